From an optimization exercise on the open Yosys and OpenROAD flow, aimed at small area; shortcuts taken in it are not production practice. Only simulation tests tie the RTL to the original design; equivalence was not proved. The runs stand in the order in which they began. Some may have run side by side, so a run need not build on the results above it, and the first need not be the original design. Not every run is shown, and edits may drop behaviour that the tests do not exercise. Power figures rest on the tool's default switching activity, not on a simulated workload.

[design.v]
module boron_round_key_store #(
  parameter int Key_Bit_Size     = 80,
  parameter int Number_of_Rounds = 26
) (
  input  logic                    clk,
  input  logic                    reset,
  input  logic                    key_load,
  input  logic [Key_Bit_Size-1:0] Key,
  input  logic [4:0]              rk_idx,
  output logic [63:0]             round_key,
  output logic                    busy,
  output logic                    ready
);
  function automatic logic [3:0] sbox(input logic [3:0] x);
    logic [3:0] y;
    case (x)
      4'h0: y = 4'hE;
      4'h1: y = 4'h4;
      4'h2: y = 4'hB;
      4'h3: y = 4'h1;
      4'h4: y = 4'h7;
      4'h5: y = 4'h9;
      4'h6: y = 4'hC;
      4'h7: y = 4'hA;
      4'h8: y = 4'hD;
      4'h9: y = 4'h2;
      4'hA: y = 4'h0;
      4'hB: y = 4'hF;
      4'hC: y = 4'h8;
      4'hD: y = 4'h5;
      4'hE: y = 4'h3;
      default: y = 4'h6;
    endcase
    sbox = y;
  endfunction
  logic [79:0] k_q;
  logic        busy_q, ready_q;
  logic [4:0]  c_q;
  logic        accept;
  assign accept = key_load & ~busy_q;
  always_ff @(posedge clk) begin
    if (reset) begin
      busy_q  <= 1'b0;
      ready_q <= 1'b0;
    end else if (accept) begin
      busy_q  <= 1'b1;
      ready_q <= 1'b0;
    end else if (busy_q && c_q == 5'd25) begin
      busy_q  <= 1'b0;
      ready_q <= 1'b1;
    end
  end
  always_ff @(posedge clk) begin
    if (accept) c_q <= 5'd0;
    else        c_q <= c_q + 5'd1;
  end
  always_ff @(posedge clk) begin
    if (!reset && accept) k_q <= Key;
  end
  assign busy  = busy_q;
  assign ready = ready_q;
  logic [3:0] s1, s2, s3, s4, s5, s6, s7, s8, s9, s10, s11, s12, s13, s14, s15, s16, s17, s18, s19, s20, s21, s22, s23, s24, s25;
  assign s1 = sbox({k_q[70], k_q[69], k_q[68], k_q[67]});
  assign s2 = sbox({k_q[57], k_q[56], k_q[55], k_q[54]});
  assign s3 = sbox({k_q[44], k_q[43], k_q[42], k_q[41]});
  assign s4 = sbox({k_q[31], k_q[30], k_q[29], k_q[28]});
  assign s5 = sbox({k_q[18], k_q[17], k_q[16], k_q[15]});
  assign s6 = sbox({k_q[5], k_q[4], k_q[3], k_q[2]});
  assign s7 = sbox({k_q[72], k_q[71], s1[3], s1[2]});
  assign s8 = sbox({k_q[59], k_q[58], s2[3], s2[2]});
  assign s9 = sbox({~k_q[46], k_q[45], s3[3], s3[2]});
  assign s10 = sbox({k_q[33], k_q[32], s4[3], s4[2]});
  assign s11 = sbox({~k_q[20], k_q[19], s5[3], s5[2]});
  assign s12 = sbox({k_q[7], k_q[6], s6[3], s6[2]});
  assign s13 = sbox({~k_q[74], k_q[73], s7[3], s7[2]});
  assign s14 = sbox({k_q[61], k_q[60], s8[3], s8[2]});
  assign s15 = sbox({~k_q[48], k_q[47], s9[3], s9[2]});
  assign s16 = sbox({k_q[35], ~k_q[34], s10[3], s10[2]});
  assign s17 = sbox({~k_q[22], ~k_q[21], s11[3], s11[2]});
  assign s18 = sbox({~k_q[9], k_q[8], s12[3], s12[2]});
  assign s19 = sbox({k_q[76], k_q[75], s13[3], s13[2]});
  assign s20 = sbox({~k_q[63], ~k_q[62], s14[3], s14[2]});
  assign s21 = sbox({k_q[50], ~k_q[49], s15[3], s15[2]});
  assign s22 = sbox({k_q[37], k_q[36], s16[3], s16[2]});
  assign s23 = sbox({~k_q[24], k_q[23], s17[3], s17[2]});
  assign s24 = sbox({k_q[11], ~k_q[10], s18[3], s18[2]});
  assign s25 = sbox({~k_q[78], ~k_q[77], s19[3], s19[2]});
  logic [4:0] r;
  assign r = rk_idx;
  logic ge1;
  assign ge1 = (r == 5'd1) | (r == 5'd2) | (r == 5'd3) | (r == 5'd4) | (r == 5'd5) | (r == 5'd6) | (r == 5'd7) | (r == 5'd8) | (r == 5'd9) | (r == 5'd10) | (r == 5'd11) | (r == 5'd12) | (r == 5'd13) | (r == 5'd14) | (r == 5'd15) | (r == 5'd16) | (r == 5'd17) | (r == 5'd18) | (r == 5'd19) | (r == 5'd20) | (r == 5'd21) | (r == 5'd22) | (r == 5'd23) | (r == 5'd24) | (r == 5'd25) | (r == 5'd26) | (r == 5'd27) | (r == 5'd28) | (r == 5'd29) | (r == 5'd30) | (r == 5'd31);
  logic ge2;
  assign ge2 = (r == 5'd2) | (r == 5'd3) | (r == 5'd4) | (r == 5'd5) | (r == 5'd6) | (r == 5'd7) | (r == 5'd8) | (r == 5'd9) | (r == 5'd10) | (r == 5'd11) | (r == 5'd12) | (r == 5'd13) | (r == 5'd14) | (r == 5'd15) | (r == 5'd16) | (r == 5'd17) | (r == 5'd18) | (r == 5'd19) | (r == 5'd20) | (r == 5'd21) | (r == 5'd22) | (r == 5'd23) | (r == 5'd24) | (r == 5'd25) | (r == 5'd26) | (r == 5'd27) | (r == 5'd28) | (r == 5'd29) | (r == 5'd30) | (r == 5'd31);
  logic ge3;
  assign ge3 = (r == 5'd3) | (r == 5'd4) | (r == 5'd5) | (r == 5'd6) | (r == 5'd7) | (r == 5'd8) | (r == 5'd9) | (r == 5'd10) | (r == 5'd11) | (r == 5'd12) | (r == 5'd13) | (r == 5'd14) | (r == 5'd15) | (r == 5'd16) | (r == 5'd17) | (r == 5'd18) | (r == 5'd19) | (r == 5'd20) | (r == 5'd21) | (r == 5'd22) | (r == 5'd23) | (r == 5'd24) | (r == 5'd25) | (r == 5'd26) | (r == 5'd27) | (r == 5'd28) | (r == 5'd29) | (r == 5'd30) | (r == 5'd31);
  logic ge4;
  assign ge4 = (r == 5'd4) | (r == 5'd5) | (r == 5'd6) | (r == 5'd7) | (r == 5'd8) | (r == 5'd9) | (r == 5'd10) | (r == 5'd11) | (r == 5'd12) | (r == 5'd13) | (r == 5'd14) | (r == 5'd15) | (r == 5'd16) | (r == 5'd17) | (r == 5'd18) | (r == 5'd19) | (r == 5'd20) | (r == 5'd21) | (r == 5'd22) | (r == 5'd23) | (r == 5'd24) | (r == 5'd25) | (r == 5'd26) | (r == 5'd27) | (r == 5'd28) | (r == 5'd29) | (r == 5'd30) | (r == 5'd31);
  logic ge5;
  assign ge5 = (r == 5'd5) | (r == 5'd6) | (r == 5'd7) | (r == 5'd8) | (r == 5'd9) | (r == 5'd10) | (r == 5'd11) | (r == 5'd12) | (r == 5'd13) | (r == 5'd14) | (r == 5'd15) | (r == 5'd16) | (r == 5'd17) | (r == 5'd18) | (r == 5'd19) | (r == 5'd20) | (r == 5'd21) | (r == 5'd22) | (r == 5'd23) | (r == 5'd24) | (r == 5'd25) | (r == 5'd26) | (r == 5'd27) | (r == 5'd28) | (r == 5'd29) | (r == 5'd30) | (r == 5'd31);
  logic ge6;
  assign ge6 = (r == 5'd6) | (r == 5'd7) | (r == 5'd8) | (r == 5'd9) | (r == 5'd10) | (r == 5'd11) | (r == 5'd12) | (r == 5'd13) | (r == 5'd14) | (r == 5'd15) | (r == 5'd16) | (r == 5'd17) | (r == 5'd18) | (r == 5'd19) | (r == 5'd20) | (r == 5'd21) | (r == 5'd22) | (r == 5'd23) | (r == 5'd24) | (r == 5'd25) | (r == 5'd26) | (r == 5'd27) | (r == 5'd28) | (r == 5'd29) | (r == 5'd30) | (r == 5'd31);
  logic ge7;
  assign ge7 = (r == 5'd7) | (r == 5'd8) | (r == 5'd9) | (r == 5'd10) | (r == 5'd11) | (r == 5'd12) | (r == 5'd13) | (r == 5'd14) | (r == 5'd15) | (r == 5'd16) | (r == 5'd17) | (r == 5'd18) | (r == 5'd19) | (r == 5'd20) | (r == 5'd21) | (r == 5'd22) | (r == 5'd23) | (r == 5'd24) | (r == 5'd25) | (r == 5'd26) | (r == 5'd27) | (r == 5'd28) | (r == 5'd29) | (r == 5'd30) | (r == 5'd31);
  logic ge8;
  assign ge8 = (r == 5'd8) | (r == 5'd9) | (r == 5'd10) | (r == 5'd11) | (r == 5'd12) | (r == 5'd13) | (r == 5'd14) | (r == 5'd15) | (r == 5'd16) | (r == 5'd17) | (r == 5'd18) | (r == 5'd19) | (r == 5'd20) | (r == 5'd21) | (r == 5'd22) | (r == 5'd23) | (r == 5'd24) | (r == 5'd25) | (r == 5'd26) | (r == 5'd27) | (r == 5'd28) | (r == 5'd29) | (r == 5'd30) | (r == 5'd31);
  logic ge9;
  assign ge9 = (r == 5'd9) | (r == 5'd10) | (r == 5'd11) | (r == 5'd12) | (r == 5'd13) | (r == 5'd14) | (r == 5'd15) | (r == 5'd16) | (r == 5'd17) | (r == 5'd18) | (r == 5'd19) | (r == 5'd20) | (r == 5'd21) | (r == 5'd22) | (r == 5'd23) | (r == 5'd24) | (r == 5'd25) | (r == 5'd26) | (r == 5'd27) | (r == 5'd28) | (r == 5'd29) | (r == 5'd30) | (r == 5'd31);
  logic ge10;
  assign ge10 = (r == 5'd10) | (r == 5'd11) | (r == 5'd12) | (r == 5'd13) | (r == 5'd14) | (r == 5'd15) | (r == 5'd16) | (r == 5'd17) | (r == 5'd18) | (r == 5'd19) | (r == 5'd20) | (r == 5'd21) | (r == 5'd22) | (r == 5'd23) | (r == 5'd24) | (r == 5'd25) | (r == 5'd26) | (r == 5'd27) | (r == 5'd28) | (r == 5'd29) | (r == 5'd30) | (r == 5'd31);
  logic ge11;
  assign ge11 = (r == 5'd11) | (r == 5'd12) | (r == 5'd13) | (r == 5'd14) | (r == 5'd15) | (r == 5'd16) | (r == 5'd17) | (r == 5'd18) | (r == 5'd19) | (r == 5'd20) | (r == 5'd21) | (r == 5'd22) | (r == 5'd23) | (r == 5'd24) | (r == 5'd25) | (r == 5'd26) | (r == 5'd27) | (r == 5'd28) | (r == 5'd29) | (r == 5'd30) | (r == 5'd31);
  logic ge12;
  assign ge12 = (r == 5'd12) | (r == 5'd13) | (r == 5'd14) | (r == 5'd15) | (r == 5'd16) | (r == 5'd17) | (r == 5'd18) | (r == 5'd19) | (r == 5'd20) | (r == 5'd21) | (r == 5'd22) | (r == 5'd23) | (r == 5'd24) | (r == 5'd25) | (r == 5'd26) | (r == 5'd27) | (r == 5'd28) | (r == 5'd29) | (r == 5'd30) | (r == 5'd31);
  logic ge13;
  assign ge13 = (r == 5'd13) | (r == 5'd14) | (r == 5'd15) | (r == 5'd16) | (r == 5'd17) | (r == 5'd18) | (r == 5'd19) | (r == 5'd20) | (r == 5'd21) | (r == 5'd22) | (r == 5'd23) | (r == 5'd24) | (r == 5'd25) | (r == 5'd26) | (r == 5'd27) | (r == 5'd28) | (r == 5'd29) | (r == 5'd30) | (r == 5'd31);
  logic ge14;
  assign ge14 = (r == 5'd14) | (r == 5'd15) | (r == 5'd16) | (r == 5'd17) | (r == 5'd18) | (r == 5'd19) | (r == 5'd20) | (r == 5'd21) | (r == 5'd22) | (r == 5'd23) | (r == 5'd24) | (r == 5'd25) | (r == 5'd26) | (r == 5'd27) | (r == 5'd28) | (r == 5'd29) | (r == 5'd30) | (r == 5'd31);
  logic ge15;
  assign ge15 = (r == 5'd15) | (r == 5'd16) | (r == 5'd17) | (r == 5'd18) | (r == 5'd19) | (r == 5'd20) | (r == 5'd21) | (r == 5'd22) | (r == 5'd23) | (r == 5'd24) | (r == 5'd25) | (r == 5'd26) | (r == 5'd27) | (r == 5'd28) | (r == 5'd29) | (r == 5'd30) | (r == 5'd31);
  logic ge16;
  assign ge16 = (r == 5'd16) | (r == 5'd17) | (r == 5'd18) | (r == 5'd19) | (r == 5'd20) | (r == 5'd21) | (r == 5'd22) | (r == 5'd23) | (r == 5'd24) | (r == 5'd25) | (r == 5'd26) | (r == 5'd27) | (r == 5'd28) | (r == 5'd29) | (r == 5'd30) | (r == 5'd31);
  logic ge17;
  assign ge17 = (r == 5'd17) | (r == 5'd18) | (r == 5'd19) | (r == 5'd20) | (r == 5'd21) | (r == 5'd22) | (r == 5'd23) | (r == 5'd24) | (r == 5'd25) | (r == 5'd26) | (r == 5'd27) | (r == 5'd28) | (r == 5'd29) | (r == 5'd30) | (r == 5'd31);
  logic ge18;
  assign ge18 = (r == 5'd18) | (r == 5'd19) | (r == 5'd20) | (r == 5'd21) | (r == 5'd22) | (r == 5'd23) | (r == 5'd24) | (r == 5'd25) | (r == 5'd26) | (r == 5'd27) | (r == 5'd28) | (r == 5'd29) | (r == 5'd30) | (r == 5'd31);
  logic ge19;
  assign ge19 = (r == 5'd19) | (r == 5'd20) | (r == 5'd21) | (r == 5'd22) | (r == 5'd23) | (r == 5'd24) | (r == 5'd25) | (r == 5'd26) | (r == 5'd27) | (r == 5'd28) | (r == 5'd29) | (r == 5'd30) | (r == 5'd31);
  logic ge20;
  assign ge20 = (r == 5'd20) | (r == 5'd21) | (r == 5'd22) | (r == 5'd23) | (r == 5'd24) | (r == 5'd25) | (r == 5'd26) | (r == 5'd27) | (r == 5'd28) | (r == 5'd29) | (r == 5'd30) | (r == 5'd31);
  logic ge21;
  assign ge21 = (r == 5'd21) | (r == 5'd22) | (r == 5'd23) | (r == 5'd24) | (r == 5'd25) | (r == 5'd26) | (r == 5'd27) | (r == 5'd28) | (r == 5'd29) | (r == 5'd30) | (r == 5'd31);
  logic ge22;
  assign ge22 = (r == 5'd22) | (r == 5'd23) | (r == 5'd24) | (r == 5'd25) | (r == 5'd26) | (r == 5'd27) | (r == 5'd28) | (r == 5'd29) | (r == 5'd30) | (r == 5'd31);
  logic ge23;
  assign ge23 = (r == 5'd23) | (r == 5'd24) | (r == 5'd25) | (r == 5'd26) | (r == 5'd27) | (r == 5'd28) | (r == 5'd29) | (r == 5'd30) | (r == 5'd31);
  logic ge24;
  assign ge24 = (r == 5'd24) | (r == 5'd25) | (r == 5'd26) | (r == 5'd27) | (r == 5'd28) | (r == 5'd29) | (r == 5'd30) | (r == 5'd31);
  logic ge25;
  assign ge25 = (r == 5'd25) | (r == 5'd26) | (r == 5'd27) | (r == 5'd28) | (r == 5'd29) | (r == 5'd30) | (r == 5'd31);
  logic sel_c0;
  assign sel_c0 = (r == 5'd0) | (r == 5'd3) | (r == 5'd6) | (r == 5'd9) | (r == 5'd12) | (r == 5'd15) | (r == 5'd18) | (r == 5'd21) | (r == 5'd24);
  logic sel_c1;
  assign sel_c1 = (r == 5'd1) | (r == 5'd4) | (r == 5'd7) | (r == 5'd10) | (r == 5'd13) | (r == 5'd16) | (r == 5'd19) | (r == 5'd22) | (r == 5'd25);
  logic sel_c2;
  assign sel_c2 = (r == 5'd2) | (r == 5'd5) | (r == 5'd8) | (r == 5'd11) | (r == 5'd14) | (r == 5'd17) | (r == 5'd20) | (r == 5'd23);
  logic sel_b0;
  assign sel_b0 = ~reset & ((r == 5'd0) | (r == 5'd1) | (r == 5'd2) | (r == 5'd9) | (r == 5'd10) | (r == 5'd11) | (r == 5'd18) | (r == 5'd19) | (r == 5'd20));
  logic sel_b1;
  assign sel_b1 = ~reset & ((r == 5'd3) | (r == 5'd4) | (r == 5'd5) | (r == 5'd12) | (r == 5'd13) | (r == 5'd14) | (r == 5'd21) | (r == 5'd22) | (r == 5'd23));
  logic sel_b2;
  assign sel_b2 = ~reset & ((r == 5'd6) | (r == 5'd7) | (r == 5'd8) | (r == 5'd15) | (r == 5'd16) | (r == 5'd17) | (r == 5'd24) | (r == 5'd25));
  logic sel_a0;
  assign sel_a0 = (r == 5'd0) | (r == 5'd1) | (r == 5'd2) | (r == 5'd3) | (r == 5'd4) | (r == 5'd5) | (r == 5'd6) | (r == 5'd7) | (r == 5'd8);
  logic sel_a1;
  assign sel_a1 = (r == 5'd9) | (r == 5'd10) | (r == 5'd11) | (r == 5'd12) | (r == 5'd13) | (r == 5'd14) | (r == 5'd15) | (r == 5'd16) | (r == 5'd17);
  logic sel_a2;
  assign sel_a2 = (r == 5'd18) | (r == 5'd19) | (r == 5'd20) | (r == 5'd21) | (r == 5'd22) | (r == 5'd23) | (r == 5'd24) | (r == 5'd25);
  logic v_0, v_1, v_2, v_3, v_4, v_5, v_6, v_7, v_8, v_9, v_10, v_11, v_12, v_13, v_14, v_15, v_16, v_17, v_18, v_19, v_20, v_21, v_22, v_23, v_24, v_25, v_26, v_27, v_28, v_29, v_30, v_31, v_32, v_33, v_34, v_35, v_36, v_37, v_38, v_39, v_40, v_41, v_42, v_43, v_44, v_45, v_46, v_47, v_48, v_49, v_50, v_51, v_52, v_53, v_54, v_55, v_56, v_57, v_58, v_59, v_60, v_61, v_62, v_63, v_64, v_65, v_66, v_67, v_68, v_69, v_70, v_71, v_72, v_73, v_74, v_75, v_76, v_77, v_78, v_79;
  assign v_0 = ge23 ? ~k_q[0] : (k_q[0]);
  assign v_1 = ge23 ? ~k_q[1] : (k_q[1]);
  assign v_2 = ge23 ? s6[0] : (ge17 ? ~s6[0] : (ge6 ? s6[0] : (k_q[2])));
  assign v_3 = ge6 ? s6[1] : (k_q[3]);
  assign v_4 = ge23 ? ~s12[0] : (ge12 ? s12[0] : (ge6 ? s6[2] : (k_q[4])));
  assign v_5 = ge12 ? s12[1] : (ge6 ? s6[3] : (k_q[5]));
  assign v_6 = ge18 ? s18[0] : (ge12 ? s12[2] : (k_q[6]));
  assign v_7 = ge18 ? s18[1] : (ge12 ? s12[3] : (k_q[7]));
  assign v_8 = ge24 ? s24[0] : (ge18 ? s18[2] : (k_q[8]));
  assign v_9 = ge24 ? s24[1] : (ge18 ? s18[3] : (ge4 ? ~k_q[9] : (k_q[9])));
  assign v_10 = ge24 ? s24[2] : (ge10 ? ~k_q[10] : (k_q[10]));
  assign v_11 = ge24 ? s24[3] : (k_q[11]);
  assign v_12 = ge10 ? ~k_q[12] : (k_q[12]);
  assign v_13 = k_q[13];
  assign v_14 = ge22 ? ~k_q[14] : (k_q[14]);
  assign v_15 = ge22 ? s5[0] : (ge16 ? ~s5[0] : (ge5 ? s5[0] : (k_q[15])));
  assign v_16 = ge5 ? s5[1] : (k_q[16]);
  assign v_17 = ge22 ? ~s11[0] : (ge11 ? s11[0] : (ge5 ? s5[2] : (k_q[17])));
  assign v_18 = ge11 ? s11[1] : (ge5 ? s5[3] : (k_q[18]));
  assign v_19 = ge17 ? s17[0] : (ge11 ? s11[2] : (k_q[19]));
  assign v_20 = ge17 ? s17[1] : (ge11 ? s11[3] : (ge3 ? ~k_q[20] : (k_q[20])));
  assign v_21 = ge23 ? s23[0] : (ge17 ? s17[2] : (ge3 ? ~k_q[21] : (k_q[21])));
  assign v_22 = ge23 ? s23[1] : (ge17 ? s17[3] : (ge9 ? ~k_q[22] : (k_q[22])));
  assign v_23 = ge23 ? s23[2] : (k_q[23]);
  assign v_24 = ge23 ? s23[3] : (ge15 ? ~k_q[24] : (k_q[24]));
  assign v_25 = ge15 ? k_q[25] : (ge9 ? ~k_q[25] : (k_q[25]));
  assign v_26 = ge21 ? k_q[26] : (ge15 ? ~k_q[26] : (k_q[26]));
  assign v_27 = ge15 ? ~k_q[27] : (k_q[27]);
  assign v_28 = ge21 ? ~s4[0] : (ge4 ? s4[0] : (k_q[28]));
  assign v_29 = ge4 ? s4[1] : (k_q[29]);
  assign v_30 = ge21 ? ~s10[0] : (ge10 ? s10[0] : (ge4 ? s4[2] : (k_q[30])));
  assign v_31 = ge10 ? s10[1] : (ge4 ? s4[3] : (k_q[31]));
  assign v_32 = ge16 ? s16[0] : (ge10 ? s10[2] : (k_q[32]));
  assign v_33 = ge16 ? s16[1] : (ge10 ? s10[3] : (k_q[33]));
  assign v_34 = ge22 ? s22[0] : (ge16 ? s16[2] : (ge2 ? ~k_q[34] : (k_q[34])));
  assign v_35 = ge22 ? s22[1] : (ge16 ? s16[3] : (k_q[35]));
  assign v_36 = ge22 ? s22[2] : (k_q[36]);
  assign v_37 = ge22 ? s22[3] : (k_q[37]);
  assign v_38 = ge14 ? k_q[38] : (ge8 ? ~k_q[38] : (k_q[38]));
  assign v_39 = ge14 ? ~k_q[39] : (k_q[39]);
  assign v_40 = ge14 ? ~k_q[40] : (k_q[40]);
  assign v_41 = ge20 ? ~s3[0] : (ge3 ? s3[0] : (k_q[41]));
  assign v_42 = ge3 ? s3[1] : (k_q[42]);
  assign v_43 = ge20 ? ~s9[0] : (ge9 ? s9[0] : (ge3 ? s3[2] : (k_q[43])));
  assign v_44 = ge9 ? s9[1] : (ge3 ? s3[3] : (k_q[44]));
  assign v_45 = ge15 ? s15[0] : (ge9 ? s9[2] : (k_q[45]));
  assign v_46 = ge15 ? s15[1] : (ge9 ? s9[3] : (ge1 ? ~k_q[46] : (k_q[46])));
  assign v_47 = ge21 ? s21[0] : (ge15 ? s15[2] : (k_q[47]));
  assign v_48 = ge21 ? s21[1] : (ge15 ? s15[3] : (ge7 ? ~k_q[48] : (k_q[48])));
  assign v_49 = ge21 ? s21[2] : (ge7 ? ~k_q[49] : (k_q[49]));
  assign v_50 = ge21 ? s21[3] : (ge13 ? k_q[50] : (ge7 ? ~k_q[50] : (k_q[50])));
  assign v_51 = k_q[51];
  assign v_52 = ge19 ? k_q[52] : (ge13 ? ~k_q[52] : (k_q[52]));
  assign v_53 = ge19 ? k_q[53] : (ge13 ? ~k_q[53] : (k_q[53]));
  assign v_54 = ge25 ? ~s2[0] : (ge2 ? s2[0] : (k_q[54]));
  assign v_55 = ge2 ? s2[1] : (k_q[55]);
  assign v_56 = ge19 ? ~s8[0] : (ge8 ? s8[0] : (ge2 ? s2[2] : (k_q[56])));
  assign v_57 = ge25 ? ~s8[1] : (ge8 ? s8[1] : (ge2 ? s2[3] : (k_q[57])));
  assign v_58 = ge25 ? ~s14[0] : (ge14 ? s14[0] : (ge8 ? s8[2] : (k_q[58])));
  assign v_59 = ge14 ? s14[1] : (ge8 ? s8[3] : (k_q[59]));
  assign v_60 = ge20 ? s20[0] : (ge14 ? s14[2] : (k_q[60]));
  assign v_61 = ge20 ? s20[1] : (ge14 ? s14[3] : (k_q[61]));
  assign v_62 = ge20 ? s20[2] : (ge6 ? ~k_q[62] : (k_q[62]));
  assign v_63 = ge20 ? s20[3] : (ge6 ? ~k_q[63] : (k_q[63]));
  assign v_64 = k_q[64];
  assign v_65 = ge12 ? ~k_q[65] : (k_q[65]);
  assign v_66 = ge18 ? k_q[66] : (ge12 ? ~k_q[66] : (k_q[66]));
  assign v_67 = s1[0];
  assign v_68 = s1[1];
  assign v_69 = ge18 ? ~s7[0] : (ge7 ? s7[0] : (s1[2]));
  assign v_70 = ge24 ? ~s7[1] : (ge7 ? s7[1] : (s1[3]));
  assign v_71 = ge24 ? ~s13[0] : (ge13 ? s13[0] : (ge7 ? s7[2] : (k_q[71])));
  assign v_72 = ge13 ? s13[1] : (ge7 ? s7[3] : (k_q[72]));
  assign v_73 = ge19 ? s19[0] : (ge13 ? s13[2] : (k_q[73]));
  assign v_74 = ge19 ? s19[1] : (ge13 ? s13[3] : (ge5 ? ~k_q[74] : (k_q[74])));
  assign v_75 = ge25 ? s25[0] : (ge19 ? s19[2] : (k_q[75]));
  assign v_76 = ge25 ? s25[1] : (ge19 ? s19[3] : (ge11 ? k_q[76] : (ge5 ? ~k_q[76] : (k_q[76]))));
  assign v_77 = ge25 ? s25[2] : (ge11 ? ~k_q[77] : (k_q[77]));
  assign v_78 = ge25 ? s25[3] : (ge17 ? ~k_q[78] : (k_q[78]));
  assign v_79 = ge11 ? ~k_q[79] : (k_q[79]);
  logic x1_0, x1_1, x1_2, x1_3, x1_4, x1_5, x1_6, x1_7, x1_8, x1_9, x1_10, x1_11, x1_12, x1_13, x1_14, x1_15, x1_16, x1_17, x1_18, x1_19, x1_20, x1_21, x1_22, x1_23, x1_24, x1_25, x1_26, x1_27, x1_28, x1_29, x1_30, x1_31, x1_32, x1_33, x1_34, x1_35, x1_36, x1_37, x1_38, x1_39, x1_40, x1_41, x1_42, x1_43, x1_44, x1_45, x1_46, x1_47, x1_48, x1_49, x1_50, x1_51, x1_52, x1_53, x1_54, x1_55, x1_56, x1_57, x1_58, x1_59, x1_60, x1_61, x1_62, x1_63, x1_64, x1_65, x1_66, x1_67, x1_68, x1_69, x1_70, x1_71, x1_72, x1_73, x1_74, x1_75, x1_76, x1_77, x1_78, x1_79;
  assign x1_0 = (sel_c0 & v_0) | (sel_c1 & v_67) | (sel_c2 & v_54);
  assign x1_1 = (sel_c0 & v_1) | (sel_c1 & v_68) | (sel_c2 & v_55);
  assign x1_2 = (sel_c0 & v_2) | (sel_c1 & v_69) | (sel_c2 & v_56);
  assign x1_3 = (sel_c0 & v_3) | (sel_c1 & v_70) | (sel_c2 & v_57);
  assign x1_4 = (sel_c0 & v_4) | (sel_c1 & v_71) | (sel_c2 & v_58);
  assign x1_5 = (sel_c0 & v_5) | (sel_c1 & v_72) | (sel_c2 & v_59);
  assign x1_6 = (sel_c0 & v_6) | (sel_c1 & v_73) | (sel_c2 & v_60);
  assign x1_7 = (sel_c0 & v_7) | (sel_c1 & v_74) | (sel_c2 & v_61);
  assign x1_8 = (sel_c0 & v_8) | (sel_c1 & v_75) | (sel_c2 & v_62);
  assign x1_9 = (sel_c0 & v_9) | (sel_c1 & v_76) | (sel_c2 & v_63);
  assign x1_10 = (sel_c0 & v_10) | (sel_c1 & v_77) | (sel_c2 & v_64);
  assign x1_11 = (sel_c0 & v_11) | (sel_c1 & v_78) | (sel_c2 & v_65);
  assign x1_12 = (sel_c0 & v_12) | (sel_c1 & v_79) | (sel_c2 & v_66);
  assign x1_13 = (sel_c0 & v_13) | (sel_c1 & v_0) | (sel_c2 & v_67);
  assign x1_14 = (sel_c0 & v_14) | (sel_c1 & v_1) | (sel_c2 & v_68);
  assign x1_15 = (sel_c0 & v_15) | (sel_c1 & v_2) | (sel_c2 & v_69);
  assign x1_16 = (sel_c0 & v_16) | (sel_c1 & v_3) | (sel_c2 & v_70);
  assign x1_17 = (sel_c0 & v_17) | (sel_c1 & v_4) | (sel_c2 & v_71);
  assign x1_18 = (sel_c0 & v_18) | (sel_c1 & v_5) | (sel_c2 & v_72);
  assign x1_19 = (sel_c0 & v_19) | (sel_c1 & v_6) | (sel_c2 & v_73);
  assign x1_20 = (sel_c0 & v_20) | (sel_c1 & v_7) | (sel_c2 & v_74);
  assign x1_21 = (sel_c0 & v_21) | (sel_c1 & v_8) | (sel_c2 & v_75);
  assign x1_22 = (sel_c0 & v_22) | (sel_c1 & v_9) | (sel_c2 & v_76);
  assign x1_23 = (sel_c0 & v_23) | (sel_c1 & v_10) | (sel_c2 & v_77);
  assign x1_24 = (sel_c0 & v_24) | (sel_c1 & v_11) | (sel_c2 & v_78);
  assign x1_25 = (sel_c0 & v_25) | (sel_c1 & v_12) | (sel_c2 & v_79);
  assign x1_26 = (sel_c0 & v_26) | (sel_c1 & v_13) | (sel_c2 & v_0);
  assign x1_27 = (sel_c0 & v_27) | (sel_c1 & v_14) | (sel_c2 & v_1);
  assign x1_28 = (sel_c0 & v_28) | (sel_c1 & v_15) | (sel_c2 & v_2);
  assign x1_29 = (sel_c0 & v_29) | (sel_c1 & v_16) | (sel_c2 & v_3);
  assign x1_30 = (sel_c0 & v_30) | (sel_c1 & v_17) | (sel_c2 & v_4);
  assign x1_31 = (sel_c0 & v_31) | (sel_c1 & v_18) | (sel_c2 & v_5);
  assign x1_32 = (sel_c0 & v_32) | (sel_c1 & v_19) | (sel_c2 & v_6);
  assign x1_33 = (sel_c0 & v_33) | (sel_c1 & v_20) | (sel_c2 & v_7);
  assign x1_34 = (sel_c0 & v_34) | (sel_c1 & v_21) | (sel_c2 & v_8);
  assign x1_35 = (sel_c0 & v_35) | (sel_c1 & v_22) | (sel_c2 & v_9);
  assign x1_36 = (sel_c0 & v_36) | (sel_c1 & v_23) | (sel_c2 & v_10);
  assign x1_37 = (sel_c0 & v_37) | (sel_c1 & v_24) | (sel_c2 & v_11);
  assign x1_38 = (sel_c0 & v_38) | (sel_c1 & v_25) | (sel_c2 & v_12);
  assign x1_39 = (sel_c0 & v_39) | (sel_c1 & v_26) | (sel_c2 & v_13);
  assign x1_40 = (sel_c0 & v_40) | (sel_c1 & v_27) | (sel_c2 & v_14);
  assign x1_41 = (sel_c0 & v_41) | (sel_c1 & v_28) | (sel_c2 & v_15);
  assign x1_42 = (sel_c0 & v_42) | (sel_c1 & v_29) | (sel_c2 & v_16);
  assign x1_43 = (sel_c0 & v_43) | (sel_c1 & v_30) | (sel_c2 & v_17);
  assign x1_44 = (sel_c0 & v_44) | (sel_c1 & v_31) | (sel_c2 & v_18);
  assign x1_45 = (sel_c0 & v_45) | (sel_c1 & v_32) | (sel_c2 & v_19);
  assign x1_46 = (sel_c0 & v_46) | (sel_c1 & v_33) | (sel_c2 & v_20);
  assign x1_47 = (sel_c0 & v_47) | (sel_c1 & v_34) | (sel_c2 & v_21);
  assign x1_48 = (sel_c0 & v_48) | (sel_c1 & v_35) | (sel_c2 & v_22);
  assign x1_49 = (sel_c0 & v_49) | (sel_c1 & v_36) | (sel_c2 & v_23);
  assign x1_50 = (sel_c0 & v_50) | (sel_c1 & v_37) | (sel_c2 & v_24);
  assign x1_51 = (sel_c0 & v_51) | (sel_c1 & v_38) | (sel_c2 & v_25);
  assign x1_52 = (sel_c0 & v_52) | (sel_c1 & v_39) | (sel_c2 & v_26);
  assign x1_53 = (sel_c0 & v_53) | (sel_c1 & v_40) | (sel_c2 & v_27);
  assign x1_54 = (sel_c0 & v_54) | (sel_c1 & v_41) | (sel_c2 & v_28);
  assign x1_55 = (sel_c0 & v_55) | (sel_c1 & v_42) | (sel_c2 & v_29);
  assign x1_56 = (sel_c0 & v_56) | (sel_c1 & v_43) | (sel_c2 & v_30);
  assign x1_57 = (sel_c0 & v_57) | (sel_c1 & v_44) | (sel_c2 & v_31);
  assign x1_58 = (sel_c0 & v_58) | (sel_c1 & v_45) | (sel_c2 & v_32);
  assign x1_59 = (sel_c0 & v_59) | (sel_c1 & v_46) | (sel_c2 & v_33);
  assign x1_60 = (sel_c0 & v_60) | (sel_c1 & v_47) | (sel_c2 & v_34);
  assign x1_61 = (sel_c0 & v_61) | (sel_c1 & v_48) | (sel_c2 & v_35);
  assign x1_62 = (sel_c0 & v_62) | (sel_c1 & v_49) | (sel_c2 & v_36);
  assign x1_63 = (sel_c0 & v_63) | (sel_c1 & v_50) | (sel_c2 & v_37);
  assign x1_64 = (sel_c0 & v_64) | (sel_c1 & v_51) | (sel_c2 & v_38);
  assign x1_65 = (sel_c0 & v_65) | (sel_c1 & v_52) | (sel_c2 & v_39);
  assign x1_66 = (sel_c0 & v_66) | (sel_c1 & v_53) | (sel_c2 & v_40);
  assign x1_67 = (sel_c0 & v_67) | (sel_c1 & v_54) | (sel_c2 & v_41);
  assign x1_68 = (sel_c0 & v_68) | (sel_c1 & v_55) | (sel_c2 & v_42);
  assign x1_69 = (sel_c0 & v_69) | (sel_c1 & v_56) | (sel_c2 & v_43);
  assign x1_70 = (sel_c0 & v_70) | (sel_c1 & v_57) | (sel_c2 & v_44);
  assign x1_71 = (sel_c0 & v_71) | (sel_c1 & v_58) | (sel_c2 & v_45);
  assign x1_72 = (sel_c0 & v_72) | (sel_c1 & v_59) | (sel_c2 & v_46);
  assign x1_73 = (sel_c0 & v_73) | (sel_c1 & v_60) | (sel_c2 & v_47);
  assign x1_74 = (sel_c0 & v_74) | (sel_c1 & v_61) | (sel_c2 & v_48);
  assign x1_75 = (sel_c0 & v_75) | (sel_c1 & v_62) | (sel_c2 & v_49);
  assign x1_76 = (sel_c0 & v_76) | (sel_c1 & v_63) | (sel_c2 & v_50);
  assign x1_77 = (sel_c0 & v_77) | (sel_c1 & v_64) | (sel_c2 & v_51);
  assign x1_78 = (sel_c0 & v_78) | (sel_c1 & v_65) | (sel_c2 & v_52);
  assign x1_79 = (sel_c0 & v_79) | (sel_c1 & v_66) | (sel_c2 & v_53);
  logic x2_0, x2_1, x2_2, x2_3, x2_4, x2_5, x2_6, x2_7, x2_8, x2_9, x2_10, x2_11, x2_12, x2_13, x2_14, x2_15, x2_16, x2_17, x2_18, x2_19, x2_20, x2_21, x2_22, x2_23, x2_24, x2_25, x2_26, x2_27, x2_28, x2_29, x2_30, x2_31, x2_32, x2_33, x2_34, x2_35, x2_36, x2_37, x2_38, x2_39, x2_40, x2_41, x2_42, x2_43, x2_44, x2_45, x2_46, x2_47, x2_48, x2_49, x2_50, x2_51, x2_52, x2_53, x2_54, x2_55, x2_56, x2_57, x2_58, x2_59, x2_60, x2_61, x2_62, x2_63, x2_64, x2_65, x2_66, x2_67, x2_68, x2_69, x2_70, x2_71, x2_72, x2_73, x2_74, x2_75, x2_76, x2_77, x2_78, x2_79;
  assign x2_0 = (sel_b0 & x1_0) | (sel_b1 & x1_41) | (sel_b2 & x1_2);
  assign x2_1 = (sel_b0 & x1_1) | (sel_b1 & x1_42) | (sel_b2 & x1_3);
  assign x2_2 = (sel_b0 & x1_2) | (sel_b1 & x1_43) | (sel_b2 & x1_4);
  assign x2_3 = (sel_b0 & x1_3) | (sel_b1 & x1_44) | (sel_b2 & x1_5);
  assign x2_4 = (sel_b0 & x1_4) | (sel_b1 & x1_45) | (sel_b2 & x1_6);
  assign x2_5 = (sel_b0 & x1_5) | (sel_b1 & x1_46) | (sel_b2 & x1_7);
  assign x2_6 = (sel_b0 & x1_6) | (sel_b1 & x1_47) | (sel_b2 & x1_8);
  assign x2_7 = (sel_b0 & x1_7) | (sel_b1 & x1_48) | (sel_b2 & x1_9);
  assign x2_8 = (sel_b0 & x1_8) | (sel_b1 & x1_49) | (sel_b2 & x1_10);
  assign x2_9 = (sel_b0 & x1_9) | (sel_b1 & x1_50) | (sel_b2 & x1_11);
  assign x2_10 = (sel_b0 & x1_10) | (sel_b1 & x1_51) | (sel_b2 & x1_12);
  assign x2_11 = (sel_b0 & x1_11) | (sel_b1 & x1_52) | (sel_b2 & x1_13);
  assign x2_12 = (sel_b0 & x1_12) | (sel_b1 & x1_53) | (sel_b2 & x1_14);
  assign x2_13 = (sel_b0 & x1_13) | (sel_b1 & x1_54) | (sel_b2 & x1_15);
  assign x2_14 = (sel_b0 & x1_14) | (sel_b1 & x1_55) | (sel_b2 & x1_16);
  assign x2_15 = (sel_b0 & x1_15) | (sel_b1 & x1_56) | (sel_b2 & x1_17);
  assign x2_16 = (sel_b0 & x1_16) | (sel_b1 & x1_57) | (sel_b2 & x1_18);
  assign x2_17 = (sel_b0 & x1_17) | (sel_b1 & x1_58) | (sel_b2 & x1_19);
  assign x2_18 = (sel_b0 & x1_18) | (sel_b1 & x1_59) | (sel_b2 & x1_20);
  assign x2_19 = (sel_b0 & x1_19) | (sel_b1 & x1_60) | (sel_b2 & x1_21);
  assign x2_20 = (sel_b0 & x1_20) | (sel_b1 & x1_61) | (sel_b2 & x1_22);
  assign x2_21 = (sel_b0 & x1_21) | (sel_b1 & x1_62) | (sel_b2 & x1_23);
  assign x2_22 = (sel_b0 & x1_22) | (sel_b1 & x1_63) | (sel_b2 & x1_24);
  assign x2_23 = (sel_b0 & x1_23) | (sel_b1 & x1_64) | (sel_b2 & x1_25);
  assign x2_24 = (sel_b0 & x1_24) | (sel_b1 & x1_65) | (sel_b2 & x1_26);
  assign x2_25 = (sel_b0 & x1_25) | (sel_b1 & x1_66) | (sel_b2 & x1_27);
  assign x2_26 = (sel_b0 & x1_26) | (sel_b1 & x1_67) | (sel_b2 & x1_28);
  assign x2_27 = (sel_b0 & x1_27) | (sel_b1 & x1_68) | (sel_b2 & x1_29);
  assign x2_28 = (sel_b0 & x1_28) | (sel_b1 & x1_69) | (sel_b2 & x1_30);
  assign x2_29 = (sel_b0 & x1_29) | (sel_b1 & x1_70) | (sel_b2 & x1_31);
  assign x2_30 = (sel_b0 & x1_30) | (sel_b1 & x1_71) | (sel_b2 & x1_32);
  assign x2_31 = (sel_b0 & x1_31) | (sel_b1 & x1_72) | (sel_b2 & x1_33);
  assign x2_32 = (sel_b0 & x1_32) | (sel_b1 & x1_73) | (sel_b2 & x1_34);
  assign x2_33 = (sel_b0 & x1_33) | (sel_b1 & x1_74) | (sel_b2 & x1_35);
  assign x2_34 = (sel_b0 & x1_34) | (sel_b1 & x1_75) | (sel_b2 & x1_36);
  assign x2_35 = (sel_b0 & x1_35) | (sel_b1 & x1_76) | (sel_b2 & x1_37);
  assign x2_36 = (sel_b0 & x1_36) | (sel_b1 & x1_77) | (sel_b2 & x1_38);
  assign x2_37 = (sel_b0 & x1_37) | (sel_b1 & x1_78) | (sel_b2 & x1_39);
  assign x2_38 = (sel_b0 & x1_38) | (sel_b1 & x1_79) | (sel_b2 & x1_40);
  assign x2_39 = (sel_b0 & x1_39) | (sel_b1 & x1_0) | (sel_b2 & x1_41);
  assign x2_40 = (sel_b0 & x1_40) | (sel_b1 & x1_1) | (sel_b2 & x1_42);
  assign x2_41 = (sel_b0 & x1_41) | (sel_b1 & x1_2) | (sel_b2 & x1_43);
  assign x2_42 = (sel_b0 & x1_42) | (sel_b1 & x1_3) | (sel_b2 & x1_44);
  assign x2_43 = (sel_b0 & x1_43) | (sel_b1 & x1_4) | (sel_b2 & x1_45);
  assign x2_44 = (sel_b0 & x1_44) | (sel_b1 & x1_5) | (sel_b2 & x1_46);
  assign x2_45 = (sel_b0 & x1_45) | (sel_b1 & x1_6) | (sel_b2 & x1_47);
  assign x2_46 = (sel_b0 & x1_46) | (sel_b1 & x1_7) | (sel_b2 & x1_48);
  assign x2_47 = (sel_b0 & x1_47) | (sel_b1 & x1_8) | (sel_b2 & x1_49);
  assign x2_48 = (sel_b0 & x1_48) | (sel_b1 & x1_9) | (sel_b2 & x1_50);
  assign x2_49 = (sel_b0 & x1_49) | (sel_b1 & x1_10) | (sel_b2 & x1_51);
  assign x2_50 = (sel_b0 & x1_50) | (sel_b1 & x1_11) | (sel_b2 & x1_52);
  assign x2_51 = (sel_b0 & x1_51) | (sel_b1 & x1_12) | (sel_b2 & x1_53);
  assign x2_52 = (sel_b0 & x1_52) | (sel_b1 & x1_13) | (sel_b2 & x1_54);
  assign x2_53 = (sel_b0 & x1_53) | (sel_b1 & x1_14) | (sel_b2 & x1_55);
  assign x2_54 = (sel_b0 & x1_54) | (sel_b1 & x1_15) | (sel_b2 & x1_56);
  assign x2_55 = (sel_b0 & x1_55) | (sel_b1 & x1_16) | (sel_b2 & x1_57);
  assign x2_56 = (sel_b0 & x1_56) | (sel_b1 & x1_17) | (sel_b2 & x1_58);
  assign x2_57 = (sel_b0 & x1_57) | (sel_b1 & x1_18) | (sel_b2 & x1_59);
  assign x2_58 = (sel_b0 & x1_58) | (sel_b1 & x1_19) | (sel_b2 & x1_60);
  assign x2_59 = (sel_b0 & x1_59) | (sel_b1 & x1_20) | (sel_b2 & x1_61);
  assign x2_60 = (sel_b0 & x1_60) | (sel_b1 & x1_21) | (sel_b2 & x1_62);
  assign x2_61 = (sel_b0 & x1_61) | (sel_b1 & x1_22) | (sel_b2 & x1_63);
  assign x2_62 = (sel_b0 & x1_62) | (sel_b1 & x1_23) | (sel_b2 & x1_64);
  assign x2_63 = (sel_b0 & x1_63) | (sel_b1 & x1_24) | (sel_b2 & x1_65);
  assign x2_64 = (sel_b0 & x1_64) | (sel_b1 & x1_25) | (sel_b2 & x1_66);
  assign x2_65 = (sel_b0 & x1_65) | (sel_b1 & x1_26) | (sel_b2 & x1_67);
  assign x2_66 = (sel_b0 & x1_66) | (sel_b1 & x1_27) | (sel_b2 & x1_68);
  assign x2_67 = (sel_b0 & x1_67) | (sel_b1 & x1_28) | (sel_b2 & x1_69);
  assign x2_68 = (sel_b0 & x1_68) | (sel_b1 & x1_29) | (sel_b2 & x1_70);
  assign x2_69 = (sel_b0 & x1_69) | (sel_b1 & x1_30) | (sel_b2 & x1_71);
  assign x2_70 = (sel_b0 & x1_70) | (sel_b1 & x1_31) | (sel_b2 & x1_72);
  assign x2_71 = (sel_b0 & x1_71) | (sel_b1 & x1_32) | (sel_b2 & x1_73);
  assign x2_72 = (sel_b0 & x1_72) | (sel_b1 & x1_33) | (sel_b2 & x1_74);
  assign x2_73 = (sel_b0 & x1_73) | (sel_b1 & x1_34) | (sel_b2 & x1_75);
  assign x2_74 = (sel_b0 & x1_74) | (sel_b1 & x1_35) | (sel_b2 & x1_76);
  assign x2_75 = (sel_b0 & x1_75) | (sel_b1 & x1_36) | (sel_b2 & x1_77);
  assign x2_76 = (sel_b0 & x1_76) | (sel_b1 & x1_37) | (sel_b2 & x1_78);
  assign x2_77 = (sel_b0 & x1_77) | (sel_b1 & x1_38) | (sel_b2 & x1_79);
  assign x2_78 = (sel_b0 & x1_78) | (sel_b1 & x1_39) | (sel_b2 & x1_0);
  assign x2_79 = (sel_b0 & x1_79) | (sel_b1 & x1_40) | (sel_b2 & x1_1);
  logic x3_0, x3_1, x3_2, x3_3, x3_4, x3_5, x3_6, x3_7, x3_8, x3_9, x3_10, x3_11, x3_12, x3_13, x3_14, x3_15, x3_16, x3_17, x3_18, x3_19, x3_20, x3_21, x3_22, x3_23, x3_24, x3_25, x3_26, x3_27, x3_28, x3_29, x3_30, x3_31, x3_32, x3_33, x3_34, x3_35, x3_36, x3_37, x3_38, x3_39, x3_40, x3_41, x3_42, x3_43, x3_44, x3_45, x3_46, x3_47, x3_48, x3_49, x3_50, x3_51, x3_52, x3_53, x3_54, x3_55, x3_56, x3_57, x3_58, x3_59, x3_60, x3_61, x3_62, x3_63, x3_64, x3_65, x3_66, x3_67, x3_68, x3_69, x3_70, x3_71, x3_72, x3_73, x3_74, x3_75, x3_76, x3_77, x3_78, x3_79;
  assign x3_0 = (sel_a0 & x2_0) | (sel_a1 & x2_43) | (sel_a2 & x2_6);
  assign x3_1 = (sel_a0 & x2_1) | (sel_a1 & x2_44) | (sel_a2 & x2_7);
  assign x3_2 = (sel_a0 & x2_2) | (sel_a1 & x2_45) | (sel_a2 & x2_8);
  assign x3_3 = (sel_a0 & x2_3) | (sel_a1 & x2_46) | (sel_a2 & x2_9);
  assign x3_4 = (sel_a0 & x2_4) | (sel_a1 & x2_47) | (sel_a2 & x2_10);
  assign x3_5 = (sel_a0 & x2_5) | (sel_a1 & x2_48) | (sel_a2 & x2_11);
  assign x3_6 = (sel_a0 & x2_6) | (sel_a1 & x2_49) | (sel_a2 & x2_12);
  assign x3_7 = (sel_a0 & x2_7) | (sel_a1 & x2_50) | (sel_a2 & x2_13);
  assign x3_8 = (sel_a0 & x2_8) | (sel_a1 & x2_51) | (sel_a2 & x2_14);
  assign x3_9 = (sel_a0 & x2_9) | (sel_a1 & x2_52) | (sel_a2 & x2_15);
  assign x3_10 = (sel_a0 & x2_10) | (sel_a1 & x2_53) | (sel_a2 & x2_16);
  assign x3_11 = (sel_a0 & x2_11) | (sel_a1 & x2_54) | (sel_a2 & x2_17);
  assign x3_12 = (sel_a0 & x2_12) | (sel_a1 & x2_55) | (sel_a2 & x2_18);
  assign x3_13 = (sel_a0 & x2_13) | (sel_a1 & x2_56) | (sel_a2 & x2_19);
  assign x3_14 = (sel_a0 & x2_14) | (sel_a1 & x2_57) | (sel_a2 & x2_20);
  assign x3_15 = (sel_a0 & x2_15) | (sel_a1 & x2_58) | (sel_a2 & x2_21);
  assign x3_16 = (sel_a0 & x2_16) | (sel_a1 & x2_59) | (sel_a2 & x2_22);
  assign x3_17 = (sel_a0 & x2_17) | (sel_a1 & x2_60) | (sel_a2 & x2_23);
  assign x3_18 = (sel_a0 & x2_18) | (sel_a1 & x2_61) | (sel_a2 & x2_24);
  assign x3_19 = (sel_a0 & x2_19) | (sel_a1 & x2_62) | (sel_a2 & x2_25);
  assign x3_20 = (sel_a0 & x2_20) | (sel_a1 & x2_63) | (sel_a2 & x2_26);
  assign x3_21 = (sel_a0 & x2_21) | (sel_a1 & x2_64) | (sel_a2 & x2_27);
  assign x3_22 = (sel_a0 & x2_22) | (sel_a1 & x2_65) | (sel_a2 & x2_28);
  assign x3_23 = (sel_a0 & x2_23) | (sel_a1 & x2_66) | (sel_a2 & x2_29);
  assign x3_24 = (sel_a0 & x2_24) | (sel_a1 & x2_67) | (sel_a2 & x2_30);
  assign x3_25 = (sel_a0 & x2_25) | (sel_a1 & x2_68) | (sel_a2 & x2_31);
  assign x3_26 = (sel_a0 & x2_26) | (sel_a1 & x2_69) | (sel_a2 & x2_32);
  assign x3_27 = (sel_a0 & x2_27) | (sel_a1 & x2_70) | (sel_a2 & x2_33);
  assign x3_28 = (sel_a0 & x2_28) | (sel_a1 & x2_71) | (sel_a2 & x2_34);
  assign x3_29 = (sel_a0 & x2_29) | (sel_a1 & x2_72) | (sel_a2 & x2_35);
  assign x3_30 = (sel_a0 & x2_30) | (sel_a1 & x2_73) | (sel_a2 & x2_36);
  assign x3_31 = (sel_a0 & x2_31) | (sel_a1 & x2_74) | (sel_a2 & x2_37);
  assign x3_32 = (sel_a0 & x2_32) | (sel_a1 & x2_75) | (sel_a2 & x2_38);
  assign x3_33 = (sel_a0 & x2_33) | (sel_a1 & x2_76) | (sel_a2 & x2_39);
  assign x3_34 = (sel_a0 & x2_34) | (sel_a1 & x2_77) | (sel_a2 & x2_40);
  assign x3_35 = (sel_a0 & x2_35) | (sel_a1 & x2_78) | (sel_a2 & x2_41);
  assign x3_36 = (sel_a0 & x2_36) | (sel_a1 & x2_79) | (sel_a2 & x2_42);
  assign x3_37 = (sel_a0 & x2_37) | (sel_a1 & x2_0) | (sel_a2 & x2_43);
  assign x3_38 = (sel_a0 & x2_38) | (sel_a1 & x2_1) | (sel_a2 & x2_44);
  assign x3_39 = (sel_a0 & x2_39) | (sel_a1 & x2_2) | (sel_a2 & x2_45);
  assign x3_40 = (sel_a0 & x2_40) | (sel_a1 & x2_3) | (sel_a2 & x2_46);
  assign x3_41 = (sel_a0 & x2_41) | (sel_a1 & x2_4) | (sel_a2 & x2_47);
  assign x3_42 = (sel_a0 & x2_42) | (sel_a1 & x2_5) | (sel_a2 & x2_48);
  assign x3_43 = (sel_a0 & x2_43) | (sel_a1 & x2_6) | (sel_a2 & x2_49);
  assign x3_44 = (sel_a0 & x2_44) | (sel_a1 & x2_7) | (sel_a2 & x2_50);
  assign x3_45 = (sel_a0 & x2_45) | (sel_a1 & x2_8) | (sel_a2 & x2_51);
  assign x3_46 = (sel_a0 & x2_46) | (sel_a1 & x2_9) | (sel_a2 & x2_52);
  assign x3_47 = (sel_a0 & x2_47) | (sel_a1 & x2_10) | (sel_a2 & x2_53);
  assign x3_48 = (sel_a0 & x2_48) | (sel_a1 & x2_11) | (sel_a2 & x2_54);
  assign x3_49 = (sel_a0 & x2_49) | (sel_a1 & x2_12) | (sel_a2 & x2_55);
  assign x3_50 = (sel_a0 & x2_50) | (sel_a1 & x2_13) | (sel_a2 & x2_56);
  assign x3_51 = (sel_a0 & x2_51) | (sel_a1 & x2_14) | (sel_a2 & x2_57);
  assign x3_52 = (sel_a0 & x2_52) | (sel_a1 & x2_15) | (sel_a2 & x2_58);
  assign x3_53 = (sel_a0 & x2_53) | (sel_a1 & x2_16) | (sel_a2 & x2_59);
  assign x3_54 = (sel_a0 & x2_54) | (sel_a1 & x2_17) | (sel_a2 & x2_60);
  assign x3_55 = (sel_a0 & x2_55) | (sel_a1 & x2_18) | (sel_a2 & x2_61);
  assign x3_56 = (sel_a0 & x2_56) | (sel_a1 & x2_19) | (sel_a2 & x2_62);
  assign x3_57 = (sel_a0 & x2_57) | (sel_a1 & x2_20) | (sel_a2 & x2_63);
  assign x3_58 = (sel_a0 & x2_58) | (sel_a1 & x2_21) | (sel_a2 & x2_64);
  assign x3_59 = (sel_a0 & x2_59) | (sel_a1 & x2_22) | (sel_a2 & x2_65);
  assign x3_60 = (sel_a0 & x2_60) | (sel_a1 & x2_23) | (sel_a2 & x2_66);
  assign x3_61 = (sel_a0 & x2_61) | (sel_a1 & x2_24) | (sel_a2 & x2_67);
  assign x3_62 = (sel_a0 & x2_62) | (sel_a1 & x2_25) | (sel_a2 & x2_68);
  assign x3_63 = (sel_a0 & x2_63) | (sel_a1 & x2_26) | (sel_a2 & x2_69);
  assign x3_64 = 1'b0;
  assign x3_65 = 1'b0;
  assign x3_66 = 1'b0;
  assign x3_67 = 1'b0;
  assign x3_68 = 1'b0;
  assign x3_69 = 1'b0;
  assign x3_70 = 1'b0;
  assign x3_71 = 1'b0;
  assign x3_72 = 1'b0;
  assign x3_73 = 1'b0;
  assign x3_74 = 1'b0;
  assign x3_75 = 1'b0;
  assign x3_76 = 1'b0;
  assign x3_77 = 1'b0;
  assign x3_78 = 1'b0;
  assign x3_79 = 1'b0;
  always_ff @(posedge clk) begin
    round_key <= {x3_63, x3_62, x3_61, x3_60, x3_59, x3_58, x3_57, x3_56, x3_55, x3_54, x3_53, x3_52, x3_51, x3_50, x3_49, x3_48, x3_47, x3_46, x3_45, x3_44, x3_43, x3_42, x3_41, x3_40, x3_39, x3_38, x3_37, x3_36, x3_35, x3_34, x3_33, x3_32, x3_31, x3_30, x3_29, x3_28, x3_27, x3_26, x3_25, x3_24, x3_23, x3_22, x3_21, x3_20, x3_19, x3_18, x3_17, x3_16, x3_15, x3_14, x3_13, x3_12, x3_11, x3_10, x3_9, x3_8, x3_7, x3_6, x3_5, x3_4, x3_3, x3_2, x3_1, x3_0};
  end
endmodule
[run.sh]
#!/bin/bash
# synth_recipe.tcl (not shown) runs the flow's synth.tcl, then flattens the netlist and writes it again
# the make line also repeats each setting of config.mk as NAME=value (left out here)
make -C /OpenROAD-flow-scripts/flow DESIGN_CONFIG=/design/flow/config.mk WORK_HOME=/design/flow/orfs CLKGATE_MAP_FILE= SYNTH_SCRIPT=/design/flow/synth_recipe.tcl finish
[config.mk]
export PLATFORM = sky130hd
export DESIGN_NAME = boron_round_key_store
export DESIGN_NICKNAME = boron_round_key_store
export VERILOG_FILES = /design/flow/design.v
export SDC_FILE = /design/flow/constraint.sdc
export NUM_CORES = 4
export LEC_CHECK = 0
export ABC_AREA = 1
export CAP_MARGIN = 20
export CORE_MARGIN = 2
export CORE_UTILIZATION = 40
export SLEW_MARGIN = 20
[constraint.sdc]
create_clock -name core_clock -period 5.0 [get_ports {clk}]
set_input_delay 1.0000 -clock core_clock [delete_from_list [all_inputs] [get_ports {clk}]]
set_output_delay 1.0000 -clock core_clock [all_outputs]
set_load 0.01 [all_outputs]
==> qor.yml, run 1 <==
r2r_start: "s1[2]$_DFF_P_"
num_vias: 16263
cpMostUsedCell: "nand2_1"
cts_tree: "done"
p_per_area_nw_per_um2: 302
core-area_sq_um: 36400
fmax_mhz: 217
vias_per_cell: 5.44
syn-num-nets: 2519
antenna_cells: 0
power.leakage_nw: 8.25
ctsHoldBuffers: 0
hold_path_class: "flip-flop to flip-flop"
path_clk_slew_ns: 0.07
endpoint_kind: "flip-flop"
cpPeakStageDelay_ns: 0.38
max_slew_margin: 0.387
min_from: "c_q[0]$_SDFF_PP0_"
gp_congestion: 1.05
overflow: 0
fin_skew_ns: 0.0152
finalSetupViolations: 0
fillCellCount: 3852
grt_pass1_wl_mm: 90.6
ir_drop_uv: 267
root_buffer: "clkbuf_16"
route.detailed.drc: 0
wire_per_inst_microns: 20.2
postCtsSetupRepairBufs: 0
critPathArrivalTime_ns: 4.96
hold_depth: 1
layout_min_cycle_time_ns: 4.61
grt_pass1_vias: 14910
synth_area_sq_um: 14700
die_h_microns: 196
cp.required_ns: 5.35
synthCells: 2390
dieArea_sq_um: 38300
cts_buffer_depth: 2
io_buffers: 153
pin_count: 154
synth_seq_cells: 175
grt_max_degree: 77
clock_sinks: 175
crit_path_start_kind: "flip-flop"
critPathMaxFanout: 4
drv_cap: 0
r2r-end: "round_key[7]$_DFF_P_"
synthDistinctLibCells: 56
p_total_w: 0.00521
rr_worst_depth: 29
yosys_most_used_dff: "dfxtp_1"
numCtsBuffers: 17
period_share: 0.922
drv_slew: 0
worst_pin_slew_ns: 0.910
layout-drive-gt1-share: 0.0726
drt_wl_total_mm: 60.2
grt_use_total: 0.315
dieWidth_microns: 196
setup_tns_ns: 0
ant_nets: 0
initial_utilization: 0.404
cts-htree-levels: 4
cp_slowest_cell: "dfxtp_1"
synth_warnings: 1
post_cts_resized: 0
status: "finished clean"
antenna_found_initial: 0
insertion_delay_ns: 0.49
syn_avg_cell_area_sq_um: 6.16
synth_edf_count: 80
reg2reg_slack_ns: 0.39
async_reset_ff_frac: 0
nets: 2636
rsz0062_at_grt: "false"
dr.pass1.iters: 6
ys_seq_area_frac: 0.292
holdPathEnd: "c_q[0]$_SDFF_PP0_"
hold_viol: 0
drt_iter0_drc: 1646
rows: 70
path_class: "flip-flop to flip-flop"
area_growth_pct: 17.4
hpwl_mm: 48.8
worst max path at each step:
stage	start	depth (start not counted)	endpoint
after floorplan	key_load	12	s2[0]$_DFF_P_
after detailed placement	rk_idx[1]	15	round_key[16]$_DFF_P_
after global routing	s1[2]$_DFF_P_	29	round_key[7]$_DFF_P_
after global placement	rk_idx[1]	15	round_key[16]$_DFF_P_
final	s1[2]$_DFF_P_	29	round_key[7]$_DFF_P_
after CTS	s1[2]$_DFF_P_	31	round_key[58]$_DFF_P_
through the flow:
| stage | hold WS [ns] | utilization | setup WS, ns | std cells | cell area (sq um) |
|---|---|---|---|---|---|
| 3_5_place_dp | 0.459 | 0.458 | 0.223 | 2956 | 16700 |
| 3_3_place_gp | 0.450 | 0.458 | 0.225 | 2956 | 16700 |
| 4_1_cts | 0.475 | 0.474 | 0.438 | 2988 | 17300 |
| 5_1_grt | 0.499 | 0.474 | 0.0537 | 2988 | 17300 |
| 6_report | 0.467 | 0.474 | 0.390 | 2988 | 17300 |
| 2_1_floorplan | 0.433 | - | 1.12 | 2390 | 14700 |
state kept, by name (all words and copies together), names as in the netlist:
register   flops
busy_q         1
c_q            5
k_q           80
ready_q        1
round_key     64
s1             4
s2             4
s3             4
s4             4
s5             4
s6             4
synthesized netlist by cell type, types with 4 or more instances:
library cell  number  area (sq um)
and2_1             4          25.0
inv_2             29           109
o22a_1             4          35.0
a21oi_1           74           370
o21ai_1           27           135
nand2_1         1026          3850
nor2_4             8          90.1
nand2_2           17           106
dfxtp_1           95          1900
edfxtp_1          80          2400
a31oi_1            8          50.1
inv_1            190           713
o211ai_1          36           270
buf_4              7          52.6
xor2_1            15           131
nand2_4            5          56.3
ha_1              41           513
a21boi_1          11          82.6
a22o_1             5          43.8
nand3_1          306          1530
nor2_2            13          81.3
inv_4              4          25.0
buf_2             31           155
xnor2_1           11          96.3
nand4_1            5          31.3
buf_1              7          26.3
o211ai_2           5          62.6
nor2_1           102           383
clkbuf_1          33           124
or2_2             17           106
a22oi_1           17           128
o21ai_0          110           551
a21oi_2            6          52.6
buf_6              6          67.6
worst max-delay path: cells and delay by family (launching register included):
family          cells  cell delay [ns]
simple gates       18             1.95
compound gates      4             0.59
fa+ha+maj           4             1.33
flops               1             0.38
buf+inv             3             0.22
placed cells by master (no fill, tap or decap), drive strengths merged, types with 2 or more instances in the layout:
cell type / n
a21boi: 12
a21oi: 82
a22o: 5
a22oi: 17
a31oi: 8
and2: 4
buf: 29
clkbuf: 19
clkdlybuf4s50: 153
clkinv: 7
dfxtp: 95
edfxtp: 80
ha: 41
inv: 228
mux2i: 3
nand2: 1049
nand3: 309
nand4: 7
nor2: 124
nor3: 6
o211ai: 41
o21a: 2
o21ai: 139
o21bai: 3
o22a: 4
or2: 18
xnor2: 11
xor2: 16
kinds of logic (layout without fill, tap and decap cells):
group / Yosys count / in the layout / share of synthesized area
compound gates: 318 / 318 / 0.131
mux: 3 / 3 / 0.00204
buf+inv: 308 / 438 / 0.0867
fa+ha+maj: 41 / 41 / 0.0349
simple gates: 1518 / 1518 / 0.436
xor+xnor: 27 / 27 / 0.0166
flops: 175 / 175 / 0.292
metal layers:
metal	GRT usage	wire (microns)
met5	0	0
met4	0.124	2110
met3	0.0540	4210
met2	0.511	27300
met1	0.418	26700
power by group:
| group | switching [W] | internal, W | total (W) | leakage [nW] |
|---|---|---|---|---|
| Clock | 0.000624 | 0.000752 | 0.00138 | 0.296 |
| Sequential | 0.0000853 | 0.00165 | 0.00173 | 1.53 |
| Combinational | 0.00142 | 0.000684 | 0.00210 | 6.43 |
cell type report:
cell class	count	area, sq um	area share
Clock inverter	13	123	0.00710
Multi-Input combinational cell	1907	9150	0.529
Clock buffer	19	475	0.0275
Tap cell	468	586	0.0339
Inverter	224	852	0.0493
Timing Repair Buffer	182	1790	0.103
Sequential cell	175	4300	0.249
==> run 2, diff against run 1 <==
==> flow/run.sh (new file) <==
#!/bin/bash
# Own layout flow: the standard synthesis, then the combinational logic between the standard
# synthesis's registers is re-mapped by ABC for area (registers keep their names and cells),
# then the standard layout steps from the floorplan to the final layout.
set -euo pipefail
W=$(pwd)
R=$W/orfs/results/$FLOW_PLATFORM/boron_round_key_store/base
LIB=$FLOW_HOME/platforms/$FLOW_PLATFORM/lib/sky130_fd_sc_hd__tt_025C_1v80.lib

bash standard.sh synth > $W/log_synth.txt 2>&1

# Functional models of the combinational cells, so that yosys can re-map them.
yosys -q -p "read_liberty -ignore_miss_func $LIB; write_verilog -noattr $W/cells_all.v" > $W/log_cells.txt 2>&1
python3 $W/flow/comb_cells.py $W/cells_all.v $W/cells_comb.v >> $W/log_cells.txt 2>&1

DU=$(grep -o -- "-dont_use [^ ]*" $W/orfs/logs/$FLOW_PLATFORM/boron_round_key_store/base/1_2_yosys.log | sort -u | tr '\n' ' ')
cp $R/1_2_yosys.v $W/synth_standard.v
yosys -l $W/log_remap.txt -p "read_verilog -lib $W/cells_comb.v; read_liberty -lib -ignore_redef $LIB; \
  read_verilog -overwrite $W/cells_comb.v; read_verilog $W/synth_standard.v; \
  hierarchy -top $FLOW_TOP; flatten; proc; techmap; opt -purge; \
  abc -liberty $LIB $DU -script $W/flow/remap.abc; opt_clean -purge; \
  hilomap -singleton -hicell sky130_fd_sc_hd__conb_1 HI -locell sky130_fd_sc_hd__conb_1 LO; \
  tee -o $W/remap_stat.txt stat -liberty $LIB; \
  write_verilog -noattr -noexpr -nohex -nodec $W/synth_remap.v" > /dev/null 2>&1

python3 $W/flow/same_regs.py $W/synth_standard.v $W/synth_remap.v > $W/log_regs.txt 2>&1

cp $W/synth_remap.v $R/1_2_yosys.v
rm -f $R/1_synth.odb $R/1_synth.sdc
bash standard.sh > $W/log_layout.txt 2>&1
==> flow/comb_cells.py (new file) <==
import re, sys
s = open(sys.argv[1]).read()
mods = re.findall(r'(module (\S+)\(.*?endmodule\n)', s, re.S)
keep = [m for m, n in mods if 'always' not in m and 'reg ' not in m]
open(sys.argv[2], 'w').write(''.join(keep))
print(len(keep), "combinational cells of", len(mods))
==> flow/remap.abc (new file) <==
strash; dch; amap; topo
==> flow/same_regs.py (new file) <==
import re, sys
def regs(f):
    s = open(f).read()
    return sorted(re.findall(r'^\s*(sky130_fd_sc_hd__(?:dfxtp|dfxbp|dfrtp|dfrbp|dfstp|dfsbp|dfbbp|dfbbn|dfrtn|edfxtp|edfxbp|sdf\w+|sedf\w+|dlx\w+|dlr\w+)\w*)\s+(\S+)\s*\(', s, re.M))
a, b = regs(sys.argv[1]), regs(sys.argv[2])
print(len(a), "registers in the standard synthesis,", len(b), "after re-mapping")
if a != b:
    print("register mismatch:", sorted(set(a) ^ set(b))[:20])
    sys.exit(1)
==> standard.sh (new file) <==
#!/bin/bash
# synth_recipe.tcl (not shown) runs the flow's synth.tcl, then flattens the netlist and writes it again
# the make line also repeats each setting of config.mk as NAME=value (left out here)
make -C /OpenROAD-flow-scripts/flow DESIGN_CONFIG=/design/flow/config.mk WORK_HOME=/design/flow/orfs CLKGATE_MAP_FILE= SYNTH_SCRIPT=/design/flow/synth_recipe.tcl "${@:-finish}"
removed: run.sh
==> run 2 against run 1 <==
Effect of this change: via count decreased by 13%; synthesized cell count decreased by 36%; sequential share of layout area increased by 1.7 points; first-iteration DRC count increased by 6.6%; clock-buffer cell count increased by 2; global-route usage increased by 0.84 points; worst setup slack got worse by 0.11 ns; sequential power about the same; largest cell class unchanged; highest routed layer unchanged.
==> qor.yml, run 2 <==
status: "finished clean"
rows: 62
antenna_found_initial: 0
critPathMaxFanout: 14
area_growth_pct: 38.6
cts-htree-levels: 4
die_h_microns: 175
overflow: 0
wl_met2_mm: 22.0
cp.required_ns: 5.33
io_buffers: 153
initial_utilization: 0.407
largest_register_ffs: 80
antenna_cells: 0
final_common_cell: "nor2_1"
worst_pin_slew_ns: 1.03
regArea_sq_um: 4310
gp_congestion: 1.01
endpoint_kind: "flip-flop"
mostFrequentLayoutCells: "nor2_1 (382), buf_4 (185), clkdlybuf4s50_1 (153), o21ai_0 (151), clkinv_1 (119)"
numCtsBuffers: 17
grt_pass1_vias: 12820
top_regs: "k_q x80, round_key x64, c_q x5"
synth_warnings: 1
grt_use_total: 0.323
setup_tns_ns: 0
dr.pass1.iters: 8
ctsHoldBuffers: 0
root_buffer: "clkbuf_16"
vias_per_cell: 6.16
finalSetupViolations: 0
fillCellCount: 2710
route.detailed.drc: 0
regMostFlops: "k_q"
hold_path_class: "flip-flop to flip-flop"
path_clk_slew_ns: 0.07
ir_drop_uv: 265
critPathArrivalTime_ns: 5.04
drt_wl_total_mm: 50.0
dieWidth_microns: 175
wl_met3_mm: 4.13
wl_met1_mm: 21.8
hpwl_mm: 39.2
multi_input_area_sq_um: 7170
max_slew_margin: 0.310
cts_buffer_depth: 2
crit_path_start_kind: "input port"
syn_avg_cell_area_sq_um: 7.64
pin_count: 154
path_class: "input port to flip-flop"
wire_per_inst_microns: 21.9
utilization: 0.564
layout_min_cycle_time_ns: 4.72
drv_cap: 0
maxUsedRoutingLayer: "met4"
drt_iter0_drc: 1755
dp_slack_ns: -0.0531
core-area_sq_um: 28700
clock_sinks: 175
synthCells: 1528
nets: 1980
dieArea_sq_um: 30600
num_vias: 14104
cts_tree: "done"
ant_nets: 0
layout_setup_ws_ns: 0.282
period_share: 0.944
syn-num-nets: 1616
synth_area_sq_um: 11700
insertion_delay_ns: 0.47
p_per_area_nw_per_um2: 311
grt_pass1_wl_mm: 75.6
hold_viol: 0
layout-drive-gt1-share: 0.144
fin_skew_ns: 0.0157
grt_max_degree: 58
drv_slew: 0
power.leakage_nw: 5.63
fmax_mhz: 212
## run 2: stage by stage
stage / instances / instance area [sq um] / power, W / hold slack, ns
floorplan: 1528 / 11900 / 0.00271 / 0.426
global placement: 2254 / 15500 / 0.00364 / 0.443
detailed placement: 2254 / 15500 / 0.00365 / 0.479
CTS: 2286 / 16100 / 0.00500 / 0.495
global route: 2289 / 16200 / 0.00526 / 0.523
finish: 2289 / 16200 / 0.00503 / 0.492
## run 2: path summary, 6_finish.rpt
path	to	slack [ns]	cells after the start	startpoint
min	c_q[0]$_SDFF_PP0_	0.49	1	c_q[0]$_SDFF_PP0_
max reg2reg	round_key[59]$_DFF_P_	0.35	24	s6[3]$_DFF_P_
max	round_key[63]$_DFF_P_	0.28	16	rk_idx[4]
min reg2reg	c_q[0]$_SDFF_PP0_	0.49	1	c_q[0]$_SDFF_PP0_
## run 2: critical path, stage by stage
cell and delay (ns):
clkdlybuf4s50_1 0.44, buf_12 0.17, clkinv_4 0.12, nor2_2 0.08, buf_4 0.16, nor2_1 0.24
clkinv_1 0.19, nor2_1 0.35, clkinv_1 0.34, a21oi_1 0.40, nor2_1 0.08, a221oi_1 0.57
nor2_1 0.08, a221oi_1 0.50, o22a_1 0.24, o21ai_0 0.07
## run 2: cell type report
| class | count | area share |
|---|---|---|
| Timing Repair Buffer | 345 | 0.189 |
| Clock buffer | 21 | 0.0312 |
| Tap cell | 384 | 0.0297 |
| Clock inverter | 11 | 0.00541 |
| Sequential cell | 175 | 0.266 |
| Multi-Input combinational cell | 1222 | 0.443 |
| Inverter | 131 | 0.0353 |
## run 2: metal layers
| metal | GRT usage | vias up |
|---|---|---|
| met5 | 0 | - |
| met1 | 0.438 | 6632 |
| met4 | 0.145 | 0 |
| li1 | - | 6687 |
| met2 | 0.500 | 693 |
| met3 | 0.0607 | 92 |
## run 2: report_power, final
part	total (W)	leakage [nW]	switching (W)	internal, W
clock network	0.00133	0.291	0.000597	0.000733
logic	0.00198	3.81	0.00115	0.000828
registers	0.00171	1.52	0.0000818	0.00163
total	0.00503	5.63	0.00183	0.00319
## run 2: what timing repair did
item	4_1_cts	5_1_grt
gates resized for setup	0	21
setup buffers	0	3
setup endpoints to repair	0	59
==> run 3, diff against run 2 <==
--- a/design.v
+++ b/design.v
@@ -13,24 +13,10 @@
 );
   function automatic logic [3:0] sbox(input logic [3:0] x);
     logic [3:0] y;
-    case (x)
-      4'h0: y = 4'hE;
-      4'h1: y = 4'h4;
-      4'h2: y = 4'hB;
-      4'h3: y = 4'h1;
-      4'h4: y = 4'h7;
-      4'h5: y = 4'h9;
-      4'h6: y = 4'hC;
-      4'h7: y = 4'hA;
-      4'h8: y = 4'hD;
-      4'h9: y = 4'h2;
-      4'hA: y = 4'h0;
-      4'hB: y = 4'hF;
-      4'hC: y = 4'h8;
-      4'hD: y = 4'h5;
-      4'hE: y = 4'h3;
-      default: y = 4'h6;
-    endcase
+    y[0] = x[1] ^ x[2] ^ (x[3] & ~x[0]);
+    y[1] = ~(x[0] ^ (x[1] & x[2]) ^ (x[3] & ~(x[0] & x[2])));
+    y[2] = ~(x[1] ^ (x[0] & x[2]) ^ (x[1] & x[2]) ^ (x[0] & x[3]) ^ (x[2] & x[3]) ^ (x[0] & x[2] & x[3]));
+    y[3] = ~(x[0] ^ x[2] ^ (x[1] & x[2]) ^ (x[0] & x[1] & x[2]) ^ (x[1] & x[3]) ^ (x[2] & x[3]) ^ (x[1] & x[2] & x[3]));
     sbox = y;
   endfunction
   logic [79:0] k_q;
@@ -55,18 +41,17 @@
     else        c_q <= c_q + 5'd1;
   end
   always_ff @(posedge clk) begin
-    if (!reset && accept) k_q <= Key;
+    if (!reset && accept) k_q <= {Key[79:71], sbox(Key[70:67]), Key[66:0]};
   end
   assign busy  = busy_q;
   assign ready = ready_q;
-  logic [3:0] s1, s2, s3, s4, s5, s6, s7, s8, s9, s10, s11, s12, s13, s14, s15, s16, s17, s18, s19, s20, s21, s22, s23, s24, s25;
-  assign s1 = sbox({k_q[70], k_q[69], k_q[68], k_q[67]});
+  logic [3:0] s2, s3, s4, s5, s6, s7, s8, s9, s10, s11, s12, s13, s14, s15, s16, s17, s18, s19, s20, s21, s22, s23, s24, s25;
   assign s2 = sbox({k_q[57], k_q[56], k_q[55], k_q[54]});
   assign s3 = sbox({k_q[44], k_q[43], k_q[42], k_q[41]});
   assign s4 = sbox({k_q[31], k_q[30], k_q[29], k_q[28]});
   assign s5 = sbox({k_q[18], k_q[17], k_q[16], k_q[15]});
   assign s6 = sbox({k_q[5], k_q[4], k_q[3], k_q[2]});
-  assign s7 = sbox({k_q[72], k_q[71], s1[3], s1[2]});
+  assign s7 = sbox({k_q[72], k_q[71], k_q[70], k_q[69]});
   assign s8 = sbox({k_q[59], k_q[58], s2[3], s2[2]});
   assign s9 = sbox({~k_q[46], k_q[45], s3[3], s3[2]});
   assign s10 = sbox({k_q[33], k_q[32], s4[3], s4[2]});
@@ -223,10 +208,10 @@
   assign v_64 = k_q[64];
   assign v_65 = ge12 ? ~k_q[65] : (k_q[65]);
   assign v_66 = ge18 ? k_q[66] : (ge12 ? ~k_q[66] : (k_q[66]));
-  assign v_67 = s1[0];
-  assign v_68 = s1[1];
-  assign v_69 = ge18 ? ~s7[0] : (ge7 ? s7[0] : (s1[2]));
-  assign v_70 = ge24 ? ~s7[1] : (ge7 ? s7[1] : (s1[3]));
+  assign v_67 = k_q[67];
+  assign v_68 = k_q[68];
+  assign v_69 = ge18 ? ~s7[0] : (ge7 ? s7[0] : (k_q[69]));
+  assign v_70 = ge24 ? ~s7[1] : (ge7 ? s7[1] : (k_q[70]));
   assign v_71 = ge24 ? ~s13[0] : (ge13 ? s13[0] : (ge7 ? s7[2] : (k_q[71])));
   assign v_72 = ge13 ? s13[1] : (ge7 ? s7[3] : (k_q[72]));
   assign v_73 = ge19 ? s19[0] : (ge13 ? s13[2] : (k_q[73]));
==> flow/run.sh (replaced) <==
#!/bin/bash
# Own layout flow for boron_round_key_store.
# 1. The standard synthesis (bash standard.sh synth) gives the registers: names and cells.
# 2. netgen.py writes the layout netlist with exactly those registers: the read rotator as
#    explicit cells, the rest as logic that yosys/ABC maps for area.
# 3. The standard layout steps run on that netlist, from the floorplan to the final layout,
#    with ports buffered by buf_1 and CTS without dummy loads.
# Each tool's full output goes to a log_*.txt file in this folder.
set -euo pipefail
W=$(pwd)
R=$W/orfs/results/$FLOW_PLATFORM/boron_round_key_store/base
LIB=$FLOW_HOME/platforms/$FLOW_PLATFORM/lib/sky130_fd_sc_hd__tt_025C_1v80.lib

bash standard.sh synth > $W/log_synth.txt 2>&1
cp $R/1_2_yosys.v $W/synth_standard.v

python3 $W/flow/netgen.py $W/synth_standard.v $W/netlist_hand.v > $W/log_netgen.txt 2>&1

DU=$(grep -o -- "-dont_use [^ ]*" $W/orfs/logs/$FLOW_PLATFORM/boron_round_key_store/base/1_2_yosys.log | sort -u | tr '\n' ' ')
yosys -l $W/log_map.txt -p "read_liberty -lib $LIB; read_verilog $W/netlist_hand.v; \
  hierarchy -check -top $FLOW_TOP; proc; opt; techmap; opt -fast; \
  abc -liberty $LIB $DU -script $W/flow/map.abc; opt_clean -purge; \
  hilomap -singleton -hicell sky130_fd_sc_hd__conb_1 HI -locell sky130_fd_sc_hd__conb_1 LO; \
  tee -o $W/map_stat.txt stat -liberty $LIB; \
  write_verilog -noattr -noexpr -nohex -nodec $W/netlist_mapped.v" > /dev/null 2>&1

python3 $W/flow/same_regs.py $W/synth_standard.v $W/netlist_mapped.v > $W/log_regs.txt 2>&1

cp $W/netlist_mapped.v $R/1_2_yosys.v
rm -f $R/1_synth.odb $R/1_synth.sdc
export BUFFER_PORTS_ARGS="-buffer_cell sky130_fd_sc_hd__buf_1"
export CTS_ARGS="-sink_clustering_enable -repair_clock_nets -dont_use_dummy_load -buf_list {sky130_fd_sc_hd__clkbuf_4 sky130_fd_sc_hd__clkbuf_8}"
bash standard.sh > $W/log_layout.txt 2>&1
==> flow/map.abc (new file) <==
strash; dch; amap; topo
==> flow/netgen.py (new file) <==
#!/usr/bin/env python3
"""Write the layout netlist of boron_round_key_store.

usage: netgen.py STANDARD_NETLIST OUT.v

The registers are the standard synthesis's (same instance names and cells, read from
STANDARD_NETLIST). The read rotator is written as explicit cells; the rest (control, S-boxes,
per-position version select, select decoding) as logic that yosys/ABC maps afterwards.
"""
import itertools, re, sys

N, R = 80, 26
AMT = [(13 << b) % N for b in range(5)]          # rotation of each bit of r


# Gate-level S-boxes y = S(x ^ m) for the input masks m that occur, found offline by ABC's
# &deepsyn; pins are cell pin = net, nets xI/yI are the S-box's inputs/outputs.
SBOX_CELLS = {0: 'clkinv_1 A=x1 Y=n14; clkinv_1 A=x2 Y=n0; clkinv_1 A=x0 Y=n1; clkinv_1 A=x3 Y=n2; nor2_1 A=x1 B=x2 Y=n3; nor2_1 A=x0 B=x3 Y=n4; nand2_1 A=x2 B=n4 Y=n5; o21ai_0 A1=n1 A2=n2 B1=n5 Y=n6; nor2_1 A=n3 B=n6 Y=n7; a21oi_1 A1=n3 A2=n6 B1=n7 Y=y2; nor3_1 A=x2 B=n1 C=n2 Y=n8; nor2_1 A=n14 B=n0 Y=n9; o32a_1 A1=n4 A2=n9 A3=n8 B1=n14 B2=n5 X=y1; nor2_1 A=n3 B=n9 Y=n10; o21ai_0 A1=x0 A2=n2 B1=n10 Y=n11; o31ai_1 A1=x0 A2=n2 A3=n10 B1=n11 Y=y0; a22oi_1 A1=n0 A2=x0 B1=x1 B2=x3 Y=n12; nor2_1 A=n8 B=n12 Y=n13; a21oi_1 A1=n14 A2=n6 B1=n13 Y=y3', 4: 'clkinv_1 A=x2 Y=n12; nor2_1 A=x1 B=n12 Y=n0; nand2b_1 A_N=x0 B=x3 Y=n1; nor2_1 A=x0 B=x2 Y=n2; o21ai_0 A1=x3 A2=n2 B1=n1 Y=n3; nand2_1 A=n0 B=n3 Y=n4; o21ai_0 A1=n0 A2=n3 B1=n4 Y=y2; nor2_1 A=x0 B=x3 Y=n5; nand2_1 A=x1 B=n12 Y=n6; and3_1 A=x0 B=x2 C=x3 X=n7; a21oi_1 A1=n5 A2=n6 B1=n7 Y=n8; o21ai_0 A1=n5 A2=n6 B1=n8 Y=y1; a21oi_1 A1=x1 A2=n12 B1=n0 Y=n9; nand2_1 A=n1 B=n9 Y=n10; o21ai_0 A1=n1 A2=n9 B1=n10 Y=y0; a22oi_1 A1=x0 A2=x2 B1=x1 B2=x3 Y=n11; o22a_1 A1=x1 A2=n3 B1=n7 B2=n11 X=y3', 8: 'clkinv_1 A=x0 Y=n14; clkinv_1 A=x2 Y=n0; clkinv_1 A=x1 Y=n1; nor2_1 A=x2 B=x1 Y=n2; nand2_1 A=n14 B=x3 Y=n3; o22ai_1 A1=n14 A2=x3 B1=n0 B2=n3 Y=n4; nor2_1 A=n2 B=n4 Y=n5; a21oi_1 A1=n2 A2=n4 B1=n5 Y=y2; nor2_1 A=n0 B=n1 Y=n6; nor3_1 A=n14 B=x2 C=x3 Y=n7; a21oi_1 A1=n3 A2=n6 B1=n7 Y=n8; o21ai_0 A1=n3 A2=n6 B1=n8 Y=y1; nor2_1 A=n2 B=n6 Y=n9; o21ai_0 A1=x0 A2=x3 B1=n9 Y=n10; o31ai_1 A1=x0 A2=x3 A3=n9 B1=n10 Y=y0; nor2_1 A=n1 B=x3 Y=n11; a21oi_1 A1=x0 A2=n0 B1=n11 Y=n12; nor2_1 A=n7 B=n12 Y=n13; a21oi_1 A1=n1 A2=n4 B1=n13 Y=y3', 12: 'clkinv_1 A=x0 Y=n16; clkinv_1 A=x1 Y=n0; clkinv_1 A=x2 Y=n1; clkinv_1 A=x3 Y=n2; nor2_1 A=n16 B=x3 Y=n3; nor2_1 A=x1 B=n1 Y=n4; clkinv_1 A=n4 Y=n5; nor2_1 A=x0 B=n2 Y=n6; nor2_1 A=n3 B=n6 Y=n7; nor2_1 A=n1 B=n2 Y=n8; o32ai_1 A1=n4 A2=n8 A3=n7 B1=n3 B2=n5 Y=y2; nor2_1 A=n0 B=x2 Y=n9; clkinv_1 A=n9 Y=n10; nor2_1 A=n16 B=x2 Y=n11; o32ai_1 A1=n9 A2=n11 A3=n7 B1=n6 B2=n10 Y=y1; nor2_1 A=n4 B=n9 Y=n12; o21ai_0 A1=x0 A2=x3 B1=n12 Y=n13; o31ai_1 A1=x0 A2=x3 A3=n12 B1=n13 Y=y0; o22ai_1 A1=n1 A2=n2 B1=n0 B2=n11 Y=n14; nor2_1 A=n7 B=n14 Y=n15; a21oi_1 A1=n7 A2=n14 B1=n15 Y=y3'}


def schedule():
    """Each key position's value after every round, in key coordinates (w0 positions)."""
    cur = [(f"k[{p}]", False) for p in range(N)]
    hist = [[cur[p]] for p in range(N)]
    sboxes = []
    for j in range(1, R):
        ins = [cur[(i - 13 * j) % N] for i in range(4)]
        if j > 1:   # k[70:67] is stored already substituted by the round-1 S-box
            sboxes.append((j, ins))
            for i in range(4):
                cur[(i - 13 * j) % N] = (f"s{j}[{i}]", False)
        for t in range(5):
            if (j >> t) & 1:
                p = (59 + t - 13 * j) % N
                n, inv = cur[p]
                cur[p] = (n, not inv)
        for p in range(N):
            hist[p].append(cur[p])
    return hist, sboxes


def stages(order):
    """Per stage, per output bit: which inputs (0: same bit, 1: rotated) some r in 0..25 uses."""
    need = [set(range(R)) if q < 64 else set() for q in range(N)]
    st = []
    for b in reversed(order):
        a = AMT[b]
        prev = [set() for _ in range(N)]
        row = []
        for q in range(N):
            u0 = {r for r in need[q] if not (r >> b) & 1}
            u1 = {r for r in need[q] if (r >> b) & 1}
            prev[q] |= u0
            prev[(q - a) % N] |= u1
            row.append((bool(u0), bool(u1)))
        st.append((b, row))
        need = prev
    st.reverse()
    return need, st


def cost(st):
    c = 0.0
    for i, (b, row) in enumerate(st):
        two = 7.51 if i % 2 else 6.26
        for u0, u1 in row:
            c += two if (u0 and u1) else (3.75 if (u0 or u1) else 0)
    return c


def regs(path):
    out = {}
    for cell, name in re.findall(r'^\s*(sky130_fd_sc_hd__\w+)\s+(\\\S+)\s*\(', open(path).read(), re.M):
        if re.match(r'sky130_fd_sc_hd__(e?df|sdf|sedf|dl[xr])', cell):
            base = name[1:].split('$')[0]
            out[base] = (cell, name)
    return out


def main():
    std, outp = sys.argv[1], sys.argv[2]
    rg = regs(std)
    want = ["busy_q", "ready_q"] + [f"c_q[{i}]" for i in range(5)] + \
           [f"k_q[{i}]" for i in range(N)] + [f"round_key[{i}]" for i in range(64)]
    if sorted(rg) != sorted(want):
        sys.exit(f"unexpected registers: {sorted(set(rg) ^ set(want))[:10]}")
    for b in want:
        exp = "sky130_fd_sc_hd__edfxtp_1" if b.startswith("k_q") else "sky130_fd_sc_hd__dfxtp_1"
        if rg[b][0] != exp:
            sys.exit(f"register {b} is {rg[b][0]}, expected {exp}")

    hist, sboxes = schedule()
    order = min(itertools.permutations(range(5)), key=lambda o: cost(stages(o)[1]))
    need0, st = stages(order)

    L = []
    w = L.append
    w("module boron_round_key_store(clk, reset, key_load, Key, rk_idx, round_key, busy, ready);")
    w("  input clk; input reset; input key_load; input [79:0] Key; input [4:0] rk_idx;")
    w("  output [63:0] round_key; output busy; output ready;")
    w("  wire [79:0] k; wire [4:0] c; wire [4:0] r; wire [63:0] rk_d;")
    w("  wire accept, k_en, busy_d, ready_d, last, valid;")
    w("  wire [4:0] c_d;")
    w("  assign r = rk_idx;")
    # registers
    def ff(base, d, q, de=None):
        cell, name = rg[base]
        pins = f".CLK(clk), .D({d}), .Q({q})" + (f", .DE({de})" if de else "")
        w(f"  {cell} {name} ({pins});")
    ff("busy_q", "busy_d", "busy")
    ff("ready_q", "ready_d", "ready")
    for i in range(5):
        ff(f"c_q[{i}]", f"c_d[{i}]", f"c[{i}]")
    w("  wire [3:0] key_s1;")
    for i in range(N):
        ff(f"k_q[{i}]", f"key_s1[{i - 67}]" if 67 <= i <= 70 else f"Key[{i}]", f"k[{i}]", "k_en")
    for i in range(64):
        ff(f"round_key[{i}]", f"rk_d[{i}]", f"round_key[{i}]")
    # control
    w("  assign accept = key_load & ~busy;")
    w("  assign k_en = accept & ~reset;")
    w("  assign last = busy & (c == 5'd25);")
    w("  assign busy_d = ~reset & (accept | (busy & ~last));")
    w("  assign ready_d = ~reset & ~accept & (ready | last);")
    w("  assign c_d = accept ? 5'd0 : c + 5'd1;")
    w("  assign valid = ~reset & (r < 5'd26);")
    # S-boxes
    def sbox_cells(tag, ins, outs):
        m = sum(1 << i for i, (n, inv) in enumerate(ins) if inv)
        net = {f"x{i}": ins[i][0] for i in range(4)}
        net.update({f"y{i}": outs[i] for i in range(4)})
        for k, c in enumerate(SBOX_CELLS[m].split("; ")):
            ct, *pins = c.split()
            conn = []
            for pv in pins:
                p, v = pv.split("=")
                if v not in net:
                    net[v] = f"{tag}_{v}"
                    w(f"  wire {net[v]};")
                conn.append(f".{p}({net[v]})")
            w(f"  sky130_fd_sc_hd__{ct} {tag}_{k} ({', '.join(conn)});")
    sbox_cells("sbox1", [(f"Key[{67 + i}]", False) for i in range(4)], [f"key_s1[{i}]" for i in range(4)])
    for j, ins in sboxes:
        w(f"  wire [3:0] s{j};")
        sbox_cells(f"sbox{j}", ins, [f"s{j}[{i}]" for i in range(4)])
    # versions: vn[p] is the inverse of position p's value in round r
    w("  wire [79:0] vn;")
    ths = set()
    vl = []
    for p in range(N):
        runs = []
        for rr in range(R):
            if rr not in need0[p]:
                continue
            v = hist[p][rr]
            if not runs:
                runs.append((0, v))
            elif runs[-1][1] != v:
                runs.append((rr, v))
        if not runs:
            continue
        ex = lambda v: ("~" if v[1] else "") + v[0]
        e = ex(runs[0][1])
        for s0, v in runs[1:]:
            ths.add(s0)
            e = f"(ge{s0} ? {ex(v)} : {e})"
        vl.append(f"  assign vn[{p}] = ~{e};")
    for t in sorted(ths):
        w(f"  wire ge{t} = (r >= 5'd{t});")
    L.extend(vl)
    # rotator: stage i alternates o22ai (inverted in, true out) and a22oi (true in, inverted out)
    prev = "vn"
    nst = len(st)
    for i, (b, row) in enumerate(st):
        last_stage = i == nst - 1
        cur = f"x{i + 1}"
        w(f"  wire [79:0] {cur};")
        if i % 2 == 0:
            if last_stage:
                w(f"  wire z{i}_0 = ~(valid & ~r[{b}]); wire z{i}_1 = ~(valid & r[{b}]); wire nvalid = ~valid;")
            else:
                w(f"  wire z{i}_0 = r[{b}]; wire z{i}_1 = ~r[{b}];")
        else:
            w(f"  wire z{i}_0 = ~r[{b}]; wire z{i}_1 = r[{b}];")
        for q, (u0, u1) in enumerate(row):
            a = AMT[b]
            i0, i1 = f"{prev}[{q}]", f"{prev}[{(q - a) % N}]"
            y = f"{cur}[{q}]"
            nm = f"rot{i + 1}_{q}"
            if u0 and u1:
                cell = "o22ai_1" if i % 2 == 0 else "a22oi_1"
                w(f"  sky130_fd_sc_hd__{cell} {nm} (.A1(z{i}_0), .A2({i0}), .B1(z{i}_1), .B2({i1}), .Y({y}));")
            elif u0 or u1:
                src = i0 if u0 else i1
                if last_stage:
                    w(f"  sky130_fd_sc_hd__nor2_1 {nm} (.A({src}), .B(nvalid), .Y({y}));")
                else:
                    w(f"  sky130_fd_sc_hd__inv_1 {nm} (.A({src}), .Y({y}));")
        prev = cur
    if nst % 2 == 0:
        sys.exit("the rotator must have an odd number of stages")
    w(f"  assign rk_d = {prev}[63:0];")
    w("endmodule")
    open(outp, "w").write("\n".join(L) + "\n")
    pass


main()
--- a/config.mk
+++ b/config.mk
@@ -8,5 +8,7 @@
 export ABC_AREA = 1
 export CAP_MARGIN = 20
 export CORE_MARGIN = 2
-export CORE_UTILIZATION = 40
+export CORE_UTILIZATION = 50
+export GPL_TIMING_DRIVEN = 0
+export SETUP_SLACK_MARGIN = 0.2
 export SLEW_MARGIN = 20
removed: flow/comb_cells.py
removed: flow/remap.abc
==> run 3 against run 2 <==
Effect of this change: sequential cell count decreased by 24; first-iteration DRC count down 17%; wire length down 29%; combinational power is 31% lower; core utilization rose by 6.3 points; synthesized area down 12%; non-clock buffer count down 150; worst setup slack worse by 0.0065 ns; sequential share of layout area is 3.6 points higher.
==> qor.yml, run 3 <==
intPower_w: 0.00218
p_switching_w: 0.00133
power_frac_comb: 0.389
final_area_sq_um: 12600
utilization: 0.627
p_clk_frac: 0.200
fmax_mhz: 212
antenna_cells: 0
grt_use_total: 0.312
dieWidth_microns: 147
rows: 52
synthCells: 1296
critPathMaxFanout: 97
syn_avg_cell_area_sq_um: 7.89
route.detailed.drc: 0
ant_nets: 0
core-area_sq_um: 20200
path_cells: "buf_4 -> clkinv_8 -> nor2_4 -> clkinv_1 -> o21ai_1 -> clkinv_2 -> o22ai_1 -> nor2_1 -> a21oi_1 -> o22ai_1 -> a22oi_2 -> o22ai_2 -> a22oi_2 -> o22ai_1"
path_class: "input port to flip-flop"
regMostFlops: "k_q"
ctsHoldBuffers: 0
drv_slew: 0
insertion_delay_ns: 0.47
dpl_cell_area_sq_um: 11300
area_growth_pct: 23.6
path_clk_slew_ns: 0.09
pwr-share-seq: 0.411
hold_path_class: "flip-flop to flip-flop"
initial_utilization: 0.507
p_total_w: 0.00351
gp_congestion: 0.985
root_buffer: "clkbuf_8"
crit_path_start_kind: "input port"
drv_cap: 0
grt_pass1_wl_mm: 52.8
synth_area_sq_um: 10200
cts-htree-levels: 4
final_common_cell: "o22ai_1"
clock_sinks: 151
overflow: 0
antenna_found_initial: 0
pin_count: 154
cp.required_ns: 5.31
swShare: 0.378
drt_wl_total_mm: 35.6
status: "finished clean"
nets: 1598
cts_buffer_depth: 2
num_vias: 11772
dr.pass1.iters: 8
synth_warnings: 1
numCtsBuffers: 17
cpPeakStageDelay_ns: 0.49
die_h_microns: 147
fin_skew_ns: 0.0313
p_per_area_nw_per_um2: 277
drt_iter0_drc: 1465
finalSetupViolations: 0
top_regs: "k_q x80, round_key x64, c_q x5"
wire_per_inst_microns: 20.0
endpoint_kind: "flip-flop"
cts_tree: "done"
max_slew_margin: 0.347
rsz0062_at_grt: "true"
critPathArrivalTime_ns: 5.04
io_buffers: 153
grt_max_degree: 98
hold_viol: 0
period_share: 0.945
largest_register_ffs: 80
dieArea_sq_um: 21600
layout-drive-gt1-share: 0.151
cp_slowest_cell: "clkinv_8"
worst_pin_slew_ns: 0.969
grt_pass1_vias: 9949
layout_min_cycle_time_ns: 4.72
vias_per_cell: 6.62
syn-num-nets: 1384
cpMostUsedCell: "o22ai_1"
power.leakage_nw: 4.00
ir_drop_uv: 173
mostFrequentLayoutCells: "o22ai_1 (224), nor2_1 (198), buf_1 (149), clkinv_1 (124), a22oi_1 (120)"
hpwl_mm: 26.5
[run 3: layout make-up]
type | count | area, sq um
Clock buffer | 17 | 234
Multi-Input combinational cell | 1012 | 6680
Timing Repair Buffer | 195 | 1010
Sequential cell | 151 | 3820
Inverter | 133 | 549
Tap cell | 270 | 338
Fill cell | 1885 | 7530
[run 3: path summary, 6_finish.rpt]
check             cells past startpoint  slack (ns)                    end              start
hold / removal                        1        0.46      c_q[0]$_SDFF_PP0_  c_q[0]$_SDFF_PP0_
setup reg to reg                     22        0.41  round_key[22]$_DFF_P_  k_q[15]$_DFFE_PP_
setup / recovery                     14        0.28  round_key[45]$_DFF_P_          rk_idx[4]
hold reg to reg                       1        0.46      c_q[0]$_SDFF_PP0_  c_q[0]$_SDFF_PP0_
[run 3: layer usage]
layer / vias to the layer above / wire length [microns] / share of wire / track usage
li1: 5680 / - / - / -
met1: 5471 / 15000 / 0.42 / 0.422
met2: 552 / 16200 / 0.46 / 0.487
met3: 69 / 3170 / 0.089 / 0.0717
met4: 0 / 1160 / 0.033 / 0.127
met5: - / 0 / 0 / 0
[run 3: worst max-delay path, delay by kind of cell]
kind,cells,cell delay (ns)
compound gates,8,1.98
buf+inv,4,1.53
simple gates,2,0.45
[run 3: stage by stage]
stage / std cells / TNS, ns / hold WS [ns] / worst slack [ns]
global route: 1778 / 0 / 0.482 / 0.139
floorplan: 1296 / 0 / 0.417 / 0.574
finish: 1778 / 0 / 0.462 / 0.275
CTS: 1749 / 0 / 0.462 / 0.208
global placement: 1719 / -320.54 / 0.435 / -5.28
detailed placement: 1728 / -88.95 / 0.440 / -1.57
[run 3: repair_timing]
item,in CTS,in global routing
endpoints found under the setup margin,64,64
cloned,0,0
pin swaps,6,17
resized for setup,55,135
setup buffers,4,29
[run 3: power by group through the flow]
stage               registers, W  logic [W]  clock network, W
floorplan                0.00148   0.000745                 0
global placement         0.00147    0.00112                 0
detailed placement       0.00147    0.00114                 0
CTS                      0.00144    0.00118          0.000713
global route             0.00145    0.00145          0.000763
finish                   0.00144    0.00136          0.000702
==> run 4, diff against run 3 <==
--- a/flow/run.sh
+++ b/flow/run.sh
@@ -29,5 +29,5 @@
 cp $W/netlist_mapped.v $R/1_2_yosys.v
 rm -f $R/1_synth.odb $R/1_synth.sdc
 export BUFFER_PORTS_ARGS="-buffer_cell sky130_fd_sc_hd__buf_1"
-export CTS_ARGS="-sink_clustering_enable -repair_clock_nets -dont_use_dummy_load -buf_list {sky130_fd_sc_hd__clkbuf_4 sky130_fd_sc_hd__clkbuf_8}"
+export CTS_ARGS="-sink_clustering_enable -repair_clock_nets -dont_use_dummy_load -sink_clustering_size 30 -sink_clustering_max_diameter 80 -buf_list {sky130_fd_sc_hd__clkbuf_4 sky130_fd_sc_hd__clkbuf_8}"
 bash standard.sh > $W/log_layout.txt 2>&1
--- a/flow/netgen.py
+++ b/flow/netgen.py
@@ -90,8 +90,11 @@
             sys.exit(f"register {b} is {rg[b][0]}, expected {exp}")
 
     hist, sboxes = schedule()
-    order = min(itertools.permutations(range(5)), key=lambda o: cost(stages(o)[1]))
+    # r[4] first, so that each position's version select only spans r < 16 or r >= 16
+    order = min((o for o in itertools.permutations(range(5)) if o[0] == 4),
+                key=lambda o: cost(stages(o)[1]))
     need0, st = stages(order)
+    need1, _ = stages(order[1:])
 
     L = []
     w = L.append
@@ -143,33 +146,34 @@
     for j, ins in sboxes:
         w(f"  wire [3:0] s{j};")
         sbox_cells(f"sbox{j}", ins, [f"s{j}[{i}]" for i in range(4)])
-    # versions: vn[p] is the inverse of position p's value in round r
-    w("  wire [79:0] vn;")
+    # versions: vlo[p] / vhi[p] are the inverse of position p's value in round r, for the
+    # rounds r < 16 / r >= 16 that read it (the first rotator stage picks by r[4]).
+    w("  wire [79:0] vlo, vhi;")
     ths = set()
     vl = []
+    ex = lambda v: ("~" if v[1] else "") + v[0]
     for p in range(N):
-        runs = []
-        for rr in range(R):
-            if rr not in need0[p]:
+        for name, rs in (("vlo", {rr for rr in need1[p] if rr < 16}),
+                         ("vhi", {rr for rr in need1[(p + 48) % N] if rr >= 16})):
+            runs = []
+            for rr in sorted(rs):
+                v = hist[p][rr]
+                if not runs:
+                    runs.append((rr, v))
+                elif runs[-1][1] != v:
+                    runs.append((rr, v))
+            if not runs:
                 continue
-            v = hist[p][rr]
-            if not runs:
-                runs.append((0, v))
-            elif runs[-1][1] != v:
-                runs.append((rr, v))
-        if not runs:
-            continue
-        ex = lambda v: ("~" if v[1] else "") + v[0]
-        e = ex(runs[0][1])
-        for s0, v in runs[1:]:
-            ths.add(s0)
-            e = f"(ge{s0} ? {ex(v)} : {e})"
-        vl.append(f"  assign vn[{p}] = ~{e};")
+            e = ex(runs[0][1])
+            for s0, v in runs[1:]:
+                ths.add(s0 % 16)
+                e = f"(ge{s0 % 16} ? {ex(v)} : {e})"
+            vl.append(f"  assign {name}[{p}] = ~{e};")
     for t in sorted(ths):
-        w(f"  wire ge{t} = (r >= 5'd{t});")
+        w(f"  wire ge{t} = (r[3:0] >= 4'd{t});")
     L.extend(vl)
     # rotator: stage i alternates o22ai (inverted in, true out) and a22oi (true in, inverted out)
-    prev = "vn"
+    prev = None
     nst = len(st)
     for i, (b, row) in enumerate(st):
         last_stage = i == nst - 1
@@ -184,7 +188,10 @@
             w(f"  wire z{i}_0 = ~r[{b}]; wire z{i}_1 = r[{b}];")
         for q, (u0, u1) in enumerate(row):
             a = AMT[b]
-            i0, i1 = f"{prev}[{q}]", f"{prev}[{(q - a) % N}]"
+            if prev is None:
+                i0, i1 = f"vlo[{q}]", f"vhi[{(q - a) % N}]"
+            else:
+                i0, i1 = f"{prev}[{q}]", f"{prev}[{(q - a) % N}]"
             y = f"{cur}[{q}]"
             nm = f"rot{i + 1}_{q}"
             if u0 and u1:
--- a/config.mk
+++ b/config.mk
@@ -6,9 +6,9 @@
 export NUM_CORES = 4
 export LEC_CHECK = 0
 export ABC_AREA = 1
-export CAP_MARGIN = 20
+export CAP_MARGIN = 10
 export CORE_MARGIN = 2
 export CORE_UTILIZATION = 50
 export GPL_TIMING_DRIVEN = 0
-export SETUP_SLACK_MARGIN = 0.2
-export SLEW_MARGIN = 20
+export SETUP_SLACK_MARGIN = 0.15
+export SLEW_MARGIN = 10
==> run 4 against run 3 <==
Effect of this change: wire length is 1.9% higher; register-to-register slack is essentially flat; hold slack hardly changed; core utilization down 1.5 points; largest power group unchanged; sequential cell count unchanged; via count up 0.58%; design area decreased by 3.1%; combinational power shrank 4%; critical path depth shrank 1; non-clock buffer count down 8; still clean on timing, DRC and antenna; first-iteration DRC count increased by 13%.
==> qor.yml, run 4 <==
place_inst: 1724
synth_area_sq_um: 10100
status: "finished clean"
grt_pass1_vias: 9916
synth_warnings: 1
nets: 1584
drv_slew: 0
antenna_cells: 0
hold_depth: 1
antenna_found_initial: 1
grt_pass1_wl_mm: 54.6
hold_path_class: "flip-flop to flip-flop"
layout_min_cycle_time_ns: 4.68
overflow: 0
grtUsageMet2: 0.496
path_clk_slew_ns: 0.10
finalSetupViolations: 0
holdPathEnd: "c_q[0]$_SDFF_PP0_"
drt_wl_total_mm: 36.3
dieArea_sq_um: 21400
num_vias: 11840
syn_avg_cell_area_sq_um: 7.84
insertion_delay_ns: 0.47
grt_max_degree: 87
route.detailed.drc: 0
wire_per_inst_microns: 20.6
min_from: "c_q[0]$_SDFF_PP0_"
ant_nets: 0
drt_iter0_drc: 1653
initial_utilization: 0.504
critPathArrivalTime_ns: 5.08
hpwl_mm: 26.8
p_switching_w: 0.00129
cts_buffer_depth: 2
dr.pass1.iters: 8
cts-htree-levels: 4
final_common_cell: "o22ai_1"
p_per_area_nw_per_um2: 282
layout.cells.non_filler: 1764
grt_use_total: 0.322
top_regs: "k_q x80, round_key x64, c_q x5"
critPathMaxFanout: 86
max_slew_margin: 0.354
drv_cap: 0
crit_path_start_kind: "input port"
swShare: 0.375
endpoint_kind: "flip-flop"
mostFrequentLayoutCells: "o22ai_1 (271), nor2_1 (185), clkinv_1 (149), buf_1 (149), a22oi_1 (145)"
hold_viol: 0
syn-num-nets: 1378
layout-drive-gt1-share: 0.116
r2r-end: "round_key[44]$_DFF_P_"
busiest_layer: "met2"
reg2reg_slack_ns: 0.40
ir_drop_uv: 157
area_growth_pct: 21.2
rows: 52
regMostFlops: "k_q"
gp_congestion: 0.996
period_share: 0.936
path_class: "input port to flip-flop"
r2r_start: "k_q[18]$_DFFE_PP_"
grt_use_met1: 0.456
root_buffer: "clkbuf_8"
pin_count: 154
intPower_w: 0.00216
worst_pin_slew_ns: 0.969
numCtsBuffers: 17
dieWidth_microns: 146
clock_sinks: 151
fmax_mhz: 214
cts_tree: "done"
rsz0062_at_grt: "false"
cp.required_ns: 5.40
die_h_microns: 146
utilization: 0.611
vias_per_cell: 6.71
largest_register_ffs: 80
core-area_sq_um: 20000
setup_tns_ns: 0
synthCells: 1290
pwr-share-seq: 0.421
dpl_cell_area_sq_um: 11200
power_frac_comb: 0.378
io_buffers: 153
power.leakage_nw: 3.90
final_area_sq_um: 12200
rr_worst_depth: 21
p_clk_frac: 0.201
use_met3: 0.0609
fin_skew_ns: 0.0411
-- run 4: stage by stage --
stage	worst slack, ns	hold WS, ns	total power (W)
after floorplan	0.219	0.422	0.00222
after global placement	-5.90	0.437	0.00258
after detailed placement	-2.20	0.448	0.00260
after CTS	0.135	0.465	0.00332
after global routing	0.0667	0.503	0.00362
final	0.320	0.463	0.00345
-- run 4: power groups by stage --
stage               logic (W)  clock network (W)  registers (W)
finish                0.00130           0.000693        0.00145
global route          0.00140           0.000763        0.00146
CTS                   0.00115           0.000717        0.00145
detailed placement    0.00112                  0        0.00148
global placement      0.00110                  0        0.00148
floorplan            0.000732                  0        0.00149
-- run 4: worst max path at each step --
stage | startpoint | end | slack [ns] | cells past startpoint
after floorplan | rk_idx[4] | round_key[0]$_DFF_P_ | 0.22 | 4
after global placement | rk_idx[3] | round_key[45]$_DFF_P_ | -5.90 | 13
after detailed placement | rk_idx[3] | round_key[45]$_DFF_P_ | -2.20 | 13
after CTS | k_q[72]$_DFFE_PP_ | round_key[59]$_DFF_P_ | 0.14 | 23
after global routing | k_q[15]$_DFFE_PP_ | round_key[17]$_DFF_P_ | 0.07 | 22
final | rk_idx[3] | round_key[25]$_DFF_P_ | 0.32 | 13
-- run 4: repair_timing --
action,CTS,global route
resized for setup,38,102
pin swaps,0,11
setup buffers,0,23
hold buffers,0,0
setup endpoints to repair,64,64
-- run 4: final cells by class --
type,instances,area [sq um]
inverters,159,634
repair buffers,187,952
fillers,1892,7790
clock buffers,17,234
well taps,270,338
flip-flops and latches,151,3820
multi-input cells,980,6270
-- run 4: worst max-delay path: stages --
cell      delay, ns
buf_4          0.45
clkinv_8       0.43
nor2_4         0.38
clkinv_1       0.29
o21ai_2        0.29
clkinv_2       0.35
nor2_1         0.33
a21oi_1        0.13
o22ai_1        0.35
a22oi_1        0.19
o22ai_1        0.41
a22oi_1        0.19
o22ai_1        0.21
-- run 4: metal layers --
metal | vias to the layer above | part of all wire
met5 | - | 0.00030
met2 | 709 | 0.44
met1 | 5430 | 0.42
li1 | 5612 | -
met4 | 2 | 0.037
met3 | 87 | 0.099
==> run 5, diff against run 4 <==
--- a/flow/netgen.py
+++ b/flow/netgen.py
@@ -14,8 +14,12 @@
 
 
 # Gate-level S-boxes y = S(x ^ m) for the input masks m that occur, found offline by ABC's
-# &deepsyn; pins are cell pin = net, nets xI/yI are the S-box's inputs/outputs.
-SBOX_CELLS = {0: 'clkinv_1 A=x1 Y=n14; clkinv_1 A=x2 Y=n0; clkinv_1 A=x0 Y=n1; clkinv_1 A=x3 Y=n2; nor2_1 A=x1 B=x2 Y=n3; nor2_1 A=x0 B=x3 Y=n4; nand2_1 A=x2 B=n4 Y=n5; o21ai_0 A1=n1 A2=n2 B1=n5 Y=n6; nor2_1 A=n3 B=n6 Y=n7; a21oi_1 A1=n3 A2=n6 B1=n7 Y=y2; nor3_1 A=x2 B=n1 C=n2 Y=n8; nor2_1 A=n14 B=n0 Y=n9; o32a_1 A1=n4 A2=n9 A3=n8 B1=n14 B2=n5 X=y1; nor2_1 A=n3 B=n9 Y=n10; o21ai_0 A1=x0 A2=n2 B1=n10 Y=n11; o31ai_1 A1=x0 A2=n2 A3=n10 B1=n11 Y=y0; a22oi_1 A1=n0 A2=x0 B1=x1 B2=x3 Y=n12; nor2_1 A=n8 B=n12 Y=n13; a21oi_1 A1=n14 A2=n6 B1=n13 Y=y3', 4: 'clkinv_1 A=x2 Y=n12; nor2_1 A=x1 B=n12 Y=n0; nand2b_1 A_N=x0 B=x3 Y=n1; nor2_1 A=x0 B=x2 Y=n2; o21ai_0 A1=x3 A2=n2 B1=n1 Y=n3; nand2_1 A=n0 B=n3 Y=n4; o21ai_0 A1=n0 A2=n3 B1=n4 Y=y2; nor2_1 A=x0 B=x3 Y=n5; nand2_1 A=x1 B=n12 Y=n6; and3_1 A=x0 B=x2 C=x3 X=n7; a21oi_1 A1=n5 A2=n6 B1=n7 Y=n8; o21ai_0 A1=n5 A2=n6 B1=n8 Y=y1; a21oi_1 A1=x1 A2=n12 B1=n0 Y=n9; nand2_1 A=n1 B=n9 Y=n10; o21ai_0 A1=n1 A2=n9 B1=n10 Y=y0; a22oi_1 A1=x0 A2=x2 B1=x1 B2=x3 Y=n11; o22a_1 A1=x1 A2=n3 B1=n7 B2=n11 X=y3', 8: 'clkinv_1 A=x0 Y=n14; clkinv_1 A=x2 Y=n0; clkinv_1 A=x1 Y=n1; nor2_1 A=x2 B=x1 Y=n2; nand2_1 A=n14 B=x3 Y=n3; o22ai_1 A1=n14 A2=x3 B1=n0 B2=n3 Y=n4; nor2_1 A=n2 B=n4 Y=n5; a21oi_1 A1=n2 A2=n4 B1=n5 Y=y2; nor2_1 A=n0 B=n1 Y=n6; nor3_1 A=n14 B=x2 C=x3 Y=n7; a21oi_1 A1=n3 A2=n6 B1=n7 Y=n8; o21ai_0 A1=n3 A2=n6 B1=n8 Y=y1; nor2_1 A=n2 B=n6 Y=n9; o21ai_0 A1=x0 A2=x3 B1=n9 Y=n10; o31ai_1 A1=x0 A2=x3 A3=n9 B1=n10 Y=y0; nor2_1 A=n1 B=x3 Y=n11; a21oi_1 A1=x0 A2=n0 B1=n11 Y=n12; nor2_1 A=n7 B=n12 Y=n13; a21oi_1 A1=n1 A2=n4 B1=n13 Y=y3', 12: 'clkinv_1 A=x0 Y=n16; clkinv_1 A=x1 Y=n0; clkinv_1 A=x2 Y=n1; clkinv_1 A=x3 Y=n2; nor2_1 A=n16 B=x3 Y=n3; nor2_1 A=x1 B=n1 Y=n4; clkinv_1 A=n4 Y=n5; nor2_1 A=x0 B=n2 Y=n6; nor2_1 A=n3 B=n6 Y=n7; nor2_1 A=n1 B=n2 Y=n8; o32ai_1 A1=n4 A2=n8 A3=n7 B1=n3 B2=n5 Y=y2; nor2_1 A=n0 B=x2 Y=n9; clkinv_1 A=n9 Y=n10; nor2_1 A=n16 B=x2 Y=n11; o32ai_1 A1=n9 A2=n11 A3=n7 B1=n6 B2=n10 Y=y1; nor2_1 A=n4 B=n9 Y=n12; o21ai_0 A1=x0 A2=x3 B1=n12 Y=n13; o31ai_1 A1=x0 A2=x3 A3=n12 B1=n13 Y=y0; o22ai_1 A1=n1 A2=n2 B1=n0 B2=n11 Y=n14; nor2_1 A=n7 B=n14 Y=n15; a21oi_1 A1=n7 A2=n14 B1=n15 Y=y3'}
+# &deepsyn (smallest of several runs); pins are cell pin = net, nets xI/yI are the S-box's
+# inputs/outputs.
+SBOX_SMALL = {0: 'clkinv_1 A=x2 Y=n12; nor2_1 A=x1 B=x2 Y=n0; nand2b_1 A_N=x0 B=x3 Y=n1; nor2_1 A=n12 B=x0 Y=n2; o21ai_0 A1=x3 A2=n2 B1=n1 Y=n3; nand2_1 A=n0 B=n3 Y=n4; o21ai_0 A1=n0 A2=n3 B1=n4 Y=y2; nor2_1 A=x0 B=x3 Y=n5; nor2b_1 A=n12 B_N=x1 Y=n6; and3_1 A=n12 B=x0 C=x3 X=n7; nor3_1 A=n5 B=n6 C=n7 Y=n8; a21oi_1 A1=n5 A2=n6 B1=n8 Y=y1; nor2_1 A=n0 B=n6 Y=n9; nand2_1 A=n1 B=n9 Y=n10; o21ai_0 A1=n1 A2=n9 B1=n10 Y=y0; a22oi_1 A1=n12 A2=x0 B1=x1 B2=x3 Y=n11; o22a_1 A1=x1 A2=n3 B1=n7 B2=n11 X=y3', 4: 'clkinv_1 A=x2 Y=n12; nor2_1 A=x1 B=n12 Y=n0; nand2b_1 A_N=x0 B=x3 Y=n1; nor2_1 A=x0 B=x2 Y=n2; o21ai_0 A1=x3 A2=n2 B1=n1 Y=n3; nand2_1 A=n0 B=n3 Y=n4; o21ai_0 A1=n0 A2=n3 B1=n4 Y=y2; nor2_1 A=x0 B=x3 Y=n5; nand2_1 A=x1 B=n12 Y=n6; and3_1 A=x0 B=x2 C=x3 X=n7; a21oi_1 A1=n5 A2=n6 B1=n7 Y=n8; o21ai_0 A1=n5 A2=n6 B1=n8 Y=y1; a21oi_1 A1=x1 A2=n12 B1=n0 Y=n9; nand2_1 A=n1 B=n9 Y=n10; o21ai_0 A1=n1 A2=n9 B1=n10 Y=y0; a22oi_1 A1=x0 A2=x2 B1=x1 B2=x3 Y=n11; o22a_1 A1=x1 A2=n3 B1=n7 B2=n11 X=y3', 8: 'clkinv_1 A=x0 Y=n15; clkinv_1 A=x2 Y=n0; clkinv_1 A=x1 Y=n1; nor2_1 A=x2 B=x1 Y=n2; nor2_1 A=x0 B=x3 Y=n3; nand2_1 A=n15 B=x3 Y=n4; o22ai_1 A1=n15 A2=x3 B1=n0 B2=n4 Y=n5; nor2_1 A=n2 B=n5 Y=n6; a21oi_1 A1=n2 A2=n5 B1=n6 Y=y2; nor2_1 A=n0 B=n1 Y=n7; nor3_1 A=n15 B=x2 C=x3 Y=n8; a21oi_1 A1=n4 A2=n7 B1=n8 Y=n9; o21ai_0 A1=n4 A2=n7 B1=n9 Y=y1; nor2_1 A=n2 B=n7 Y=n10; nor2_1 A=n3 B=n10 Y=n11; a21oi_1 A1=n3 A2=n10 B1=n11 Y=y0; nor2_1 A=n1 B=x3 Y=n12; a21oi_1 A1=x0 A2=n0 B1=n12 Y=n13; nor2_1 A=n8 B=n13 Y=n14; a21oi_1 A1=n1 A2=n5 B1=n14 Y=y3', 12: 'clkinv_1 A=x2 Y=n13; clkinv_1 A=x3 Y=n0; nand2_1 A=x0 B=n0 Y=n1; nor2_1 A=x1 B=n13 Y=n2; nor2_1 A=n1 B=n2 Y=n3; nor2_1 A=x0 B=n0 Y=n4; a221o_1 A1=n13 A2=n4 B1=n1 B2=n2 C1=n3 X=y2; nand2_1 A=x1 B=n13 Y=n5; nand2_1 A=n4 B=n5 Y=n6; o221ai_1 A1=n13 A2=n1 B1=n4 B2=n5 C1=n6 Y=y1; nor2_1 A=x0 B=x3 Y=n7; a21oi_1 A1=x1 A2=n13 B1=n2 Y=n8; nor2_1 A=n7 B=n8 Y=n9; a21oi_1 A1=n7 A2=n8 B1=n9 Y=y0; nor2_1 A=n3 B=n4 Y=n10; nor3_1 A=x0 B=x3 C=x1 Y=n11; a31oi_1 A1=n13 A2=x3 A3=n6 B1=n11 Y=n12; o21ai_0 A1=n13 A2=n10 B1=n12 Y=y3'}
+# Variants with fewer levels from x0, x1 to y2, y3, for the S-boxes whose y2, y3 feed the
+# next S-box of their chain (the longest paths of the design).
+SBOX_FAST = {0: 'clkinv_1 A=x1 Y=n15; clkinv_1 A=x2 Y=n0; clkinv_1 A=x0 Y=n1; clkinv_1 A=x3 Y=n2; nand2_1 A=x0 B=x3 Y=n3; nor2_1 A=x1 B=x2 Y=n4; nor3_1 A=n0 B=x3 C=x0 Y=n5; nor2_1 A=n3 B=n4 Y=n6; a211o_1 A1=n3 A2=n4 B1=n5 C1=n6 X=y2; nor2_1 A=n15 B=n0 Y=n7; nor2_1 A=x0 B=n2 Y=n8; nor2_1 A=x2 B=n2 Y=n9; o22ai_1 A1=x0 A2=n2 B1=n1 B2=n9 Y=n10; nand2_1 A=n7 B=n10 Y=n11; o21ai_0 A1=n7 A2=n10 B1=n11 Y=y1; nor2_1 A=n4 B=n7 Y=n12; nor2_1 A=n8 B=n12 Y=n13; a21oi_1 A1=n8 A2=n12 B1=n13 Y=y0; a22oi_1 A1=x2 A2=n2 B1=n15 B2=n1 Y=n14; o22ai_1 A1=n15 A2=n10 B1=n5 B2=n14 Y=y3', 4: 'nor2b_1 A=x1 B_N=x2 Y=n9; nand2b_1 A_N=x0 B=x3 Y=n0; nor2_1 A=x0 B=x2 Y=n1; o21ai_0 A1=x3 A2=n1 B1=n0 Y=n2; xnor2_1 A=n9 B=n2 Y=y2; nor2_1 A=x0 B=x3 Y=n3; nand2b_1 A_N=x2 B=x1 Y=n4; and3_1 A=x0 B=x2 C=x3 X=n5; a21oi_1 A1=n3 A2=n4 B1=n5 Y=n6; o21ai_0 A1=n3 A2=n4 B1=n6 Y=y1; nor2b_1 A=n9 B_N=n4 Y=n7; xnor2_1 A=n0 B=n7 Y=y0; a22oi_1 A1=x0 A2=x2 B1=x3 B2=x1 Y=n8; o22a_1 A1=x1 A2=n2 B1=n5 B2=n8 X=y3', 8: 'clkinv_1 A=x0 Y=n12; clkinv_1 A=x3 Y=n0; nor2_1 A=x2 B=x1 Y=n1; nor2_1 A=n12 B=x3 Y=n2; nor2_1 A=x0 B=n0 Y=n3; a21oi_1 A1=x2 A2=n3 B1=n2 Y=n4; o32ai_1 A1=x2 A2=x1 A3=n2 B1=n1 B2=n4 Y=y2; and2_0 A=x2 B=x1 X=n5; nor3_1 A=n12 B=x3 C=x2 Y=n6; nor3_1 A=n3 B=n5 C=n6 Y=n7; a21oi_1 A1=n3 A2=n5 B1=n7 Y=y1; nor2_1 A=n1 B=n5 Y=n8; o21ai_0 A1=x0 A2=x3 B1=n8 Y=n9; o31ai_1 A1=x0 A2=x3 A3=n8 B1=n9 Y=y0; nor2_1 A=n12 B=x2 Y=n10; a21oi_1 A1=x1 A2=n0 B1=n10 Y=n11; o22a_1 A1=x1 A2=n4 B1=n6 B2=n11 X=y3', 12: 'clkinv_1 A=x2 Y=n13; clkinv_1 A=x3 Y=n0; nand2_1 A=x0 B=n0 Y=n1; nor2_1 A=x1 B=n13 Y=n2; nor2_1 A=n1 B=n2 Y=n3; nor2_1 A=x0 B=n0 Y=n4; a221o_1 A1=n13 A2=n4 B1=n1 B2=n2 C1=n3 X=y2; nand2_1 A=x1 B=n13 Y=n5; nand2_1 A=n4 B=n5 Y=n6; o221ai_1 A1=n13 A2=n1 B1=n4 B2=n5 C1=n6 Y=y1; nor2_1 A=x0 B=x3 Y=n7; a21oi_1 A1=x1 A2=n13 B1=n2 Y=n8; nor2_1 A=n7 B=n8 Y=n9; a21oi_1 A1=n7 A2=n8 B1=n9 Y=y0; nor2_1 A=n3 B=n4 Y=n10; nor3_1 A=x0 B=x3 C=x1 Y=n11; a31oi_1 A1=n13 A2=x3 A3=n6 B1=n11 Y=n12; o21ai_0 A1=n13 A2=n10 B1=n12 Y=y3'}
 
 
 def schedule():
@@ -128,11 +132,11 @@
     w("  assign c_d = accept ? 5'd0 : c + 5'd1;")
     w("  assign valid = ~reset & (r < 5'd26);")
     # S-boxes
-    def sbox_cells(tag, ins, outs):
+    def sbox_cells(tag, ins, outs, table):
         m = sum(1 << i for i, (n, inv) in enumerate(ins) if inv)
         net = {f"x{i}": ins[i][0] for i in range(4)}
         net.update({f"y{i}": outs[i] for i in range(4)})
-        for k, c in enumerate(SBOX_CELLS[m].split("; ")):
+        for k, c in enumerate(table[m].split("; ")):
             ct, *pins = c.split()
             conn = []
             for pv in pins:
@@ -142,10 +146,11 @@
                     w(f"  wire {net[v]};")
                 conn.append(f".{p}({net[v]})")
             w(f"  sky130_fd_sc_hd__{ct} {tag}_{k} ({', '.join(conn)});")
-    sbox_cells("sbox1", [(f"Key[{67 + i}]", False) for i in range(4)], [f"key_s1[{i}]" for i in range(4)])
+    sbox_cells("sbox1", [(f"Key[{67 + i}]", False) for i in range(4)], [f"key_s1[{i}]" for i in range(4)], SBOX_SMALL)
     for j, ins in sboxes:
         w(f"  wire [3:0] s{j};")
-        sbox_cells(f"sbox{j}", ins, [f"s{j}[{i}]" for i in range(4)])
+        sbox_cells(f"sbox{j}", ins, [f"s{j}[{i}]" for i in range(4)],
+                   SBOX_FAST if j + 6 < R else SBOX_SMALL)
     # versions: vlo[p] / vhi[p] are the inverse of position p's value in round r, for the
     # rounds r < 16 / r >= 16 that read it (the first rotator stage picks by r[4]).
     w("  wire [79:0] vlo, vhi;")
--- a/config.mk
+++ b/config.mk
@@ -8,7 +8,7 @@
 export ABC_AREA = 1
 export CAP_MARGIN = 10
 export CORE_MARGIN = 2
-export CORE_UTILIZATION = 50
+export CORE_UTILIZATION = 55
 export GPL_TIMING_DRIVEN = 0
-export SETUP_SLACK_MARGIN = 0.15
+export SETUP_SLACK_MARGIN = 0.05
 export SLEW_MARGIN = 10
==> run 5 against run 4 <==
Effect of this change: clock power about the same; clock-buffer cell count is the same; power decreased by 3.7%; clock skew shrank 0.020 ns; sequential share of layout area grew 2.0 points; fmax is 0.78% lower; largest cell class unchanged; worst setup slack worse by 0.037 ns; register-to-register slack better by 0.16 ns; largest power group unchanged; critical endpoint is now round_key[29]$_DFF_P_; non-clock buffer count shrank 22; core utilization up 2.9 points; synthesized area shrank 0.21%; hold slack better by 0.0071 ns.
==> qor.yml, run 5 <==
critPathMaxFanout: 84
fin_skew_ns: 0.0208
maxUsedRoutingLayer: "met4"
grt_pass1_wl_mm: 51.2
cpMostUsedCell: "o22ai_1"
dp_slack_ns: -2.14
wl_met2_mm: 14.2
pwr-share-seq: 0.436
hold_path_class: "flip-flop to flip-flop"
finalSetupViolations: 0
grt_max_degree: 87
num_vias: 11576
drt_iter0_drc: 1803
intPower_w: 0.00210
dieWidth_microns: 139
wl_met1_mm: 14.5
hold_viol: 0
status: "finished clean"
top_regs: "k_q x80, round_key x64, c_q x5"
fillCellCount: 1610
ir_drop_uv: 229
path_cells: "buf_2 -> buf_12 -> clkinv_4 -> o21ai_4 -> clkinv_1 -> o221a_1 -> a21oi_1 -> o22ai_1 -> a22oi_1 -> o22ai_1 -> a22oi_1 -> o22ai_1"
p_per_area_nw_per_um2: 289
rsz0062_at_grt: "false"
ctsHoldBuffers: 0
die_h_microns: 139
cp.required_ns: 5.32
core-area_sq_um: 18000
grt_pass1_vias: 9440
rows: 49
wire_per_inst_microns: 20.1
route.detailed.drc: 0
largest_register_ffs: 80
clock_sinks: 151
regMostFlops: "k_q"
final_area_sq_um: 11500
hpwl_mm: 25.6
cpPeakStageDelay_ns: 0.59
dr.pass1.iters: 9
power_frac_comb: 0.354
crit_path_start_kind: "input port"
synth_warnings: 1
root_buffer: "clkbuf_8"
layout_min_cycle_time_ns: 4.72
cts_buffer_depth: 2
syn-num-nets: 1364
grt_use_total: 0.334
ant_nets: 0
period_share: 0.943
critPathTopFamily: "compound AO/OA/AOI/OAI gates"
max_slew_margin: 0.453
layout_setup_ws_ns: 0.283
final_common_cell: "o22ai_1"
swShare: 0.368
power.leakage_nw: 3.75
fmax_mhz: 212
drv_cap: 0
cts_tree: "done"
dpl_cell_area_sq_um: 11200
antenna_cells: 0
path_class: "input port to flip-flop"
dieArea_sq_um: 19400
layout-drive-gt1-share: 0.0357
postCtsSetupRepairBufs: 0
cp_slowest_cell: "o21ai_4"
pin_count: 154
antenna_found_initial: 0
critPathArrivalTime_ns: 5.04
area_growth_pct: 14.1
wl_met3_mm: 3.80
mostFrequentLayoutCells: "o22ai_1 (315), nor2_1 (182), a22oi_1 (176), buf_1 (149), clkinv_1 (128)"
nets: 1548
io_buffers: 153
endpoint_kind: "flip-flop"
critical_path_buf_inv_count: 4
worst_pin_slew_ns: 0.818
numCtsBuffers: 17
p_total_w: 0.00332
insertion_delay_ns: 0.46
vias_per_cell: 6.86
cts-htree-levels: 4
gp_congestion: 0.944
synthCells: 1276
initial_utilization: 0.562
path_clk_slew_ns: 0.08
p_clk_frac: 0.209
syn_avg_cell_area_sq_um: 7.91
drv_slew: 0
drt_wl_total_mm: 34.0
overflow: 0
synth_area_sq_um: 10100
p_switching_w: 0.00122
run 5: final cells by class:
| type | instances | area, sq um | area share |
|---|---|---|---|
| Multi-Input combinational cell | 990 | 5820 | 0.506 |
| Tap cell | 229 | 287 | 0.0249 |
| Clock buffer | 17 | 234 | 0.0203 |
| Timing Repair Buffer | 165 | 801 | 0.0696 |
| Inverter | 135 | 539 | 0.0469 |
| Sequential cell | 151 | 3820 | 0.332 |
run 5: per-layer routing:
layer,up-vias,global-route usage
li1,5519,-
met1,5208,0.479
met2,749,0.482
met3,100,0.0716
met4,0,0.152
met5,-,0
run 5: repair_timing:
item | CTS | global route
resized for setup | 13 | 10
pin swaps | 0 | 0
endpoints found under the setup margin | 64 | 64
run 5: path summary, 6_finish.rpt:
kind,startpoint,endpoint,slack (ns),cells after the start
worst min-delay path,c_q[0]$_SDFF_PP0_,c_q[0]$_SDFF_PP0_,0.47,1
worst max register to register,k_q[4]$_DFFE_PP_,round_key[3]$_DFF_P_,0.56,18
worst max-delay path,rk_idx[1],round_key[29]$_DFF_P_,0.28,12
worst min register to register,c_q[0]$_SDFF_PP0_,c_q[0]$_SDFF_PP0_,0.47,1
run 5: metrics by stage:
stage	hold slack (ns)	setup TNS [ns]	cells	util
floorplan	0.422	0	1276	-
global placement	0.442	-451.64	1658	0.610
detailed placement	0.446	-116.28	1670	0.623
CTS	0.464	0	1687	0.638
global route	0.477	0	1687	0.641
finish	0.470	0	1687	0.641
run 5: power groups by stage:
stage          clock network, W  registers (W)  logic [W]
6_report               0.000695        0.00145    0.00118
5_1_grt                0.000755        0.00146    0.00126
4_1_cts                0.000710        0.00145    0.00112
3_5_place_dp                  0        0.00148    0.00111
3_3_place_gp                  0        0.00148    0.00108
2_1_floorplan                 0        0.00149   0.000731
==> run 6, diff against run 5 <==
--- a/config.mk
+++ b/config.mk
@@ -8,7 +8,7 @@
 export ABC_AREA = 1
 export CAP_MARGIN = 10
 export CORE_MARGIN = 2
-export CORE_UTILIZATION = 55
+export CORE_UTILIZATION = 50
 export GPL_TIMING_DRIVEN = 0
-export SETUP_SLACK_MARGIN = 0.05
+export SETUP_SLACK_MARGIN = 0.1
 export SLEW_MARGIN = 10
==> run 6 against run 5 <==
Effect of this change: still clean on timing, DRC and antenna; wire length is 2.1% higher; non-clock buffer count up 1; clock skew shrank 0.0049 ns; sequential power is essentially flat; clock-buffer cell count unchanged; fmax up 1.1%; combinational power about the same; global-route usage is 2.0 points lower; worst setup slack gained 0.052 ns; cell count increased by 2.2%; clock power is essentially flat; design area up 0.49%; highest routed layer unchanged.
==> qor.yml, run 6 <==
period_share: 0.933
grt_max_degree: 87
grt_use_total: 0.313
dp_slack_ns: -2.15
layout-drive-gt1-share: 0.0350
fillCellCount: 1890
path_clk_slew_ns: 0.08
ctsHoldBuffers: 0
worst_pin_slew_ns: 0.970
numCtsBuffers: 17
syn-num-nets: 1364
io_buffers: 153
core-area_sq_um: 19700
top_regs: "k_q x80, round_key x64, c_q x5"
vias_per_cell: 6.56
hold_path_class: "flip-flop to flip-flop"
p_per_area_nw_per_um2: 287
layout_min_cycle_time_ns: 4.67
synth_warnings: 1
cts_buffer_depth: 2
wire_per_inst_microns: 20.1
p_total_w: 0.00332
dieArea_sq_um: 21300
critPathMaxFanout: 83
grt_pass1_wl_mm: 52.5
drv_cap: 0
hpwl_mm: 26.4
nets: 1549
status: "finished clean"
hold_viol: 0
pin_count: 154
power.leakage_nw: 3.76
setup_tns_ns: 0
r2r-end: "round_key[29]$_DFF_P_"
final_common_cell: "o22ai_1"
place_inst: 1707
crit_path_start_kind: "input port"
rows: 51
multi_input_area_sq_um: 5810
drt_iter0_drc: 1631
max_slew_margin: 0.352
ir_drop_uv: 200
fmax_mhz: 214
dieWidth_microns: 146
cp.required_ns: 5.38
drt_wl_total_mm: 34.7
area_growth_pct: 14.6
regArea_sq_um: 3820
cts_tree: "done"
r2r_start: "k_q[43]$_DFFE_PP_"
path_class: "input port to flip-flop"
holdPathEnd: "c_q[0]$_SDFF_PP0_"
synth_area_sq_um: 10100
reg2reg_slack_ns: 0.48
layout.cells.non_filler: 1724
hold_depth: 1
clock_sinks: 151
grt_pass1_vias: 9438
endpoint_kind: "flip-flop"
num_vias: 11303
route.detailed.drc: 0
cts-htree-levels: 4
overflow: 0
regMostFlops: "k_q"
rr_worst_depth: 20
synthCells: 1276
antenna_cells: 0
fin_hold_ws_ns: 0.466
ant_nets: 0
fin_skew_ns: 0.0159
dr.pass1.iters: 12
rsz0062_at_grt: "false"
die_h_microns: 146
antenna_found_initial: 0
largest_register_ffs: 80
drv_slew: 0
finalSetupViolations: 0
insertion_delay_ns: 0.45
gp_congestion: 0.952
min_from: "c_q[0]$_SDFF_PP0_"
mostFrequentLayoutCells: "o22ai_1 (315), nor2_1 (182), a22oi_1 (176), buf_1 (149), clkinv_1 (128)"
critPathArrivalTime_ns: 5.04
initial_utilization: 0.513
syn_avg_cell_area_sq_um: 7.91
layout_setup_ws_ns: 0.335
root_buffer: "clkbuf_8"
## run 6: per-stage QoR
step                instance area [sq um]  utilization
floorplan                           10100            -
global placement                    11000        0.560
detailed placement                  11200        0.572
CTS                                 11500        0.587
global route                        11600        0.588
finish                              11600        0.588
## run 6: repair_timing
action / CTS / global route
setup buffers: 0 / 0
endpoints found under the hold margin: 0 / 0
resized for setup: 14 / 8
endpoints found under the setup margin: 64 / 64
## run 6: metal layers
| metal | GRT usage | part of all wire |
|---|---|---|
| met1 | 0.456 | 0.44 |
| met4 | 0.125 | 0.043 |
| met5 | 0 | 0 |
| met3 | 0.0625 | 0.11 |
| met2 | 0.458 | 0.41 |
## run 6: layout make-up
cell class | instances | area share
tap | 265 | 0.0287
sequential | 151 | 0.331
inverter | 135 | 0.0472
timing repair buffer | 166 | 0.0706
multi-input combinational | 990 | 0.503
clock buffer | 17 | 0.0202
## run 6: where the power goes
group	total (W)	switching (W)	leakage [nW]	internal [W]
Combinational	0.00118	0.000772	2.32	0.000405
Sequential	0.00145	0.0000542	1.33	0.00140
Clock	0.000694	0.000394	0.122	0.000300
Total	0.00332	0.00122	3.76	0.00210
## run 6: worst max-delay path by stage
| stage | start | cells past startpoint | end | slack [ns] |
|---|---|---|---|---|
| global placement | rk_idx[3] | 13 | round_key[45]$_DFF_P_ | -5.77 |
| finish | rk_idx[2] | 13 | round_key[25]$_DFF_P_ | 0.33 |
| global route | k_q[43]$_DFFE_PP_ | 20 | round_key[53]$_DFF_P_ | 0.11 |
| detailed placement | rk_idx[2] | 13 | round_key[45]$_DFF_P_ | -2.15 |
| CTS | rk_idx[3] | 15 | round_key[45]$_DFF_P_ | 0.13 |
| floorplan | rk_idx[4] | 4 | round_key[0]$_DFF_P_ | 0.22 |
## run 6: critical path: stages
cell,delay (ns)
clkbuf_4,0.45
clkinv_8,0.38
nor2_4,0.35
clkinv_1,0.32
o21ai_2,0.30
clkinv_2,0.35
nor2_1,0.34
a21oi_1,0.12
o22ai_1,0.40
a22oi_1,0.20
o22ai_1,0.36
a22oi_1,0.19
o22ai_1,0.21
==> run 7, diff against run 6 <==
--- a/flow/netgen.py
+++ b/flow/netgen.py
@@ -169,10 +169,23 @@
                     runs.append((rr, v))
             if not runs:
                 continue
-            e = ex(runs[0][1])
-            for s0, v in runs[1:]:
-                ths.add(s0 % 16)
-                e = f"(ge{s0 % 16} ? {ex(v)} : {e})"
+            if len(runs) == 2 and runs[0][1][0] == runs[1][1][0]:
+                # the same value, inverted from round runs[1][0] on
+                ths.add(runs[1][0] % 16)
+                e = f"({ex(runs[0][1])} ^ ge{runs[1][0] % 16})"
+            else:
+                # one term per version, each enabled in its window of rounds
+                terms = []
+                for k, (s0, v) in enumerate(runs):
+                    win = []
+                    if k > 0:
+                        ths.add(s0 % 16)
+                        win.append(f"ge{s0 % 16}")
+                    if k + 1 < len(runs):
+                        ths.add(runs[k + 1][0] % 16)
+                        win.append(f"~ge{runs[k + 1][0] % 16}")
+                    terms.append("(" + " & ".join(win + [ex(v)]) + ")")
+                e = "(" + " | ".join(terms) + ")"
             vl.append(f"  assign {name}[{p}] = ~{e};")
     for t in sorted(ths):
         w(f"  wire ge{t} = (r[3:0] >= 4'd{t});")
==> run 7 against run 6 <==
Effect of this change: combinational power fell by 3%; critical path depth stayed put; largest cell class unchanged; power decreased by 1.0%; worst setup slack got worse by 0.029 ns; die area decreased by 0.76%; cell count is 1.4% lower; core utilization increased by 0.14 points; fmax down 0.62%; hold slack lost 0.0090 ns; non-clock buffer count shrank 3.
==> qor.yml, run 7 <==
status: "finished clean"
synthCells: 1255
clock_sinks: 151
endpoint_kind: "flip-flop"
io_buffers: 153
antenna_cells: 0
root_buffer: "clkbuf_8"
critPathArrivalTime_ns: 5.06
route.detailed.drc: 0
synth_warnings: 1
drv_slew: 0
finalSetupViolations: 0
grt_use_total: 0.316
overflow: 0
insertion_delay_ns: 0.47
path_cells: "buf_4 -> clkinv_8 -> nor2_4 -> clkinv_1 -> o21ai_2 -> clkinv_2 -> nor2_1 -> a222oi_1 -> o22ai_1 -> a22oi_1 -> o22ai_1 -> a22oi_1 -> o22ai_1"
cts_buffer_depth: 2
largest_register_ffs: 80
synth_area_sq_um: 10000
initial_utilization: 0.513
syn-num-nets: 1343
layout_min_cycle_time_ns: 4.69
top_regs: "k_q x80, round_key x64, c_q x5"
cp.required_ns: 5.37
num_vias: 11386
swShare: 0.368
period_share: 0.939
hpwl_mm: 26.3
ir_drop_uv: 182
pwr-share-seq: 0.439
rr_worst_depth: 20
cp_slowest_cell: "buf_4"
rows: 51
layout-drive-gt1-share: 0.0425
wire_per_inst_microns: 20.6
dieWidth_microns: 145
grt_pass1_vias: 9660
dp_slack_ns: -2.18
drt_wl_total_mm: 35.0
fmax_mhz: 213
final_area_sq_um: 11500
crit_path_start_kind: "input port"
drv_cap: 0
syn_avg_cell_area_sq_um: 7.98
grt_max_degree: 89
p_switching_w: 0.00121
final_common_cell: "o22ai_1"
power.leakage_nw: 3.71
cts-htree-levels: 4
nets: 1525
layout_setup_ws_ns: 0.306
fin_skew_ns: 0.0291
rsz0062_at_grt: "false"
path_class: "input port to flip-flop"
critPathMaxFanout: 88
die_h_microns: 145
hold_depth: 1
cpPeakStageDelay_ns: 0.42
power_frac_comb: 0.346
ctsHoldBuffers: 0
vias_per_cell: 6.70
setup_tns_ns: 0
cpMostUsedCell: "o22ai_1"
core-area_sq_um: 19500
grt_pass1_wl_mm: 53.0
dr.pass1.iters: 12
dieArea_sq_um: 21200
regArea_sq_um: 3820
cts_tree: "done"
path_clk_slew_ns: 0.09
mostFrequentLayoutCells: "o22ai_1 (306), nor2_1 (179), a22oi_1 (172), buf_1 (149), clkinv_1 (128)"
dpl_cell_area_sq_um: 11100
gp_congestion: 0.965
worst_pin_slew_ns: 0.871
intPower_w: 0.00208
p_clk_frac: 0.215
antenna_found_initial: 0
ant_nets: 0
max_slew_margin: 0.415
p_per_area_nw_per_um2: 286
area_growth_pct: 15.1
drt_iter0_drc: 1657
hold_path_class: "flip-flop to flip-flop"
pin_count: 154
hold_viol: 0
regMostFlops: "k_q"
multi_input_area_sq_um: 5810
fillCellCount: 1847
numCtsBuffers: 17
[run 7: path summary, 6_finish.rpt]
check | start | end | slack (ns)
max reg2reg | k_q[71]$_DFFE_PP_ | round_key[44]$_DFF_P_ | 0.39
min | c_q[0]$_SDFF_PP0_ | c_q[0]$_SDFF_PP0_ | 0.46
max | rk_idx[3] | round_key[45]$_DFF_P_ | 0.31
min reg2reg | c_q[0]$_SDFF_PP0_ | c_q[0]$_SDFF_PP0_ | 0.46
[run 7: power groups by stage]
stage | Combinational, W | Clock (W) | Sequential [W]
after detailed placement | 0.00107 | 0 | 0.00147
after global routing | 0.00122 | 0.000774 | 0.00145
after CTS | 0.00108 | 0.000727 | 0.00144
after floorplan | 0.000697 | 0 | 0.00148
final | 0.00114 | 0.000708 | 0.00144
after global placement | 0.00105 | 0 | 0.00147
[run 7: worst max-delay path: cells and delay by family]
family / cells / cell delay (ns)
compound gates: 7 / 1.83
buf+inv: 4 / 1.50
simple gates: 2 / 0.68
[run 7: cell type report]
type                       count  area share
multi-input combinational    970       0.505
sequential                   151       0.332
timing repair buffer         163      0.0670
inverter                     134      0.0471
tap                          265      0.0288
clock buffer                  17      0.0203
[run 7: metal layers]
metal / part of all wire / GRT usage / vias up
met1: 0.41 / 0.437 / 5134
li1: - / - / 5471
met2: 0.43 / 0.477 / 673
met3: 0.11 / 0.0724 / 108
met5: 0 / 0 / -
met4: 0.049 / 0.136 / 0
[run 7: what timing repair did]
item | 4_1_cts | 5_1_grt
setup endpoints to repair | 64 | 64
setup buffers | 0 | 0
resized for setup | 15 | 24
[run 7: stage by stage]
step	util	power [W]	hold slack (ns)	instances
after CTS	0.584	0.00325	0.458	1700
after global routing	0.590	0.00345	0.475	1700
after floorplan	-	0.00218	0.417	1255
after global placement	0.559	0.00252	0.436	1673
after detailed placement	0.570	0.00254	0.434	1683
final	0.590	0.00329	0.457	1700
==> run 8, diff against run 7 <==
--- a/flow/run.sh
+++ b/flow/run.sh
@@ -29,5 +29,5 @@
 cp $W/netlist_mapped.v $R/1_2_yosys.v
 rm -f $R/1_synth.odb $R/1_synth.sdc
 export BUFFER_PORTS_ARGS="-buffer_cell sky130_fd_sc_hd__buf_1"
-export CTS_ARGS="-sink_clustering_enable -repair_clock_nets -dont_use_dummy_load -sink_clustering_size 30 -sink_clustering_max_diameter 80 -buf_list {sky130_fd_sc_hd__clkbuf_4 sky130_fd_sc_hd__clkbuf_8}"
+export CTS_ARGS="-sink_clustering_enable -repair_clock_nets -dont_use_dummy_load -root_buf sky130_fd_sc_hd__clkbuf_8 -buf_list {sky130_fd_sc_hd__clkbuf_4 sky130_fd_sc_hd__clkbuf_8}"
 bash standard.sh > $W/log_layout.txt 2>&1
--- a/config.mk
+++ b/config.mk
@@ -6,9 +6,9 @@
 export NUM_CORES = 4
 export LEC_CHECK = 0
 export ABC_AREA = 1
-export CAP_MARGIN = 10
+export CAP_MARGIN = 0
 export CORE_MARGIN = 2
 export CORE_UTILIZATION = 50
 export GPL_TIMING_DRIVEN = 0
 export SETUP_SLACK_MARGIN = 0.1
-export SLEW_MARGIN = 10
+export SLEW_MARGIN = 0
==> run 8 against run 7 <==
Effect of this change: critical path depth down 1; non-clock buffer count unchanged; clock skew about the same; wire length down 0.22%; design area about the same; global-route usage down 0.15 points; highest routed layer unchanged; critical endpoint is now round_key[54]$_DFF_P_; combinational power about the same; sequential power about the same; clock-buffer cell count unchanged; core utilization about the same.
==> qor.yml, run 8 <==
status: "finished clean"
synthCells: 1255
fin_skew_ns: 0.0290
route.detailed.drc: 0
dr.pass1.iters: 7
final_area_sq_um: 11500
p_per_area_nw_per_um2: 285
die_h_microns: 145
grt_use_total: 0.315
overflow: 0
final_common_cell: "o22ai_1"
vias_per_cell: 6.71
ant_nets: 0
layout-drive-gt1-share: 0.0439
grt_pass1_vias: 9712
dpl_cell_area_sq_um: 11100
hold_path_class: "flip-flop to flip-flop"
period_share: 0.934
core-area_sq_um: 19500
path_clk_slew_ns: 0.09
worst_pin_slew_ns: 0.782
cts_buffer_depth: 2
drv_cap: 0
layout.cells.non_filler: 1700
cts-htree-levels: 4
layout_min_cycle_time_ns: 4.67
syn-num-nets: 1343
drt_wl_total_mm: 34.9
nets: 1525
drv_slew: 0
hold_viol: 0
finalSetupViolations: 0
hpwl_mm: 26.3
synth_warnings: 1
utilization: 0.590
grt_max_degree: 89
p_clk_frac: 0.214
area_growth_pct: 15.1
p_switching_w: 0.00120
clock_sinks: 151
max_slew_margin: 0.478
path_class: "input port to flip-flop"
ir_drop_uv: 174
mostFrequentLayoutCells: "o22ai_1 (307), nor2_1 (178), a22oi_1 (170), buf_1 (149), clkinv_1 (127)"
endpoint_kind: "flip-flop"
root_buffer: "clkbuf_8"
swShare: 0.367
largest_register_ffs: 80
initial_utilization: 0.513
insertion_delay_ns: 0.47
critPathMaxFanout: 55
grt_pass1_wl_mm: 53.1
num_vias: 11410
synth_area_sq_um: 10000
cts_tree: "done"
dieWidth_microns: 145
wire_per_inst_microns: 20.5
pwr-share-seq: 0.440
reg2reg_slack_ns: 0.47
antenna_found_initial: 0
crit_path_start_kind: "input port"
io_buffers: 153
power.leakage_nw: 3.70
rows: 51
p_total_w: 0.00328
critPathArrivalTime_ns: 4.99
syn_avg_cell_area_sq_um: 7.98
place_inst: 1683
gp_congestion: 0.965
numCtsBuffers: 17
cp.required_ns: 5.32
antenna_cells: 0
fmax_mhz: 214
rsz0062_at_grt: "false"
top_regs: "k_q x80, round_key x64, c_q x5"
intPower_w: 0.00208
power_frac_comb: 0.347
dieArea_sq_um: 21200
pin_count: 154
setup_tns_ns: 0
drt_iter0_drc: 1796
regMostFlops: "k_q"
-- run 8: metal layers --
| metal | up-vias | GRT usage | share of wire |
|---|---|---|---|
| met4 | 0 | 0.143 | 0.049 |
| li1 | 5457 | - | - |
| met2 | 703 | 0.477 | 0.43 |
| met1 | 5144 | 0.441 | 0.42 |
| met3 | 106 | 0.0555 | 0.10 |
| met5 | - | 0 | 0 |
-- run 8: critical path: stages --
cell,delay [ns]
buf_2,0.28
buf_12,0.28
nor2_4,0.37
clkinvlp_4,0.41
nor2_2,0.70
clkinv_1,0.39
o22ai_1,0.27
o22ai_1,0.21
a22oi_1,0.40
o22ai_1,0.14
a22oi_1,0.37
o22ai_1,0.14
-- run 8: power groups by stage --
stage / combinational, W / sequential, W / clock, W
final: 0.00114 / 0.00144 / 0.000701
after global routing: 0.00122 / 0.00145 / 0.000766
after CTS: 0.00108 / 0.00144 / 0.000723
after detailed placement: 0.00107 / 0.00147 / 0
after global placement: 0.00105 / 0.00147 / 0
after floorplan: 0.000697 / 0.00148 / 0
-- run 8: final cells by class --
class / count / area (sq um)
flip-flops and latches: 151 / 3820
well taps: 265 / 332
inverters: 134 / 546
repair buffers: 163 / 776
fillers: 1899 / 8010
clock buffers: 17 / 234
multi-input cells: 970 / 5810
-- run 8: timing repair --
action / CTS / global route
hold buffers: 0 / 0
setup buffers: 0 / 0
resized for setup: 15 / 25
setup endpoints to repair: 64 / 64
gates cloned: 0 / 0
-- run 8: final timing paths --
kind / start / to / cells after the start
max: rk_idx[2] / round_key[54]$_DFF_P_ / 12
min: c_q[0]$_SDFF_PP0_ / c_q[0]$_SDFF_PP0_ / 1
max reg2reg: k_q[17]$_DFFE_PP_ / round_key[54]$_DFF_P_ / 22
min reg2reg: c_q[0]$_SDFF_PP0_ / c_q[0]$_SDFF_PP0_ / 1
-- run 8: stage by stage --
step	hold WS (ns)	worst slack, ns
2_1_floorplan	0.417	0.303
3_3_place_gp	0.436	-5.46
3_5_place_dp	0.434	-2.15
4_1_cts	0.458	0.144
5_1_grt	0.474	0.0941
6_report	0.457	0.329
==> run 9, diff against run 8 <==
--- a/flow/run.sh
+++ b/flow/run.sh
@@ -29,5 +29,5 @@
 cp $W/netlist_mapped.v $R/1_2_yosys.v
 rm -f $R/1_synth.odb $R/1_synth.sdc
 export BUFFER_PORTS_ARGS="-buffer_cell sky130_fd_sc_hd__buf_1"
-export CTS_ARGS="-sink_clustering_enable -repair_clock_nets -dont_use_dummy_load -root_buf sky130_fd_sc_hd__clkbuf_8 -buf_list {sky130_fd_sc_hd__clkbuf_4 sky130_fd_sc_hd__clkbuf_8}"
+export CTS_ARGS="-sink_clustering_enable -repair_clock_nets -dont_use_dummy_load -sink_clustering_size 30 -sink_clustering_max_diameter 80 -buf_list {sky130_fd_sc_hd__clkbuf_4 sky130_fd_sc_hd__clkbuf_8}"
 bash standard.sh > $W/log_layout.txt 2>&1
--- a/flow/netgen.py
+++ b/flow/netgen.py
@@ -156,6 +156,7 @@
     w("  wire [79:0] vlo, vhi;")
     ths = set()
     vl = []
+    plain = {}   # copies that are a single stored or S-box bit, not inverted
     ex = lambda v: ("~" if v[1] else "") + v[0]
     for p in range(N):
         for name, rs in (("vlo", {rr for rr in need1[p] if rr < 16}),
@@ -187,6 +188,8 @@
                     terms.append("(" + " & ".join(win + [ex(v)]) + ")")
                 e = "(" + " | ".join(terms) + ")"
             vl.append(f"  assign {name}[{p}] = ~{e};")
+            if len(runs) == 1 and not runs[0][1][1]:
+                plain[(name, p)] = runs[0][1][0]
     for t in sorted(ths):
         w(f"  wire ge{t} = (r[3:0] >= 4'd{t});")
     L.extend(vl)
@@ -212,6 +215,11 @@
                 i0, i1 = f"{prev}[{q}]", f"{prev}[{(q - a) % N}]"
             y = f"{cur}[{q}]"
             nm = f"rot{i + 1}_{q}"
+            if prev is None and u0 and u1 and ("vlo", q) in plain and ("vhi", (q - a) % N) in plain:
+                # both inputs plain true bits: a22o instead of o22ai with two inverters
+                w(f"  sky130_fd_sc_hd__a22o_1 {nm} (.A1(z{i}_1), .A2({plain[('vlo', q)]}), "
+                  f".B1(z{i}_0), .B2({plain[('vhi', (q - a) % N)]}), .X({y}));")
+                continue
             if u0 and u1:
                 cell = "o22ai_1" if i % 2 == 0 else "a22oi_1"
                 w(f"  sky130_fd_sc_hd__{cell} {nm} (.A1(z{i}_0), .A2({i0}), .B1(z{i}_1), .B2({i1}), .Y({y}));")
--- a/config.mk
+++ b/config.mk
@@ -6,9 +6,9 @@
 export NUM_CORES = 4
 export LEC_CHECK = 0
 export ABC_AREA = 1
-export CAP_MARGIN = 0
+export CAP_MARGIN = 10
 export CORE_MARGIN = 2
 export CORE_UTILIZATION = 50
 export GPL_TIMING_DRIVEN = 0
 export SETUP_SLACK_MARGIN = 0.1
-export SLEW_MARGIN = 0
+export SLEW_MARGIN = 10
==> run 9 against run 8 <==
Effect of this change: design area shrank 0.25%; clock-buffer cell count is the same; cell count shrank 0.71%; sequential share of layout area grew 0.083 points; clock power shrank 1%; worst setup slack lost 0.084 ns; sequential cell count is the same; non-clock buffer count grew 4; power shrank 0.34%; first-iteration DRC count shrank 0.89%; critical endpoint is now round_key[48]$_DFF_P_; highest routed layer unchanged.
==> qor.yml, run 9 <==
endpoint_kind: "flip-flop"
initial_utilization: 0.511
drv_cap: 0
antenna_cells: 0
ant_nets: 0
syn_avg_cell_area_sq_um: 8.05
dieArea_sq_um: 21100
synth_warnings: 1
path_class: "input port to flip-flop"
hpwl_mm: 26.7
regMostFlops: "k_q"
io_buffers: 153
utilization: 0.588
die_h_microns: 145
cpPeakStageDelay_ns: 0.51
dieWidth_microns: 145
max_slew_margin: 0.469
fin_hold_ws_ns: 0.457
route.detailed.drc: 0
critPathArrivalTime_ns: 5.15
drv_slew: 0
mostFrequentLayoutCells: "o22ai_1 (293), nor2_1 (180), a22oi_1 (175), buf_1 (149), clkinv_1 (110)"
gp_congestion: 1.02
hold_path_class: "flip-flop to flip-flop"
syn-num-nets: 1327
layout_min_cycle_time_ns: 4.75
period_share: 0.951
fin_skew_ns: 0.0317
dr.pass1.iters: 9
synthCells: 1239
status: "finished clean"
synth_area_sq_um: 9980
nets: 1513
ir_drop_uv: 160
rsz0062_at_grt: "false"
antenna_found_initial: 0
num_vias: 11381
root_buffer: "clkbuf_8"
power.leakage_nw: 3.74
cts_buffer_depth: 2
rows: 51
top_regs: "k_q x80, round_key x64, c_q x5"
crit_path_start_kind: "input port"
rr_worst_depth: 19
critPathMaxFanout: 45
insertion_delay_ns: 0.47
final_common_cell: "o22ai_1"
cpMostUsedCell: "o22ai_1"
finalSetupViolations: 0
fmax_mhz: 210
wire_per_inst_microns: 20.8
numCtsBuffers: 17
p_per_area_nw_per_um2: 285
cts-htree-levels: 4
grt_pass1_wl_mm: 53.1
cts_tree: "done"
hold_depth: 1
cp.required_ns: 5.39
vias_per_cell: 6.74
path_clk_slew_ns: 0.09
area_growth_pct: 15.2
worst_pin_slew_ns: 0.787
clock_sinks: 151
hold_viol: 0
ctsHoldBuffers: 0
grt_use_total: 0.319
dp_slack_ns: -1.54
path_cells: "clkbuf_4 -> buf_12 -> nor2_4 -> clkinv_2 -> nor2_2 -> clkinvlp_4 -> nor2_1 -> nor2_1 -> xnor2_1 -> o22ai_1 -> a22oi_1 -> o22ai_1 -> a22oi_1 -> o22ai_1"
core-area_sq_um: 19500
drt_wl_total_mm: 35.0
pin_count: 154
overflow: 0
cp_slowest_cell: "nor2_2"
grt_max_degree: 89
setup_tns_ns: 0
layout-drive-gt1-share: 0.0408
p_total_w: 0.00327
grt_pass1_vias: 9675
layout_setup_ws_ns: 0.246
drt_iter0_drc: 1780
largest_register_ffs: 80
run 9: cell types whose count changed in the layout (fill, tap and decap cells not counted), moves of 2 or more:
cell      before  now
nor2_2         6    4
nor2_1       178  180
o21ai_1        1    3
a22oi_2        5    0
o22ai_1      307  293
a22o_1         0   11
buf_4          1    3
a22oi_1      170  175
clkinv_1     127  110
nand2_1       55   58
run 9: repair_timing:
item,in CTS,in global routing
pin swaps,0,1
setup buffers,0,2
setup endpoints to repair,64,64
resized for setup,13,17
run 9: metrics by stage:
step | area [sq um] | std cells
3_5_place_dp | 11100 | 1669
2_1_floorplan | 9980 | 1239
4_1_cts | 11400 | 1686
6_report | 11500 | 1688
5_1_grt | 11500 | 1688
3_3_place_gp | 10900 | 1657
run 9: per-layer routing:
| metal | part of all wire | track usage |
|---|---|---|
| met1 | 0.43 | 0.458 |
| met2 | 0.41 | 0.455 |
| met3 | 0.11 | 0.0745 |
| met4 | 0.048 | 0.147 |
| met5 | 0 | 0 |
run 9: critical path: cells and delay by family:
family	cells	cell delay (ns)
and+or+nand+nor	4	1.37
buffers and inverters	4	1.33
AOI/OAI and AO/OA	5	1.27
xor gates and xnor gates	1	0.15
run 9: path summary, 6_finish.rpt:
path,startpoint,end,slack (ns)
max reg2reg,k_q[57]$_DFFE_PP_,round_key[14]$_DFF_P_,0.48
min,c_q[0]$_SDFF_PP0_,c_q[0]$_SDFF_PP0_,0.46
min reg2reg,c_q[0]$_SDFF_PP0_,c_q[0]$_SDFF_PP0_,0.46
max,rk_idx[2],round_key[48]$_DFF_P_,0.25
run 9: area by class of cell:
cell class | instances | area, sq um
sequential | 151 | 3820
clock buffer | 17 | 234
tap | 265 | 332
multi-input combinational | 971 | 5800
timing repair buffer | 167 | 823
fill | 1883 | 8040
inverter | 117 | 482
run 9: where the power goes:
group	internal (W)	switching, W	total (W)
Clock	0.000299	0.000393	0.000693
Combinational	0.000391	0.000744	0.00113
Sequential	0.00139	0.0000545	0.00145
Total	0.00208	0.00119	0.00327
==> run 10, diff against run 9 <==
--- a/flow/run.sh
+++ b/flow/run.sh
@@ -29,5 +29,5 @@
 cp $W/netlist_mapped.v $R/1_2_yosys.v
 rm -f $R/1_synth.odb $R/1_synth.sdc
 export BUFFER_PORTS_ARGS="-buffer_cell sky130_fd_sc_hd__buf_1"
-export CTS_ARGS="-sink_clustering_enable -repair_clock_nets -dont_use_dummy_load -sink_clustering_size 30 -sink_clustering_max_diameter 80 -buf_list {sky130_fd_sc_hd__clkbuf_4 sky130_fd_sc_hd__clkbuf_8}"
+export CTS_ARGS="-sink_clustering_enable -repair_clock_nets -dont_use_dummy_load -sink_clustering_size 30 -sink_clustering_max_diameter 80 -sink_buffer_max_cap_derate 2.0 -buf_list {sky130_fd_sc_hd__clkbuf_4 sky130_fd_sc_hd__clkbuf_8}"
 bash standard.sh > $W/log_layout.txt 2>&1
==> run 10 against run 9 <==
Effect of this change: the flow now stops in 4_1_cts; synthesized area did not move; synthesized cell count stayed put.
==> qor.yml, run 10 <==
status: "aborted with a tool error"
gp_congestion: 1.02
synth_area_sq_um: 9980
syn-num-nets: 1327
synth_warnings: 1
haltStage: "4_1_cts"
dieWidth_microns: 145
die_h_microns: 145
synthCells: 1239
io_buffers: 153
initial_utilization: 0.511
rows: 51
tool.error: "[ERROR CTS-0109] sink_buffer_max_cap_derate needs to be between 0 and 1.0."
syn_avg_cell_area_sq_um: 8.05
pin_count: 154
dpl_cell_area_sq_um: 11100
hpwl_mm: 26.7
-- run 10: how the worst max path moves through the flow --
stage,start,depth (start not counted),end
2_1_floorplan,rk_idx[3],8,round_key[0]$_DFF_P_
3_3_place_gp,rk_idx[3],13,round_key[45]$_DFF_P_
3_5_place_dp,rk_idx[3],16,round_key[45]$_DFF_P_
-- run 10: power groups by stage --
| stage | Combinational (W) | Sequential [W] | Clock (W) |
|---|---|---|---|
| global placement | 0.00105 | 0.00147 | 0 |
| detailed placement | 0.00107 | 0.00147 | 0 |
| floorplan | 0.000695 | 0.00148 | 0 |
-- run 10: stage by stage --
step | std cells | hold slack (ns) | worst slack [ns] | power (W) | setup TNS [ns]
floorplan | 1239 | 0.417 | 0.303 | 0.00218 | 0
global placement | 1657 | 0.437 | -5.71 | 0.00252 | -349.12
detailed placement | 1669 | 0.440 | -1.54 | 0.00254 | -87.36

afterwards: timing with drivers on the ports:
How much do the figures lean on ideal ports? The routed layouts below were timed once more, with nothing changed but the port constraints. Step 1, drivers: a clkbuf_16 drives clk and a buf_2 each remaining input, both assumed. Step 2 also shifts input and output timing later by t, the mid clock arrival at the registers, as if the neighbouring blocks saw the same clock. Three values: ideal, step 1, step 2; two values: the first two.
run	t, ns	setup WS [ns]	worst setup path after step 2	pins driven straight from the clock port
run 1	0.537	0.390 / 0.390 / 0.055	input to register	1
run 2	0.510	0.282 / 0.308 / -0.203	input to register	1
run 3	0.504	0.275 / 0.286 / -0.217	input to register	1
run 4	0.491	0.320 / 0.332 / -0.159	input to register	1
run 5	0.495	0.283 / 0.289 / -0.206	input to register	1
run 6	0.489	0.335 / 0.347 / -0.143	input to register	1
run 7	0.499	0.306 / 0.312 / -0.187	input to register	1
run 8	0.498	0.329 / 0.342 / -0.156	input to register	1
run 9	0.490	0.246 / 0.257 / -0.233	input to register	1
With both steps, setup timing fails in 8 of these runs, where it was met with ideal ports. The setup slack of run 7, which loses most, moves by +0.006 ns with the drivers and by -0.493 ns with both steps.
